This is an optimization exercise on Yosys and OpenROAD, whose aim is small area and a short achievable clock period, not a production implementation.
RTL that was checked went through simulation tests only; none was proved equivalent to the original.
Runs are listed by start time; runs that overlapped did not see each other's results, and the first one shown may already differ from the original design.
The series may have gaps, and a smaller design here may also do less where the tests do not look.
Only the layout flow was run in run 3; the RTL was not checked for function there.

--- config.mk ---
export PLATFORM = sky130hd
export DESIGN_NAME = frame_buffer_top
export DESIGN_NICKNAME = frame_buffer_top
export VERILOG_FILES = /design/flow/design.v
export SDC_FILE = /design/flow/constraint.sdc
export NUM_CORES = 4
export LEC_CHECK = 0
export CAP_MARGIN = 20
export CORE_MARGIN = 2
export CORE_UTILIZATION = 40
export SLEW_MARGIN = 20
--- constraint.sdc ---
create_clock -name core_clock -period 5.5 [get_ports {clk_133M}]
set_input_delay 1.1000 -clock core_clock [delete_from_list [all_inputs] [get_ports {clk_133M}]]
set_output_delay 1.1000 -clock core_clock [all_outputs]
set_load 0.01 [all_outputs]
--- design.v ---
`default_nettype none
package fb_pkg;
	localparam int PIX_W      = 16;   
	localparam int BURST_LEN  = 16;   
	localparam int FRAME_ROWS = 8;    
	localparam int FIFO_DEPTH = 64;   
	localparam int LVL_W      = 7;    
	localparam int ROW_W      = 3;    
	localparam int CNT_W      = $clog2(BURST_LEN + 1);   
	typedef logic [1:0] bank_t;   
	typedef enum logic {
		MEM_WRITE = 1'b0,
		MEM_READ  = 1'b1
	} mem_op_e;
	typedef enum logic [1:0] {
		S_IDLE    = 2'd0,   
		S_CMD     = 2'd1,   
		S_WR_DATA = 2'd2,   
		S_RD_DATA = 2'd3    
	} sched_state_e;
	typedef struct packed {
		logic       vsync;
		logic       href;
		logic [7:0] data;
	} cam_bus_t;
	typedef struct packed {
		mem_op_e          op;
		bank_t            bank;
		logic [ROW_W-1:0] row;
	} mem_cmd_t;
	typedef struct packed {
		bank_t cam_bank;   
		bank_t vga_bank;   
	} bank_sel_t;
endpackage
`default_nettype wire
`timescale 1ns/1ps
`default_nettype none
module cam_byte_pack (
	input  wire logic                     clk_133M,
	input  wire logic                     rst_133,
	input  wire fb_pkg::cam_bus_t         cam_i,
	input  wire logic                     cam_valid_i,
	output logic [fb_pkg::PIX_W-1:0]      pix_o,
	output logic                          pix_valid_o
);
	logic                 vsync_d;    
	logic                 vs_rise;
	logic                 take;       
	logic                 phase;      
	logic [fb_pkg::PIX_W/2-1:0]   hi_byte;
	assign vs_rise = cam_i.vsync && !vsync_d;
	assign take    = cam_valid_i && cam_i.href;
	always_ff @(posedge clk_133M or negedge rst_133) begin
		if (!rst_133) begin
			vsync_d     <= 1'b0;
			phase       <= 1'b0;
			pix_valid_o <= 1'b0;
		end else begin
			vsync_d     <= cam_i.vsync;
			pix_valid_o <= take && phase && !vs_rise;   
			if (take) begin
				phase <= vs_rise ? 1'b1 : !phase;
			end else if (vs_rise) begin
				phase <= 1'b0;   
			end
		end
	end
	always_ff @(posedge clk_133M) begin
		if (take && (vs_rise || !phase)) begin
			hi_byte <= cam_i.data;   
		end
		if (take && phase && !vs_rise) begin
			pix_o <= {hi_byte, cam_i.data};
		end
	end
endmodule
`default_nettype wire
`timescale 1ns/1ps
`default_nettype none
module pixel_fifo #(
	parameter int DEPTH = fb_pkg::FIFO_DEPTH   
) (
	input  wire logic                     clk_133M,
	input  wire logic                     rst_133,
	input  wire logic                     clear_i,
	input  wire logic                     push_i,
	input  wire logic [fb_pkg::PIX_W-1:0] din_i,
	input  wire logic                     pop_i,
	output logic [fb_pkg::PIX_W-1:0]      dout_o,
	output logic                          empty_o,
	output logic [fb_pkg::LVL_W-1:0]      level_o
);
	logic [fb_pkg::PIX_W-1:0]           mem [DEPTH];
	logic [$clog2(DEPTH)-1:0]   wr_ptr;
	logic [$clog2(DEPTH)-1:0]   rd_ptr;
	logic [fb_pkg::LVL_W-1:0]           count;
	logic                       full;
	logic                       do_push;
	logic                       do_pop;
	assign full    = (count == fb_pkg::LVL_W'(DEPTH));
	assign empty_o = (count == '0);
	assign level_o = count;
	assign dout_o  = mem[rd_ptr];   
	assign do_pop  = pop_i && !empty_o;
	assign do_push = push_i && (!full || do_pop);   
	always_ff @(posedge clk_133M) begin
		if (do_push) begin
			mem[wr_ptr] <= din_i;
		end
	end
	always_ff @(posedge clk_133M or negedge rst_133) begin
		if (!rst_133) begin
			wr_ptr <= '0;
			rd_ptr <= '0;
			count  <= '0;
		end else if (clear_i) begin
			wr_ptr <= '0;   
			rd_ptr <= '0;
			count  <= '0;
		end else begin
			if (do_push) begin
				wr_ptr <= wr_ptr + 1'b1;
			end
			if (do_pop) begin
				rd_ptr <= rd_ptr + 1'b1;
			end
			if (do_push && !do_pop) begin
				count <= count + 1'b1;
			end else if (do_pop && !do_push) begin
				count <= count - 1'b1;
			end
		end
	end
endmodule
`default_nettype wire
`timescale 1ns/1ps
`default_nettype none
module bank_rotator (
	input  wire logic            clk_133M,
	input  wire logic            rst_133,
	input  wire logic            cam_frame_done_i,
	input  wire logic            vga_frame_start_i,
	output fb_pkg::bank_sel_t    banks_o
);
	fb_pkg::bank_t cam_bank;
	fb_pkg::bank_t vga_bank;
	fb_pkg::bank_t free_bank;   
	logic  fresh;       
	always_ff @(posedge clk_133M or negedge rst_133) begin
		if (!rst_133) begin
			cam_bank  <= 2'd1;
			vga_bank  <= 2'd0;
			free_bank <= 2'd2;
			fresh     <= 1'b0;
		end else begin
			if (cam_frame_done_i && vga_frame_start_i) begin
				vga_bank  <= cam_bank;
				cam_bank  <= free_bank;
				free_bank <= vga_bank;
				fresh     <= 1'b0;
			end else if (cam_frame_done_i) begin
				cam_bank  <= free_bank;   
				free_bank <= cam_bank;    
				fresh     <= 1'b1;
			end else if (vga_frame_start_i && fresh) begin
				vga_bank  <= free_bank;   
				free_bank <= vga_bank;
				fresh     <= 1'b0;
			end
		end
	end
	always_comb begin
		banks_o.cam_bank = cam_bank;
		banks_o.vga_bank = vga_bank;
	end
endmodule
`default_nettype wire
`timescale 1ns/1ps
`default_nettype none
module burst_scheduler (
	input  wire logic                     clk_133M,
	input  wire logic                     rst_133,
	input  wire logic [fb_pkg::LVL_W-1:0] wr_level_i,
	input  wire logic [fb_pkg::PIX_W-1:0] wr_fifo_data_i,
	output logic                          wr_pop_o,
	input  wire logic [fb_pkg::LVL_W-1:0] rd_free_i,
	output logic                          rd_push_o,
	output logic                          rd_clear_o,
	input  wire fb_pkg::bank_sel_t        banks_i,
	output fb_pkg::mem_cmd_t              cmd_o,
	output logic                          cmd_valid_o,
	input  wire logic                     cmd_ready_i,
	output logic [fb_pkg::PIX_W-1:0]      wr_data_o,
	output logic                          wr_valid_o,
	input  wire logic                     wr_ready_i,
	input  wire logic                     rd_valid_i,
	input  wire logic                     frame_start_i,
	output logic                          cam_frame_done_o,
	output logic                          vga_frame_start_o
);
	fb_pkg::sched_state_e       state;
	fb_pkg::mem_op_e            cmd_op;          
	logic [fb_pkg::CNT_W-1:0]   word_cnt;
	logic [fb_pkg::CNT_W-1:0]   word_nxt;
	logic [fb_pkg::ROW_W-1:0]   wr_row;
	logic [fb_pkg::ROW_W-1:0]   rd_row;
	logic               rd_frame_done;   
	logic               fs_pend;         
	logic               fs_req;
	logic               fs_serve;
	logic               rd_busy;
	logic               wr_go;
	logic               rd_go;
	logic               word_beat;
	logic               burst_last;
	assign cmd_valid_o = (state == fb_pkg::S_CMD);
	assign wr_valid_o  = (state == fb_pkg::S_WR_DATA);
	assign wr_data_o   = wr_fifo_data_i;           
	assign wr_pop_o    = wr_valid_o && wr_ready_i;
	assign rd_push_o   = (state == fb_pkg::S_RD_DATA) && rd_valid_i;
	always_comb begin
		cmd_o.op   = cmd_op;
		cmd_o.bank = (cmd_op == fb_pkg::MEM_WRITE) ? banks_i.cam_bank : banks_i.vga_bank;
		cmd_o.row  = (cmd_op == fb_pkg::MEM_WRITE) ? wr_row : rd_row;
	end
	assign rd_busy    = (state == fb_pkg::S_RD_DATA) || (state == fb_pkg::S_CMD && cmd_op == fb_pkg::MEM_READ);
	assign fs_req     = fs_pend || frame_start_i;
	assign fs_serve   = fs_req && !rd_busy;
	assign wr_go      = (wr_level_i >= fb_pkg::LVL_W'(fb_pkg::BURST_LEN));
	assign rd_go      = (rd_free_i >= fb_pkg::LVL_W'(fb_pkg::BURST_LEN)) && !rd_frame_done && !fs_req;
	assign word_beat  = wr_pop_o || rd_push_o;
	assign word_nxt   = word_cnt + 1'b1;
	assign burst_last = word_beat && (word_nxt == fb_pkg::CNT_W'(fb_pkg::BURST_LEN));
	always_ff @(posedge clk_133M or negedge rst_133) begin
		if (!rst_133) begin
			state             <= fb_pkg::S_IDLE;
			cmd_op            <= fb_pkg::MEM_WRITE;
			word_cnt          <= '0;
			wr_row            <= '0;
			rd_row            <= '0;
			rd_frame_done     <= 1'b1;   
			fs_pend           <= 1'b0;
			rd_clear_o        <= 1'b0;
			cam_frame_done_o  <= 1'b0;
			vga_frame_start_o <= 1'b0;
		end else begin
			cam_frame_done_o  <= 1'b0;
			vga_frame_start_o <= fs_serve;
			rd_clear_o        <= fs_serve;   
			fs_pend           <= fs_req && !fs_serve;
			if (fs_serve) begin
				rd_row        <= '0;
				rd_frame_done <= 1'b0;
			end
			if (word_beat) begin
				word_cnt <= burst_last ? '0 : word_nxt;
			end
			case (state)
				fb_pkg::S_IDLE: begin
					if (wr_go) begin   
						cmd_op <= fb_pkg::MEM_WRITE;
						state  <= fb_pkg::S_CMD;
					end else if (rd_go) begin
						cmd_op <= fb_pkg::MEM_READ;
						state  <= fb_pkg::S_CMD;
					end
				end
				fb_pkg::S_CMD: begin
					if (cmd_ready_i) begin
						state <= (cmd_op == fb_pkg::MEM_WRITE) ? fb_pkg::S_WR_DATA : fb_pkg::S_RD_DATA;
					end
				end
				fb_pkg::S_WR_DATA: begin
					if (burst_last) begin
						state <= fb_pkg::S_IDLE;
						if (wr_row == fb_pkg::ROW_W'(fb_pkg::FRAME_ROWS - 1)) begin
							wr_row           <= '0;
							cam_frame_done_o <= 1'b1;   
						end else begin
							wr_row <= wr_row + 1'b1;
						end
					end
				end
				fb_pkg::S_RD_DATA: begin
					if (burst_last) begin
						state <= fb_pkg::S_IDLE;
						if (rd_row == fb_pkg::ROW_W'(fb_pkg::FRAME_ROWS - 1)) begin
							rd_frame_done <= 1'b1;   
						end else begin
							rd_row <= rd_row + 1'b1;
						end
					end
				end
				default: state <= fb_pkg::S_IDLE;
			endcase
		end
	end
endmodule
`default_nettype wire
`timescale 1ns/1ps
`default_nettype none
module frame_buffer_top (
	input  wire logic                     clk_133M,
	input  wire logic                     rst_133,
	input  wire logic [9:0]               cam_i,         
	input  wire logic                     cam_valid_i,
	output logic [5:0]                     cmd_o,         
	output logic                          cmd_valid_o,
	input  wire logic                     cmd_ready_i,
	output logic [fb_pkg::PIX_W-1:0]      wr_data_o,
	output logic                          wr_valid_o,
	input  wire logic                     wr_ready_i,
	input  wire logic [fb_pkg::PIX_W-1:0] rd_data_i,
	input  wire logic                     rd_valid_i,
	input  wire logic                     frame_start_i,
	output logic [fb_pkg::PIX_W-1:0]      pix_o,
	output logic                          pix_valid_o,
	input  wire logic                     pix_ready_i
);
	logic [fb_pkg::PIX_W-1:0]   cam_pix;
	logic               cam_pix_valid;
	logic [fb_pkg::PIX_W-1:0]   wr_fifo_dout;
	logic               wr_fifo_pop;
	logic [fb_pkg::LVL_W-1:0]   wr_level;
	logic               rd_push;
	logic               rd_clear;
	logic               rd_pop;
	logic               rd_empty;
	logic [fb_pkg::LVL_W-1:0]   rd_level;
	logic [fb_pkg::LVL_W-1:0]   rd_free;
	logic               cam_frame_done;
	logic               vga_frame_start;
	fb_pkg::bank_sel_t          banks;
	assign rd_free     = fb_pkg::LVL_W'(fb_pkg::FIFO_DEPTH) - rd_level;   
	assign pix_valid_o = !rd_empty;
	assign rd_pop      = pix_valid_o && pix_ready_i;
	cam_byte_pack cam_byte_pack_i (
		.clk_133M    (clk_133M),
		.rst_133     (rst_133),
		.cam_i       (cam_i),
		.cam_valid_i (cam_valid_i),
		.pix_o       (cam_pix),
		.pix_valid_o (cam_pix_valid)
	);
	pixel_fifo #(.DEPTH(fb_pkg::FIFO_DEPTH)) wr_fifo (
		.clk_133M (clk_133M),
		.rst_133  (rst_133),
		.clear_i  (1'b0),
		.push_i   (cam_pix_valid),
		.din_i    (cam_pix),
		.pop_i    (wr_fifo_pop),
		.dout_o   (wr_fifo_dout),
		.empty_o  (),             
		.level_o  (wr_level)
	);
	pixel_fifo #(.DEPTH(fb_pkg::FIFO_DEPTH)) rd_fifo (
		.clk_133M (clk_133M),
		.rst_133  (rst_133),
		.clear_i  (rd_clear),
		.push_i   (rd_push),
		.din_i    (rd_data_i),
		.pop_i    (rd_pop),
		.dout_o   (pix_o),
		.empty_o  (rd_empty),
		.level_o  (rd_level)
	);
	burst_scheduler burst_scheduler_i (
		.clk_133M          (clk_133M),
		.rst_133           (rst_133),
		.wr_level_i        (wr_level),
		.wr_fifo_data_i    (wr_fifo_dout),
		.wr_pop_o          (wr_fifo_pop),
		.rd_free_i         (rd_free),
		.rd_push_o         (rd_push),
		.rd_clear_o        (rd_clear),
		.banks_i           (banks),
		.cmd_o             (cmd_o),
		.cmd_valid_o       (cmd_valid_o),
		.cmd_ready_i       (cmd_ready_i),
		.wr_data_o         (wr_data_o),
		.wr_valid_o        (wr_valid_o),
		.wr_ready_i        (wr_ready_i),
		.rd_valid_i        (rd_valid_i),
		.frame_start_i     (frame_start_i),
		.cam_frame_done_o  (cam_frame_done),
		.vga_frame_start_o (vga_frame_start)
	);
	bank_rotator bank_rotator_i (
		.clk_133M          (clk_133M),
		.rst_133           (rst_133),
		.cam_frame_done_i  (cam_frame_done),
		.vga_frame_start_i (vga_frame_start),
		.banks_o           (banks)
	);
endmodule
`default_nettype wire
--- run.sh ---
#!/bin/bash
# synth_recipe.tcl (not shown) runs the flow's synth.tcl, then flattens the netlist and writes it again
# the make line also repeats each setting of config.mk as NAME=value (left out here)
make -C /OpenROAD-flow-scripts/flow DESIGN_CONFIG=/design/flow/config.mk WORK_HOME=/design/flow/orfs CLKGATE_MAP_FILE= SYNTH_SCRIPT=/design/flow/synth_recipe.tcl finish
==> results of run 1 <==
-- worst max-delay path: cells and delay by family (launching register included) --
family          cells  cell delay [ns]
compound gates      2             0.77
flops               1             0.80
buf+inv             2             1.12
mux                 1             0.56
simple gates        1             0.08
-- routing by layer --
layer / wire, microns / GRT usage
met1: 85440 / 0.2666
met2: 102300 / 0.3175
met3: 13300 / 0.03035
met4: 6115 / 0.05992
met5: 0 / 0
-- synthesized netlist by cell type (all sizes together), types with 5 or more instances --
library cell  instances  area, sq um
edfxtp             2072        62220
mux4                407         9166
mux2i               294         2943
nor2                216        810.8
buf                 149        979.7
nand2                72        270.3
o22ai                72        450.4
clkbuf               71        266.5
dfrtp                63         1577
o221ai               48        420.4
a22oi                45        337.8
o21ai                43        215.2
a21oi                42        210.2
a211o                30        262.8
a211oi               29        217.7
nand3                28        145.1
a22o                 27        236.5
inv                  27        101.4
ha                   22        275.3
mux2                 18        202.7
nor2b                17        106.4
nor3                 16        85.08
xnor2                15        131.4
and2                 13        81.33
a221oi               12        105.1
nand3b               12        90.09
a2111oi              11        96.34
xor2                 11        96.34
and3                 10        62.56
a21o                  7        52.55
or3b                  7        61.31
nor4                  6        43.79
o32ai                 5        43.79
or3                   5        31.28
-- cell families after synthesis --
group                    count (synthesis)  share of synthesized area
adder cells (fa/ha/maj)                 24                   0.003800
AND/OR/NAND/NOR                        423                    0.02346
multiplexers                           719                     0.1484
buffers and inverters                  248                    0.01629
XOR/XNOR                                26                   0.002744
flip-flops                            2138                     0.7698
AO/OA/AOI/OAI                          405                    0.03554
-- state kept, by name, indices dropped and copies added, names as in the netlist, 2 cells and up --
name	cells
rd_fifo.mem	1024
wr_fifo.mem	1024
cam_byte_pack_i.pix_o	16
cam_byte_pack_i.hi_byte	8
rd_fifo.count	7
wr_fifo.count	7
rd_fifo.rd_ptr	6
rd_fifo.wr_ptr	6
wr_fifo.rd_ptr	6
wr_fifo.wr_ptr	6
burst_scheduler_i.word_cnt	5
burst_scheduler_i.rd_row	3
burst_scheduler_i.wr_row	3
bank_rotator_i.cam_bank	2
bank_rotator_i.free_bank	2
bank_rotator_i.vga_bank	2
burst_scheduler_i.state	2
-- metrics by stage --
step	area, sq um	hold WS (ns)	cells	worst slack, ns
final	95140	0.1517	7216	0.1697
after global routing	95140	0.1378	7215	0.06302
after CTS	95090	0.1007	7210	0.01193
after detailed placement	88110	0.4063	6808	0.5223
after global placement	88110	0.4038	6808	0.1875
after floorplan	82980	0.4003	3983	2.023
-- cell type report --
class / instances / share of cell area
Antenna cell: 1 / 0.00002630
Multi-Input combinational cell: 1597 / 0.1872
Tap cell: 2704 / 0.03556
Timing Repair Buffer: 352 / 0.03205
Sequential cell: 2138 / 0.6716
Clock buffer: 266 / 0.05856
Clock inverter: 130 / 0.01389
Inverter: 28 / 0.001105
-- how the worst min path moves through the flow --
stage / start / end / slack [ns] / depth (start not counted)
4_1_cts: rst_133 / wr_fifo.wr_ptr[5] / 0.10 / 1
3_3_place_gp: cam_byte_pack_i.hi_byte[1] / cam_byte_pack_i.pix_o[9] / 0.40 / 0
2_1_floorplan: cam_byte_pack_i.hi_byte[2] / cam_byte_pack_i.pix_o[10] / 0.40 / 0
6_report: rst_133 / wr_fifo.wr_ptr[5] / 0.15 / 1
3_5_place_dp: cam_byte_pack_i.hi_byte[1] / cam_byte_pack_i.pix_o[9] / 0.41 / 0
5_1_grt: rst_133 / wr_fifo.wr_ptr[5] / 0.14 / 1
-- timing repair --
item,in CTS,in global routing
setup buffers,6,5
setup endpoints to repair,3,7
pin swaps,0,0
gates resized for setup,4,3
==> impl_metrics.tcl, run 1 <==
set metrics [dict create \
    setup.worst_path.end "pix_o[3]" \
    critPathArrivalTime_ns 4.23 \
    synth_cells 3983 \
    firstDrtPassIters 5 \
    drv_slew 0 \
    clock_skew_ns 0.07315 \
    synth_edf_count 2072 \
    grt_pass1_wl_microns 296100 \
    final.setup.tns_ns 0 \
    ant_nets 0 \
    antenna_found_initial 2 \
    finalHoldViolCount 0 \
    cts-root-buf "clkbuf_16" \
    crit_path_end_kind "primary output" \
    timing.fmax_mhz 187.6 \
    drc_errors 0 \
    drive_above_1_share 0.2321 \
    rsz0062_at_grt "false" \
    clk_pin_slew_ns 0.06 \
    min_path_type "primary input to asynchronous set/reset pin" \
    critPathSlowestCell "dfrtp_2" \
    grt_pass1_vias 40570 \
    syn_nets 4041 \
    worstSetupPathType "flop to primary output" \
    cts_buffer_depth 3 \
    clock_sinks 2138 \
    grt.overflow.total 0 \
    cts_tree "built" \
    insertion_delay_ns 0.85 \
    crit_fanout 25 \
    vias_per_cell 5.671 \
    gp_congestion 0.8313 \
    syn_to_final_growth_pct 14.66 \
    yosys_warnings 4 \
    nets 4388 \
    regArea_sq_mm 0.06390 \
    critical_path_required_ns 4.40 \
    fillers 17140 \
    cts_max_level 4 \
    wl_per_cell_microns 28.70 \
    timing.rr.end "rd_fifo.count[6]" \
    setup_viol 0 \
    startpoint_type "flop" \
    fin_crit_sh 0.9692 \
    outcome "complete, no violations" \
    dieHeight_microns 459.5 \
    multiInputGateArea_sq_mm 0.01781 \
    worstMarginPinSlew_ns 1.036 \
    holdBufCountCts 0 \
    die_w_microns 459.5 \
    numCtsBuffers 213 \
    path_cells "buf_4 > mux2i_1 > nor2_1 > o22ai_1 > a211oi_1 > clkdlybuf4s50_1" \
    yosys.cell_types.count 74 \
    floorplan.initialDensity 0.4015 \
    startpoint "rd_fifo.rd_ptr[2]" \
    num_rows 167 \
    drv_cap 0 \
    synthArstFlopShare 0.03087 \
    syn_area_sq_mm 0.08298 \
    reg2reg_depth 12 \
    yosysSeqAreaShare 0.7698 \
    dieArea_sq_mm 0.2111 \
    io_buffers 74 \
    reg2reg_from "rd_fifo.count[1]" \
    dp_hpwl_microns 122000 \
    drt_iter0_markers 4713 \
    vias 40920 \
    layout_common_cells "edfxtp_1, mux4_2, mux2i_1" \
    grtUsageTotal 0.1936 \
    syn_avg_cell_area_sq_um 20.83 \
    grt_max_degree 73 \
    ys_ff_latch 2138 \
    crit_path_max_incr_delay_ns 0.80 \
    r2r_slack_ns 1.71 \
    synthFlopType "edfxtp_1" \
    ios 75 \
    fin_util 0.4604 \
    max_slew_margin 0.3016 \
    layout_min_cycle_time_ns 5.330 \
    finalWirelength_microns 207100 \
    design.core.area_sq_mm 0.2067 \
    final_common_cell "edfxtp_1" \
]
Power of run 1 is not shown: the default activity estimate is doubtful for this run.
==> run 2, diff against run 1 <==
--- a/design.v
+++ b/design.v
@@ -51,2 +51,3 @@
 	logic [fb_pkg::PIX_W/2-1:0]   hi_byte;
+	logic [fb_pkg::PIX_W/2-1:0]   lo_byte;
 	assign vs_rise = cam_i.vsync && !vsync_d;
@@ -73,5 +74,6 @@
 		if (take && phase && !vs_rise) begin
-			pix_o <= {hi_byte, cam_i.data};
+			lo_byte <= cam_i.data;
 		end
 	end
+	assign pix_o = {hi_byte, lo_byte};
 endmodule
@@ -90,9 +92,15 @@
 	output logic [fb_pkg::PIX_W-1:0]      dout_o,
-	output logic                          empty_o,
+	output logic                          nempty_o,
 	output logic [fb_pkg::LVL_W-1:0]      level_o
 );
-	logic [fb_pkg::PIX_W-1:0]           mem [DEPTH];
-	logic [$clog2(DEPTH)-1:0]   wr_ptr;
-	logic [$clog2(DEPTH)-1:0]   rd_ptr;
-	logic [fb_pkg::LVL_W-1:0]           count;
+	localparam int SLOTS = DEPTH - 1;
+	localparam logic [5:0] PTR0 = 6'd1;
+	logic [fb_pkg::PIX_W-1:0]   mem [1:SLOTS];
+	logic [fb_pkg::PIX_W-1:0]   head;
+	logic [fb_pkg::PIX_W-1:0]   ring_q;    
+	logic [5:0]                 wr_ptr;
+	logic [5:0]                 rd_ptr;
+	logic [fb_pkg::LVL_W-1:0]   count;
+	logic                       nempty;
+	logic                       one;
 	logic                       full;
@@ -100,11 +108,31 @@
 	logic                       do_pop;
-	assign full    = (count == fb_pkg::LVL_W'(DEPTH));
-	assign empty_o = (count == '0);
-	assign level_o = count;
-	assign dout_o  = mem[rd_ptr];   
-	assign do_pop  = pop_i && !empty_o;
-	assign do_push = push_i && (!full || do_pop);   
+	logic                       to_head;   
+	logic                       ring_we;
+	logic                       ring_rd;   
+	function automatic logic [5:0] lfsr_step(input logic [5:0] p);
+		lfsr_step = {p[4:0], p[5] ^ p[4]};   
+	endfunction
+	assign one      = (count == fb_pkg::LVL_W'(1));
+	assign full     = count[fb_pkg::LVL_W-1];   
+	assign do_pop   = pop_i && nempty;
+	assign do_push  = push_i && (!full || do_pop);
+	assign to_head  = !nempty || (one && do_pop);
+	assign ring_we  = do_push && !to_head;
+	assign ring_rd  = do_pop && !one;
+	always_comb begin
+		ring_q = '0;
+		for (int i = 1; i <= SLOTS; i++) begin
+			ring_q = ring_q | ({fb_pkg::PIX_W{rd_ptr == 6'(i)}} & mem[i]);
+		end
+	end
 	always_ff @(posedge clk_133M) begin
-		if (do_push) begin
-			mem[wr_ptr] <= din_i;
+		for (int i = 1; i <= SLOTS; i++) begin
+			if (ring_we && wr_ptr == 6'(i)) begin
+				mem[i] <= din_i;
+			end
+		end
+		if (do_push && to_head) begin
+			head <= din_i;
+		end else if (ring_rd) begin
+			head <= ring_q;
 		end
@@ -113,20 +141,24 @@
 		if (!rst_133) begin
-			wr_ptr <= '0;
-			rd_ptr <= '0;
+			wr_ptr <= PTR0;
+			rd_ptr <= PTR0;
 			count  <= '0;
+			nempty <= 1'b0;
 		end else if (clear_i) begin
-			wr_ptr <= '0;   
-			rd_ptr <= '0;
+			wr_ptr <= PTR0;   
+			rd_ptr <= PTR0;
 			count  <= '0;
+			nempty <= 1'b0;
 		end else begin
-			if (do_push) begin
-				wr_ptr <= wr_ptr + 1'b1;
+			if (ring_we) begin
+				wr_ptr <= lfsr_step(wr_ptr);
 			end
-			if (do_pop) begin
-				rd_ptr <= rd_ptr + 1'b1;
+			if (ring_rd) begin
+				rd_ptr <= lfsr_step(rd_ptr);
 			end
 			if (do_push && !do_pop) begin
-				count <= count + 1'b1;
+				count  <= count + 1'b1;
+				nempty <= 1'b1;
 			end else if (do_pop && !do_push) begin
-				count <= count - 1'b1;
+				count  <= count - 1'b1;
+				nempty <= !one;
 			end
@@ -134,2 +166,5 @@
 	end
+	assign dout_o   = head;
+	assign nempty_o = nempty;
+	assign level_o  = count;
 endmodule
@@ -143,3 +178,4 @@
 	input  wire logic            vga_frame_start_i,
-	output fb_pkg::bank_sel_t    banks_o
+	output fb_pkg::bank_sel_t    banks_o,
+	output fb_pkg::bank_sel_t    banks_nxt_o    
 );
@@ -149,2 +185,26 @@
 	logic  fresh;       
+	fb_pkg::bank_t cam_nxt;
+	fb_pkg::bank_t vga_nxt;
+	fb_pkg::bank_t free_nxt;
+	logic  fresh_nxt;
+	always_comb begin
+		cam_nxt   = cam_bank;
+		vga_nxt   = vga_bank;
+		free_nxt  = free_bank;
+		fresh_nxt = fresh;
+		if (cam_frame_done_i && vga_frame_start_i) begin
+			vga_nxt   = cam_bank;
+			cam_nxt   = free_bank;
+			free_nxt  = vga_bank;
+			fresh_nxt = 1'b0;
+		end else if (cam_frame_done_i) begin
+			cam_nxt   = free_bank;   
+			free_nxt  = cam_bank;    
+			fresh_nxt = 1'b1;
+		end else if (vga_frame_start_i && fresh) begin
+			vga_nxt   = free_bank;   
+			free_nxt  = vga_bank;
+			fresh_nxt = 1'b0;
+		end
+	end
 	always_ff @(posedge clk_133M or negedge rst_133) begin
@@ -156,16 +216,6 @@
 		end else begin
-			if (cam_frame_done_i && vga_frame_start_i) begin
-				vga_bank  <= cam_bank;
-				cam_bank  <= free_bank;
-				free_bank <= vga_bank;
-				fresh     <= 1'b0;
-			end else if (cam_frame_done_i) begin
-				cam_bank  <= free_bank;   
-				free_bank <= cam_bank;    
-				fresh     <= 1'b1;
-			end else if (vga_frame_start_i && fresh) begin
-				vga_bank  <= free_bank;   
-				free_bank <= vga_bank;
-				fresh     <= 1'b0;
-			end
+			cam_bank  <= cam_nxt;
+			vga_bank  <= vga_nxt;
+			free_bank <= free_nxt;
+			fresh     <= fresh_nxt;
 		end
@@ -173,4 +223,6 @@
 	always_comb begin
-		banks_o.cam_bank = cam_bank;
-		banks_o.vga_bank = vga_bank;
+		banks_o.cam_bank     = cam_bank;
+		banks_o.vga_bank     = vga_bank;
+		banks_nxt_o.cam_bank = cam_nxt;
+		banks_nxt_o.vga_bank = vga_nxt;
 	end
@@ -184,5 +236,4 @@
 	input  wire logic [fb_pkg::LVL_W-1:0] wr_level_i,
-	input  wire logic [fb_pkg::PIX_W-1:0] wr_fifo_data_i,
 	output logic                          wr_pop_o,
-	input  wire logic [fb_pkg::LVL_W-1:0] rd_free_i,
+	input  wire logic [fb_pkg::LVL_W-1:0] rd_level_i,
 	output logic                          rd_push_o,
@@ -190,2 +241,3 @@
 	input  wire fb_pkg::bank_sel_t        banks_i,
+	input  wire fb_pkg::bank_sel_t        banks_nxt_i,
 	output fb_pkg::mem_cmd_t              cmd_o,
@@ -193,3 +245,2 @@
 	input  wire logic                     cmd_ready_i,
-	output logic [fb_pkg::PIX_W-1:0]      wr_data_o,
 	output logic                          wr_valid_o,
@@ -201,6 +252,10 @@
 );
-	fb_pkg::sched_state_e       state;
+	logic                       st_cmd;          
+	logic                       st_wr;           
+	logic                       st_rd;           
+	logic                       idle;
 	fb_pkg::mem_op_e            cmd_op;          
-	logic [fb_pkg::CNT_W-1:0]   word_cnt;
-	logic [fb_pkg::CNT_W-1:0]   word_nxt;
+	logic [1:0]                 cmd_bank;
+	logic [fb_pkg::ROW_W-1:0]   cmd_row;
+	logic [3:0]                 word_cnt;        
 	logic [fb_pkg::ROW_W-1:0]   wr_row;
@@ -216,13 +271,11 @@
 	logic               burst_last;
-	assign cmd_valid_o = (state == fb_pkg::S_CMD);
-	assign wr_valid_o  = (state == fb_pkg::S_WR_DATA);
-	assign wr_data_o   = wr_fifo_data_i;           
-	assign wr_pop_o    = wr_valid_o && wr_ready_i;
-	assign rd_push_o   = (state == fb_pkg::S_RD_DATA) && rd_valid_i;
-	always_comb begin
-		cmd_o.op   = cmd_op;
-		cmd_o.bank = (cmd_op == fb_pkg::MEM_WRITE) ? banks_i.cam_bank : banks_i.vga_bank;
-		cmd_o.row  = (cmd_op == fb_pkg::MEM_WRITE) ? wr_row : rd_row;
-	end
-	assign rd_busy    = (state == fb_pkg::S_RD_DATA) || (state == fb_pkg::S_CMD && cmd_op == fb_pkg::MEM_READ);
+	assign cmd_valid_o = st_cmd;
+	assign wr_valid_o  = st_wr;
+	assign wr_pop_o    = st_wr && wr_ready_i;
+	assign rd_push_o   = st_rd && rd_valid_i;
+	assign idle        = !(st_cmd || st_wr || st_rd);
+	assign cmd_o.op   = cmd_op;
+	assign cmd_o.bank = cmd_bank;
+	assign cmd_o.row  = cmd_row;
+	assign rd_busy    = st_rd || (st_cmd && cmd_op == fb_pkg::MEM_READ);
 	assign fs_req     = fs_pend || frame_start_i;
@@ -230,9 +283,21 @@
 	assign wr_go      = (wr_level_i >= fb_pkg::LVL_W'(fb_pkg::BURST_LEN));
-	assign rd_go      = (rd_free_i >= fb_pkg::LVL_W'(fb_pkg::BURST_LEN)) && !rd_frame_done && !fs_req;
+	assign rd_go      = (rd_level_i <= fb_pkg::LVL_W'(fb_pkg::FIFO_DEPTH - fb_pkg::BURST_LEN)) && !rd_frame_done && !fs_req;
 	assign word_beat  = wr_pop_o || rd_push_o;
-	assign word_nxt   = word_cnt + 1'b1;
-	assign burst_last = word_beat && (word_nxt == fb_pkg::CNT_W'(fb_pkg::BURST_LEN));
+	assign burst_last = word_beat && (word_cnt == 4'(fb_pkg::BURST_LEN - 1));
+	always_ff @(posedge clk_133M) begin
+		if (idle) begin
+			if (wr_go) begin
+				cmd_bank <= banks_nxt_i.cam_bank;
+				cmd_row  <= wr_row;
+			end else begin
+				cmd_bank <= banks_nxt_i.vga_bank;
+				cmd_row  <= rd_row;
+			end
+		end
+	end
 	always_ff @(posedge clk_133M or negedge rst_133) begin
 		if (!rst_133) begin
-			state             <= fb_pkg::S_IDLE;
+			st_cmd            <= 1'b0;
+			st_wr             <= 1'b0;
+			st_rd             <= 1'b0;
 			cmd_op            <= fb_pkg::MEM_WRITE;
@@ -243,3 +308,2 @@
 			fs_pend           <= 1'b0;
-			rd_clear_o        <= 1'b0;
 			cam_frame_done_o  <= 1'b0;
@@ -249,3 +313,2 @@
 			vga_frame_start_o <= fs_serve;
-			rd_clear_o        <= fs_serve;   
 			fs_pend           <= fs_req && !fs_serve;
@@ -256,44 +319,36 @@
 			if (word_beat) begin
-				word_cnt <= burst_last ? '0 : word_nxt;
+				word_cnt <= word_cnt + 1'b1;   
 			end
-			case (state)
-				fb_pkg::S_IDLE: begin
-					if (wr_go) begin   
-						cmd_op <= fb_pkg::MEM_WRITE;
-						state  <= fb_pkg::S_CMD;
-					end else if (rd_go) begin
-						cmd_op <= fb_pkg::MEM_READ;
-						state  <= fb_pkg::S_CMD;
-					end
+			if (idle) begin
+				if (wr_go) begin   
+					cmd_op <= fb_pkg::MEM_WRITE;
+					st_cmd <= 1'b1;
+				end else if (rd_go) begin
+					cmd_op <= fb_pkg::MEM_READ;
+					st_cmd <= 1'b1;
 				end
-				fb_pkg::S_CMD: begin
-					if (cmd_ready_i) begin
-						state <= (cmd_op == fb_pkg::MEM_WRITE) ? fb_pkg::S_WR_DATA : fb_pkg::S_RD_DATA;
-					end
-				end
-				fb_pkg::S_WR_DATA: begin
-					if (burst_last) begin
-						state <= fb_pkg::S_IDLE;
-						if (wr_row == fb_pkg::ROW_W'(fb_pkg::FRAME_ROWS - 1)) begin
-							wr_row           <= '0;
-							cam_frame_done_o <= 1'b1;   
-						end else begin
-							wr_row <= wr_row + 1'b1;
-						end
-					end
+			end
+			if (st_cmd && cmd_ready_i) begin
+				st_cmd <= 1'b0;
+				st_wr  <= (cmd_op == fb_pkg::MEM_WRITE);
+				st_rd  <= (cmd_op == fb_pkg::MEM_READ);
+			end
+			if (st_wr && burst_last) begin
+				st_wr <= 1'b0;
+				if (wr_row == fb_pkg::ROW_W'(fb_pkg::FRAME_ROWS - 1)) begin
+					cam_frame_done_o <= 1'b1;   
 				end
-				fb_pkg::S_RD_DATA: begin
-					if (burst_last) begin
-						state <= fb_pkg::S_IDLE;
-						if (rd_row == fb_pkg::ROW_W'(fb_pkg::FRAME_ROWS - 1)) begin
-							rd_frame_done <= 1'b1;   
-						end else begin
-							rd_row <= rd_row + 1'b1;
-						end
-					end
+				wr_row <= wr_row + 1'b1;
+			end
+			if (st_rd && burst_last) begin
+				st_rd <= 1'b0;
+				if (rd_row == fb_pkg::ROW_W'(fb_pkg::FRAME_ROWS - 1)) begin
+					rd_frame_done <= 1'b1;   
+				end else begin
+					rd_row <= rd_row + 1'b1;
 				end
-				default: state <= fb_pkg::S_IDLE;
-			endcase
+			end
 		end
 	end
+	assign rd_clear_o = vga_frame_start_o;   
 endmodule
@@ -322,3 +377,2 @@
 	logic               cam_pix_valid;
-	logic [fb_pkg::PIX_W-1:0]   wr_fifo_dout;
 	logic               wr_fifo_pop;
@@ -328,5 +382,4 @@
 	logic               rd_pop;
-	logic               rd_empty;
+	logic               rd_nempty;
 	logic [fb_pkg::LVL_W-1:0]   rd_level;
-	logic [fb_pkg::LVL_W-1:0]   rd_free;
 	logic               cam_frame_done;
@@ -334,5 +387,5 @@
 	fb_pkg::bank_sel_t          banks;
-	assign rd_free     = fb_pkg::LVL_W'(fb_pkg::FIFO_DEPTH) - rd_level;   
-	assign pix_valid_o = !rd_empty;
-	assign rd_pop      = pix_valid_o && pix_ready_i;
+	fb_pkg::bank_sel_t          banks_nxt;
+	assign pix_valid_o = rd_nempty;
+	assign rd_pop      = rd_nempty && pix_ready_i;
 	cam_byte_pack cam_byte_pack_i (
@@ -352,4 +405,4 @@
 		.pop_i    (wr_fifo_pop),
-		.dout_o   (wr_fifo_dout),
-		.empty_o  (),             
+		.dout_o   (wr_data_o),       
+		.nempty_o (),
 		.level_o  (wr_level)
@@ -364,3 +417,3 @@
 		.dout_o   (pix_o),
-		.empty_o  (rd_empty),
+		.nempty_o (rd_nempty),
 		.level_o  (rd_level)
@@ -371,5 +424,4 @@
 		.wr_level_i        (wr_level),
-		.wr_fifo_data_i    (wr_fifo_dout),
 		.wr_pop_o          (wr_fifo_pop),
-		.rd_free_i         (rd_free),
+		.rd_level_i        (rd_level),
 		.rd_push_o         (rd_push),
@@ -377,2 +429,3 @@
 		.banks_i           (banks),
+		.banks_nxt_i       (banks_nxt),
 		.cmd_o             (cmd_o),
@@ -380,3 +433,2 @@
 		.cmd_ready_i       (cmd_ready_i),
-		.wr_data_o         (wr_data_o),
 		.wr_valid_o        (wr_valid_o),
@@ -393,3 +445,4 @@
 		.vga_frame_start_i (vga_frame_start),
-		.banks_o           (banks)
+		.banks_o           (banks),
+		.banks_nxt_o       (banks_nxt)
 	);
==> impl_metrics.tcl, run 2 <==
set metrics [dict create \
    outcome "complete, no violations" \
    timing.fmax_mhz 204.8 \
    grt.overflow.total 0 \
    dp_hpwl_microns 236800 \
    path_cells "or3b_2 > nor2_1 > buf_4 > a22oi_1 > o2111ai_1 > nor4_1 > a21oi_1" \
    numCtsBuffers 216 \
    drt_iter0_markers 11860 \
    grtUsageTotal 0.3457 \
    dp_cells 7588 \
    synth_most_common_cell "edfxtp_1" \
    io_buffers 74 \
    finalWirelength_microns 359500 \
    synthFlopType "edfxtp_1" \
    vias 54300 \
    yosysSeqAreaShare 0.7949 \
    crit_fanout 30 \
    gp_congestion 1.071 \
    clk_pin_slew_ns 0.06 \
    layout_common_cells "edfxtp_1, a22oi_1, buf_4" \
    floorplan.initialDensity 0.4023 \
    finalNonFillerCells 7994 \
    synth_common_cells "edfxtp_1, a22oi_1, nor2_1" \
    worstMarginPinSlew_ns 1.270 \
    top_regs "rd_fifo.mem: 1008 flops, wr_fifo.mem: 1008 flops" \
    cts_buffer_depth 3 \
    nets 5217 \
    r2r_slack_ns 0.62 \
    yosysTopAreaCell "edfxtp_1" \
    cts_setup_buffers 0 \
    ios 75 \
    drive_above_1_share 0.1812 \
    firstDrtPassIters 8 \
    cts-root-buf "clkbuf_16" \
    layout_min_cycle_time_ns 4.883 \
    worstSetupPathType "flop to flop" \
    fin_crit_sh 0.8877 \
    critPathSlowestCell "dfrtp_2" \
    yosys-top-cells-area "edfxtp_1, a22oi_1, dfrtp_1, nor2_1, and3_1" \
    grt_max_degree 69 \
    vias_per_cell 6.792 \
    setup_viol 0 \
    min_path_type "primary input to asynchronous set/reset pin" \
    design.core.area_sq_mm 0.1997 \
    die_w_microns 452.1 \
    crit_path_end_kind "flop" \
    fin_util 0.4696 \
    drv_slew 0 \
    synth_cells 4710 \
    cts_resized 0 \
    dieArea_sq_mm 0.2044 \
    num_rows 164 \
    cts_tree "built" \
    grt_pass1_vias 49920 \
    syn_avg_cell_area_sq_um 17.05 \
    startpoint_type "flop" \
    drv_cap 0 \
    clock_skew_ns 0.08456 \
    finalHoldViolCount 0 \
    insertion_delay_ns 0.93 \
    wl_per_cell_microns 44.97 \
    crit_path_max_incr_delay_ns 0.89 \
    final_common_cell "edfxtp_1" \
    critPathArrivalTime_ns 5.46 \
    rsz0062_at_grt "false" \
    ys_ff_latch 2137 \
    holdBufCountCts 0 \
    dieHeight_microns 452.1 \
    cts_max_level 4 \
    clock_sinks 2137 \
    ant_nets 0 \
    final.setup.tns_ns 0 \
    syn_area_sq_mm 0.08031 \
    syn_to_final_growth_pct 16.74 \
    grt_pass1_wl_microns 469300 \
    yosysTopAreaCellShare 0.7736 \
    critical_path_required_ns 6.08 \
    syn_nets 4774 \
    max_slew_margin 0.1515 \
    drc_errors 0 \
    yosys.cell_types.count 78 \
    antenna_found_initial 26 \
    synth_edf_count 2069 \
    yosys_warnings 5 \
    synthArstFlopShare 0.03182 \
]
==> run 2: cell types whose count changed in the layout (fill, tap and decap cells not counted), sizes merged, moves of 113 or more <==
cell   delta
nand4   +113
mux4    -407
and3    +148
a22oi   +616
buf     +122
nor2    +119
mux2i   -243
==> run 2: through the flow <==
step                      hold slack [ns]  setup slack [ns]  area, sq um
after detailed placement           0.4585            0.9307        86870
after CTS                          0.3928             1.015        93680
after global placement             0.4543            0.9876        86790
final                              0.3910            0.6174        93760
after global routing               0.4471            0.8323        93730
after floorplan                    0.4383             2.117        80310
==> run 2: logic make-up after synthesis <==
group	count (synthesis)	synth area share
buf+inv	276	0.01471
xor+xnor	18	0.001963
fa+ha+maj	30	0.004674
flops	2137	0.7949
mux	93	0.01224
simple gates	1094	0.06993
compound gates	1062	0.1016
==> run 2: cell type report <==
| cell class | count | area (sq um) |
|---|---|---|
| inverters | 26 | 97.59 |
| clock buffers | 260 | 5592 |
| flip-flops and latches | 2137 | 63850 |
| well taps | 2656 | 3323 |
| diodes | 11 | 27.53 |
| repair buffers | 475 | 3784 |
| multi-input cells | 2297 | 15870 |
| fillers | 16880 | 105900 |
| clock inverters | 132 | 1216 |
==> run 2: worst max-delay path: cells and delay by family, from the launching register on <==
| family | cells | cell delay [ns] |
|---|---|---|
| simple gates | 3 | 1.70 |
| compound gates | 3 | 1.71 |
| flops | 1 | 0.89 |
| buf+inv | 1 | 0.25 |
==> run 2: routing by layer <==
layer / routed length (microns) / vias to the layer above / global-route usage
met3: 51140 / 1089 / 0.1086
met4: 30500 / 12 / 0.2420
li1: - / 20260 / -
met1: 124800 / 27590 / 0.4424
met2: 153000 / 5348 / 0.5001
met5: 69 / - / 0
==> run 2: worst paths after layout <==
kind	start	end	cells past startpoint
max	wr_fifo.rd_ptr[3]	wr_fifo.head[10]	7
min	rst_133	wr_fifo.count[4]	1
max reg2reg	wr_fifo.rd_ptr[3]	wr_fifo.head[10]	7
min reg2reg	burst_scheduler_i.word_cnt[3]	burst_scheduler_i.word_cnt[3]	1
max in group asynchronous	rst_133	wr_fifo.rd_ptr[1]	1
min in group core_clock	burst_scheduler_i.word_cnt[3]	burst_scheduler_i.word_cnt[3]	1
Power of run 2 is not shown: the default activity estimate is doubtful for this run.
==> run 3, diff against run 2 <==
--- a/design.v
+++ b/design.v
@@ -96,8 +96,6 @@
 	localparam int SLOTS = DEPTH - 1;
-	localparam logic [5:0] PTR0 = 6'd1;
-	logic [fb_pkg::PIX_W-1:0]   mem [1:SLOTS];
+	logic [fb_pkg::PIX_W-1:0]   sr [SLOTS];
 	logic [fb_pkg::PIX_W-1:0]   head;
-	logic [fb_pkg::PIX_W-1:0]   ring_q;    
-	logic [5:0]                 wr_ptr;
-	logic [5:0]                 rd_ptr;
+	logic [fb_pkg::PIX_W-1:0]   sr_q;      
+	logic [fb_pkg::PIX_W-1:0]   grp_q [8];
 	logic [fb_pkg::LVL_W-1:0]   count;
@@ -109,7 +107,6 @@
 	logic                       to_head;   
-	logic                       ring_we;
-	logic                       ring_rd;   
-	function automatic logic [5:0] lfsr_step(input logic [5:0] p);
-		lfsr_step = {p[4:0], p[5] ^ p[4]};   
-	endfunction
+	logic                       sr_we;
+	logic                       sr_rd;     
+	logic [7:0]                 idx_lo;    
+	logic [7:0]                 idx_hi;    
 	assign one      = (count == fb_pkg::LVL_W'(1));
@@ -119,8 +116,16 @@
 	assign to_head  = !nempty || (one && do_pop);
-	assign ring_we  = do_push && !to_head;
-	assign ring_rd  = do_pop && !one;
+	assign sr_we    = do_push && !to_head;
+	assign sr_rd    = do_pop && !one;
 	always_comb begin
-		ring_q = '0;
-		for (int i = 1; i <= SLOTS; i++) begin
-			ring_q = ring_q | ({fb_pkg::PIX_W{rd_ptr == 6'(i)}} & mem[i]);
+		for (int a = 0; a < 8; a++) begin
+			grp_q[a] = '0;
+			for (int b = 0; b < 8; b++) begin
+				if (a * 8 + b < SLOTS) begin
+					grp_q[a] = grp_q[a] | ({fb_pkg::PIX_W{idx_lo[b]}} & sr[a * 8 + b]);
+				end
+			end
+		end
+		sr_q = '0;
+		for (int a = 0; a < 8; a++) begin
+			sr_q = sr_q | ({fb_pkg::PIX_W{idx_hi[a]}} & grp_q[a]);
 		end
@@ -128,5 +133,6 @@
 	always_ff @(posedge clk_133M) begin
-		for (int i = 1; i <= SLOTS; i++) begin
-			if (ring_we && wr_ptr == 6'(i)) begin
-				mem[i] <= din_i;
+		if (sr_we) begin
+			sr[0] <= din_i;
+			for (int i = 1; i < SLOTS; i++) begin
+				sr[i] <= sr[i-1];
 			end
@@ -135,4 +141,4 @@
 			head <= din_i;
-		end else if (ring_rd) begin
-			head <= ring_q;
+		end else if (sr_rd) begin
+			head <= sr_q;
 		end
@@ -141,17 +147,22 @@
 		if (!rst_133) begin
-			wr_ptr <= PTR0;
-			rd_ptr <= PTR0;
 			count  <= '0;
 			nempty <= 1'b0;
+			idx_lo <= 8'h80;
+			idx_hi <= 8'h80;
 		end else if (clear_i) begin
-			wr_ptr <= PTR0;   
-			rd_ptr <= PTR0;
-			count  <= '0;
+			count  <= '0;   
 			nempty <= 1'b0;
+			idx_lo <= 8'h80;
+			idx_hi <= 8'h80;
 		end else begin
-			if (ring_we) begin
-				wr_ptr <= lfsr_step(wr_ptr);
-			end
-			if (ring_rd) begin
-				rd_ptr <= lfsr_step(rd_ptr);
+			if (sr_we && !sr_rd) begin
+				idx_lo <= {idx_lo[6:0], idx_lo[7]};
+				if (idx_lo[7]) begin
+					idx_hi <= {idx_hi[6:0], idx_hi[7]};
+				end
+			end else if (sr_rd && !sr_we) begin
+				idx_lo <= {idx_lo[0], idx_lo[7:1]};
+				if (idx_lo[0]) begin
+					idx_hi <= {idx_hi[0], idx_hi[7:1]};
+				end
 			end
--- a/config.mk
+++ b/config.mk
@@ -7,5 +7,10 @@
 export LEC_CHECK = 0
+export ABC_CLOCK_PERIOD_IN_PS = 2500
 export CAP_MARGIN = 20
 export CORE_MARGIN = 2
-export CORE_UTILIZATION = 40
+export CORE_UTILIZATION = 50
+export CTS_CLUSTER_DIAMETER = 100
+export CTS_CLUSTER_SIZE = 30
+export SETUP_SLACK_MARGIN = 2.9
 export SLEW_MARGIN = 20
+export TNS_END_PERCENT = 20
==> impl_metrics.tcl, run 3 <==
set metrics [dict create \
    outcome "complete, no violations" \
    critical_path_required_ns 4.40 \
    syn_area_sq_mm 0.07786 \
    grt.overflow.total 0 \
    grt_max_degree 184 \
    worstMarginPinSlew_ns 1.052 \
    cts_buffer_depth 3 \
    crit_family "buffers and inverters" \
    regArea_sq_mm 0.06411 \
    critPathSlowestCell "clkdlybuf4s50_1" \
    synthFlopType "edfxtp_1" \
    grt_pass1_wl_microns 264800 \
    io_buffers 74 \
    design.core.area_sq_mm 0.1544 \
    gp_congestion 0.7824 \
    reg2reg_from "wr_fifo.idx_hi[2]" \
    final.setup.tns_ns 0 \
    grtUsageTotal 0.2210 \
    setup_viol 0 \
    cts-root-buf "clkbuf_16" \
    yosysSeqAreaShare 0.8225 \
    yosysTopAreaCellShare 0.7980 \
    synth_edf_count 2069 \
    antenna_found_initial 8 \
    ys_ff_latch 2145 \
    fillers 11850 \
    num_rows 144 \
    path_cells "clkdlybuf4s50_1" \
    crit_path_end_kind "primary output" \
    multiInputGateArea_sq_mm 0.01277 \
    cts_tree "built" \
    r2r_slack_ns 2.84 \
    cp.depth 1 \
    finalHoldViolCount 0 \
    max_slew_margin 0.2987 \
    yosys_warnings 6 \
    final_common_cell "edfxtp_1" \
    layout_min_cycle_time_ns 2.736 \
    clock_sinks 2145 \
    numCtsBuffers 82 \
    layout_common_cells "edfxtp_1, a22oi_1, nand4_1" \
    dieArea_sq_mm 0.1589 \
    wl_met2_microns 80410 \
    synth_most_common_cell "edfxtp_1" \
    routed.top_layer "met5" \
    vias 41780 \
    rsz0062_at_grt "true" \
    nets 4231 \
    finalWirelength_microns 185800 \
    syn_nets 4197 \
    ios 75 \
    wl_per_cell_microns 29.70 \
    startpoint_type "flop" \
    drv_cap 0 \
    crit_path_max_incr_delay_ns 0.54 \
    synth_cells 4147 \
    timing.rr.end "wr_fifo.head[3]" \
    worstSetupPathType "flop to primary output" \
    timing.fmax_mhz 365.4 \
    fin_crit_sh 0.4975 \
    holdBufCountCts 0 \
    floorplan.initialDensity 0.5042 \
    die_w_microns 398.6 \
    critPathArrivalTime_ns 1.64 \
    cts_max_level 3 \
    insertion_delay_ns 0.74 \
    top_regs "rd_fifo.sr: 1008 flops, wr_fifo.sr: 1008 flops" \
    wl_met3_microns 16500 \
    reg2reg_depth 5 \
    clock_skew_ns 0.03035 \
    wl_met1_microns 85490 \
    vias_per_cell 6.676 \
    drive_above_1_share 0.08333 \
    yosysTopAreaCell "edfxtp_1" \
    yosys.cell_types.count 57 \
    drt_iter0_markers 5783 \
    crit_fanout 1 \
    syn_to_final_growth_pct 8.897 \
    startpoint "rd_fifo.head[15]" \
    grt_pass1_vias 40110 \
    drv_slew 0 \
    dieHeight_microns 398.6 \
    synthArstFlopShare 0.03543 \
    ant_nets 0 \
    cp_num_buf_inv 1 \
    syn_avg_cell_area_sq_um 18.77 \
    min_path_type "primary input to asynchronous set/reset pin" \
    dp_hpwl_microns 95720 \
    clk_pin_slew_ns 0.11 \
    yosys-top-cells-area "edfxtp_1, a22oi_1, dfrtp_1, a41oi_1, nand4_1" \
    drc_errors 0 \
    synth_common_cells "edfxtp_1, a22oi_1, clkbuf_1" \
    firstDrtPassIters 6 \
]
run 3: worst max path at each step:
| stage | end | slack, ns |
|---|---|---|
| after floorplan | rd_fifo.idx_hi[5] | -13.22 |
| after global placement | wr_fifo.sr[27][9] | 1.27 |
| after detailed placement | wr_fifo.sr[27][9] | 1.21 |
| after CTS | rd_fifo.count[5] | 2.69 |
| after global routing | cmd_o[3] | 2.70 |
| final | pix_o[15] | 2.76 |
run 3: final cells by class:
cell class / count / area share
Sequential cell: 2145 / 0.7561
Multi-Input combinational cell: 1685 / 0.1507
Timing Repair Buffer: 241 / 0.03431
Tap cell: 2044 / 0.03016
Clock buffer: 106 / 0.02577
Clock inverter: 9 / 0.001712
Inverter: 26 / 0.001195
Antenna cell: 2 / 0.00005903
run 3: metal layers:
layer,GRT usage,up-vias
met1,0.3546,22080
met5,0,-
li1,-,17590
met4,0.05155,8
met3,0.04351,192
met2,0.3118,1909
run 3: per-stage QoR:
| stage | hold slack (ns) | worst slack (ns) | cells | area, sq um | utilization |
|---|---|---|---|---|---|
| 2_1_floorplan | 0.4260 | -13.22 | 4147 | 77960 | - |
| 3_3_place_gp | 0.4274 | 1.273 | 6077 | 81120 | 0.5254 |
| 3_5_place_dp | 0.4329 | 1.208 | 6077 | 81120 | 0.5254 |
| 4_1_cts | 0.3373 | 2.690 | 6221 | 84010 | 0.5441 |
| 5_1_grt | 0.3809 | 2.701 | 6256 | 84780 | 0.5490 |
| 6_report | 0.3641 | 2.764 | 6258 | 84780 | 0.5491 |
run 3: cell families (layout without fill, tap and decap cells):
logic type / after synthesis / in the layout / synth area share
compound gates: 1323 / 1323 / 0.1299
xor+xnor: 17 / 17 / 0.001912
fa+ha+maj: 16 / 16 / 0.002571
buf+inv: 317 / 382 / 0.01673
flops: 2145 / 2145 / 0.8225
mux: 48 / 48 / 0.006332
other cells: 0 / 2 / 0
simple gates: 281 / 281 / 0.01999
run 3: what timing repair did:
item,CTS,global route
setup buffers,24,33
pin swaps,7,6
cloned,5,2
endpoints found under the setup margin,2104,1766
gates resized for setup,77,54
Power of run 3 is not shown: the default activity estimate is doubtful for this run.
==> run 4, diff against run 3 <==
--- a/design.v
+++ b/design.v
@@ -93,3 +93,4 @@
 	output logic                          nempty_o,
-	output logic [fb_pkg::LVL_W-1:0]      level_o
+	output logic                          ge_burst_o,    
+	output logic                          room_burst_o   
 );
@@ -100,4 +101,4 @@
 	logic [fb_pkg::PIX_W-1:0]   grp_q [8];
-	logic [fb_pkg::LVL_W-1:0]   count;
 	logic                       nempty;
+	logic                       sr_empty;  
 	logic                       one;
@@ -111,4 +112,5 @@
 	logic [7:0]                 idx_hi;    
-	assign one      = (count == fb_pkg::LVL_W'(1));
-	assign full     = count[fb_pkg::LVL_W-1];   
+	assign sr_empty = idx_hi[7] && idx_lo[7];
+	assign one      = nempty && sr_empty;
+	assign full     = idx_hi[7] && idx_lo[6];   
 	assign do_pop   = pop_i && nempty;
@@ -118,2 +120,4 @@
 	assign sr_rd    = do_pop && !one;
+	assign ge_burst_o   = !(idx_hi[0] || (idx_hi[1] && (|idx_lo[5:0]))) && !sr_empty;
+	assign room_burst_o = (|idx_hi[4:0]) || (idx_hi[5] && !idx_lo[7]) || sr_empty;
 	always_comb begin
@@ -147,3 +151,2 @@
 		if (!rst_133) begin
-			count  <= '0;
 			nempty <= 1'b0;
@@ -152,4 +155,3 @@
 		end else if (clear_i) begin
-			count  <= '0;   
-			nempty <= 1'b0;
+			nempty <= 1'b0;   
 			idx_lo <= 8'h80;
@@ -168,7 +170,5 @@
 			end
-			if (do_push && !do_pop) begin
-				count  <= count + 1'b1;
+			if (do_push) begin
 				nempty <= 1'b1;
-			end else if (do_pop && !do_push) begin
-				count  <= count - 1'b1;
+			end else if (do_pop) begin
 				nempty <= !one;
@@ -179,3 +179,2 @@
 	assign nempty_o = nempty;
-	assign level_o  = count;
 endmodule
@@ -246,5 +245,5 @@
 	input  wire logic                     rst_133,
-	input  wire logic [fb_pkg::LVL_W-1:0] wr_level_i,
+	input  wire logic                     wr_ge_burst_i,   
 	output logic                          wr_pop_o,
-	input  wire logic [fb_pkg::LVL_W-1:0] rd_level_i,
+	input  wire logic                     rd_room_burst_i,   
 	output logic                          rd_push_o,
@@ -293,4 +292,4 @@
 	assign fs_serve   = fs_req && !rd_busy;
-	assign wr_go      = (wr_level_i >= fb_pkg::LVL_W'(fb_pkg::BURST_LEN));
-	assign rd_go      = (rd_level_i <= fb_pkg::LVL_W'(fb_pkg::FIFO_DEPTH - fb_pkg::BURST_LEN)) && !rd_frame_done && !fs_req;
+	assign wr_go      = wr_ge_burst_i;
+	assign rd_go      = rd_room_burst_i && !rd_frame_done && !fs_req;
 	assign word_beat  = wr_pop_o || rd_push_o;
@@ -389,3 +388,3 @@
 	logic               wr_fifo_pop;
-	logic [fb_pkg::LVL_W-1:0]   wr_level;
+	logic               wr_ge_burst;
 	logic               rd_push;
@@ -394,3 +393,3 @@
 	logic               rd_nempty;
-	logic [fb_pkg::LVL_W-1:0]   rd_level;
+	logic               rd_room_burst;
 	logic               cam_frame_done;
@@ -417,4 +416,5 @@
 		.dout_o   (wr_data_o),       
-		.nempty_o (),
-		.level_o  (wr_level)
+		.nempty_o     (),
+		.ge_burst_o   (wr_ge_burst),
+		.room_burst_o ()
 	);
@@ -428,4 +428,5 @@
 		.dout_o   (pix_o),
-		.nempty_o (rd_nempty),
-		.level_o  (rd_level)
+		.nempty_o     (rd_nempty),
+		.ge_burst_o   (),
+		.room_burst_o (rd_room_burst)
 	);
@@ -434,5 +435,5 @@
 		.rst_133           (rst_133),
-		.wr_level_i        (wr_level),
+		.wr_ge_burst_i     (wr_ge_burst),
 		.wr_pop_o          (wr_fifo_pop),
-		.rd_level_i        (rd_level),
+		.rd_room_burst_i   (rd_room_burst),
 		.rd_push_o         (rd_push),
==> flow/run.sh (new file) <==
#!/bin/bash
set -euo pipefail
bash standard.sh \
	"BUFFER_PORTS_ARGS=-buffer_cell sky130_fd_sc_hd__buf_4" \
	SKIP_VT_SWAP=1 SKIP_CRIT_VT_SWAP=1 \
	finish > flow_make.log 2>&1
==> standard.sh (new file) <==
#!/bin/bash
# synth_recipe.tcl (not shown) runs the flow's synth.tcl, then flattens the netlist and writes it again
# the make line also repeats each setting of config.mk as NAME=value (left out here)
make -C /OpenROAD-flow-scripts/flow DESIGN_CONFIG=/design/flow/config.mk WORK_HOME=/design/flow/orfs CLKGATE_MAP_FILE= SYNTH_SCRIPT=/design/flow/synth_recipe.tcl "${@:-finish}"
--- a/config.mk
+++ b/config.mk
@@ -10,3 +10,3 @@
 export CORE_MARGIN = 2
-export CORE_UTILIZATION = 50
+export CORE_UTILIZATION = 45
 export CTS_CLUSTER_DIAMETER = 100
removed: run.sh
==> impl_metrics.tcl, run 4 <==
set metrics [dict create \
    dieHeight_microns 417.6 \
    yosysTopAreaCell "edfxtp_1" \
    yosys.cell_types.count 54 \
    io_buffers 74 \
    floorplan.initialDensity 0.4538 \
    grt_pass1_vias 39800 \
    syn_nets 4080 \
    die_w_microns 417.6 \
    synth_cells 4039 \
    insertion_delay_ns 0.76 \
    path_cells "buf_12 > a222oi_1 > a31oi_1 > or4_1 > o41a_1" \
    syn_to_final_growth_pct 8.755 \
    grtUsageTotal 0.2013 \
    gp_congestion 0.7531 \
    drive_above_1_share 0.08847 \
    top_regs "rd_fifo.sr: 1008 flops, wr_fifo.sr: 1008 flops" \
    cts_buffer_depth 3 \
    yosysSeqAreaShare 0.8273 \
    rsz0062_at_grt "true" \
    crit_path_max_incr_delay_ns 0.58 \
    ant_nets 0 \
    grt_max_degree 212 \
    worstSetupPathType "flop to flop" \
    final.setup.tns_ns 0 \
    syn_avg_cell_area_sq_um 19.06 \
    yosys-top-cells-area "edfxtp_1, a22oi_1, dfrtp_1, a41oi_1, clkbuf_1" \
    synth_common_cells "edfxtp_1, a22oi_1, clkbuf_1" \
    synth_edf_count 2069 \
    clk_pin_slew_ns 0.12 \
    max_slew_margin 0.2270 \
    setup.worst_path.end "wr_fifo.head[11]" \
    wl_per_cell_microns 28.82 \
    ios 75 \
    clock_skew_ns 0.06185 \
    synthArstFlopShare 0.02909 \
    clock_sinks 2131 \
    crit_family "compound AO/OA/AOI/OAI gates" \
    layout_common_cells "edfxtp_1, a22oi_1, buf_4" \
    drt_iter0_markers 6190 \
    min_path_type "primary input to asynchronous set/reset pin" \
    vias_per_cell 6.503 \
    cts_max_level 3 \
    antenna_found_initial 4 \
    fin_crit_sh 0.4801 \
    layout_min_cycle_time_ns 2.641 \
    startpoint "wr_fifo.idx_lo[5]" \
    timing.fmax_mhz 378.7 \
    grt_pass1_wl_microns 265400 \
    dp_hpwl_microns 87960 \
    yosysTopAreaCellShare 0.8070 \
    vias 41110 \
    cts_tree "built" \
    critical_path_required_ns 6.00 \
    dieArea_sq_mm 0.1744 \
    finalWirelength_microns 182200 \
    timing.rr.end "wr_fifo.head[11]" \
    worstMarginPinSlew_ns 1.160 \
    ys_ff_latch 2131 \
    drc_errors 0 \
    reg2reg_from "wr_fifo.idx_lo[5]" \
    dp_cells 6125 \
    cp.depth 5 \
    outcome "complete, no violations" \
    numCtsBuffers 83 \
    startpoint_type "flop" \
    final_common_cell "edfxtp_1" \
    num_rows 151 \
    fillers 13730 \
    drv_slew 0 \
    nets 4096 \
    crit_fanout 65 \
    cts-root-buf "clkbuf_16" \
    r2r_slack_ns 2.86 \
    setup_viol 0 \
    firstDrtPassIters 8 \
    syn_area_sq_mm 0.07699 \
    synthFlopType "edfxtp_1" \
    grt.overflow.total 0 \
    drv_cap 0 \
    reg2reg_depth 5 \
    synth_most_common_cell "edfxtp_1" \
    cp_num_buf_inv 1 \
    finalNonFillerCells 6322 \
    yosys_warnings 6 \
    critPathSlowestCell "dfrtp_4" \
    finalHoldViolCount 0 \
    critPathArrivalTime_ns 3.14 \
    design.core.area_sq_mm 0.1697 \
    crit_path_end_kind "flop" \
]
run 4: cell count changes in the layout (fill, tap and decap cells not counted), sizes merged, moves of 24 or more:
cell           delta
buf              +44
a21oi            -36
a22o             +36
dlygate4sd2      -36
clkdlybuf4s50    -35
nor3             -34
a22oi            -33
nand4            -24
run 4: logic make-up after synthesis:
family	Yosys count	share of synthesized area
buf+inv	300	0.01656
mux	43	0.005753
simple gates	241	0.01741
flops	2131	0.8273
xor+xnor	5	0.0005689
compound gates	1312	0.1313
fa+ha+maj	7	0.001138
run 4: timing repair:
item                                    in CTS  in global routing
pin swaps                                    3                  2
setup buffers                               34                 20
hold buffers                                 0                  0
resized for setup                           56                 17
cloned                                       6                  2
endpoints found under the setup margin    1728                636
run 4: area by class of cell:
class / count / area (sq um) / area share
inverters: 18 / 71.32 / 0.0008518
flip-flops and latches: 2131 / 63750 / 0.7614
clock inverters: 11 / 209.0 / 0.002496
diodes: 1 / 2.502 / 0.00002989
well taps: 2218 / 2775 / 0.03314
repair buffers: 213 / 2502 / 0.02989
multi-input cells: 1608 / 12170 / 0.1454
clock buffers: 122 / 2245 / 0.02681
run 4: through the flow:
stage | utilization | worst slack, ns | hold WS (ns) | cell area [sq um]
2_1_floorplan | - | -12.85 | 0.4166 | 77070
3_3_place_gp | 0.4715 | 1.663 | 0.4206 | 80000
3_5_place_dp | 0.4715 | 1.605 | 0.4272 | 80000
4_1_cts | 0.4915 | 2.764 | 0.04441 | 83380
5_1_grt | 0.4935 | 2.808 | 0.07589 | 83730
6_report | 0.4935 | 2.859 | 0.1061 | 83730
run 4: worst min-delay path by stage:
stage | from | to | slack [ns] | cells after the start
floorplan | cam_byte_pack_i.lo_byte[0] | wr_fifo.sr[0][0] | 0.42 | 0
global placement | cam_byte_pack_i.hi_byte[3] | wr_fifo.sr[0][11] | 0.42 | 0
detailed placement | cam_byte_pack_i.hi_byte[7] | wr_fifo.sr[0][15] | 0.43 | 0
CTS | rst_133 | cam_byte_pack_i.phase | 0.04 | 1
global route | rst_133 | cam_byte_pack_i.phase | 0.08 | 1
finish | rst_133 | cam_byte_pack_i.phase | 0.11 | 1
run 4: layer usage:
metal | track usage | up-vias | share of wire
met5 | 0 | - | 0.000055
met4 | 0.05073 | 2 | 0.021
met3 | 0.03564 | 193 | 0.087
met2 | 0.2933 | 1991 | 0.44
met1 | 0.3137 | 21730 | 0.45
li1 | - | 17200 | -
Power of run 4 is not shown: the default activity estimate is doubtful for this run.
==> run 5, diff against run 4 <==
==> run.sh (new file) <==
#!/bin/bash
# synth_recipe.tcl (not shown) runs the flow's synth.tcl, then flattens the netlist and writes it again
# the make line also repeats each setting of config.mk as NAME=value (left out here)
make -C /OpenROAD-flow-scripts/flow DESIGN_CONFIG=/design/flow/config.mk WORK_HOME=/design/flow/orfs CLKGATE_MAP_FILE= SYNTH_SCRIPT=/design/flow/synth_recipe.tcl finish
--- a/config.mk
+++ b/config.mk
@@ -10,3 +10,3 @@
 export CORE_MARGIN = 2
-export CORE_UTILIZATION = 45
+export CORE_UTILIZATION = 50
 export CTS_CLUSTER_DIAMETER = 100
removed: flow/run.sh
removed: standard.sh
==> impl_metrics.tcl, run 5 <==
set metrics [dict create \
    min_path_type "primary input to asynchronous set/reset pin" \
    numCtsBuffers 82 \
    grt_max_degree 189 \
    dieArea_sq_mm 0.1571 \
    syn_area_sq_mm 0.07699 \
    critPathSlowestCell "clkdlybuf4s50_1" \
    path_cells "clkdlybuf4s50_1" \
    ant_nets 0 \
    regArea_sq_mm 0.06375 \
    yosysTopAreaCell "edfxtp_1" \
    yosys-top-cells-area "edfxtp_1, a22oi_1, dfrtp_1, a41oi_1, clkbuf_1" \
    syn_nets 4080 \
    synth_edf_count 2069 \
    synth_most_common_cell "edfxtp_1" \
    multiInputGateArea_sq_mm 0.01215 \
    clk_pin_slew_ns 0.11 \
    cts_tree "built" \
    final_common_cell "edfxtp_1" \
    worstSetupPathType "flop to primary output" \
    synthFlopType "edfxtp_1" \
    floorplan.initialDensity 0.5015 \
    grt_pass1_vias 39340 \
    clock_sinks 2131 \
    yosys_warnings 6 \
    cp_num_buf_inv 1 \
    drv_cap 0 \
    drt_iter0_markers 5779 \
    max_slew_margin 0.3227 \
    synthArstFlopShare 0.02909 \
    vias_per_cell 6.712 \
    yosysTopAreaCellShare 0.8070 \
    gp_congestion 0.7578 \
    final.setup.tns_ns 0 \
    synth_common_cells "edfxtp_1, a22oi_1, clkbuf_1" \
    ios 75 \
    clock_skew_ns 0.05033 \
    firstDrtPassIters 6 \
    grtUsageTotal 0.2174 \
    crit_fanout 1 \
    synth_cells 4039 \
    crit_path_end_kind "primary output" \
    die_w_microns 396.4 \
    cts_buffer_depth 3 \
    cts-root-buf "clkbuf_16" \
    wl_per_cell_microns 29.79 \
    finalWirelength_microns 182800 \
    outcome "complete, no violations" \
    layout_min_cycle_time_ns 2.758 \
    num_rows 144 \
    yosysSeqAreaShare 0.8273 \
    dieHeight_microns 396.4 \
    fin_crit_sh 0.5014 \
    insertion_delay_ns 0.75 \
    rsz0062_at_grt "true" \
    worstMarginPinSlew_ns 1.016 \
    antenna_found_initial 7 \
    timing.fmax_mhz 362.6 \
    grt_pass1_wl_microns 260000 \
    holdBufCountCts 0 \
    finalHoldViolCount 0 \
    fillers 11880 \
    syn_avg_cell_area_sq_um 19.06 \
    setup_viol 0 \
    nets 4090 \
    design.core.area_sq_mm 0.1535 \
    drive_above_1_share 0.06820 \
    dp_hpwl_microns 86510 \
    r2r_slack_ns 2.88 \
    vias 41190 \
    grt.overflow.total 0 \
    ys_ff_latch 2131 \
    startpoint_type "flop" \
    finalNonFillerCells 6136 \
    critical_path_required_ns 4.40 \
    layout_common_cells "edfxtp_1, a22oi_1, a41oi_1" \
    syn_to_final_growth_pct 8.836 \
    critPathArrivalTime_ns 1.66 \
    top_regs "rd_fifo.sr: 1008 flops, wr_fifo.sr: 1008 flops" \
    drc_errors 0 \
    io_buffers 74 \
    dp_cells 5944 \
    crit_path_max_incr_delay_ns 0.62 \
    drv_slew 0 \
    yosys.cell_types.count 54 \
    cts_max_level 3 \
    crit_family "buffers and inverters" \
]
## run 5: repair_timing
| item | 4_1_cts | 5_1_grt |
|---|---|---|
| setup endpoints to repair | 2099 | 1609 |
| setup buffers | 22 | 28 |
| gates cloned | 6 | 9 |
| resized for setup | 67 | 35 |
| pin swaps | 5 | 0 |
## run 5: area by class of cell
type | instances | share of cell area
timing repair buffer | 208 | 0.03384
multi-input combinational | 1608 | 0.1450
tap | 2044 | 0.03052
clock buffer | 118 | 0.02686
inverter | 18 | 0.0009557
clock inverter | 8 | 0.001926
antenna | 1 | 0.00002986
sequential | 2131 | 0.7608
## run 5: cell families (layout without fill, tap and decap cells)
group	count (synthesis)	after routing	synth area share
flip-flops	2131	2131	0.8273
XOR/XNOR	5	5	0.0005689
adder cells (fa/ha/maj)	7	7	0.001138
other	0	1	0
buffers and inverters	300	352	0.01656
multiplexers	43	43	0.005753
AND/OR/NAND/NOR	241	241	0.01741
AO/OA/AOI/OAI	1312	1312	0.1313
## run 5: routing by layer
layer	vias to the layer above	wire (microns)	global-route usage	part of all wire
li1	17210	-	-	-
met2	1946	83160	0.3285	0.45
met1	21860	81130	0.3391	0.44
met3	170	15590	0.03161	0.085
met4	2	2912	0.04386	0.016
met5	-	18	0	0.000098
## run 5: final timing paths
kind                               startpoint                    end  cells past startpoint
setup / recovery             rd_fifo.head[13]              pix_o[13]                      1
hold / removal                        rst_133  cam_byte_pack_i.phase                      1
setup reg to reg            wr_fifo.idx_lo[1]       wr_fifo.head[14]                      5
hold reg to reg            rd_fifo.sr[45][10]     rd_fifo.sr[46][10]                      0
max in group asynchronous             rst_133      wr_fifo.idx_lo[5]                      2
min in group core_clock    rd_fifo.sr[45][10]     rd_fifo.sr[46][10]                      0
## run 5: metrics by stage
step	area (sq um)	util	setup WS, ns	hold WS [ns]
2_1_floorplan	77070	-	-12.85	0.4166
3_3_place_gp	79990	0.5211	1.341	0.4275
3_5_place_dp	79990	0.5211	1.257	0.4310
4_1_cts	83040	0.5410	2.675	0.2566
5_1_grt	83790	0.5458	2.698	0.2914
6_report	83790	0.5458	2.742	0.3051
Power of run 5 is not shown: the default activity estimate is doubtful for this run.
==> run 6, diff against run 5 <==
--- a/design.v
+++ b/design.v
@@ -92,3 +92,3 @@
 	output logic [fb_pkg::PIX_W-1:0]      dout_o,
-	output logic                          nempty_o,
+	output logic                          nempty_o,      
 	output logic                          ge_burst_o,    
@@ -103,4 +103,6 @@
 	logic                       sr_empty;  
+	logic                       full;      
+	logic                       ge_burst;
+	logic                       room_burst;
 	logic                       one;
-	logic                       full;
 	logic                       do_push;
@@ -110,7 +112,8 @@
 	logic                       sr_rd;     
+	logic                       idx_inc;
+	logic                       idx_dec;
 	logic [7:0]                 idx_lo;    
 	logic [7:0]                 idx_hi;    
-	assign sr_empty = idx_hi[7] && idx_lo[7];
+	logic [7:0]                 lo_inc, hi_inc, lo_dec, hi_dec;
 	assign one      = nempty && sr_empty;
-	assign full     = idx_hi[7] && idx_lo[6];   
 	assign do_pop   = pop_i && nempty;
@@ -120,4 +123,22 @@
 	assign sr_rd    = do_pop && !one;
-	assign ge_burst_o   = !(idx_hi[0] || (idx_hi[1] && (|idx_lo[5:0]))) && !sr_empty;
-	assign room_burst_o = (|idx_hi[4:0]) || (idx_hi[5] && !idx_lo[7]) || sr_empty;
+	assign idx_inc  = sr_we && !sr_rd;
+	assign idx_dec  = sr_rd && !sr_we;
+	assign lo_inc = {idx_lo[6:0], idx_lo[7]};
+	assign hi_inc = idx_lo[7] ? {idx_hi[6:0], idx_hi[7]} : idx_hi;
+	assign lo_dec = {idx_lo[0], idx_lo[7:1]};
+	assign hi_dec = idx_lo[0] ? {idx_hi[0], idx_hi[7:1]} : idx_hi;
+	function automatic logic f_sr_empty(input logic [7:0] hi, input logic [7:0] lo);
+		f_sr_empty = hi[7] && lo[7];
+	endfunction
+	function automatic logic f_full(input logic [7:0] hi, input logic [7:0] lo);
+		f_full = hi[7] && lo[6];
+	endfunction
+	function automatic logic f_ge_burst(input logic [7:0] hi, input logic [7:0] lo);
+		f_ge_burst = !(hi[0] || (hi[1] && (|lo[5:0]))) && !(hi[7] && lo[7]);
+	endfunction
+	function automatic logic f_room_burst(input logic [7:0] hi, input logic [7:0] lo);
+		f_room_burst = (|hi[4:0]) || (hi[5] && !lo[7]) || (hi[7] && lo[7]);
+	endfunction
+	assign ge_burst_o   = ge_burst;
+	assign room_burst_o = room_burst;
 	always_comb begin
@@ -143,3 +164,7 @@
 		end
-		if (do_push && to_head) begin
+	end
+	always_ff @(posedge clk_133M or negedge rst_133) begin
+		if (!rst_133) begin
+			head <= '0;
+		end else if (do_push && to_head) begin
 			head <= din_i;
@@ -151,20 +176,32 @@
 		if (!rst_133) begin
-			nempty <= 1'b0;
-			idx_lo <= 8'h80;
-			idx_hi <= 8'h80;
+			nempty     <= 1'b0;
+			idx_lo     <= 8'h80;
+			idx_hi     <= 8'h80;
+			sr_empty   <= 1'b1;
+			full       <= 1'b0;
+			ge_burst   <= 1'b0;
+			room_burst <= 1'b1;
 		end else if (clear_i) begin
-			nempty <= 1'b0;   
-			idx_lo <= 8'h80;
-			idx_hi <= 8'h80;
+			nempty     <= 1'b0;   
+			idx_lo     <= 8'h80;
+			idx_hi     <= 8'h80;
+			sr_empty   <= 1'b1;
+			full       <= 1'b0;
+			ge_burst   <= 1'b0;
+			room_burst <= 1'b1;
 		end else begin
-			if (sr_we && !sr_rd) begin
-				idx_lo <= {idx_lo[6:0], idx_lo[7]};
-				if (idx_lo[7]) begin
-					idx_hi <= {idx_hi[6:0], idx_hi[7]};
-				end
-			end else if (sr_rd && !sr_we) begin
-				idx_lo <= {idx_lo[0], idx_lo[7:1]};
-				if (idx_lo[0]) begin
-					idx_hi <= {idx_hi[0], idx_hi[7:1]};
-				end
+			if (idx_inc) begin
+				idx_lo     <= lo_inc;
+				idx_hi     <= hi_inc;
+				sr_empty   <= f_sr_empty(hi_inc, lo_inc);
+				full       <= f_full(hi_inc, lo_inc);
+				ge_burst   <= f_ge_burst(hi_inc, lo_inc);
+				room_burst <= f_room_burst(hi_inc, lo_inc);
+			end else if (idx_dec) begin
+				idx_lo     <= lo_dec;
+				idx_hi     <= hi_dec;
+				sr_empty   <= f_sr_empty(hi_dec, lo_dec);
+				full       <= f_full(hi_dec, lo_dec);
+				ge_burst   <= f_ge_burst(hi_dec, lo_dec);
+				room_burst <= f_room_burst(hi_dec, lo_dec);
 			end
@@ -177,4 +214,16 @@
 	end
+	logic nempty_q;
+	always_ff @(posedge clk_133M or negedge rst_133) begin
+		if (!rst_133) begin
+			nempty_q <= 1'b0;
+		end else if (clear_i) begin
+			nempty_q <= 1'b0;
+		end else if (push_i && (!full || (pop_i && nempty_q))) begin
+			nempty_q <= 1'b1;
+		end else if (pop_i && nempty_q) begin
+			nempty_q <= !(nempty_q && sr_empty);
+		end
+	end
 	assign dout_o   = head;
-	assign nempty_o = nempty;
+	assign nempty_o = nempty_q;
 endmodule
@@ -281,4 +330,7 @@
 	logic               burst_last;
-	assign cmd_valid_o = st_cmd;
-	assign wr_valid_o  = st_wr;
+	logic                       cmd_valid_q;
+	logic                       wr_valid_q;
+	logic                       cmd_op_q;
+	assign cmd_valid_o = cmd_valid_q;
+	assign wr_valid_o  = wr_valid_q;
 	assign wr_pop_o    = st_wr && wr_ready_i;
@@ -286,3 +338,3 @@
 	assign idle        = !(st_cmd || st_wr || st_rd);
-	assign cmd_o.op   = cmd_op;
+	assign cmd_o.op   = fb_pkg::mem_op_e'(cmd_op_q);
 	assign cmd_o.bank = cmd_bank;
@@ -309,2 +361,23 @@
 		if (!rst_133) begin
+			cmd_valid_q <= 1'b0;
+			wr_valid_q  <= 1'b0;
+			cmd_op_q    <= 1'b0;
+		end else begin
+			if (cmd_valid_q) begin
+				cmd_valid_q <= !cmd_ready_i;
+			end else if (!(cmd_valid_q || st_wr || st_rd)) begin
+				cmd_valid_q <= wr_go || rd_go;
+			end
+			if (wr_valid_q) begin
+				wr_valid_q <= !(wr_ready_i && word_cnt == 4'(fb_pkg::BURST_LEN - 1));
+			end else begin
+				wr_valid_q <= st_cmd && cmd_ready_i && cmd_op == fb_pkg::MEM_WRITE;
+			end
+			if (idle && (wr_go || rd_go)) begin
+				cmd_op_q <= !wr_go;
+			end
+		end
+	end
+	always_ff @(posedge clk_133M or negedge rst_133) begin
+		if (!rst_133) begin
 			st_cmd            <= 1'b0;
@@ -399,3 +472,3 @@
 	assign pix_valid_o = rd_nempty;
-	assign rd_pop      = rd_nempty && pix_ready_i;
+	assign rd_pop      = pix_ready_i;   
 	cam_byte_pack cam_byte_pack_i (
==> flow/run.sh (new file) <==
#!/bin/bash
set -euo pipefail
bash standard.sh \
	"BUFFER_PORTS_ARGS=-buffer_cell sky130_fd_sc_hd__buf_4" \
	SKIP_VT_SWAP=1 SKIP_CRIT_VT_SWAP=1 \
	finish > flow_make.log 2>&1
==> standard.sh (new file) <==
#!/bin/bash
# synth_recipe.tcl (not shown) runs the flow's synth.tcl, then flattens the netlist and writes it again
# the make line also repeats each setting of config.mk as NAME=value (left out here)
make -C /OpenROAD-flow-scripts/flow DESIGN_CONFIG=/design/flow/config.mk WORK_HOME=/design/flow/orfs CLKGATE_MAP_FILE= SYNTH_SCRIPT=/design/flow/synth_recipe.tcl "${@:-finish}"
--- a/config.mk
+++ b/config.mk
@@ -10,7 +10,7 @@
 export CORE_MARGIN = 2
-export CORE_UTILIZATION = 50
+export CORE_UTILIZATION = 45
 export CTS_CLUSTER_DIAMETER = 100
 export CTS_CLUSTER_SIZE = 30
-export SETUP_SLACK_MARGIN = 2.9
+export SETUP_SLACK_MARGIN = 3.0
 export SLEW_MARGIN = 20
-export TNS_END_PERCENT = 20
+export TNS_END_PERCENT = 100
removed: run.sh
==> impl_metrics.tcl, run 6 <==
set metrics [dict create \
    outcome "complete, no violations" \
    cts_max_level 3 \
    synthArstFlopShare 0.04813 \
    multiInputGateArea_sq_mm 0.01278 \
    syn_nets 4259 \
    design.core.area_sq_mm 0.1715 \
    synth_cells 4217 \
    crit_fanout 2 \
    setup.worst_path.end "wr_data_o[7]" \
    gp_congestion 0.7615 \
    die_w_microns 419.6 \
    startpoint_type "flop" \
    timing.rr.end "rd_fifo.head[3]" \
    fin_crit_sh 0.4562 \
    critPathArrivalTime_ns 1.41 \
    worstSetupPathType "flop to primary output" \
    dieHeight_microns 419.6 \
    num_rows 152 \
    final.setup.tns_ns 0 \
    r2r_slack_ns 3.08 \
    layout_min_cycle_time_ns 2.509 \
    crit_path_max_incr_delay_ns 0.50 \
    timing.fmax_mhz 398.5 \
    antenna_found_initial 3 \
    syn_area_sq_mm 0.07772 \
    crit_family "flip-flops" \
    yosysTopAreaCell "edfxtp_1" \
    reg2reg_depth 6 \
    fillers 14110 \
    cts_tree "built" \
    vias 42420 \
    wl_per_cell_microns 28.47 \
    grt_pass1_vias 40410 \
    max_slew_margin 0.2823 \
    path_cells "buf_6" \
    top_regs "rd_fifo.sr: 1008 flops, wr_fifo.sr: 1008 flops" \
    cts_buffer_depth 3 \
    dp_hpwl_microns 89580 \
    min_path_type "primary input to asynchronous set/reset pin" \
    holdBufCountCts 0 \
    nets 4256 \
    synthFlopType "edfxtp_1" \
    dieArea_sq_mm 0.1760 \
    yosys-top-cells-area "edfxtp_1, a22oi_1, dfrtp_1, nand4_1, a41oi_1" \
    rsz0062_at_grt "true" \
    worstMarginPinSlew_ns 1.077 \
    critical_path_required_ns 4.40 \
    syn_avg_cell_area_sq_um 18.43 \
    floorplan.initialDensity 0.4530 \
    finalHoldViolCount 0 \
    drt_iter0_markers 6071 \
    cp.depth 1 \
    ios 75 \
    vias_per_cell 6.442 \
    drive_above_1_share 0.09244 \
    grt_max_degree 189 \
    critPathSlowestCell "dfrtp_2" \
    firstDrtPassIters 6 \
    yosysSeqAreaShare 0.8204 \
    final_common_cell "edfxtp_1" \
    layout_common_cells "edfxtp_1, a22oi_1, nand4_1" \
    finalWirelength_microns 187500 \
    syn_to_final_growth_pct 9.186 \
    io_buffers 74 \
    yosysTopAreaCellShare 0.7871 \
    setup_viol 0 \
    clock_skew_ns 0.06345 \
    cts-root-buf "clkbuf_16" \
    cp_num_buf_inv 1 \
    ys_ff_latch 2140 \
    yosys.cell_types.count 52 \
    grt_pass1_wl_microns 269200 \
    drc_errors 0 \
    crit_path_end_kind "primary output" \
    reg2reg_from "rd_fifo.idx_lo[6]" \
    synth_most_common_cell "edfxtp_1" \
    drv_slew 0 \
    clock_sinks 2140 \
    clk_pin_slew_ns 0.11 \
    startpoint "wr_fifo.head[7]" \
    grt.overflow.total 0 \
    ant_nets 0 \
    synth_common_cells "edfxtp_1, a22oi_1, nand4_1" \
    regArea_sq_mm 0.06383 \
    drv_cap 0 \
    yosys_warnings 6 \
    insertion_delay_ns 0.76 \
    synth_edf_count 2037 \
    numCtsBuffers 84 \
    grtUsageTotal 0.2032 \
]
[run 6: cell count changes after synthesis, sizes merged, moves of 22 or more]
cell	change
clkbuf	-57
o21ai	+37
a2111oi	-22
dfrtp	+38
buf	+74
edfxtp	-32
a21oi	+45
a41oi	-55
nand4	+70
[run 6: cell families after synthesis]
kind of cell / synth area share
xor+xnor: 0.0005636
buf+inv: 0.01776
mux: 0.004572
flops: 0.8204
fa+ha+maj: 0.001288
simple gates: 0.02647
compound gates: 0.1289
[run 6: metal layers]
metal  share of wire  wire length (microns)  vias to the layer above  track usage
met5        0.000069                     13                        -            0
met4           0.018                   3398                        2      0.04920
met2            0.44                  83070                     2141       0.2956
met3           0.094                  17660                      176      0.03545
met1            0.44                  83330                    22340       0.3180
li1                -                      -                    17760            -
[run 6: per-stage QoR]
stage,hold slack [ns],instances,setup WS (ns),util,area [sq um]
6_report,0.3376,6585,2.991,0.4947,84860
4_1_cts,0.3098,6561,2.931,0.4920,84400
2_1_floorplan,0.4260,4217,-23.69,-,77860
5_1_grt,0.3620,6583,2.952,0.4946,84850
3_3_place_gp,0.4266,6372,1.623,0.4708,80760
3_5_place_dp,0.4329,6372,1.529,0.4708,80760
[run 6: worst min-delay path by stage]
| stage | from | to | cells past startpoint |
|---|---|---|---|
| detailed placement | wr_fifo.sr[59][5] | wr_fifo.sr[60][5] | 0 |
| floorplan | rd_fifo.sr[59][0] | rd_fifo.sr[60][0] | 0 |
| global placement | wr_fifo.sr[61][14] | wr_fifo.sr[62][14] | 0 |
| CTS | rst_133 | wr_fifo.head[6] | 1 |
| finish | rst_133 | wr_fifo.head[6] | 1 |
| global route | rst_133 | wr_fifo.head[6] | 1 |
[run 6: timing repair]
| item | CTS | global route |
|---|---|---|
| setup buffers | 38 | 18 |
| gates resized for setup | 76 | 26 |
| pin swaps | 3 | 6 |
| endpoints found under the setup margin | 1947 | 1229 |
| gates cloned | 6 | 4 |
[run 6: area by class of cell]
class | instances | area share
flip-flops and latches | 2140 | 0.7522
multi-input cells | 1762 | 0.1506
well taps | 2310 | 0.03406
inverters | 16 | 0.0009289
clock inverters | 14 | 0.003185
repair buffers | 210 | 0.03195
clock buffers | 131 | 0.02697
diodes | 2 | 0.00005898
Power of run 6 is not shown: the default activity estimate is doubtful for this run.
==> run 7, diff against run 6 <==
==> flow/run.sh (replaced) <==
#!/bin/bash
set -euo pipefail
ARGS=("BUFFER_PORTS_ARGS=-buffer_cell sky130_fd_sc_hd__buf_4" SKIP_VT_SWAP=1 SKIP_CRIT_VT_SWAP=1)
RES=orfs/results/${FLOW_PLATFORM}/frame_buffer_top/base
bash standard.sh "${ARGS[@]}" place > flow_place.log 2>&1
cp "$RES/3_place.odb" "$RES/3_place_unmoved.odb"
IN_ODB="$RES/3_place_unmoved.odb" OUT_ODB="$RES/3_place_moved.odb" \
	openroad -no_init -exit flow/move_io.tcl > flow_move_io.log 2>&1
cp "$RES/3_place_moved.odb" "$RES/3_place.odb"
bash standard.sh "${ARGS[@]}" finish > flow_finish.log 2>&1
==> flow/move_io.tcl (new file) <==
# Move each output port's buffer next to its pin, and the flip-flop that
# drives that buffer (when it drives little else) just inside it, then
# legalize.  Reads and writes the placed database named by IN_ODB / OUT_ODB.
read_liberty $::env(FLOW_HOME)/platforms/sky130hd/lib/sky130_fd_sc_hd__tt_025C_1v80.lib
read_db $::env(IN_ODB)
set b [ord::get_db_block]
set core [$b getCoreArea]
set cx0 [$core xMin]; set cy0 [$core yMin]; set cx1 [$core xMax]; set cy1 [$core yMax]
proc clampx {x} { upvar cx0 cx0 cx1 cx1; expr {max($cx0, min($cx1 - 20000, $x))} }
proc clampy {y} { upvar cy0 cy0 cy1 cy1; expr {max($cy0, min($cy1 - 3000, $y))} }
set moved 0
foreach bt [$b getBTerms] {
  if {[$bt getIoType] != "OUTPUT"} continue
  set net [$bt getNet]
  set bb [[lindex [$bt getBPins] 0] getBBox]
  set px [expr {([$bb xMin] + [$bb xMax]) / 2}]
  set py [expr {([$bb yMin] + [$bb yMax]) / 2}]
  # the port's buffer
  set buf ""
  foreach it [$net getITerms] { if {[$it isOutputSignal]} { set buf [$it getInst] } }
  if {$buf == ""} continue
  set x [clampx $px]; set y [clampy $py]
  $buf setLocation $x $y
  # the flip-flop driving the buffer
  foreach it [$buf getITerms] {
    if {![$it isInputSignal]} continue
    set n2 [$it getNet]
    if {$n2 == "NULL"} continue
    set drv ""
    set nload 0
    foreach it2 [$n2 getITerms] { if {[$it2 isOutputSignal]} { set drv [$it2 getInst] } else { incr nload } }
    if {$drv == ""} continue
    if {![[$drv getMaster] isSequential]} continue
    if {$nload > 2} continue
    set dx 0; set dy 0
    if {$px <= $cx0} {set dx 8000} elseif {$px >= $cx1} {set dx -8000} elseif {$py <= $cy0} {set dy 5440} else {set dy -5440}
    $drv setLocation [clampx [expr {$x + $dx}]] [clampy [expr {$y + $dy}]]
    incr moved
  }
}
puts "moved $moved flops"
detailed_placement
check_placement
write_db $::env(OUT_ODB)
==> impl_metrics.tcl, run 7 <==
set metrics [dict create \
    grt_pass1_vias 40540 \
    holdBufCountCts 0 \
    clock_skew_ns 0.05777 \
    dp_cells 6372 \
    fin_area_sq_mm 0.08528 \
    synth_edf_count 2037 \
    finalWirelength_microns 190400 \
    ys_ff_latch 2140 \
    cts_buffer_depth 3 \
    finalNonFillerCells 6632 \
    ios 75 \
    top_regs "rd_fifo.sr: 1008 flops, wr_fifo.sr: 1008 flops" \
    finalHoldViolCount 0 \
    drt_iter0_markers 6670 \
    final_common_cell "edfxtp_1" \
    outcome "complete, no violations" \
    fin_crit_sh 0.4578 \
    critPathArrivalTime_ns 2.88 \
    setup_viol 0 \
    io_buffers 74 \
    yosys-top-cells-area "edfxtp_1, a22oi_1, dfrtp_1, nand4_1, a41oi_1" \
    synthArstFlopShare 0.04813 \
    worstSetupPathType "flop to flop" \
    grt_util_met2 0.3034 \
    timing.rr.end "rd_fifo.sr[57][11]" \
    dpl_cell_area_sq_mm 0.08076 \
    reg2reg_from "burst_scheduler_i.st_rd" \
    cts-root-buf "clkbuf_16" \
    worstMarginPinSlew_ns 1.035 \
    critical_path_required_ns 5.87 \
    rsz0062_at_grt "true" \
    timing.fmax_mhz 397.2 \
    synth_common_cells "edfxtp_1, a22oi_1, nand4_1" \
    crit_fanout 67 \
    yosys_warnings 6 \
    top_usage_layer "met1" \
    yosys.cell_types.count 52 \
    grt_max_degree 189 \
    clk_pin_slew_ns 0.12 \
    regArea_sq_mm 0.06384 \
    fin_util 0.4971 \
    design.core.area_sq_mm 0.1715 \
    syn_to_final_growth_pct 9.737 \
    cts_tree "built" \
    synth_cells 4217 \
    syn_area_sq_mm 0.07772 \
    fillers 14020 \
    layout_common_cells "edfxtp_1, a22oi_1, nand4_1" \
    grt_pass1_wl_microns 273700 \
    firstDrtPassIters 6 \
    drv_cap 0 \
    syn_nets 4259 \
    drv_slew 0 \
    floorplan.initialDensity 0.4530 \
    vias 42760 \
    min_path_type "primary input to asynchronous set/reset pin" \
    drive_above_1_share 0.1058 \
    vias_per_cell 6.448 \
    num_rows 152 \
    wl_per_cell_microns 28.71 \
    insertion_delay_ns 0.75 \
    grtUsageTotal 0.2080 \
    yosysTopAreaCell "edfxtp_1" \
    dp_hpwl_microns 89580 \
    die_w_microns 419.6 \
    syn_avg_cell_area_sq_um 18.43 \
    use_met3 0.03927 \
    r2r_slack_ns 2.98 \
    max_slew_margin 0.3101 \
    synth_most_common_cell "edfxtp_1" \
    layout_min_cycle_time_ns 2.518 \
    drc_errors 0 \
    yosysTopAreaCellShare 0.7871 \
    nets 4297 \
    numCtsBuffers 83 \
    met1_usage 0.3218 \
    gp_congestion 0.7615 \
    startpoint_type "flop" \
    antenna_found_initial 5 \
    yosysSeqAreaShare 0.8204 \
    final.setup.tns_ns 0 \
    cts_max_level 3 \
    reg2reg_depth 4 \
    crit_path_end_kind "flop" \
    dieHeight_microns 419.6 \
    dieArea_sq_mm 0.1760 \
    synthFlopType "edfxtp_1" \
    clock_sinks 2140 \
    grt.overflow.total 0 \
    ant_nets 0 \
    multiInputGateArea_sq_mm 0.01290 \
]
## run 7: changes by cell type in the layout (fill, tap and decap cells not counted), moves of 4 or more
cell and change:
clkbuf_16 +4, buf_6 -26, dfrtp_1 -9, a221oi_2 +5, buf_12 -4, buf_8 +9
dfrtp_2 +9, clkbuf_1 +8, buf_4 +58, a31oi_1 -7, a31oi_2 +7, a221oi_1 -5
## run 7: worst max path at each step
stage                                  startpoint            endpoint  slack (ns)  depth (start not counted)
final                     burst_scheduler_i.st_rd  rd_fifo.sr[57][11]        2.98                          4
after global routing      burst_scheduler_i.st_rd  rd_fifo.sr[57][11]        2.85                          4
after CTS                         rd_fifo.head[5]            pix_o[5]        2.99                          1
after detailed placement               rd_valid_i        rd_fifo.full        1.53                          7
after global placement                 rd_valid_i   rd_fifo.idx_hi[6]        1.62                          8
after floorplan                  rd_fifo.sr_empty  rd_fifo.room_burst      -23.69                          6
## run 7: critical path, stage by stage (launching register included)
cell and delay, ns:
dfrtp_1 0.50, nand2_2 0.26, a211oi_4 0.34, buf_4 0.45, buf_6 0.54
## run 7: cell type report
type / instances / area share
Tap cell: 2310 / 0.03389
Clock buffer: 138 / 0.02702
Sequential cell: 2140 / 0.7486
Antenna cell: 3 / 0.00008803
Multi-Input combinational cell: 1762 / 0.1512
Inverter: 16 / 0.0009243
Timing Repair Buffer: 252 / 0.03539
Clock inverter: 11 / 0.002861
## run 7: metal layers
| layer | routed length (microns) | vias to the layer above |
|---|---|---|
| met5 | 2 | - |
| met4 | 3721 | 2 |
| met3 | 17820 | 195 |
| met2 | 84430 | 2184 |
| met1 | 84470 | 22550 |
| li1 | - | 17840 |
## run 7: what timing repair did
| item | in CTS | in global routing |
|---|---|---|
| gates cloned | 3 | 8 |
| pin swaps | 8 | 33 |
| setup endpoints to repair | 1931 | 730 |
| gates resized for setup | 81 | 33 |
| setup buffers | 81 | 16 |
## run 7: cells by family (layout without fill, tap and decap cells)
logic type | Yosys count | in the layout | synth area share
AOI/OAI and AO/OA | 1336 | 1336 | 0.1289
xor gates and xnor gates | 5 | 5 | 0.0005636
adders and majority gates | 8 | 8 | 0.001288
buffers and inverters | 315 | 417 | 0.01776
DFF | 2140 | 2140 | 0.8204
muxes | 34 | 34 | 0.004572
other | 0 | 3 | 0
and+or+nand+nor | 379 | 379 | 0.02647
## run 7: stage by stage
stage | hold WS (ns) | setup slack, ns
after detailed placement | 0.4329 | 1.529
after global placement | 0.4266 | 1.623
after global routing | 0.3730 | 2.853
after floorplan | 0.4260 | -23.69
after CTS | 0.3139 | 2.995
final | 0.3653 | 2.982
Power of run 7 is not shown: the default activity estimate is doubtful for this run.
==> run 8, diff against run 7 <==
==> flow/run.sh (replaced) <==
#!/bin/bash
set -euo pipefail
bash standard.sh \
	"BUFFER_PORTS_ARGS=-buffer_cell sky130_fd_sc_hd__buf_4" \
	SKIP_VT_SWAP=1 SKIP_CRIT_VT_SWAP=1 \
	finish > flow_make.log 2>&1
--- a/config.mk
+++ b/config.mk
@@ -13,3 +13,3 @@
 export CTS_CLUSTER_SIZE = 30
-export SETUP_SLACK_MARGIN = 3.0
+export SETUP_SLACK_MARGIN = 3.2
 export SLEW_MARGIN = 20
removed: flow/move_io.tcl
==> impl_metrics.tcl, run 8 <==
set metrics [dict create \
    outcome "complete, no violations" \
    synthArstFlopShare 0.04813 \
    synth_edf_count 2037 \
    synth_cells 4217 \
    worstSetupPathType "flop to primary output" \
    num_rows 152 \
    fillers 13960 \
    synth_common_cells "edfxtp_1, a22oi_1, nand4_1" \
    syn_avg_cell_area_sq_um 18.43 \
    wl_met2_microns 84990 \
    cts-root-buf "clkbuf_16" \
    path_cells "buf_6" \
    critical_path_required_ns 4.40 \
    drc_errors 0 \
    syn_nets 4259 \
    finalWirelength_microns 194600 \
    yosys-top-cells-area "edfxtp_1, a22oi_1, dfrtp_1, nand4_1, a41oi_1" \
    grt_pass1_wl_microns 278300 \
    synth_most_common_cell "edfxtp_1" \
    firstDrtPassIters 7 \
    die_w_microns 419.6 \
    design.core.area_sq_mm 0.1715 \
    startpoint_type "flop" \
    syn_to_final_growth_pct 11.21 \
    yosys.cell_types.count 52 \
    holdBufCountCts 0 \
    worstMarginPinSlew_ns 1.114 \
    critPathArrivalTime_ns 1.41 \
    crit_family "flip-flops" \
    final.setup.tns_ns 0 \
    synthFlopType "edfxtp_1" \
    drv_cap 0 \
    ios 75 \
    crit_path_end_kind "primary output" \
    cp_num_buf_inv 1 \
    multiInputGateArea_sq_mm 0.01317 \
    dpl_worst_slack_ns 1.529 \
    top_regs "rd_fifo.sr: 1008 flops, wr_fifo.sr: 1008 flops" \
    clk_pin_slew_ns 0.12 \
    ant_nets 0 \
    layout_common_cells "edfxtp_1, a22oi_1, nand4_1" \
    min_path_type "primary input to asynchronous set/reset pin" \
    max_slew_margin 0.2573 \
    reg2reg_from "wr_fifo.idx_lo[0]" \
    yosysSeqAreaShare 0.8204 \
    drt_iter0_markers 6364 \
    yosysTopAreaCell "edfxtp_1" \
    setup.worst_path.end "wr_data_o[7]" \
    timing.fmax_mhz 398.6 \
    antenna_found_initial 3 \
    clock_sinks 2140 \
    cts_buffer_depth 3 \
    reg2reg_depth 7 \
    io_buffers 74 \
    crit_fanout 2 \
    yosysTopAreaCellShare 0.7871 \
    rsz0062_at_grt "true" \
    setup_viol 0 \
    wl_per_cell_microns 29.21 \
    r2r_slack_ns 3.14 \
    regArea_sq_mm 0.06383 \
    numCtsBuffers 84 \
    crit_path_max_incr_delay_ns 0.50 \
    vias 43160 \
    nets 4330 \
    grt.overflow.total 0 \
    final_common_cell "edfxtp_1" \
    layout_min_cycle_time_ns 2.509 \
    floorplan.initialDensity 0.4530 \
    dp_hpwl_microns 89580 \
    ys_ff_latch 2140 \
    syn_area_sq_mm 0.07772 \
    cts_tree "built" \
    yosys_warnings 6 \
    wl_met1_microns 86580 \
    finalHoldViolCount 0 \
    cp.depth 1 \
    dieHeight_microns 419.6 \
    vias_per_cell 6.478 \
    dieArea_sq_mm 0.1760 \
    timing.rr.end "wr_fifo.head[5]" \
    startpoint "wr_fifo.head[7]" \
    grt_max_degree 189 \
    grt_pass1_vias 40850 \
    clock_skew_ns 0.05996 \
    wl_met3_microns 18850 \
    drv_slew 0 \
    insertion_delay_ns 0.76 \
    grtUsageTotal 0.2124 \
    routed.top_layer "met5" \
    fin_crit_sh 0.4561 \
    gp_congestion 0.7615 \
    cts_max_level 3 \
    worst_slack_ns 2.991 \
    drive_above_1_share 0.1192 \
    critPathSlowestCell "dfrtp_2" \
]
==> run 8: cell counts after synthesis <==
No cell type changed its count.
==> run 8: per-stage QoR <==
stage / instances / util / area [sq um] / hold WS (ns)
detailed placement: 6372 / 0.4708 / 80760 / 0.4329
CTS: 6613 / 0.4995 / 85690 / 0.3098
global placement: 6372 / 0.4708 / 80760 / 0.4266
floorplan: 4217 / - / 77860 / 0.4260
global route: 6658 / 0.5038 / 86420 / 0.3597
finish: 6662 / 0.5038 / 86430 / 0.3391
==> run 8: kinds of logic after synthesis <==
family,synth area share
muxes,0.004572
and+or+nand+nor,0.02647
adders and majority gates,0.001288
buffers and inverters,0.01776
AOI/OAI and AO/OA,0.1289
DFF,0.8204
xor gates and xnor gates,0.0005636
==> run 8: how the worst min path moves through the flow <==
stage               depth (start not counted)            endpoint
CTS                                         1     wr_fifo.head[6]
global route                                1     wr_fifo.head[6]
detailed placement                          0   wr_fifo.sr[60][5]
finish                                      1    wr_fifo.head[14]
global placement                            0  wr_fifo.sr[62][14]
floorplan                                   0   rd_fifo.sr[60][0]
==> run 8: repair_timing <==
item                       in CTS  in global routing
gates resized for setup       168                 52
cloned                         17                  5
setup endpoints to repair    2107               1453
pin swaps                      39                 43
setup buffers                  79                 39
==> run 8: final cells by class <==
type                            count  area share
Antenna cell                        5   0.0001448
Clock buffer                      131     0.02648
Clock inverter                     14    0.003127
Inverter                           16   0.0009121
Multi-Input combinational cell   1762      0.1524
Sequential cell                  2140      0.7386
Tap cell                         2310     0.03344
Timing Repair Buffer              283     0.04484
Timing Repair inverter              1  0.00008686
==> run 8: layer usage <==
layer	track usage	vias up
met5	0	-
met4	0.05262	2
met3	0.04299	215
met2	0.3058	2206
met1	0.3305	22820
li1	-	17910
Power of run 8 is not shown: the default activity estimate is doubtful for this run.
==> run 9, diff against run 8 <==
--- a/design.v
+++ b/design.v
@@ -44,3 +44,4 @@
 	output logic [fb_pkg::PIX_W-1:0]      pix_o,
-	output logic                          pix_valid_o
+	output logic                          pix_valid_o,
+	output logic                          pix_valid_nxt_o   
 );
@@ -54,2 +55,3 @@
 	assign take    = cam_valid_i && cam_i.href;
+	assign pix_valid_nxt_o = take && phase && !vs_rise;   
 	always_ff @(posedge clk_133M or negedge rst_133) begin
@@ -61,3 +63,3 @@
 			vsync_d     <= cam_i.vsync;
-			pix_valid_o <= take && phase && !vs_rise;   
+			pix_valid_o <= pix_valid_nxt_o;
 			if (take) begin
@@ -88,5 +90,7 @@
 	input  wire logic                     clear_i,
-	input  wire logic                     push_i,
+	input  wire logic                     push_en_nxt_i,
+	input  wire logic                     push_stb_i,
 	input  wire logic [fb_pkg::PIX_W-1:0] din_i,
-	input  wire logic                     pop_i,
+	input  wire logic                     pop_en_nxt_i,
+	input  wire logic                     pop_stb_i,
 	output logic [fb_pkg::PIX_W-1:0]      dout_o,
@@ -117,2 +121,15 @@
 	logic [7:0]                 lo_inc, hi_inc, lo_dec, hi_dec;
+	logic                       push_en;   
+	logic                       pop_en;
+	logic                       push_i;
+	logic                       pop_i;
+	logic                       we_mid;    
+	logic                       we_one;    
+	logic                       we_one_p;  
+	logic                       we_full;   
+	logic                       nempty_n;
+	logic                       sr_empty_n;
+	logic                       full_n;
+	assign push_i   = push_en && push_stb_i;
+	assign pop_i    = pop_en && pop_stb_i;
 	assign one      = nempty && sr_empty;
@@ -121,3 +138,3 @@
 	assign to_head  = !nempty || (one && do_pop);
-	assign sr_we    = do_push && !to_head;
+	assign sr_we    = push_stb_i && (we_mid || we_one || (we_one_p && !pop_stb_i) || (we_full && pop_stb_i));
 	assign sr_rd    = do_pop && !one;
@@ -174,2 +191,42 @@
 	end
+	always_comb begin
+		nempty_n   = nempty;
+		sr_empty_n = sr_empty;
+		full_n     = full;
+		if (clear_i) begin
+			nempty_n   = 1'b0;
+			sr_empty_n = 1'b1;
+			full_n     = 1'b0;
+		end else begin
+			if (idx_inc) begin
+				sr_empty_n = f_sr_empty(hi_inc, lo_inc);
+				full_n     = f_full(hi_inc, lo_inc);
+			end else if (idx_dec) begin
+				sr_empty_n = f_sr_empty(hi_dec, lo_dec);
+				full_n     = f_full(hi_dec, lo_dec);
+			end
+			if (do_push) begin
+				nempty_n = 1'b1;
+			end else if (do_pop) begin
+				nempty_n = !one;
+			end
+		end
+	end
+	always_ff @(posedge clk_133M or negedge rst_133) begin
+		if (!rst_133) begin
+			push_en  <= 1'b0;
+			pop_en   <= 1'b0;
+			we_mid   <= 1'b0;
+			we_one   <= 1'b0;
+			we_one_p <= 1'b0;
+			we_full  <= 1'b0;
+		end else begin
+			push_en  <= push_en_nxt_i;
+			pop_en   <= pop_en_nxt_i;
+			we_mid   <= push_en_nxt_i && nempty_n && !full_n && !sr_empty_n;
+			we_one   <= push_en_nxt_i && nempty_n && sr_empty_n && !pop_en_nxt_i;
+			we_one_p <= push_en_nxt_i && nempty_n && sr_empty_n && pop_en_nxt_i;
+			we_full  <= push_en_nxt_i && full_n && pop_en_nxt_i;
+		end
+	end
 	always_ff @(posedge clk_133M or negedge rst_133) begin
@@ -298,2 +355,4 @@
 	output logic                          rd_push_o,
+	output logic                          st_wr_nxt_o,   
+	output logic                          st_rd_nxt_o,   
 	output logic                          rd_clear_o,
@@ -347,2 +406,4 @@
 	assign word_beat  = wr_pop_o || rd_push_o;
+	assign st_wr_nxt_o = st_wr ? !burst_last : (st_cmd && cmd_ready_i && cmd_op == fb_pkg::MEM_WRITE);
+	assign st_rd_nxt_o = st_rd ? !burst_last : (st_cmd && cmd_ready_i && cmd_op == fb_pkg::MEM_READ);
 	assign burst_last = word_beat && (word_cnt == 4'(fb_pkg::BURST_LEN - 1));
@@ -460,2 +521,5 @@
 	logic               cam_pix_valid;
+	logic               cam_pix_valid_nxt;
+	logic               st_wr_nxt;
+	logic               st_rd_nxt;
 	logic               wr_fifo_pop;
@@ -464,3 +528,2 @@
 	logic               rd_clear;
-	logic               rd_pop;
 	logic               rd_nempty;
@@ -472,3 +535,2 @@
 	assign pix_valid_o = rd_nempty;
-	assign rd_pop      = pix_ready_i;   
 	cam_byte_pack cam_byte_pack_i (
@@ -479,3 +541,4 @@
 		.pix_o       (cam_pix),
-		.pix_valid_o (cam_pix_valid)
+		.pix_valid_o (cam_pix_valid),
+		.pix_valid_nxt_o (cam_pix_valid_nxt)
 	);
@@ -485,5 +548,7 @@
 		.clear_i  (1'b0),
-		.push_i   (cam_pix_valid),
+		.push_en_nxt_i (cam_pix_valid_nxt),
+		.push_stb_i    (1'b1),
 		.din_i    (cam_pix),
-		.pop_i    (wr_fifo_pop),
+		.pop_en_nxt_i  (st_wr_nxt),
+		.pop_stb_i     (wr_ready_i),
 		.dout_o   (wr_data_o),       
@@ -497,5 +562,7 @@
 		.clear_i  (rd_clear),
-		.push_i   (rd_push),
+		.push_en_nxt_i (st_rd_nxt),
+		.push_stb_i    (rd_valid_i),
 		.din_i    (rd_data_i),
-		.pop_i    (rd_pop),
+		.pop_en_nxt_i  (1'b1),
+		.pop_stb_i     (pix_ready_i),
 		.dout_o   (pix_o),
@@ -512,2 +579,4 @@
 		.rd_push_o         (rd_push),
+		.st_wr_nxt_o       (st_wr_nxt),
+		.st_rd_nxt_o       (st_rd_nxt),
 		.rd_clear_o        (rd_clear),
==> flow/run.sh (replaced) <==
#!/bin/bash
set -euo pipefail
ARGS=("BUFFER_PORTS_ARGS=-buffer_cell sky130_fd_sc_hd__buf_4" SKIP_VT_SWAP=1 SKIP_CRIT_VT_SWAP=1)
RES=orfs/results/${FLOW_PLATFORM}/frame_buffer_top/base
bash standard.sh "${ARGS[@]}" place > flow_place.log 2>&1
cp "$RES/3_place.odb" "$RES/3_place_unmoved.odb"
IN_ODB="$RES/3_place_unmoved.odb" OUT_ODB="$RES/3_place_moved.odb" \
	openroad -no_init -exit flow/move_io.tcl > flow_move_io.log 2>&1
cp "$RES/3_place_moved.odb" "$RES/3_place.odb"
bash standard.sh "${ARGS[@]}" finish > flow_finish.log 2>&1
==> flow/move_io.tcl (new file) <==
# Move each output port's buffer next to its pin, and the flip-flop that
# drives that buffer (when it drives little else) just inside it, then
# legalize.  Reads and writes the placed database named by IN_ODB / OUT_ODB.
read_liberty $::env(FLOW_HOME)/platforms/sky130hd/lib/sky130_fd_sc_hd__tt_025C_1v80.lib
read_db $::env(IN_ODB)
set b [ord::get_db_block]
set core [$b getCoreArea]
set cx0 [$core xMin]; set cy0 [$core yMin]; set cx1 [$core xMax]; set cy1 [$core yMax]
proc clampx {x} { upvar cx0 cx0 cx1 cx1; expr {max($cx0, min($cx1 - 20000, $x))} }
proc clampy {y} { upvar cy0 cy0 cy1 cy1; expr {max($cy0, min($cy1 - 3000, $y))} }
set moved 0
foreach bt [$b getBTerms] {
  if {[$bt getIoType] != "OUTPUT"} continue
  set net [$bt getNet]
  set bb [[lindex [$bt getBPins] 0] getBBox]
  set px [expr {([$bb xMin] + [$bb xMax]) / 2}]
  set py [expr {([$bb yMin] + [$bb yMax]) / 2}]
  # the port's buffer
  set buf ""
  foreach it [$net getITerms] { if {[$it isOutputSignal]} { set buf [$it getInst] } }
  if {$buf == ""} continue
  set x [clampx $px]; set y [clampy $py]
  $buf setLocation $x $y
  # the flip-flop driving the buffer
  foreach it [$buf getITerms] {
    if {![$it isInputSignal]} continue
    set n2 [$it getNet]
    if {$n2 == "NULL"} continue
    set drv ""
    set nload 0
    foreach it2 [$n2 getITerms] { if {[$it2 isOutputSignal]} { set drv [$it2 getInst] } else { incr nload } }
    if {$drv == ""} continue
    if {![[$drv getMaster] isSequential]} continue
    if {$nload > 2} continue
    set dx 0; set dy 0
    if {$px <= $cx0} {set dx 8000} elseif {$px >= $cx1} {set dx -8000} elseif {$py <= $cy0} {set dy 5440} else {set dy -5440}
    $drv setLocation [clampx [expr {$x + $dx}]] [clampy [expr {$y + $dy}]]
    incr moved
  }
}
puts "moved $moved flops"
detailed_placement
check_placement
write_db $::env(OUT_ODB)
--- a/config.mk
+++ b/config.mk
@@ -13,3 +13,3 @@
 export CTS_CLUSTER_SIZE = 30
-export SETUP_SLACK_MARGIN = 3.2
+export SETUP_SLACK_MARGIN = 3.0
 export SLEW_MARGIN = 20
==> impl_metrics.tcl, run 9 <==
set metrics [dict create \
    ys_ff_latch 2150 \
    finalHoldViolCount 0 \
    synth_edf_count 2037 \
    fin_area_sq_mm 0.08545 \
    synth_comb_area_leader "compound AO/OA/AOI/OAI gates" \
    holdBufCountCts 0 \
    finalWirelength_microns 192000 \
    dp_hpwl_microns 87750 \
    setup_viol 0 \
    dieHeight_microns 419.8 \
    crit_path_end_kind "flop" \
    crit_path_max_incr_delay_ns 0.54 \
    cts_tree "built" \
    antenna_found_initial 5 \
    syn_to_final_growth_pct 9.824 \
    min_path_type "primary input to asynchronous set/reset pin" \
    drv_slew 0 \
    max_slew_margin 0.3116 \
    layout_min_cycle_time_ns 2.557 \
    ant_nets 0 \
    vias 42570 \
    firstDrtPassIters 6 \
    final_common_cell "edfxtp_1" \
    drt_iter0_markers 6160 \
    clock_skew_ns 0.07519 \
    synthMuxAreaShare 0.005001 \
    yosysTopAreaCell "edfxtp_1" \
    floorplan.initialDensity 0.4531 \
    dieArea_sq_mm 0.1762 \
    top_usage_layer "met2" \
    drive_above_1_share 0.09840 \
    numCtsBuffers 83 \
    synthXorXnorAreaFrac 0.0006754 \
    cts_buffer_depth 3 \
    critPathArrivalTime_ns 3.26 \
    grt_max_degree 182 \
    worstMarginPinSlew_ns 1.029 \
    outcome "complete, no violations" \
    cts-root-buf "clkbuf_16" \
    finalNonFillerCells 6620 \
    yosys-top-cells-area "edfxtp_1, a22oi_1, dfrtp_1, nand4_1, clkbuf_1" \
    crit_fanout 22 \
    top_regs "rd_fifo.sr: 1008 flops, wr_fifo.sr: 1008 flops" \
    worstSetupPathType "primary input to flop" \
    dpl_cell_area_sq_mm 0.08097 \
    path_cells "buf_4 > mux2i_1 > and2_1 > clkinvlp_4 > ha_2 > inv_2 > and3_1 > a21oi_1 > a221o_1" \
    clk_pin_slew_ns 0.11 \
    syn_avg_cell_area_sq_um 18.45 \
    layout_common_cells "edfxtp_1, a22oi_1, nand4_1" \
    met1_usage 0.3124 \
    clock_sinks 2150 \
    yosysTopAreaCellShare 0.7862 \
    synth_adder_area_share 0.001447 \
    vias_per_cell 6.431 \
    use_met3 0.02839 \
    critical_path_required_ns 6.20 \
    yosys_warnings 6 \
    fin_crit_sh 0.4649 \
    yosys.cell_types.count 55 \
    startpoint_type "primary input" \
    grt_pass1_wl_microns 277400 \
    synth_most_common_cell "edfxtp_1" \
    synthFlopType "edfxtp_1" \
    grt_pass1_vias 40830 \
    insertion_delay_ns 0.75 \
    rsz0062_at_grt "true" \
    wl_per_cell_microns 29.01 \
    drc_errors 0 \
    synthArstFlopShare 0.05256 \
    io_buffers 74 \
    nets 4287 \
    grt_util_met2 0.3291 \
    num_rows 152 \
    grtUsageTotal 0.2103 \
    dp_cells 6361 \
    ios 75 \
    syn_area_sq_mm 0.07780 \
    yosysSeqAreaShare 0.8227 \
    final.setup.tns_ns 0 \
    gp_congestion 0.7520 \
    cts_max_level 3 \
    synth_cells 4218 \
    drv_cap 0 \
    timing.fmax_mhz 391.1 \
    grt.overflow.total 0 \
    syn_nets 4261 \
    synth_common_cells "edfxtp_1, a22oi_1, clkbuf_1" \
    synth_compound_area_frac 0.1285 \
    critPathSlowestCell "ha_2" \
    die_w_microns 419.8 \
    whs_ns 0.1823 \
    design.core.area_sq_mm 0.1717 \
    synthSimpleGateAreaFrac 0.02600 \
]
## run 9: changes by cell type in the layout (fill, tap and decap cells not counted), sizes merged, moves of 11 or more
cell,previous run,this run
buf,269,219
o21ai,50,27
o22ai,1,18
nand2,38,23
or3,16,1
a41oi,66,80
nand4,176,162
clkbuf,136,147
## run 9: timing repair
item,4_1_cts,5_1_grt
gates resized for setup,57,21
endpoints found under the setup margin,1334,979
cloned,14,5
pin swaps,3,3
setup buffers,58,31
## run 9: worst paths after layout
| kind | start | endpoint | slack [ns] | cells after the start |
|---|---|---|---|---|
| max in group asynchronous | rst_133 | rd_fifo.idx_lo[2] | 4.20 | 2 |
| worst max-delay path | wr_ready_i | wr_fifo.idx_hi[2] | 2.94 | 9 |
| min in group core_clock | rd_fifo.sr[47][14] | rd_fifo.sr[48][14] | 0.44 | 0 |
| worst min-delay path | rst_133 | cam_byte_pack_i.vsync_d | 0.18 | 1 |
| worst max register to register | rd_fifo.idx_lo[3] | rd_fifo.head[6] | 3.07 | 6 |
| worst min register to register | rd_fifo.sr[47][14] | rd_fifo.sr[48][14] | 0.44 | 0 |
## run 9: logic make-up after synthesis
group           count (synthesis)
flops                        2150
compound gates               1331
simple gates                  366
buf+inv                       318
mux                            37
fa+ha+maj                       9
xor+xnor                        6
other cells                     1
## run 9: stage by stage
step	setup slack, ns	util
2_1_floorplan	-12.61	-
3_3_place_gp	1.694	0.4715
3_5_place_dp	1.676	0.4715
4_1_cts	2.878	0.4947
5_1_grt	2.829	0.4975
6_report	2.943	0.4976
## run 9: cell type report
class                           count  area, sq um
Antenna cell                        1        2.502
Fill cell                       13830        86290
Multi-Input combinational cell   1751        12760
Timing Repair Buffer              236         3097
Clock buffer                      141         2326
Clock inverter                      9        190.2
Sequential cell                  2150        64090
Inverter                           22        91.34
Tap cell                         2310         2890
## run 9: worst max-delay path, delay by kind of cell
kind                       cells  cell delay, ns
AOI/OAI and AO/OA              2            0.57
adders and majority gates      1            0.54
buffers and inverters          3            0.45
muxes                          1            0.12
and+or+nand+nor                2            0.47
## run 9: per-layer routing
metal | share of wire | vias up
met5 | 0.00012 | -
met4 | 0.022 | 4
met3 | 0.075 | 200
met2 | 0.47 | 1995
met1 | 0.43 | 22530
li1 | - | 17840
Power of run 9 is not shown: the default activity estimate is doubtful for this run.
==> run 10, diff against run 9 <==
--- a/design.v
+++ b/design.v
@@ -44,4 +44,3 @@
 	output logic [fb_pkg::PIX_W-1:0]      pix_o,
-	output logic                          pix_valid_o,
-	output logic                          pix_valid_nxt_o   
+	output logic                          pix_valid_o
 );
@@ -55,3 +54,2 @@
 	assign take    = cam_valid_i && cam_i.href;
-	assign pix_valid_nxt_o = take && phase && !vs_rise;   
 	always_ff @(posedge clk_133M or negedge rst_133) begin
@@ -63,3 +61,3 @@
 			vsync_d     <= cam_i.vsync;
-			pix_valid_o <= pix_valid_nxt_o;
+			pix_valid_o <= take && phase && !vs_rise;   
 			if (take) begin
@@ -90,7 +88,5 @@
 	input  wire logic                     clear_i,
-	input  wire logic                     push_en_nxt_i,
-	input  wire logic                     push_stb_i,
+	input  wire logic                     push_i,
 	input  wire logic [fb_pkg::PIX_W-1:0] din_i,
-	input  wire logic                     pop_en_nxt_i,
-	input  wire logic                     pop_stb_i,
+	input  wire logic                     pop_i,
 	output logic [fb_pkg::PIX_W-1:0]      dout_o,
@@ -121,15 +117,2 @@
 	logic [7:0]                 lo_inc, hi_inc, lo_dec, hi_dec;
-	logic                       push_en;   
-	logic                       pop_en;
-	logic                       push_i;
-	logic                       pop_i;
-	logic                       we_mid;    
-	logic                       we_one;    
-	logic                       we_one_p;  
-	logic                       we_full;   
-	logic                       nempty_n;
-	logic                       sr_empty_n;
-	logic                       full_n;
-	assign push_i   = push_en && push_stb_i;
-	assign pop_i    = pop_en && pop_stb_i;
 	assign one      = nempty && sr_empty;
@@ -138,3 +121,3 @@
 	assign to_head  = !nempty || (one && do_pop);
-	assign sr_we    = push_stb_i && (we_mid || we_one || (we_one_p && !pop_stb_i) || (we_full && pop_stb_i));
+	assign sr_we    = do_push && !to_head;
 	assign sr_rd    = do_pop && !one;
@@ -182,6 +165,4 @@
 	end
-	always_ff @(posedge clk_133M or negedge rst_133) begin
-		if (!rst_133) begin
-			head <= '0;
-		end else if (do_push && to_head) begin
+	always_ff @(posedge clk_133M) begin
+		if (do_push && to_head) begin
 			head <= din_i;
@@ -191,42 +172,2 @@
 	end
-	always_comb begin
-		nempty_n   = nempty;
-		sr_empty_n = sr_empty;
-		full_n     = full;
-		if (clear_i) begin
-			nempty_n   = 1'b0;
-			sr_empty_n = 1'b1;
-			full_n     = 1'b0;
-		end else begin
-			if (idx_inc) begin
-				sr_empty_n = f_sr_empty(hi_inc, lo_inc);
-				full_n     = f_full(hi_inc, lo_inc);
-			end else if (idx_dec) begin
-				sr_empty_n = f_sr_empty(hi_dec, lo_dec);
-				full_n     = f_full(hi_dec, lo_dec);
-			end
-			if (do_push) begin
-				nempty_n = 1'b1;
-			end else if (do_pop) begin
-				nempty_n = !one;
-			end
-		end
-	end
-	always_ff @(posedge clk_133M or negedge rst_133) begin
-		if (!rst_133) begin
-			push_en  <= 1'b0;
-			pop_en   <= 1'b0;
-			we_mid   <= 1'b0;
-			we_one   <= 1'b0;
-			we_one_p <= 1'b0;
-			we_full  <= 1'b0;
-		end else begin
-			push_en  <= push_en_nxt_i;
-			pop_en   <= pop_en_nxt_i;
-			we_mid   <= push_en_nxt_i && nempty_n && !full_n && !sr_empty_n;
-			we_one   <= push_en_nxt_i && nempty_n && sr_empty_n && !pop_en_nxt_i;
-			we_one_p <= push_en_nxt_i && nempty_n && sr_empty_n && pop_en_nxt_i;
-			we_full  <= push_en_nxt_i && full_n && pop_en_nxt_i;
-		end
-	end
 	always_ff @(posedge clk_133M or negedge rst_133) begin
@@ -355,4 +296,2 @@
 	output logic                          rd_push_o,
-	output logic                          st_wr_nxt_o,   
-	output logic                          st_rd_nxt_o,   
 	output logic                          rd_clear_o,
@@ -406,4 +345,2 @@
 	assign word_beat  = wr_pop_o || rd_push_o;
-	assign st_wr_nxt_o = st_wr ? !burst_last : (st_cmd && cmd_ready_i && cmd_op == fb_pkg::MEM_WRITE);
-	assign st_rd_nxt_o = st_rd ? !burst_last : (st_cmd && cmd_ready_i && cmd_op == fb_pkg::MEM_READ);
 	assign burst_last = word_beat && (word_cnt == 4'(fb_pkg::BURST_LEN - 1));
@@ -521,5 +458,2 @@
 	logic               cam_pix_valid;
-	logic               cam_pix_valid_nxt;
-	logic               st_wr_nxt;
-	logic               st_rd_nxt;
 	logic               wr_fifo_pop;
@@ -528,2 +462,3 @@
 	logic               rd_clear;
+	logic               rd_pop;
 	logic               rd_nempty;
@@ -535,2 +470,3 @@
 	assign pix_valid_o = rd_nempty;
+	assign rd_pop      = pix_ready_i;   
 	cam_byte_pack cam_byte_pack_i (
@@ -541,4 +477,3 @@
 		.pix_o       (cam_pix),
-		.pix_valid_o (cam_pix_valid),
-		.pix_valid_nxt_o (cam_pix_valid_nxt)
+		.pix_valid_o (cam_pix_valid)
 	);
@@ -548,7 +483,5 @@
 		.clear_i  (1'b0),
-		.push_en_nxt_i (cam_pix_valid_nxt),
-		.push_stb_i    (1'b1),
+		.push_i   (cam_pix_valid),
 		.din_i    (cam_pix),
-		.pop_en_nxt_i  (st_wr_nxt),
-		.pop_stb_i     (wr_ready_i),
+		.pop_i    (wr_fifo_pop),
 		.dout_o   (wr_data_o),       
@@ -562,7 +495,5 @@
 		.clear_i  (rd_clear),
-		.push_en_nxt_i (st_rd_nxt),
-		.push_stb_i    (rd_valid_i),
+		.push_i   (rd_push),
 		.din_i    (rd_data_i),
-		.pop_en_nxt_i  (1'b1),
-		.pop_stb_i     (pix_ready_i),
+		.pop_i    (rd_pop),
 		.dout_o   (pix_o),
@@ -579,4 +510,2 @@
 		.rd_push_o         (rd_push),
-		.st_wr_nxt_o       (st_wr_nxt),
-		.st_rd_nxt_o       (st_rd_nxt),
 		.rd_clear_o        (rd_clear),
==> flow/run.sh (replaced) <==
#!/bin/bash
set -euo pipefail
bash standard.sh \
	"BUFFER_PORTS_ARGS=-buffer_cell sky130_fd_sc_hd__buf_4" \
	SKIP_VT_SWAP=1 SKIP_CRIT_VT_SWAP=1 \
	finish > flow_make.log 2>&1
removed: flow/move_io.tcl
==> impl_metrics.tcl, run 10 <==
set metrics [dict create \
    clock_sinks 2140 \
    io_buffers 74 \
    insertion_delay_ns 0.75 \
    synth_edf_count 2069 \
    grt_pass1_wl_microns 268900 \
    worstSetupPathType "flop to primary output" \
    synthArstFlopShare 0.03318 \
    gp_congestion 0.7497 \
    crit_fanout 1 \
    worst_slack_ns 2.918 \
    cts_max_level 3 \
    firstDrtPassIters 6 \
    min_path_type "primary input to asynchronous set/reset pin" \
    vias_per_cell 6.416 \
    ant_nets 0 \
    crit_path_max_incr_delay_ns 0.55 \
    syn_to_final_growth_pct 8.432 \
    fillers 14010 \
    synthXorXnorAreaFrac 0.0006743 \
    critPathArrivalTime_ns 1.48 \
    dp_hpwl_microns 88130 \
    fin_crit_sh 0.4695 \
    cts_tree "built" \
    dieHeight_microns 420.2 \
    critical_path_required_ns 4.40 \
    synth_most_common_cell "edfxtp_1" \
    outcome "complete, no violations" \
    die_w_microns 420.2 \
    crit_path_end_kind "primary output" \
    grt.overflow.total 0 \
    yosys_warnings 6 \
    floorplan.initialDensity 0.4533 \
    numCtsBuffers 82 \
    cts-root-buf "clkbuf_16" \
    final_common_cell "edfxtp_1" \
    drv_slew 0 \
    ios 75 \
    syn_area_sq_mm 0.07794 \
    fin_area_sq_mm 0.08451 \
    dieArea_sq_mm 0.1765 \
    grtUsageTotal 0.2019 \
    synthSimpleGateAreaFrac 0.03018 \
    cts_buffer_depth 3 \
    whs_ns 0.3058 \
    timing.fmax_mhz 387.2 \
    yosys.cell_types.count 48 \
    synthFlopType "edfxtp_1" \
    yosysTopAreaCellShare 0.7972 \
    layout_min_cycle_time_ns 2.582 \
    path_cells "buf_6" \
    synth_comb_area_leader "compound AO/OA/AOI/OAI gates" \
    synth_cells 4183 \
    dpl_cell_area_sq_mm 0.08083 \
    vias 41890 \
    yosysTopAreaCell "edfxtp_1" \
    max_slew_margin 0.2108 \
    critPathSlowestCell "edfxtp_1" \
    yosys-top-cells-area "edfxtp_1, a22oi_1, dfrtp_1, nand4_1, a22o_1" \
    finalWirelength_microns 183500 \
    finalHoldViolCount 0 \
    synth_compound_area_frac 0.1230 \
    holdBufCountCts 0 \
    nets 4231 \
    num_rows 152 \
    synth_common_cells "edfxtp_1, a22oi_1, nand4_1" \
    ys_ff_latch 2140 \
    syn_avg_cell_area_sq_um 18.63 \
    clock_skew_ns 0.03927 \
    antenna_found_initial 2 \
    startpoint_type "flop" \
    rsz0062_at_grt "true" \
    drive_above_1_share 0.09554 \
    clk_pin_slew_ns 0.12 \
    crit_family "flip-flops" \
    final.setup.tns_ns 0 \
    wl_per_cell_microns 28.11 \
    setup_viol 0 \
    design.core.area_sq_mm 0.1719 \
    drc_errors 0 \
    dpl_worst_slack_ns 1.779 \
    yosysSeqAreaShare 0.8201 \
    synth_adder_area_share 0.001284 \
    worstMarginPinSlew_ns 1.184 \
    layout_common_cells "edfxtp_1, a22oi_1, nand4_1" \
    grt_max_degree 187 \
    drv_cap 0 \
    syn_nets 4225 \
    cp_num_buf_inv 1 \
    top_regs "rd_fifo.sr: 1008 flops, wr_fifo.sr: 1008 flops" \
    synthMuxAreaShare 0.004559 \
    drt_iter0_markers 5727 \
    grt_pass1_vias 40390 \
]
-- run 10: stage by stage --
stage	std cells	utilization
after floorplan	4183	-
after global placement	6345	0.4701
after detailed placement	6345	0.4701
after CTS	6501	0.4898
after global routing	6529	0.4915
final	6529	0.4915
-- run 10: routing by layer --
metal,global-route usage,routed length (microns),up-vias
li1,-,-,17600
met1,0.3178,83230,22250
met2,0.3046,83420,1875
met3,0.02264,13900,170
met4,0.04149,2975,0
met5,0,0,-
-- run 10: final timing paths --
path | from | to | slack (ns) | cells past startpoint
max | rd_fifo.head[0] | pix_o[0] | 2.92 | 1
min | rst_133 | burst_scheduler_i.word_cnt[0] | 0.31 | 1
max reg2reg | burst_scheduler_i.st_rd | rd_fifo.sr[58][4] | 3.03 | 4
min reg2reg | wr_fifo.sr[54][3] | wr_fifo.sr[55][3] | 0.43 | 0
max in group asynchronous | rst_133 | rd_fifo.idx_lo[0] | 4.23 | 2
min in group core_clock | wr_fifo.sr[54][3] | wr_fifo.sr[55][3] | 0.43 | 0
-- run 10: logic make-up (layout without fill, tap and decap cells) --
| kind of cell | after synthesis | count (layout) |
|---|---|---|
| DFF | 2140 | 2140 |
| AOI/OAI and AO/OA | 1254 | 1254 |
| and+or+nand+nor | 432 | 432 |
| buffers and inverters | 309 | 344 |
| muxes | 34 | 34 |
| adders and majority gates | 8 | 8 |
| xor gates and xnor gates | 6 | 6 |
| other | 0 | 1 |
-- run 10: cell type report --
class	count	area [sq um]	area share
Clock buffer	105	2148	0.02542
Sequential cell	2140	63990	0.7572
Inverter	11	45.04	0.0005330
Timing Repair Buffer	219	2689	0.03182
Tap cell	2310	2890	0.03420
Clock inverter	8	127.6	0.001510
Antenna cell	1	2.502	0.00002961
Multi-Input combinational cell	1734	12610	0.1492
Timing Repair inverter	1	5.005	0.00005922
-- run 10: repair_timing --
| item | CTS | global route |
|---|---|---|
| setup endpoints to repair | 1728 | 700 |
| gates resized for setup | 66 | 14 |
| gates cloned | 9 | 0 |
| setup buffers | 34 | 27 |
| pin swaps | 0 | 2 |
Power of run 10 is not shown: the default activity estimate is doubtful for this run.
==> run 11, diff against run 10 <==
--- a/design.v
+++ b/design.v
@@ -165,4 +165,6 @@
 	end
-	always_ff @(posedge clk_133M) begin
-		if (do_push && to_head) begin
+	always_ff @(posedge clk_133M or negedge rst_133) begin
+		if (!rst_133) begin
+			head <= '0;
+		end else if (do_push && to_head) begin
 			head <= din_i;
@@ -346,4 +348,7 @@
 	assign burst_last = word_beat && (word_cnt == 4'(fb_pkg::BURST_LEN - 1));
-	always_ff @(posedge clk_133M) begin
-		if (idle) begin
+	always_ff @(posedge clk_133M or negedge rst_133) begin
+		if (!rst_133) begin
+			cmd_bank <= '0;
+			cmd_row  <= '0;
+		end else if (idle) begin
 			if (wr_go) begin
==> impl_metrics.tcl, run 11 <==
set metrics [dict create \
    outcome "complete, no violations" \
    fin_crit_sh 0.4580 \
    numCtsBuffers 84 \
    drive_above_1_share 0.09451 \
    setup_viol 0 \
    cts_buffer_depth 3 \
    cts_tree "built" \
    cts_max_level 3 \
    cp_num_buf_inv 1 \
    layout_common_cells "edfxtp_1, a22oi_1, nand4_1" \
    yosysTopAreaCellShare 0.7853 \
    num_rows 152 \
    yosys.cell_types.count 50 \
    synthFlopType "edfxtp_1" \
    die_w_microns 419.5 \
    syn_area_sq_mm 0.07770 \
    finalWirelength_microns 187500 \
    crit_path_max_incr_delay_ns 0.50 \
    synth_cells 4226 \
    worstSetupPathType "flop to primary output" \
    grt_pass1_vias 41140 \
    final_common_cell "edfxtp_1" \
    synth_common_cells "edfxtp_1, a22oi_1, nand4_1" \
    ios 75 \
    worstMarginPinSlew_ns 1.038 \
    critPathSlowestCell "dfrtp_2" \
    top_regs "rd_fifo.sr: 1008 flops, wr_fifo.sr: 1008 flops" \
    yosysTopAreaCell "edfxtp_1" \
    dieHeight_microns 419.5 \
    yosys_warnings 6 \
    max_slew_margin 0.3064 \
    crit_path_end_kind "primary output" \
    drv_slew 0 \
    insertion_delay_ns 0.76 \
    rsz0062_at_grt "true" \
    timing.fmax_mhz 397.0 \
    synth_edf_count 2032 \
    clock_skew_ns 0.05570 \
    syn_to_final_growth_pct 9.537 \
    synth_most_common_cell "edfxtp_1" \
    path_cells "buf_6" \
    io_buffers 74 \
    drv_cap 0 \
    nets 4274 \
    final.setup.tns_ns 0 \
    vias_per_cell 6.423 \
    grt.overflow.total 0 \
    min_path_type "primary input to asynchronous set/reset pin" \
    floorplan.initialDensity 0.4530 \
    yosys-top-cells-area "edfxtp_1, a22oi_1, dfrtp_1, nand4_1, a41oi_1" \
    clock_sinks 2140 \
    dieArea_sq_mm 0.1760 \
    grt_pass1_wl_microns 274700 \
    synthArstFlopShare 0.05047 \
    design.core.area_sq_mm 0.1715 \
    gp_congestion 0.7606 \
    syn_nets 4268 \
    wl_per_cell_microns 28.38 \
    ys_ff_latch 2140 \
    grtUsageTotal 0.2060 \
    holdBufCountCts 0 \
    dp_hpwl_microns 88210 \
    startpoint_type "flop" \
    vias 42430 \
    clk_pin_slew_ns 0.12 \
    crit_family "flip-flops" \
    critPathArrivalTime_ns 1.42 \
    layout_min_cycle_time_ns 2.519 \
    firstDrtPassIters 6 \
    ant_nets 0 \
    yosysSeqAreaShare 0.8202 \
    finalHoldViolCount 0 \
    drt_iter0_markers 6363 \
    drc_errors 0 \
    antenna_found_initial 2 \
    crit_fanout 2 \
    syn_avg_cell_area_sq_um 18.39 \
    critical_path_required_ns 4.40 \
    grt_max_degree 151 \
    cts-root-buf "clkbuf_16" \
]
-- run 11: worst paths after layout --
check,startpoint,endpoint,slack [ns],cells past startpoint
max,rd_fifo.head[10],pix_o[10],2.98,1
min,rst_133,wr_fifo.idx_hi[1],0.38,1
max reg2reg,burst_scheduler_i.st_rd,rd_fifo.sr[40][15],3.02,5
min reg2reg,wr_fifo.sr[55][10],wr_fifo.sr[56][10],0.43,0
max in group asynchronous,rst_133,rd_fifo.sr_empty,4.10,2
min in group core_clock,wr_fifo.sr[55][10],wr_fifo.sr[56][10],0.43,0
-- run 11: layout make-up --
type | count | area (sq um)
Inverter | 18 | 83.83
Sequential cell | 2140 | 63810
Timing Repair Buffer | 219 | 2859
Clock buffer | 137 | 2322
Multi-Input combinational cell | 1769 | 12910
Antenna cell | 1 | 2.502
Clock inverter | 13 | 235.2
Fill cell | 14100 | 86430
Tap cell | 2310 | 2890
-- run 11: per-stage QoR --
| stage | setup slack [ns] | area (sq um) | hold slack, ns | std cells | util |
|---|---|---|---|---|---|
| finish | 2.981 | 85110 | 0.3794 | 6607 | 0.4962 |
| global route | 2.944 | 85110 | 0.4305 | 6606 | 0.4961 |
| CTS | 2.934 | 84770 | 0.3950 | 6595 | 0.4941 |
| detailed placement | 1.410 | 80860 | 0.4329 | 6381 | 0.4713 |
| global placement | 1.487 | 80850 | 0.4280 | 6381 | 0.4713 |
| floorplan | -23.60 | 77860 | 0.4260 | 4226 | - |
-- run 11: cell families after synthesis --
logic type / after synthesis / synth area share
AOI/OAI and AO/OA: 1339 / 0.1293
adders and majority gates: 8 / 0.001288
muxes: 34 / 0.004509
xor gates and xnor gates: 5 / 0.0005637
DFF: 2140 / 0.8202
and+or+nand+nor: 383 / 0.02649
buffers and inverters: 317 / 0.01766
-- run 11: timing repair --
item                       in CTS  in global routing
gates resized for setup        60                 31
setup endpoints to repair    1946                568
gates cloned                    9                  5
pin swaps                       9                 12
setup buffers                  55                  6
-- run 11: metal layers --
metal | GRT usage | vias up | routed length [microns]
li1 | - | 17800 | -
met1 | 0.3183 | 22390 | 83450
met2 | 0.3089 | 2022 | 84160
met3 | 0.03034 | 225 | 15880
met4 | 0.04871 | 4 | 4006
met5 | 0 | - | 26
Power of run 11 is not shown: the default activity estimate is doubtful for this run.
==> run 12, diff against run 11 <==
--- a/design.v
+++ b/design.v
@@ -165,10 +165,14 @@
 	end
-	always_ff @(posedge clk_133M or negedge rst_133) begin
-		if (!rst_133) begin
-			head <= '0;
-		end else if (do_push && to_head) begin
-			head <= din_i;
-		end else if (sr_rd) begin
-			head <= sr_q;
-		end
+	logic                       head_ld_din;
+	logic                       head_ld_sr;
+	logic                       head_hold;
+	logic [fb_pkg::PIX_W-1:0]   head_n;
+	assign head_ld_din = do_push && to_head;
+	assign head_ld_sr  = sr_rd;
+	assign head_hold   = !(head_ld_din || head_ld_sr);
+	assign head_n      = ({fb_pkg::PIX_W{head_hold}} & head)
+	                   | ({fb_pkg::PIX_W{head_ld_din}} & din_i)
+	                   | ({fb_pkg::PIX_W{head_ld_sr}} & sr_q);
+	always_ff @(posedge clk_133M) begin
+		head <= head_n;
 	end
==> impl_metrics.tcl, run 12 <==
set metrics [dict create \
    cts_buffer_depth 3 \
    r2r_slack_ns 3.02 \
    syn_nets 4214 \
    syn_to_final_growth_pct 9.466 \
    clock_skew_ns 0.04297 \
    crit_family "compound AO/OA/AOI/OAI gates" \
    max_slew_margin 0.2396 \
    yosysTopAreaCell "edfxtp_1" \
    rsz0062_at_grt "true" \
    path_cells "buf_12 > buf_8 > a222oi_1 > nand3_1 > a22oi_1 > nand4_1 > a221o_1" \
    vias_per_cell 6.472 \
    antenna_found_initial 7 \
    grt_pass1_wl_microns 269800 \
    layout_common_cells "edfxtp_1, a22oi_1, buf_4" \
    drv_slew 0 \
    design.core.area_sq_mm 0.1712 \
    crit_path_end_kind "flop" \
    cts_max_level 3 \
    cts_tree "built" \
    worstMarginPinSlew_ns 1.141 \
    dieArea_sq_mm 0.1752 \
    die_w_microns 418.6 \
    outcome "complete, no violations" \
    yosys-top-cells-area "edfxtp_1, a22oi_1, dfrtp_1, nand4_1, a41oi_1" \
    ant_nets 0 \
    wl_per_cell_microns 28.51 \
    critPathArrivalTime_ns 3.13 \
    critical_path_required_ns 6.16 \
    crit_path_max_incr_delay_ns 0.62 \
    timing.fmax_mhz 403.4 \
    drive_above_1_share 0.1035 \
    synth_cells 4172 \
    numCtsBuffers 81 \
    syn_area_sq_mm 0.07735 \
    dieHeight_microns 418.6 \
    io_buffers 74 \
    vias 42030 \
    ios 75 \
    clock_sinks 2140 \
    startpoint_type "flop" \
    synthFlopType "edfxtp_1" \
    crit_fanout 32 \
    fin_crit_sh 0.4508 \
    gp_congestion 0.7496 \
    cp_num_buf_inv 2 \
    nets 4245 \
    final.setup.tns_ns 0 \
    cts-root-buf "clkbuf_16" \
    finalWirelength_microns 185100 \
    dp_hpwl_microns 87040 \
    synth_most_common_cell "edfxtp_1" \
    yosys_warnings 6 \
    final_common_cell "edfxtp_1" \
    drc_errors 0 \
    clk_pin_slew_ns 0.12 \
    ys_ff_latch 2140 \
    min_path_type "primary input to asynchronous set/reset pin" \
    synthArstFlopShare 0.03551 \
    firstDrtPassIters 6 \
    critPathSlowestCell "dfrtp_4" \
    worstSetupPathType "flop to flop" \
    grt_pass1_vias 40480 \
    holdBufCountCts 0 \
    grtUsageTotal 0.2041 \
    grt_max_degree 190 \
    num_rows 152 \
    yosysTopAreaCellShare 0.7889 \
    syn_avg_cell_area_sq_um 18.54 \
    finalHoldViolCount 0 \
    top_regs "rd_fifo.sr: 1008 flops, wr_fifo.sr: 1008 flops" \
    setup_viol 0 \
    drv_cap 0 \
    floorplan.initialDensity 0.4519 \
    yosysSeqAreaShare 0.8219 \
    layout_min_cycle_time_ns 2.479 \
    drt_iter0_markers 6110 \
    insertion_delay_ns 0.76 \
    grt.overflow.total 0 \
    synth_common_cells "edfxtp_1, a22oi_1, clkbuf_1" \
    yosys.cell_types.count 56 \
    synth_edf_count 2032 \
]
-- run 12: cell types whose count changed in the layout (fill, tap and decap cells not counted), sizes merged, moves of 29 or more --
cell   delta
nor2     -29
a22o     -34
nand4    -30
dfrtp    -32
dfxtp    +32
a41oi    +32
a221o    +32
a22oi    +43
-- run 12: area by class of cell --
type                            instances  area [sq um]
Fill cell                           13870         86490
Tap cell                             2233          2794
Antenna cell                            2         5.005
Sequential cell                      2140         63650
Multi-Input combinational cell       1721         12760
Clock buffer                          132          2261
Timing Repair inverter                  1         5.005
Timing Repair Buffer                  239          2997
Inverter                               19         81.33
Clock inverter                          7         116.4
-- run 12: worst paths after layout --
kind                                     from                     endpoint  cells past startpoint
max in group asynchronous             rst_133            rd_fifo.idx_lo[6]                      2
hold reg to reg            wr_fifo.sr[53][10]           wr_fifo.sr[54][10]                      0
hold / removal                        rst_133  cam_byte_pack_i.pix_valid_o                      1
min in group core_clock    wr_fifo.sr[53][10]           wr_fifo.sr[54][10]                      0
setup / recovery            wr_fifo.idx_lo[3]             wr_fifo.head[13]                      7
setup reg to reg            wr_fifo.idx_lo[3]             wr_fifo.head[13]                      7
-- run 12: cells by family after synthesis --
kind of cell | after synthesis | synth area share
DFF | 2140 | 0.8219
AOI/OAI and AO/OA | 1353 | 0.1311
and+or+nand+nor | 323 | 0.02300
buffers and inverters | 311 | 0.01778
muxes | 32 | 0.004335
adders and majority gates | 8 | 0.001294
xor gates and xnor gates | 5 | 0.0005663
-- run 12: timing repair --
action | in CTS | in global routing
resized for setup | 74 | 38
cloned | 14 | 1
setup endpoints to repair | 1852 | 1407
endpoints found under the hold margin | 0 | 0
pin swaps | 13 | 28
setup buffers | 73 | 14
-- run 12: routing by layer --
metal / global-route usage / routed length (microns) / up-vias
met4: 0.04455 / 3198 / 8
met3: 0.03187 / 15430 / 192
met5: 0 / 43 / -
met2: 0.3067 / 84370 / 1902
met1: 0.3149 / 82090 / 22240
li1: - / - / 17690
-- run 12: per-stage QoR --
stage | worst slack, ns | utilization | cell area (sq um) | hold WS [ns] | cells
3_5_place_dp | 1.449 | 0.4690 | 80270 | 0.4311 | 6251
5_1_grt | 2.949 | 0.4947 | 84670 | 0.3535 | 6493
2_1_floorplan | -23.57 | - | 77500 | 0.4180 | 4172
4_1_cts | 2.933 | 0.4927 | 84320 | 0.3222 | 6477
3_3_place_gp | 1.527 | 0.4689 | 80260 | 0.4281 | 6250
6_report | 3.021 | 0.4947 | 84670 | 0.3372 | 6494
Power of run 12 is not shown: the default activity estimate is doubtful for this run.
==> run 13, diff against run 12 <==
--- a/config.mk
+++ b/config.mk
@@ -10,3 +10,3 @@
 export CORE_MARGIN = 2
-export CORE_UTILIZATION = 45
+export CORE_UTILIZATION = 50
 export CTS_CLUSTER_DIAMETER = 100
==> impl_metrics.tcl, run 13 <==
set metrics [dict create \
    ys_ff_latch 2140 \
    gp_congestion 0.7598 \
    grt_pass1_wl_microns 270400 \
    synth_most_common_cell "edfxtp_1" \
    reg2reg_from "wr_fifo.idx_lo[2]" \
    drive_above_1_share 0.1080 \
    critPathArrivalTime_ns 3.18 \
    timing.rr.end "wr_fifo.head[1]" \
    syn_nets 4214 \
    holdBufCountCts 0 \
    crit_path_end_kind "flop" \
    crit_path_max_incr_delay_ns 0.62 \
    clk_pin_slew_ns 0.12 \
    grtUsageTotal 0.2268 \
    firstDrtPassIters 6 \
    synthArstFlopShare 0.03551 \
    grt.overflow.total 0 \
    syn_avg_cell_area_sq_um 18.54 \
    cts_tree "built" \
    synth_cells 4172 \
    antenna_found_initial 0 \
    clock_sinks 2140 \
    vias_per_cell 6.693 \
    drv_cap 0 \
    dieArea_sq_mm 0.1579 \
    dpl_worst_slack_ns 1.724 \
    r2r_slack_ns 2.95 \
    synthFlopType "edfxtp_1" \
    fin_crit_sh 0.4633 \
    max_slew_margin 0.2599 \
    fillers 11850 \
    yosysSeqAreaShare 0.8219 \
    grt_pass1_vias 40110 \
    layout_common_cells "edfxtp_1, a22oi_1, buf_4" \
    finalHoldViolCount 0 \
    critical_path_required_ns 6.13 \
    cts-root-buf "clkbuf_16" \
    worstMarginPinSlew_ns 1.110 \
    yosysTopAreaCell "edfxtp_1" \
    drt_iter0_markers 6050 \
    top_regs "rd_fifo.sr: 1008 flops, wr_fifo.sr: 1008 flops" \
    io_buffers 74 \
    path_cells "buf_12 > buf_4 > a222oi_1 > nand3_1 > a22oi_2 > nand4_1 > a221o_1" \
    nets 4264 \
    floorplan.initialDensity 0.5027 \
    crit_fanout 8 \
    crit_family "compound AO/OA/AOI/OAI gates" \
    dp_hpwl_microns 88830 \
    cp_num_buf_inv 2 \
    drc_errors 0 \
    vias 42330 \
    die_w_microns 397.3 \
    timing.fmax_mhz 392.4 \
    setup_viol 0 \
    ant_nets 0 \
    worst_slack_ns 2.952 \
    clock_skew_ns 0.03974 \
    startpoint_type "flop" \
    reg2reg_depth 7 \
    syn_to_final_growth_pct 9.757 \
    yosys-top-cells-area "edfxtp_1, a22oi_1, dfrtp_1, nand4_1, a41oi_1" \
    worstSetupPathType "flop to flop" \
    drv_slew 0 \
    outcome "complete, no violations" \
    grt_max_degree 213 \
    dieHeight_microns 397.3 \
    num_rows 144 \
    yosys.cell_types.count 56 \
    insertion_delay_ns 0.75 \
    yosysTopAreaCellShare 0.7889 \
    layout_min_cycle_time_ns 2.548 \
    syn_area_sq_mm 0.07735 \
    critPathSlowestCell "dfrtp_4" \
    design.core.area_sq_mm 0.1539 \
    cts_max_level 3 \
    finalWirelength_microns 186900 \
    numCtsBuffers 82 \
    ios 75 \
    yosys_warnings 6 \
    synth_common_cells "edfxtp_1, a22oi_1, clkbuf_1" \
    final.setup.tns_ns 0 \
    rsz0062_at_grt "true" \
    min_path_type "primary input to asynchronous set/reset pin" \
    synth_edf_count 2032 \
    wl_per_cell_microns 29.56 \
    final_common_cell "edfxtp_1" \
    cts_buffer_depth 3 \
]
## run 13: cell counts after synthesis
Identical to the previous run, type by type.
## run 13: cell families (layout without fill, tap and decap cells)
group | Yosys count | count (layout) | share of synthesized area
buffers and inverters | 311 | 418 | 0.01778
flip-flops | 2140 | 2140 | 0.8219
AND/OR/NAND/NOR | 323 | 323 | 0.02300
multiplexers | 32 | 32 | 0.004335
adder cells (fa/ha/maj) | 8 | 8 | 0.001294
XOR/XNOR | 5 | 5 | 0.0005663
other | 0 | 1 | 0
AO/OA/AOI/OAI | 1353 | 1353 | 0.1311
## run 13: repair_timing
item / in CTS / in global routing
setup buffers: 57 / 31
cloned: 13 / 8
setup endpoints to repair: 1823 / 1337
gates resized for setup: 69 / 49
pin swaps: 20 / 51
## run 13: per-layer routing
layer	wire length, microns	vias up	global-route usage	part of all wire
li1	-	17750	-	-
met1	84320	22420	0.3636	0.45
met2	83880	1976	0.3329	0.45
met3	15770	176	0.03129	0.084
met4	2945	0	0.04694	0.016
met5	0	-	0	0
## run 13: through the flow
stage	utilization	std cells	cell area [sq um]	hold slack, ns
floorplan	-	4172	77500	0.4180
global placement	0.5210	6072	80160	0.4272
detailed placement	0.5210	6073	80170	0.4329
CTS	0.5468	6284	84140	0.4153
global route	0.5517	6323	84900	0.4257
finish	0.5518	6324	84900	0.4126
## run 13: how the worst max path moves through the flow
stage / startpoint / endpoint / slack (ns) / cells after the start
global placement: wr_ready_i / wr_fifo.sr[51][8] / 1.75 / 7
finish: wr_fifo.idx_lo[2] / wr_fifo.head[1] / 2.95 / 7
floorplan: rd_fifo.sr_empty / rd_fifo.idx_hi[5] / -23.57 / 4
CTS: burst_scheduler_i.st_wr / wr_fifo.sr[40][5] / 2.97 / 5
global route: rd_fifo.full / rd_fifo.sr[40][8] / 2.87 / 5
detailed placement: wr_ready_i / wr_fifo.sr[52][8] / 1.72 / 7
## run 13: final cells by class
type	instances	area, sq um	area share
multi-input cells	1721	12790	0.1506
diodes	1	2.502	0.00002948
clock buffers	128	2246	0.02645
flip-flops and latches	2140	63650	0.7497
clock inverters	13	158.9	0.001872
well taps	2044	2557	0.03012
repair buffers	258	3421	0.04029
inverters	19	75.07	0.0008843
Power of run 13 is not shown: the default activity estimate is doubtful for this run.
==> run 14, diff against run 13 <==
--- a/config.mk
+++ b/config.mk
@@ -10,3 +10,3 @@
 export CORE_MARGIN = 2
-export CORE_UTILIZATION = 50
+export CORE_UTILIZATION = 40
 export CTS_CLUSTER_DIAMETER = 100
==> impl_metrics.tcl, run 14 <==
set metrics [dict create \
    outcome "complete, no violations" \
    antenna_found_initial 5 \
    reg2reg_from "wr_fifo.idx_lo[2]" \
    synthArstFlopShare 0.03551 \
    layout_min_cycle_time_ns 2.506 \
    min_path_type "primary input to asynchronous set/reset pin" \
    design.core.area_sq_mm 0.1924 \
    dieHeight_microns 443.7 \
    final.setup.tns_ns 0 \
    crit_path_end_kind "flop" \
    ant_nets 0 \
    fillers 16320 \
    top_regs "rd_fifo.sr: 1008 flops, wr_fifo.sr: 1008 flops" \
    dp_hpwl_microns 86470 \
    wl_per_cell_microns 27.51 \
    drv_cap 0 \
    clock_sinks 2140 \
    synth_common_cells "edfxtp_1, a22oi_1, clkbuf_1" \
    syn_nets 4214 \
    finalWirelength_microns 186500 \
    num_rows 161 \
    ios 75 \
    grt_max_degree 114 \
    drc_errors 0 \
    reg2reg_depth 6 \
    vias_per_cell 6.206 \
    met1_usage 0.2695 \
    finalNonFillerCells 6780 \
    layout_common_cells "edfxtp_1, a22oi_1, nand4_1" \
    cts_buffer_depth 3 \
    grtUsageTotal 0.1806 \
    top_usage_layer "met2" \
    die_w_microns 443.7 \
    ys_ff_latch 2140 \
    drv_slew 0 \
    synthFlopType "edfxtp_1" \
    fin_util 0.4422 \
    use_met3 0.02937 \
    synth_comb_area_leader "compound AO/OA/AOI/OAI gates" \
    synthSimpleGateAreaFrac 0.02300 \
    cts_tree "built" \
    cts-root-buf "clkbuf_16" \
    critPathArrivalTime_ns 3.15 \
    r2r_slack_ns 2.99 \
    rsz0062_at_grt "true" \
    synthXorXnorAreaFrac 0.0005662 \
    yosysTopAreaCell "edfxtp_1" \
    synth_compound_area_frac 0.1311 \
    cts_max_level 3 \
    synth_edf_count 2032 \
    floorplan.initialDensity 0.4021 \
    setup_viol 0 \
    grt_pass1_wl_microns 270400 \
    yosys-top-cells-area "edfxtp_1, a22oi_1, dfrtp_1, nand4_1, a41oi_1" \
    yosys_warnings 6 \
    dp_cells 6546 \
    dieArea_sq_mm 0.1969 \
    insertion_delay_ns 0.73 \
    nets 4231 \
    crit_fanout 8 \
    yosys.cell_types.count 56 \
    grt.overflow.total 0 \
    synth_most_common_cell "edfxtp_1" \
    grt_pass1_vias 40590 \
    holdBufCountCts 0 \
    timing.fmax_mhz 399.1 \
    synth_cells 4172 \
    synth_adder_area_share 0.001294 \
    vias 42080 \
    yosysSeqAreaShare 0.8219 \
    critical_path_required_ns 6.14 \
    finalHoldViolCount 0 \
    final_common_cell "edfxtp_1" \
    gp_congestion 0.7522 \
    fin_crit_sh 0.4555 \
    drt_iter0_markers 5700 \
    clk_pin_slew_ns 0.12 \
    worstMarginPinSlew_ns 1.012 \
    timing.rr.end "wr_fifo.head[1]" \
    worstSetupPathType "flop to flop" \
    syn_to_final_growth_pct 9.969 \
    clock_skew_ns 0.03500 \
    syn_avg_cell_area_sq_um 18.54 \
    grt_util_met2 0.2731 \
    syn_area_sq_mm 0.07735 \
    max_slew_margin 0.3253 \
    numCtsBuffers 82 \
    drive_above_1_share 0.09553 \
    yosysTopAreaCellShare 0.7889 \
    firstDrtPassIters 6 \
    synthMuxAreaShare 0.004335 \
    startpoint_type "flop" \
    io_buffers 74 \
]
-- run 14: critical path, cell delays in order (launching register included) --
cell      delay [ns]
dfrtp_4         0.61
buf_4           0.24
a222oi_1        0.32
nand3_1         0.12
a22oi_2         0.26
nand4_1         0.43
a221o_1         0.41
-- run 14: cell type report --
cell class                      instances  area [sq um]  area share
Timing Repair Buffer                  225          3117     0.03664
Sequential cell                      2140         63650      0.7483
Antenna cell                            4         10.01   0.0001177
Tap cell                             2526          3161     0.03716
Clock buffer                          136          2276     0.02676
Multi-Input combinational cell       1721         12640      0.1487
Inverter                               19         76.32   0.0008973
Clock inverter                          9         127.6    0.001500
-- run 14: layer usage --
layer	routed length (microns)	share of wire	up-vias
met5	0	0	-
met4	4181	0.022	0
met3	15340	0.082	197
met2	85300	0.46	1926
met1	81720	0.44	22260
li1	-	-	17700
-- run 14: cells by family after synthesis --
family | Yosys count
XOR/XNOR | 5
flip-flops | 2140
AND/OR/NAND/NOR | 323
AO/OA/AOI/OAI | 1353
multiplexers | 32
adder cells (fa/ha/maj) | 8
buffers and inverters | 311
-- run 14: through the flow --
step / hold WS (ns) / setup WS (ns) / area, sq um
CTS: 0.3468 / 2.936 / 84560
finish: 0.3630 / 2.995 / 85060
floorplan: 0.4180 / -23.57 / 77500
global placement: 0.4279 / 1.737 / 80680
global route: 0.3765 / 2.934 / 85060
detailed placement: 0.4296 / 1.665 / 80690
-- run 14: worst max path at each step --
stage                                  startpoint                end  slack, ns  cells after the start
finish                          wr_fifo.idx_lo[2]    wr_fifo.head[1]       2.99                      6
global route                    wr_fifo.idx_lo[2]    wr_fifo.head[1]       2.93                      6
CTS                 burst_scheduler_i.cmd_bank[0]           cmd_o[3]       2.94                      1
detailed placement                     rd_valid_i  rd_fifo.sr[34][6]       1.66                      5
global placement                       rd_valid_i  rd_fifo.sr[33][6]       1.74                      5
floorplan                        rd_fifo.sr_empty  rd_fifo.idx_hi[5]     -23.57                      4
-- run 14: timing repair --
action,in CTS,in global routing
resized for setup,49,37
pin swaps,3,18
setup endpoints to repair,1892,1138
setup buffers,52,11
cloned,12,10
Power of run 14 is not shown: the default activity estimate is doubtful for this run.
==> run 15, diff against run 14 <==
--- a/design.v
+++ b/design.v
@@ -100,3 +100,3 @@
 	logic [fb_pkg::PIX_W-1:0]   sr_q;      
-	logic [fb_pkg::PIX_W-1:0]   grp_q [8];
+	logic [fb_pkg::PIX_W-1:0]   grp_q [4];
 	logic                       nempty;
@@ -114,5 +114,6 @@
 	logic                       idx_dec;
-	logic [7:0]                 idx_lo;    
-	logic [7:0]                 idx_hi;    
-	logic [7:0]                 lo_inc, hi_inc, lo_dec, hi_dec;
+	logic [15:0]                idx_lo;    
+	logic [3:0]                 idx_hi;    
+	logic [15:0]                lo_inc, lo_dec;
+	logic [3:0]                 hi_inc, hi_dec;
 	assign one      = nempty && sr_empty;
@@ -125,17 +126,17 @@
 	assign idx_dec  = sr_rd && !sr_we;
-	assign lo_inc = {idx_lo[6:0], idx_lo[7]};
-	assign hi_inc = idx_lo[7] ? {idx_hi[6:0], idx_hi[7]} : idx_hi;
-	assign lo_dec = {idx_lo[0], idx_lo[7:1]};
-	assign hi_dec = idx_lo[0] ? {idx_hi[0], idx_hi[7:1]} : idx_hi;
-	function automatic logic f_sr_empty(input logic [7:0] hi, input logic [7:0] lo);
-		f_sr_empty = hi[7] && lo[7];
+	assign lo_inc = {idx_lo[14:0], idx_lo[15]};
+	assign hi_inc = idx_lo[15] ? {idx_hi[2:0], idx_hi[3]} : idx_hi;
+	assign lo_dec = {idx_lo[0], idx_lo[15:1]};
+	assign hi_dec = idx_lo[0] ? {idx_hi[0], idx_hi[3:1]} : idx_hi;
+	function automatic logic f_sr_empty(input logic [3:0] hi, input logic [15:0] lo);
+		f_sr_empty = hi[3] && lo[15];
 	endfunction
-	function automatic logic f_full(input logic [7:0] hi, input logic [7:0] lo);
-		f_full = hi[7] && lo[6];
+	function automatic logic f_full(input logic [3:0] hi, input logic [15:0] lo);
+		f_full = hi[3] && lo[14];
 	endfunction
-	function automatic logic f_ge_burst(input logic [7:0] hi, input logic [7:0] lo);
-		f_ge_burst = !(hi[0] || (hi[1] && (|lo[5:0]))) && !(hi[7] && lo[7]);
+	function automatic logic f_ge_burst(input logic [3:0] hi, input logic [15:0] lo);
+		f_ge_burst = !(hi[0] && (|lo[13:0])) && !(hi[3] && lo[15]);
 	endfunction
-	function automatic logic f_room_burst(input logic [7:0] hi, input logic [7:0] lo);
-		f_room_burst = (|hi[4:0]) || (hi[5] && !lo[7]) || (hi[7] && lo[7]);
+	function automatic logic f_room_burst(input logic [3:0] hi, input logic [15:0] lo);
+		f_room_burst = hi[0] || hi[1] || (hi[2] && !lo[15]) || (hi[3] && lo[15]);
 	endfunction
@@ -144,7 +145,7 @@
 	always_comb begin
-		for (int a = 0; a < 8; a++) begin
+		for (int a = 0; a < 4; a++) begin
 			grp_q[a] = '0;
-			for (int b = 0; b < 8; b++) begin
-				if (a * 8 + b < SLOTS) begin
-					grp_q[a] = grp_q[a] | ({fb_pkg::PIX_W{idx_lo[b]}} & sr[a * 8 + b]);
+			for (int b = 0; b < 16; b++) begin
+				if (a * 16 + b < SLOTS) begin
+					grp_q[a] = grp_q[a] | ({fb_pkg::PIX_W{idx_lo[b]}} & sr[a * 16 + b]);
 				end
@@ -153,3 +154,3 @@
 		sr_q = '0;
-		for (int a = 0; a < 8; a++) begin
+		for (int a = 0; a < 4; a++) begin
 			sr_q = sr_q | ({fb_pkg::PIX_W{idx_hi[a]}} & grp_q[a]);
@@ -181,4 +182,4 @@
 			nempty     <= 1'b0;
-			idx_lo     <= 8'h80;
-			idx_hi     <= 8'h80;
+			idx_lo     <= 16'h8000;
+			idx_hi     <= 4'h8;
 			sr_empty   <= 1'b1;
@@ -189,4 +190,4 @@
 			nempty     <= 1'b0;   
-			idx_lo     <= 8'h80;
-			idx_hi     <= 8'h80;
+			idx_lo     <= 16'h8000;
+			idx_hi     <= 4'h8;
 			sr_empty   <= 1'b1;
--- a/config.mk
+++ b/config.mk
@@ -10,5 +10,5 @@
 export CORE_MARGIN = 2
-export CORE_UTILIZATION = 40
+export CORE_UTILIZATION = 45
 export CTS_CLUSTER_DIAMETER = 100
-export CTS_CLUSTER_SIZE = 30
+export CTS_CLUSTER_SIZE = 26
 export SETUP_SLACK_MARGIN = 3.0
==> impl_metrics.tcl, run 15 <==
set metrics [dict create \
    finalHoldViolCount 0 \
    fin_area_sq_mm 0.08583 \
    antenna_cells 0 \
    synthFlopType "edfxtp_1" \
    max_slew_margin 0.2218 \
    synth_cells 4107 \
    top_regs "rd_fifo.sr: 1008 flops, wr_fifo.sr: 1008 flops" \
    drv_cap 0 \
    syn_avg_cell_area_sq_um 18.91 \
    yosys.cell_types.count 49 \
    io_buffers 74 \
    die_w_microns 419.4 \
    min_path_type "primary input to asynchronous set/reset pin" \
    yosys_warnings 6 \
    dpl_cell_area_sq_mm 0.08062 \
    layout_common_cells "edfxtp_1, a22oi_1, a22o_1" \
    yosys-top-cells-area "edfxtp_1, a22o_1, a221oi_1, a22oi_1, dfrtp_1" \
    cts_buffer_depth 3 \
    setup.worst_path.end "rd_fifo.head[12]" \
    holdBufCountCts 0 \
    num_rows 152 \
    rsz0062_at_grt "true" \
    crit_path_end_kind "flop" \
    clock_skew_ns 0.06967 \
    syn_nets 4149 \
    yosysSeqAreaShare 0.8212 \
    final.setup.tns_ns 0 \
    nets 4256 \
    final_common_cell "edfxtp_1" \
    timing.fmax_mhz 399.9 \
    clk_pin_slew_ns 0.11 \
    design.core.area_sq_mm 0.1715 \
    firstDrtPassIters 7 \
    ios 75 \
    insertion_delay_ns 0.79 \
    setup_viol 0 \
    grt_pass1_wl_microns 294100 \
    cts_max_level 3 \
    worst_slack_ns 2.999 \
    floorplan.initialDensity 0.4527 \
    crit_fanout 20 \
    synth_common_cells "edfxtp_1, a22oi_1, a22o_1" \
    syn_to_final_growth_pct 10.52 \
    critical_path_required_ns 6.14 \
    syn_area_sq_mm 0.07766 \
    startpoint_type "flop" \
    drc_errors 0 \
    fillers 13930 \
    cts-root-buf "clkbuf_16" \
    antenna_found_initial 5 \
    path_cells "buf_4 > a221oi_1 > nand4_1 > a22oi_2 > a31oi_1 > a221o_1" \
    timing.rr.end "rd_fifo.head[12]" \
    finalWirelength_microns 209400 \
    reg2reg_from "rd_fifo.idx_lo[7]" \
    drt_iter0_markers 7027 \
    worstMarginPinSlew_ns 1.167 \
    critPathArrivalTime_ns 3.14 \
    dp_hpwl_microns 98200 \
    drive_above_1_share 0.1201 \
    numCtsBuffers 94 \
    outcome "complete, no violations" \
    cts_tree "built" \
    drv_slew 0 \
    yosysTopAreaCell "edfxtp_1" \
    yosysTopAreaCellShare 0.7858 \
    clock_sinks 2148 \
    critPathSlowestCell "dfrtp_4" \
    worstSetupPathType "flop to flop" \
    fin_crit_sh 0.4547 \
    startpoint "rd_fifo.idx_lo[7]" \
    r2r_slack_ns 3.00 \
    grt_max_degree 207 \
    wl_met1_microns 89280 \
    vias 43520 \
    ant_nets 0 \
    layout_min_cycle_time_ns 2.501 \
    synthArstFlopShare 0.03911 \
    routed.top_layer "met5" \
    crit_path_max_incr_delay_ns 0.72 \
    synth_most_common_cell "edfxtp_1" \
    dieArea_sq_mm 0.1759 \
    whs_ns 0.2351 \
    wl_met2_microns 93950 \
    reg2reg_depth 6 \
    grtUsageTotal 0.2298 \
    grt_pass1_vias 40530 \
    wl_per_cell_microns 31.73 \
    vias_per_cell 6.595 \
    gp_congestion 0.7885 \
    ys_ff_latch 2148 \
    wl_met3_microns 21770 \
    dieHeight_microns 419.4 \
    dpl_worst_slack_ns 1.769 \
    grt.overflow.total 0 \
    synth_edf_count 2032 \
]
## run 15: per-stage QoR
stage,util,instances
finish,0.5003,6599
global route,0.5003,6599
CTS,0.4973,6558
detailed placement,0.4700,6281
global placement,0.4699,6280
floorplan,-,4107
## run 15: kinds of logic after synthesis
family | synth area share
XOR/XNOR | 0.0005639
multiplexers | 0.005945
AO/OA/AOI/OAI | 0.1290
flip-flops | 0.8212
adder cells (fa/ha/maj) | 0.001289
AND/OR/NAND/NOR | 0.02285
buffers and inverters | 0.01913
## run 15: layout make-up
| class | count | area (sq um) | share of cell area |
|---|---|---|---|
| sequential | 2148 | 63910 | 0.7446 |
| timing repair inverter | 1 | 5.005 | 0.00005831 |
| clock buffer | 161 | 2625 | 0.03059 |
| multi-input combinational | 1660 | 12660 | 0.1475 |
| clock inverter | 10 | 220.2 | 0.002566 |
| tap | 2310 | 2890 | 0.03368 |
| inverter | 14 | 56.30 | 0.0006560 |
| timing repair buffer | 295 | 3461 | 0.04032 |
## run 15: worst min-delay path by stage
stage	from	to	cells after the start
after global routing	rst_133	rd_fifo.idx_lo[1]	1
after floorplan	rd_fifo.sr[53][0]	rd_fifo.sr[54][0]	0
after detailed placement	wr_fifo.sr[50][12]	wr_fifo.sr[51][12]	0
final	rst_133	rd_fifo.idx_lo[1]	1
after global placement	rd_fifo.sr[27][9]	rd_fifo.sr[28][9]	0
after CTS	rst_133	rd_fifo.idx_lo[1]	1
## run 15: timing repair
action,4_1_cts,5_1_grt
gates cloned,2,3
pin swaps,4,11
setup buffers,104,38
setup endpoints to repair,1867,766
gates resized for setup,71,33
## run 15: metal layers
| metal | global-route usage | up-vias |
|---|---|---|
| met5 | 0 | - |
| met4 | 0.05481 | 2 |
| met3 | 0.03971 | 235 |
| met2 | 0.3404 | 2680 |
| met1 | 0.3544 | 22960 |
| li1 | - | 17650 |
## run 15: critical path: cells and delay by family (launching register included)
| family | cells | cell delay [ns] |
|---|---|---|
| AO/OA/AOI/OAI | 4 | 1.08 |
| flip-flops | 1 | 0.72 |
| buffers and inverters | 1 | 0.37 |
| AND/OR/NAND/NOR | 1 | 0.16 |
Power of run 15 is not shown: the default activity estimate is doubtful for this run.

separate check: timing with driven ports:
Ports are ideal in the flow. The routed layouts listed here were re-timed in OpenROAD.
Step 1: set_driving_cell puts a clkbuf_16 on clk_133M and a buf_2 on each other input, an assumption about the parent block.
Step 2 times the ports against the registers' clock, not the clock port: input delays grow and output delays shrink by t, the midpoint of the rising clock arrivals with the driver on.
Three values: ideal ports, drivers, drivers and shift; two values: the first two.
run | t, ns | setup slack, ns | worst hold slack (ns) | latest minus earliest clock arrival (ns)
run 1 | 0.893 | 0.170 / 0.094 / 0.899 | 0.152 / 0.101 / 0.419 | 0.081 / 0.081
run 2 | 0.975 | 0.617 / 0.617 / 0.617 | 0.391 / 0.323 / 0.474 | 0.084 / 0.084
run 3 | 0.799 | 2.764 / 2.688 / 2.076 | 0.364 / 0.310 / 0.441 | 0.038 / 0.039
run 4 | 0.808 | 2.859 / 2.817 / 2.129 | 0.106 / 0.056 / 0.430 | 0.070 / 0.070
run 5 | 0.807 | 2.742 / 2.656 / 2.005 | 0.305 / 0.275 / 0.436 | 0.065 / 0.065
run 6 | 0.814 | 2.991 / 2.916 / 2.311 | 0.338 / 0.301 / 0.406 | 0.088 / 0.088
run 7 | 0.807 | 2.982 / 2.971 / 2.256 | 0.365 / 0.329 / 0.413 | 0.075 / 0.075
run 8 | 0.814 | 2.991 / 2.917 / 2.570 | 0.339 / 0.303 / 0.410 | 0.084 / 0.083
run 9 | 0.804 | 2.943 / 2.920 / 2.116 | 0.182 / 0.135 / 0.439 | 0.081 / 0.080
run 10 | 0.814 | 2.918 / 2.835 / 2.238 | 0.306 / 0.247 / 0.433 | 0.042 / 0.042
run 11 | 0.815 | 2.981 / 2.899 / 2.340 | 0.379 / 0.337 / 0.429 | 0.063 / 0.063
run 12 | 0.817 | 3.021 / 2.966 / 2.217 | 0.337 / 0.281 / 0.431 | 0.054 / 0.054
run 13 | 0.794 | 2.952 / 2.952 / 2.188 | 0.413 / 0.383 / 0.441 | 0.053 / 0.053
run 14 | 0.792 | 2.995 / 2.949 / 2.400 | 0.363 / 0.342 / 0.432 | 0.044 / 0.044
run 15 | 0.826 | 2.999 / 2.975 / 2.297 | 0.235 / 0.234 / 0.425 | 0.075 / 0.074
After both steps setup and hold are still met in every run listed. For run 9, which loses most, drivers alone change the setup slack by -0.023 ns; drivers and shift together by -0.827 ns.
